What follows belongs to an exercise in optimizing a design on an open flow for small area; a production flow would make more cautious choices. At most, simulation tests tie the RTL to the original design; equivalence was not proved. The runs stand in the order in which they began. Some may have run side by side, so a run need not build on the results above it, and the first need not be the original design. The series may have gaps, and a smaller design here may also do less where the tests do not look. No functional check of the RTL was part of runs 20 and 28. Power is estimated from default activity; no workload was simulated.

[design/flow/design.v]
module isp_tile_packer #(
  parameter int IMGW_WIDTH     = 11,
  parameter int IMGH_WIDTH     = 11,
  parameter int PIX_WIDTH      = 24,
  parameter int LANES          = 32,
  parameter int ISP_DATA_WIDTH = 768,
  parameter int ISP_ADDR_WIDTH = 10
) (
  input  logic                      clk,
  input  logic                      rst_n,
  input  logic [IMGW_WIDTH-1:0]     img_width_i,
  input  logic [IMGH_WIDTH-1:0]     img_height_i,
  input  logic                      top_start_i,
  input  logic                      pix_vld_i,
  output logic                      pix_rdy_o,
  input  logic [PIX_WIDTH-1:0]      pix_dat_i,
  input  logic                      pix_sof_i,
  input  logic                      pix_eol_i,
  input  logic                      isp_rdy_i,
  output logic                      isp_resp_o,
  output logic                      isp_wen_o,
  output logic [ISP_ADDR_WIDTH-1:0] isp_waddr_o,
  output logic [ISP_DATA_WIDTH-1:0] isp_wdata_o,
  output logic                      isp_done_o,
  output logic                      busy_o,
  output logic                      frame_done_o,
  output logic                      err_o
);
  localparam int BUF_W = (LANES - 1) * PIX_WIDTH;
  typedef enum logic [1:0] {IDLE, WAIT_RDY, FILL, DONE} state_e;
  state_e                    state_q, state_d;
  logic                      resp_d;
  logic [5:0]                tiles_q;
  logic [IMGH_WIDTH-1:0]     lines_left_q;
  logic [9:0]                col_q;
  logic [4:0]                band_row_q;
  logic [BUF_W-1:0]          lane_buf_q;
  logic                      wen_q;
  logic [ISP_ADDR_WIDTH-1:0] waddr_q;
  logic [ISP_DATA_WIDTH-1:0] wdata_q;
  logic                      done_q;
  logic                      frame_done_q;
  logic [5:0] tiles_in;
  logic       start_ok;
  logic       xfer;
  logic [4:0] lane;
  logic       last_lane;
  logic       last_col;
  logic       band_end;
  assign tiles_in  = img_width_i[10:5];
  assign start_ok  = top_start_i && (state_q == IDLE) &&
                     (tiles_in != 6'd0) && (img_height_i != '0);
  assign pix_rdy_o = (state_q == FILL);
  assign xfer      = pix_vld_i && pix_rdy_o;
  assign lane      = col_q[4:0];
  assign last_lane = &lane;
  assign last_col  = last_lane && ({1'b0, col_q[9:5]} == (tiles_q - 6'd1));
  assign band_end  = xfer && last_col &&
                     ((&band_row_q) || (lines_left_q == IMGH_WIDTH'(1)));
  always_ff @(posedge clk or negedge rst_n) begin
    if (!rst_n) begin
      state_q <= IDLE;
    end else begin
      state_q <= state_d;
    end
  end
  always_comb begin
    state_d = state_q;
    resp_d  = 1'b0;
    unique case (state_q)
      IDLE:     if (start_ok) state_d = WAIT_RDY;
      WAIT_RDY: if (isp_rdy_i) begin
                  resp_d  = 1'b1;
                  state_d = FILL;
                end
      FILL:     if (band_end) state_d = DONE;
      DONE:     state_d = (lines_left_q != '0) ? WAIT_RDY : IDLE;
      default:  state_d = IDLE;
    endcase
  end
  assign isp_resp_o = resp_d;
  assign busy_o     = (state_q != IDLE);
  always_ff @(posedge clk or negedge rst_n) begin
    if (!rst_n) begin
      tiles_q      <= '0;
      lines_left_q <= '0;
      col_q        <= '0;
      band_row_q   <= '0;
      wen_q        <= 1'b0;
      waddr_q      <= '0;
      wdata_q      <= '0;
      done_q       <= 1'b0;
      frame_done_q <= 1'b0;
    end else begin
      wen_q        <= xfer && last_lane;
      done_q       <= (state_q == DONE);
      frame_done_q <= (state_q == DONE) && (lines_left_q == '0);
      if (start_ok) begin
        tiles_q      <= tiles_in;
        lines_left_q <= img_height_i;
        col_q        <= '0;
        band_row_q   <= '0;
      end else if (xfer) begin
        if (last_col) begin
          col_q        <= '0;
          band_row_q   <= band_row_q + 5'd1;
          lines_left_q <= lines_left_q - IMGH_WIDTH'(1);
        end else begin
          col_q <= col_q + 10'd1;
        end
      end
      if (xfer && last_lane) begin
        waddr_q <= {band_row_q, col_q[9:5]};
        wdata_q <= {pix_dat_i, lane_buf_q};
      end
    end
  end
  always_ff @(posedge clk) begin
    if (xfer && !last_lane) begin
      lane_buf_q[lane*PIX_WIDTH +: PIX_WIDTH] <= pix_dat_i;
    end
  end
  assign isp_wen_o    = wen_q;
  assign isp_waddr_o  = waddr_q;
  assign isp_wdata_o  = wdata_q;
  assign isp_done_o   = done_q;
  assign frame_done_o = frame_done_q;
  logic err_q;
  logic first_q;
  always_ff @(posedge clk or negedge rst_n) begin
    if (!rst_n) begin
      err_q   <= 1'b0;
      first_q <= 1'b0;
    end else if (start_ok) begin
      err_q   <= 1'b0;
      first_q <= 1'b1;
    end else if (xfer) begin
      first_q <= 1'b0;
      if ((pix_sof_i != first_q) || (pix_eol_i != last_col)) begin
        err_q <= 1'b1;
      end
    end
  end
  assign err_o = err_q;
  logic unused_inputs;
  assign unused_inputs = ^{img_width_i[4:0], pix_sof_i, pix_eol_i};
endmodule
[design/flow/constraint.sdc]
create_clock -name core_clock -period 6.0 [get_ports {clk}]
set_input_delay 1.2000 -clock core_clock [delete_from_list [all_inputs] [get_ports {clk}]]
set_output_delay 1.2000 -clock core_clock [all_outputs]
set_load 0.01 [all_outputs]
[design/flow/run.sh]
#!/bin/bash
# synth_recipe.tcl (not shown) runs the flow's synth.tcl, then flattens the netlist and writes it again
# the make line also repeats each setting of config.mk as NAME=value (left out here)
make -C /OpenROAD-flow-scripts/flow DESIGN_CONFIG=/design/flow/config.mk WORK_HOME=/design/flow/orfs CLKGATE_MAP_FILE= SYNTH_SCRIPT=/design/flow/synth_recipe.tcl finish
[design/flow/config.mk]
export PLATFORM = sky130hd
export DESIGN_NAME = isp_tile_packer
export DESIGN_NICKNAME = isp_tile_packer
export VERILOG_FILES = /design/flow/design.v
export SDC_FILE = /design/flow/constraint.sdc
export NUM_CORES = 4
export LEC_CHECK = 0
export CAP_MARGIN = 20
export CORE_MARGIN = 2
export CORE_UTILIZATION = 40
export SLEW_MARGIN = 20
==> results of run 1 <==
==> layout make-up <==
type / count / area (sq um) / area share [%]
Clock inverter: 68 / 676 / 0.825
Tap cell: 2160 / 2700 / 3.30
Inverter: 29 / 109 / 0.133
Multi-Input combinational cell: 2435 / 20900 / 25.5
Timing Repair Buffer: 1002 / 9930 / 12.1
Antenna cell: 1 / 2.50 / 0.00306
Sequential cell: 1561 / 42800 / 52.3
Clock buffer: 240 / 4790 / 5.85
==> registers in the layout (all words and copies together) (netlist names) <==
signal,cells
wdata_q,768
band_row_q,5
frame_done_q,1
done_q,1
tiles_q,6
lane_buf_q,744
col_q,10
err_q,1
waddr_q,10
first_q,1
lines_left_q,11
wen_q,1
state_q,2
==> cell usage in the layout, fill, tap and decap left out, types with 29 or more instances in the layout <==
cell type	netlist	routed
a21oi_1	53	50
a221o_1	42	42
a22o_1	315	315
buf_4	2	144
clkbuf_1	217	42
clkbuf_16	0	169
clkbuf_8	0	29
clkdlybuf4s50_1	0	831
dfrtp_1	817	816
edfxtp_1	744	744
mux2_2	787	787
nand2_1	242	241
nand3_1	69	69
nor2_1	143	122
o21ai_0	45	45
o2bb2ai_1	347	347
==> worst paths after layout <==
kind / start / endpoint / slack, ns
min in group core_clock: lane_buf_q[734] / wdata_q[734] / 0.49
setup / recovery: col_q[0] / lane_buf_q[66] / 0.52
hold reg to reg: lane_buf_q[734] / wdata_q[734] / 0.49
max in group asynchronous: rst_n / wdata_q[208] / 4.23
setup reg to reg: col_q[0] / lane_buf_q[66] / 0.52
hold / removal: rst_n / wdata_q[242] / 0.43
==> layer usage <==
metal / up-vias / share of wire (%) / track usage (%)
met5: - / 0.0055 / 0
met1: 22900 / 43 / 38.5
met3: 334 / 8.5 / 7.96
li1: 18500 / - / -
met2: 1837 / 45 / 43.0
met4: 2 / 3.3 / 9.41
==> cell families (layout without fill, tap and decap cells) <==
kind of cell | Yosys count | after routing
adders and majority gates | 21 | 21
xor gates and xnor gates | 34 | 34
muxes | 804 | 804
AOI/OAI and AO/OA | 957 | 957
and+or+nand+nor | 619 | 619
other | 0 | 1
buffers and inverters | 281 | 1339
DFF | 1561 | 1561
==> power groups by stage <==
stage,logic [mW],registers (mW),clock network (mW)
5_1_grt,7.10,12.6,10.9
4_1_cts,6.69,12.5,10.5
3_5_place_dp,6.67,12.7,0
3_3_place_gp,6.60,12.7,0
6_report,6.76,12.5,10.3
2_1_floorplan,3.36,12.9,0
==> stage by stage <==
stage	setup WS [ns]	hold slack [ns]	power, mW	TNS [ns]
3_5_place_dp	0.418	0.493	19.3	0
2_1_floorplan	-6.79	0.461	16.2	-5052.92
5_1_grt	0.204	0.458	30.6	0
6_report	0.521	0.434	29.6	0
4_1_cts	0.423	0.413	29.7	0
3_3_place_gp	0.145	0.487	19.3	0
==> flow_summary.json, run 1 <==
{
  "synthesis.area_per_instance_sq_um": 15.0,
  "internal-power_mw": 19.7,
  "worstPathArrival_ns": 6.04,
  "setup_violations": 0,
  "final_area_sq_um": 81900,
  "layout_worst_path_cycle_share_pct": 91.3,
  "synth_common_cells": "dfrtp_1, mux2_2, edfxtp_1",
  "rows": 147,
  "synthTopCellsByArea": "edfxtp_1, dfrtp_1, mux2_2, o2bb2ai_1, a22o_1",
  "area_growth_pct": 27.3,
  "timing_worst_slew_pin_value_ns": 1.12,
  "final_max_slew_viol_count": 0,
  "pwr-share-seq_pct": 42.3,
  "synth_seq_area_share_pct": 66.5,
  "routed-via-count": 43500,
  "synth.cell_area_sq_um": 64300,
  "crit_fanout": 12,
  "max_slew_margin_pct": 24.4,
  "chipWidth_um": 405,
  "yosysMostFrequentCell": "dfrtp_1",
  "clock_latency_reported_for_the_late_side_of_the_worst_skew_pair_ns": 0.83,
  "timing.setup.critical_path_class": "reg2reg",
  "finalWirelength_um": 234000,
  "synth-compound-area-share_pct": 12.3,
  "clock_pin_slew_worst_setup_and_hold_paths_ns": 0.06,
  "combinational_family_with_the_most_area_after_synthesis": "multiplexers",
  "cp_slowest_stage_delay_ns": 0.78,
  "muxShareOfSynthArea_pct": 14.0,
  "cp.buffers_inverters": 2,
  "power.density_cell_area_nw_per_um2": 361,
  "final_skew_ns": 0.0379,
  "comb_power_share_pct": 22.8,
  "synthesized_nets": 4351,
  "clkPwrFrac_pct": 34.9,
  "top_level_i_o_count": 838,
  "filler_cell_count": 13700,
  "overall_die_area_sq_um": 164000,
  "netlist_instances": 4277,
  "cts_sinks": 1561,
  "first_pass_iters": 5,
  "portBuffers": 832,
  "share_of_layout_cells_above_drive_strength_1_pct": 24.3,
  "number_of_buffers_inserted_by_hold_repair_at_cts": 0,
  "yosys_most_used_dff": "dfrtp_1",
  "rsz0062_at_grt": "no",
  "finalWeightedCongestion": 0.904,
  "cts_resized": 0,
  "vdd_drop_max_v": 0.000309,
  "synth_edf_count": 744,
  "netlist.area_leader.share_pct": 34.7,
  "cts-buffers-inserted": 166,
  "worstPathCellList": "ha_1 > inv_1 > fa_1 > nand2b_1 > a2bb2oi_2 > xor2_1 > nor2_1 > ha_1 > a31o_2 > buf_4 > nor2_2 > nand2_1 > a22o_1",
  "drtIter0Drc": 3960,
  "post_synth_num_cell_types": 73,
  "start_kind": "register",
  "hold_viol": 0,
  "cp_data_required_time_ns": 6.56,
  "final_core_occ_pct": 51.1,
  "antenna_found_initial": 9,
  "final_period_minus_worst_setup_slack_ns": 5.48,
  "grt_pass1_wl_um": 330000,
  "timing.critical_path.to_type": "register",
  "cts.repair_timing.setup_buffer_count": 0,
  "maxClockFrequency_mhz": 183,
  "cts_root_cell": "clkbuf_16",
  "fraction_of_the_mapped_netlist_area_in_adder_cells_pct": 0.420,
  "critPathTopFamily": "simple AND/OR/NAND/NOR gates",
  "synth_top_cell_by_area": "edfxtp_1",
  "drc": 0,
  "critPathMostFrequentCell": "ha_1",
  "synth_seq_cells": 1561,
  "detail_route.vias_per_cell": 5.81,
  "first_global_vias": 43300,
  "final-instance-count-excl-fill": 7496,
  "synth-simple-area-share_pct": 4.49,
  "run_status": "complete, no violations",
  "grt.overflow.total": 0,
  "grt_max_degree": 127,
  "synth_xor_area_share_pct": 0.562,
  "htreeDepth": 4,
  "postSynth.asyncResetShare_pct": 52.3,
  "postPlaceCellArea_sq_um": 76400,
  "reg2reg_depth": 13,
  "clock_tree_from_tritoncts": "built",
  "synth.yosys.warnings": 1,
  "number_of_buffers_on_the_longest_clock_path": 3,
  "placed_cells": 7187,
  "detail-route-antenna-nets": 0,
  "grt_resource_usage_total_pct": 28.1,
  "finish.net_count": 5269,
  "switchingPower_mw": 9.92,
  "min_path_type": "in2async",
  "fp.dieH_um": 405,
  "p_sw_share_pct": 33.5,
  "critical-path-slowest-cell": "nor2_2",
  "mean_routed_wirelength_per_cell_um": 31.3,
  "cap_violations": 0,
  "critical_path_cell_count": 13,
  "initial_utilization_pct": 40.1,
  "place.detailed.hpwl_um": 161000,
  "floorplan.core_area_sq_um": 160000,
  "power.leakage_nw": 32.6
}
==> inputs of run 2 (changes only) <==
==> design/flow/design.v (replaced) <==
module isp_tile_packer #(
  parameter int IMGW_WIDTH     = 11,
  parameter int IMGH_WIDTH     = 11,
  parameter int PIX_WIDTH      = 24,
  parameter int LANES          = 32,
  parameter int ISP_DATA_WIDTH = 768,
  parameter int ISP_ADDR_WIDTH = 10
) (
  input  logic                      clk,
  input  logic                      rst_n,
  input  logic [IMGW_WIDTH-1:0]     img_width_i,
  input  logic [IMGH_WIDTH-1:0]     img_height_i,
  input  logic                      top_start_i,
  input  logic                      pix_vld_i,
  output logic                      pix_rdy_o,
  input  logic [PIX_WIDTH-1:0]      pix_dat_i,
  input  logic                      pix_sof_i,
  input  logic                      pix_eol_i,
  input  logic                      isp_rdy_i,
  output logic                      isp_resp_o,
  output logic                      isp_wen_o,
  output logic [ISP_ADDR_WIDTH-1:0] isp_waddr_o,
  output logic [ISP_DATA_WIDTH-1:0] isp_wdata_o,
  output logic                      isp_done_o,
  output logic                      busy_o,
  output logic                      frame_done_o,
  output logic                      err_o
);
  localparam int BUF_W = (LANES - 1) * PIX_WIDTH;
  typedef enum logic [1:0] {IDLE, WAIT_RDY, FILL, DONE} state_e;
  state_e                    state_q, state_d;
  logic [4:0]                tm1_q;         
  logic [IMGH_WIDTH-1:0]     lines_left_q;
  logic [4:0]                lane_q;        
  logic [4:0]                tile_q;        
  logic [4:0]                row_q;         
  logic [BUF_W-1:0]          lane_buf_q;
  logic [PIX_WIDTH-1:0]      lane31_q;
  logic                      wen_q;
  logic                      done_q;
  logic [5:0] tiles_in;
  logic [4:0] tm1_in;
  logic       start_ok;
  logic       xfer;
  logic       last_lane;
  logic       last_tile;
  logic       last_col;
  logic       band_end;
  logic       lines_zero;
  assign tiles_in   = img_width_i[10:5];
  assign tm1_in     = 5'(tiles_in - 6'd1);
  assign start_ok   = top_start_i && (state_q == IDLE) &&
                      (tiles_in != 6'd0) && (img_height_i != '0);
  assign pix_rdy_o  = (state_q == FILL);
  assign xfer       = pix_vld_i && pix_rdy_o;
  assign last_lane  = &lane_q;
  assign last_tile  = (tile_q == tm1_q);
  assign last_col   = last_lane && last_tile;
  assign lines_zero = (lines_left_q == '0);
  assign band_end   = xfer && last_col &&
                      ((&row_q) || (lines_left_q == IMGH_WIDTH'(1)));
  always_ff @(posedge clk or negedge rst_n) begin
    if (!rst_n) state_q <= IDLE;
    else        state_q <= state_d;
  end
  always_comb begin
    state_d = state_q;
    unique case (state_q)
      IDLE:     if (start_ok) state_d = WAIT_RDY;
      WAIT_RDY: if (isp_rdy_i) state_d = FILL;
      FILL:     if (band_end) state_d = DONE;
      DONE:     state_d = lines_zero ? IDLE : WAIT_RDY;
      default:  state_d = IDLE;
    endcase
  end
  assign isp_resp_o = (state_q == WAIT_RDY) && isp_rdy_i;
  assign busy_o     = (state_q != IDLE);
  always_ff @(posedge clk or negedge rst_n) begin
    if (!rst_n) begin
      wen_q  <= 1'b0;
      done_q <= 1'b0;
    end else begin
      wen_q  <= xfer && last_lane;
      done_q <= (state_q == DONE);
    end
  end
  always_ff @(posedge clk) begin
    if (start_ok) begin
      tm1_q        <= tm1_in;
      lines_left_q <= img_height_i;
      lane_q       <= '0;
      tile_q       <= tm1_in;
      row_q        <= 5'd31;
    end else if (xfer) begin
      lane_q <= lane_q + 5'd1;
      if (last_col) lines_left_q <= lines_left_q - IMGH_WIDTH'(1);
      if (lane_q == 5'd0) begin
        if (last_tile) begin
          tile_q <= '0;
          row_q  <= row_q + 5'd1;
        end else begin
          tile_q <= tile_q + 5'd1;
        end
      end
    end
  end
  for (genvar l = 0; l < LANES - 1; l++) begin : g_lane
    always_ff @(posedge clk) begin
      if (xfer && (lane_q == 5'(l))) begin
        lane_buf_q[l*PIX_WIDTH +: PIX_WIDTH] <= pix_dat_i;
      end
    end
  end
  always_ff @(posedge clk) begin
    lane31_q <= pix_dat_i;
  end
  assign isp_wen_o    = wen_q;
  assign isp_waddr_o  = {row_q, tile_q};
  assign isp_wdata_o  = {lane31_q, lane_buf_q};
  assign isp_done_o   = done_q;
  assign frame_done_o = done_q && lines_zero;
  logic err_q;
  logic first_q;
  always_ff @(posedge clk or negedge rst_n) begin
    if (!rst_n) begin
      err_q <= 1'b0;
    end else if (start_ok) begin
      err_q <= 1'b0;
    end else if (xfer) begin
      if ((pix_sof_i != first_q) || (pix_eol_i != last_col)) begin
        err_q <= 1'b1;
      end
    end
  end
  always_ff @(posedge clk) begin
    if (start_ok)  first_q <= 1'b1;
    else if (xfer) first_q <= 1'b0;
  end
  assign err_o = err_q;
  logic unused_inputs;
  assign unused_inputs = ^{img_width_i[4:0], pix_sof_i, pix_eol_i};
endmodule
==> flow_summary.json, run 2 <==
{
  "final_skew_ns": 0.0249,
  "hold-path-cell-count": 2,
  "detail_route.vias_per_cell": 4.91,
  "final.setup.tns_ns": 0,
  "antenna_found_initial": 8,
  "finish.net_count": 2037,
  "final-instance-count-excl-fill": 2868,
  "r2r-end": "lane_buf_q[486]",
  "met3RoutedLength_um": 7950,
  "netlist_instances": 1019,
  "run_status": "complete, no violations",
  "layout.cells.most_common_list": "clkdlybuf4s50_1, edfxtp_1, clkbuf_16, buf_4, dfxtp_1",
  "routed-via-count": 14100,
  "power.leakage_nw": 12.6,
  "cts_sinks": 805,
  "hold-path-endpoint": "first_q",
  "place.detailed.hpwl_um": 58600,
  "cts.repair_timing.setup_buffer_count": 0,
  "hold_viol": 0,
  "mostFrequentLayoutCell": "clkdlybuf4s50_1",
  "hold_ws_ns": 0.475,
  "final_core_occ_pct": 60.5,
  "top_level_i_o_count": 838,
  "timing.critical_path.to_type": "output port",
  "synthTopCellsByArea": "edfxtp_1, dfxtp_1, ha_1, nor2_1, xor2_1",
  "setup_violations": 0,
  "drtIter0Drc": 1398,
  "overall_power_mw": 12.3,
  "clock_latency_reported_for_the_late_side_of_the_worst_skew_pair_ns": 0.63,
  "min_path_type": "reg2reg",
  "grt_pass1_wl_um": 116000,
  "detailroute.wirelength.met2_um": 47300,
  "placed_cells": 2719,
  "postPlaceCellArea_sq_um": 34800,
  "share_of_layout_cells_above_drive_strength_1_pct": 10.8,
  "largest_register": "lane_buf_q",
  "synth.cell_area_sq_um": 25100,
  "regToRegStartpoint": "state_q[0]",
  "first_pass_iters": 6,
  "post_synth_num_cell_types": 42,
  "critical-path-slowest-cell": "clkdlybuf4s50_1",
  "finalWeightedCongestion": 0.823,
  "number_of_flip_flops_in_the_largest_register": 744,
  "mean_routed_wirelength_per_cell_um": 31.3,
  "synth_seq_area_share_pct": 94.7,
  "start_kind": "register",
  "layout_top_registers": "lane_buf_q (744), lane31_q (24), lines_left_q (11)",
  "synth_seq_cells": 805,
  "portBuffers": 832,
  "synth_edf_count": 765,
  "max_slew_margin_pct": 23.0,
  "area_growth_pct": 49.1,
  "rows": 91,
  "hold_path.startpoint": "first_q",
  "power.density_cell_area_nw_per_um2": 330,
  "cp_slowest_stage_delay_ns": 0.63,
  "reg2reg_depth": 7,
  "maxClockFrequency_mhz": 234,
  "reg2reg_slack_ns": 2.91,
  "cts_resized": 0,
  "worstPathCellList": "inv_1 > ha_1 > nor3b_1 > nand3_1 > nor3b_1 > clkdlybuf4s50_1",
  "final_area_sq_um": 37500,
  "initial_utilization_pct": 40.6,
  "clock_pin_slew_worst_setup_and_hold_paths_ns": 0.06,
  "crit_fanout": 5,
  "rsz0062_at_grt": "no",
  "synthesized_nets": 1090,
  "vdd_drop_max_v": 0.000293,
  "post-route-worst-setup-slack_ns": 1.72,
  "floorplan.core_area_sq_um": 61900,
  "synth_common_cells": "edfxtp_1, nor2_1, dfxtp_1",
  "postSynth.asyncResetShare_pct": 0.621,
  "critPathMostFrequentCell": "nor3b_1",
  "htreeDepth": 3,
  "drc": 0,
  "netlist.area_leader.share_pct": 91.4,
  "final_period_minus_worst_setup_slack_ns": 4.28,
  "timing.setup.critical_path_class": "reg2out",
  "yosysMostFrequentCell": "edfxtp_1",
  "layout_worst_path_cycle_share_pct": 71.4,
  "cap_violations": 0,
  "cts-buffers-inserted": 81,
  "chipWidth_um": 255,
  "grt.overflow.total": 0,
  "worstPathArrival_ns": 3.08,
  "yosys_most_used_dff": "edfxtp_1",
  "fp.dieH_um": 255,
  "clock_tree_from_tritoncts": "built",
  "grt_max_degree": 33,
  "timing_worst_slew_pin_value_ns": 1.16,
  "synth.yosys.warnings": 1,
  "number_of_buffers_inserted_by_hold_repair_at_cts": 0,
  "wl_met1_um": 31400,
  "synth_top_cell_by_area": "edfxtp_1",
  "overall_die_area_sq_um": 64800,
  "routed.top_layer": "met5",
  "detail-route-antenna-nets": 0,
  "grt_resource_usage_total_pct": 26.7,
  "dp_worst_setup_slack_ns": 1.95,
  "first_global_vias": 13600,
  "number_of_buffers_on_the_longest_clock_path": 3,
  "finalWirelength_um": 89800,
  "final_max_slew_viol_count": 0,
  "cts_root_cell": "clkbuf_16",
  "cp_data_required_time_ns": 4.80,
  "synthesis.area_per_instance_sq_um": 24.7
}
==> run 2: changes by cell type in the layout (fill, tap and decap cells not counted), sizes merged, moves of 108 or more <==
cell	delta
dfrtp	-812
mux2	-786
o2bb2ai	-344
a22o	-315
nand2	-218
clkbuf	-135
buf	-108
==> run 2: cells by family after synthesis <==
family / share of synthesized area (%)
fa+ha+maj: 0.896
simple gates: 2.33
buf+inv: 0.284
compound gates: 0.697
xor+xnor: 0.941
flops: 94.7
mux: 0.139
==> run 2: final cells by class <==
type / count / area [sq um]
Tap cell: 837 / 1050
Timing Repair Buffer: 871 / 8530
Sequential cell: 805 / 23800
Antenna cell: 1 / 2.50
Clock inverter: 42 / 488
Multi-Input combinational cell: 195 / 1360
Inverter: 12 / 45.0
Fill cell: 4527 / 24500
Clock buffer: 105 / 2190
==> run 2: how the worst max path moves through the flow <==
stage | endpoint | slack, ns | start | cells after the start
final | frame_done_o | 1.72 | lines_left_q[0] | 6
after global routing | frame_done_o | 1.48 | lines_left_q[0] | 6
after CTS | frame_done_o | 1.63 | lines_left_q[0] | 6
after detailed placement | lane_buf_q[615] | 1.95 | pix_vld_i | 6
after global placement | lane_buf_q[552] | 2.00 | pix_vld_i | 6
after floorplan | row_q[1] | 2.72 | pix_vld_i | 5
==> run 2: routing by layer <==
| metal | track usage, % | up-vias |
|---|---|---|
| met1 | 30.5 | 7252 |
| met5 | 0 | - |
| li1 | - | 5900 |
| met4 | 9.19 | 4 |
| met2 | 47.6 | 790 |
| met3 | 7.98 | 143 |
==> run 2: worst max-delay path, delay by kind of cell, from the launching register on <==
| family | cells | cell delay [ns] |
|---|---|---|
| and+or+nand+nor | 3 | 1.10 |
| DFF | 1 | 0.46 |
| buffers and inverters | 2 | 0.73 |
| adders and majority gates | 1 | 0.18 |
==> run 2: report_power, final <==
part	internal [mW]	switching, mW	leakage, nW
combinational	0.310	0.531	4.01
sequential	6.32	0.0888	7.24
clock	2.98	2.12	1.30
total	9.61	2.74	12.6
==> inputs of run 3 (changes only) <==
==> design/flow/flow/run.sh (new file) <==
#!/bin/bash
set -euo pipefail
cd "$(dirname "$0")/.."
bash standard.sh \
  "BUFFER_PORTS_ARGS=-buffer_cell sky130_fd_sc_hd__buf_1" \
  "CTS_ARGS=-sink_clustering_enable -repair_clock_nets -dont_use_dummy_load" \
  finish > flow_standard.log 2>&1
==> design/flow/standard.sh (new file) <==
#!/bin/bash
# synth_recipe.tcl (not shown) runs the flow's synth.tcl, then flattens the netlist and writes it again
# the make line also repeats each setting of config.mk as NAME=value (left out here)
make -C /OpenROAD-flow-scripts/flow DESIGN_CONFIG=/design/flow/config.mk WORK_HOME=/design/flow/orfs CLKGATE_MAP_FILE= SYNTH_SCRIPT=/design/flow/synth_recipe.tcl "${@:-finish}"
removed: design/flow/run.sh
==> flow_summary.json, run 3 <==
{
  "run_status": "complete, no violations",
  "cp.buffers_inverters": 2,
  "critPathMostFrequentCell": "nor3b_1",
  "rows": 91,
  "routed-via-count": 14100,
  "final_area_sq_um": 31800,
  "synth_edf_count": 765,
  "layout_worst_path_cycle_share_pct": 62.8,
  "share_of_layout_cells_above_drive_strength_1_pct": 9.50,
  "cts.repair_timing.setup_buffer_count": 0,
  "power.density_cell_area_nw_per_um2": 358,
  "drtIter0Drc": 1163,
  "postPlaceCellArea_sq_um": 29700,
  "mostFrequentLayoutCell": "buf_1",
  "chipWidth_um": 255,
  "grt.overflow.total": 0,
  "timing_worst_slew_pin_value_ns": 1.14,
  "detail_route.vias_per_cell": 5.04,
  "synth_common_cells": "edfxtp_1, nor2_1, dfxtp_1",
  "finish.net_count": 2041,
  "drc": 0,
  "place.detailed.hpwl_um": 53000,
  "antenna_found_initial": 3,
  "crit_fanout": 5,
  "synth_top_cell_by_area": "edfxtp_1",
  "final.setup.tns_ns": 0,
  "maxClockFrequency_mhz": 265,
  "yosysMostFrequentCell": "edfxtp_1",
  "insertedDiodeCount": 0,
  "synthesis.area_per_instance_sq_um": 24.7,
  "start_kind": "register",
  "final_skew_ns": 0.0586,
  "cap_violations": 0,
  "dp_worst_setup_slack_ns": 2.36,
  "synth_seq_area_share_pct": 94.7,
  "number_of_buffers_on_the_longest_clock_path": 3,
  "area_growth_pct": 26.5,
  "post_synth_num_cell_types": 42,
  "clock_tree_from_tritoncts": "built",
  "cts_sinks": 805,
  "portBuffers": 832,
  "number_of_flip_flops_in_the_largest_register": 744,
  "grt_max_degree": 33,
  "hold_ws_ns": 0.467,
  "finalWeightedCongestion": 0.839,
  "final_max_slew_viol_count": 0,
  "cp_slowest_stage_delay_ns": 0.49,
  "hold_viol": 0,
  "fp.dieH_um": 255,
  "max_slew_margin_pct": 23.9,
  "synth.cell_area_sq_um": 25100,
  "grt_pass1_wl_um": 106000,
  "finalWirelength_um": 81600,
  "cts_resized": 0,
  "synthTopCellsByArea": "edfxtp_1, dfxtp_1, ha_1, nor2_1, xor2_1",
  "setup_violations": 0,
  "mean_routed_wirelength_per_cell_um": 29.1,
  "synth.yosys.warnings": 1,
  "power.leakage_nw": 10.1,
  "worstPathArrival_ns": 2.57,
  "floorplan.core_area_sq_um": 61900,
  "rsz0062_at_grt": "no",
  "cts_root_cell": "clkbuf_16",
  "htreeDepth": 3,
  "layout_top_registers": "lane_buf_q (744), lane31_q (24), lines_left_q (11)",
  "clock_pin_slew_worst_setup_and_hold_paths_ns": 0.06,
  "clock_latency_reported_for_the_late_side_of_the_worst_skew_pair_ns": 0.63,
  "final_period_minus_worst_setup_slack_ns": 3.77,
  "overall_die_area_sq_um": 64800,
  "first_pass_iters": 5,
  "critical-path-slowest-cell": "nor3b_1",
  "layout.cells.most_common_list": "buf_1, edfxtp_1, clkbuf_16, buf_4, dfxtp_1",
  "first_global_vias": 13600,
  "post-route-worst-setup-slack_ns": 2.23,
  "top_level_i_o_count": 838,
  "worstPathCellList": "inv_1 > ha_1 > nor3b_1 > nand3_1 > nor3b_1 > buf_1",
  "cts-buffers-inserted": 82,
  "number_of_buffers_inserted_by_hold_repair_at_cts": 0,
  "netlist_instances": 1019,
  "netlist.area_leader.share_pct": 91.4,
  "vdd_drop_max_v": 0.000260,
  "timing.setup.critical_path_class": "reg2out",
  "grt_resource_usage_total_pct": 24.1,
  "synthesized_nets": 1090,
  "largest_register": "lane_buf_q",
  "yosys_most_used_dff": "edfxtp_1",
  "initial_utilization_pct": 40.6,
  "critPathTopFamily": "simple AND/OR/NAND/NOR gates",
  "timing.critical_path.to_type": "output port",
  "cp_data_required_time_ns": 4.80,
  "synth_seq_cells": 805,
  "min_path_type": "reg2reg",
  "overall_power_mw": 11.4,
  "postSynth.asyncResetShare_pct": 0.621,
  "detail-route-antenna-nets": 0
}
==> run 3: cell counts after synthesis <==
Identical to the previous run, type by type.
==> run 3: power by group <==
part	leakage [nW]	internal, mW	total [mW]	switching (mW)
sequential	7.24	6.32	6.41	0.0902
clock	1.01	2.39	4.25	1.86
combinational	1.81	0.199	0.726	0.527
==> run 3: path summary, 6_finish.rpt <==
kind | start | end | slack (ns) | depth (start not counted)
setup / recovery | lines_left_q[0] | frame_done_o | 2.23 | 6
hold / removal | first_q | first_q | 0.47 | 2
setup reg to reg | state_q[0] | lane_buf_q[636] | 3.13 | 6
hold reg to reg | first_q | first_q | 0.47 | 2
max in group asynchronous | rst_n | state_q[0] | 5.27 | 1
min in group asynchronous | rst_n | state_q[1] | 0.48 | 1
==> run 3: metrics by stage <==
step | util [%] | cells
4_1_cts | 51.3 | 2805
2_1_floorplan | - | 1019
6_report | 51.3 | 2805
5_1_grt | 51.3 | 2805
3_5_place_dp | 48.0 | 2723
3_3_place_gp | 47.9 | 2723
==> run 3: cell type report <==
class	instances	area (sq um)
sequential	805	23800
tap	837	1050
fill	5068	30200
timing repair buffer	874	3470
inverter	12	45.0
clock buffer	82	2050
multi-input combinational	195	1370
==> run 3: routing by layer <==
layer	up-vias	share of wire [%]	global-route usage [%]
met5	-	0	0
met4	0	3.4	9.34
met3	161	9.3	6.25
met2	891	52	42.3
met1	7234	35	28.5
li1	5840	-	-
==> run 3: cells by family (layout without fill, tap and decap cells) <==
| kind of cell | count (synthesis) | count (layout) | synth area share, % |
|---|---|---|---|
| buffers and inverters | 19 | 968 | 0.284 |
| flip-flops | 805 | 805 | 94.7 |
| XOR/XNOR | 27 | 27 | 0.941 |
| multiplexers | 3 | 3 | 0.139 |
| AO/OA/AOI/OAI | 28 | 28 | 0.697 |
| AND/OR/NAND/NOR | 119 | 119 | 2.33 |
| adder cells (fa/ha/maj) | 18 | 18 | 0.896 |
==> run 3: worst min-delay path, stage by stage, from the launching register on <==
cell     delay (ns)
dfxtp_1        0.32
nand2_1        0.06
nand2_1        0.05
==> inputs of run 4 (changes only) <==
--- a/design/flow/design.v
+++ b/design/flow/design.v
@@ -107,6 +107,9 @@
   for (genvar l = 0; l < LANES - 1; l++) begin : g_lane
+    logic ld, hold;
+    assign ld   = xfer && (lane_q == 5'(l));
+    assign hold = (lane_q != 5'(l));
     always_ff @(posedge clk) begin
-      if (xfer && (lane_q == 5'(l))) begin
-        lane_buf_q[l*PIX_WIDTH +: PIX_WIDTH] <= pix_dat_i;
-      end
+      lane_buf_q[l*PIX_WIDTH +: PIX_WIDTH] <=
+          (lane_buf_q[l*PIX_WIDTH +: PIX_WIDTH] & {PIX_WIDTH{hold}}) |
+          (pix_dat_i & {PIX_WIDTH{ld}});
     end
==> design/flow/run.sh (new file) <==
#!/bin/bash
# synth_recipe.tcl (not shown) runs the flow's synth.tcl, then flattens the netlist and writes it again
# the make line also repeats each setting of config.mk as NAME=value (left out here)
make -C /OpenROAD-flow-scripts/flow DESIGN_CONFIG=/design/flow/config.mk WORK_HOME=/design/flow/orfs CLKGATE_MAP_FILE= SYNTH_SCRIPT=/design/flow/synth_recipe.tcl finish
removed: design/flow/flow/run.sh
removed: design/flow/standard.sh
==> flow_summary.json, run 4 <==
{
  "run_status": "complete, no violations",
  "grt.overflow.total": 0,
  "number_of_buffers_inserted_by_hold_repair_at_cts": 0,
  "synthesized_nets": 2860,
  "place.detailed.hpwl_um": 75700,
  "start_kind": "register",
  "max_slew_margin_pct": 26.0,
  "final-instance-count-excl-fill": 4414,
  "hold_ws_ns": 0.450,
  "cts-buffers-inserted": 82,
  "placed_cells": 4257,
  "timing_worst_slew_pin_value_ns": 1.11,
  "overall_power_mw": 18.3,
  "drc": 0,
  "hold_viol": 0,
  "rsz0062_at_grt": "no",
  "final_core_occ_pct": 58.8,
  "cap_violations": 0,
  "layout_worst_path_cycle_share_pct": 61.8,
  "fp.dieH_um": 256,
  "grt_max_degree": 51,
  "maxClockFrequency_mhz": 270,
  "synthesis.area_per_instance_sq_um": 9.13,
  "chipWidth_um": 256,
  "cts_sinks": 805,
  "netlist.area_leader.share_pct": 61.3,
  "share_of_layout_cells_above_drive_strength_1_pct": 5.73,
  "timing.critical_path.to_type": "output port",
  "final_skew_ns": 0.0269,
  "initial_utilization_pct": 40.4,
  "vdd_drop_max_v": 0.000334,
  "cts.repair_timing.setup_buffer_count": 0,
  "clock_tree_from_tritoncts": "built",
  "area_growth_pct": 45.4,
  "postSynth.asyncResetShare_pct": 0.621,
  "netlist_instances": 2788,
  "rows": 92,
  "grt_pass1_wl_um": 149000,
  "synth_top_cell_by_area": "dfxtp_1",
  "power.leakage_nw": 17.3,
  "reg2reg_slack_ns": 2.90,
  "portBuffers": 832,
  "clock_latency_reported_for_the_late_side_of_the_worst_skew_pair_ns": 0.63,
  "synth.yosys.warnings": 1,
  "cts_root_cell": "clkbuf_16",
  "finish.net_count": 3567,
  "grt_resource_usage_total_pct": 31.0,
  "finalWeightedCongestion": 0.867,
  "routed-via-count": 21700,
  "post_synth_num_cell_types": 46,
  "worstPathArrival_ns": 2.51,
  "synth_common_cells": "nand2_1, dfxtp_1, o21ai_0",
  "drtIter0Drc": 1522,
  "largest_register": "lane_buf_q",
  "cts_resized": 0,
  "synth.cell_area_sq_um": 25500,
  "layout_top_registers": "lane_buf_q (744), lane31_q (24), lines_left_q (11)",
  "min_path_type": "reg2reg",
  "synth_edf_count": 21,
  "final_max_slew_viol_count": 0,
  "final.setup.tns_ns": 0,
  "number_of_buffers_on_the_longest_clock_path": 3,
  "detail_route.vias_per_cell": 4.91,
  "overall_die_area_sq_um": 65700,
  "mean_routed_wirelength_per_cell_um": 23.7,
  "setup_violations": 0,
  "first_pass_iters": 5,
  "filler_cell_count": 5476,
  "antenna_found_initial": 9,
  "synth_seq_cells": 805,
  "crit_fanout": 4,
  "power.density_cell_area_nw_per_um2": 495,
  "detail-route-antenna-nets": 0,
  "synthTopCellsByArea": "dfxtp_1, o21ai_0, nand2_1, edfxtp_1, clkbuf_1",
  "synth_seq_area_share_pct": 64.2,
  "final_period_minus_worst_setup_slack_ns": 3.71,
  "mostFrequentLayoutCell": "clkdlybuf4s50_1",
  "finalWirelength_um": 105000,
  "first_global_vias": 20200,
  "htreeDepth": 3,
  "floorplan.core_area_sq_um": 63000,
  "top_level_i_o_count": 838,
  "yosysMostFrequentCell": "nand2_1",
  "cp_data_required_time_ns": 4.80,
  "timing.setup.critical_path_class": "reg2out",
  "layout.cells.most_common_list": "clkdlybuf4s50_1, dfxtp_1, nand2_1, o21ai_0, clkbuf_16",
  "yosys_most_used_dff": "dfxtp_1",
  "clock_pin_slew_worst_setup_and_hold_paths_ns": 0.06,
  "number_of_flip_flops_in_the_largest_register": 744
}
==> run 4: final timing paths <==
| check | to | startpoint | depth (start not counted) |
|---|---|---|---|
| max | frame_done_o | lines_left_q[5] | 5 |
| min | lane_buf_q[253] | lane_buf_q[253] | 2 |
| max in group asynchronous | wen_q | rst_n | 1 |
| min reg2reg | lane_buf_q[253] | lane_buf_q[253] | 2 |
| max reg2reg | lane_buf_q[687] | state_q[0] | 6 |
| min in group asynchronous | err_q | rst_n | 1 |
==> run 4: report_power, final <==
group          total, mW  internal (mW)  switching, mW  leakage [nW]
Clock               5.33           3.15           2.19          1.41
Sequential          7.43           6.72          0.714          6.63
Combinational       5.55           2.63           2.92          9.27
==> run 4: layout make-up <==
type / instances / area [sq um] / share of cell area [%]
timing repair buffer: 865 / 8600 / 23.2
sequential: 805 / 16400 / 44.2
inverter: 38 / 143 / 0.385
multi-input combinational: 1703 / 8020 / 21.7
antenna: 9 / 22.5 / 0.0608
clock inverter: 35 / 395 / 1.07
clock buffer: 113 / 2430 / 6.55
tap: 846 / 1060 / 2.86
==> run 4: kinds of logic (layout without fill, tap and decap cells) <==
family | Yosys count | after routing | share of synthesized area (%)
muxes | 3 | 3 | 0.138
other | 0 | 9 | 0
buffers and inverters | 280 | 1051 | 4.69
adders and majority gates | 19 | 19 | 0.934
DFF | 805 | 805 | 64.2
AOI/OAI and AO/OA | 772 | 772 | 15.3
xor gates and xnor gates | 27 | 27 | 0.929
and+or+nand+nor | 882 | 882 | 13.7
==> run 4: metal layers <==
layer  track usage (%)  share of wire (%)  wire (um)
met5                 0                  0          0
met4              12.4                3.8       4010
met3              10.9                9.7      10200
met2              52.6                 48      50200
met1              35.6                 38      40300
==> run 4: per-stage QoR <==
step / worst slack [ns] / cell area (sq um)
2_1_floorplan: 3.41 / 25500
3_5_place_dp: 1.98 / 34200
4_1_cts: 2.23 / 37000
6_report: 2.29 / 37000
5_1_grt: 2.12 / 37000
3_3_place_gp: 2.08 / 34100
==> run 4: critical path, stage by stage (launching register included) <==
cell	delay, ns
edfxtp_1	0.47
nor4_2	0.35
and2_1	0.20
nand4b_1	0.17
nor2_1	0.14
clkdlybuf4s50_1	0.57
==> inputs of run 5 (changes only) <==
==> design/flow/flow/run.sh (new file) <==
#!/bin/bash
set -euo pipefail
cd "$(dirname "$0")/.."
bash standard.sh \
  "BUFFER_PORTS_ARGS=-buffer_cell sky130_fd_sc_hd__buf_1" \
  "CTS_ARGS=-sink_clustering_enable -repair_clock_nets -dont_use_dummy_load" \
  finish > flow_standard.log 2>&1
==> design/flow/standard.sh (new file) <==
#!/bin/bash
# synth_recipe.tcl (not shown) runs the flow's synth.tcl, then flattens the netlist and writes it again
# the make line also repeats each setting of config.mk as NAME=value (left out here)
make -C /OpenROAD-flow-scripts/flow DESIGN_CONFIG=/design/flow/config.mk WORK_HOME=/design/flow/orfs CLKGATE_MAP_FILE= SYNTH_SCRIPT=/design/flow/synth_recipe.tcl "${@:-finish}"
--- a/design/flow/config.mk
+++ b/design/flow/config.mk
@@ -10,2 +10,5 @@
 export CORE_UTILIZATION = 40
+export CTS_BUF_LIST = sky130_fd_sc_hd__clkbuf_4
+export CTS_CLUSTER_DIAMETER = 80
+export CTS_CLUSTER_SIZE = 20
 export SLEW_MARGIN = 20
removed: design/flow/run.sh
==> flow_summary.json, run 5 <==
{
  "rsz0062_at_grt": "no",
  "wl_met1_um": 38000,
  "yosys_most_used_dff": "dfxtp_1",
  "routed-via-count": 20900,
  "synthesis.area_per_instance_sq_um": 9.13,
  "cp_data_required_time_ns": 4.80,
  "synthTopCellsByArea": "dfxtp_1, o21ai_0, nand2_1, edfxtp_1, clkbuf_1",
  "overall_die_area_sq_um": 65700,
  "cts_sinks": 805,
  "top_level_i_o_count": 838,
  "final_area_sq_um": 31100,
  "place.detailed.hpwl_um": 67400,
  "startpoint": "lines_left_q[7]",
  "switchingPower_mw": 5.35,
  "min_path_type": "in2async",
  "synth_top_cell_by_area": "dfxtp_1",
  "portBuffers": 832,
  "synth_edf_count": 21,
  "cts-buffers-inserted": 83,
  "detailroute.wirelength.met2_um": 44200,
  "met3RoutedLength_um": 8400,
  "finish.net_count": 3569,
  "clkPwrFrac_pct": 27.9,
  "reg2reg_depth": 5,
  "initial_utilization_pct": 40.4,
  "yosysMostFrequentCell": "nand2_1",
  "rows": 92,
  "p_sw_share_pct": 34.3,
  "post-route-worst-setup-slack_ns": 2.74,
  "reg2reg_slack_ns": 3.04,
  "final_skew_ns": 0.0803,
  "clock_pin_slew_worst_setup_and_hold_paths_ns": 0.06,
  "first_global_vias": 19300,
  "clock_tree_from_tritoncts": "built",
  "grt_max_degree": 56,
  "start_kind": "register",
  "multi_input_area_sq_um": 8010,
  "fp.dieH_um": 256,
  "mean_routed_wirelength_per_cell_um": 21.7,
  "r2r-end": "lane_buf_q[637]",
  "finalWirelength_um": 94300,
  "vdd_drop_max_v": 0.000285,
  "finalWeightedCongestion": 0.868,
  "regToRegStartpoint": "state_q[0]",
  "final_max_slew_viol_count": 0,
  "postPlaceCellArea_sq_um": 28900,
  "crit_fanout": 4,
  "internal-power_mw": 10.2,
  "maxClockFrequency_mhz": 307,
  "clock_latency_reported_for_the_late_side_of_the_worst_skew_pair_ns": 0.62,
  "netlist.area_leader.share_pct": 61.3,
  "dp_worst_setup_slack_ns": 2.54,
  "synth_seq_area_share_pct": 64.2,
  "final_period_minus_worst_setup_slack_ns": 3.26,
  "cts_root_cell": "clkbuf_16",
  "routed.top_layer": "met4",
  "filler_cell_count": 6246,
  "synth.cell_area_sq_um": 25500,
  "number_of_flip_flops_in_the_largest_register": 744,
  "final.setup.tns_ns": 0,
  "synth_common_cells": "nand2_1, dfxtp_1, o21ai_0",
  "crit_path_end": "frame_done_o",
  "synth_seq_cells": 805,
  "max_slew_margin_pct": 27.7,
  "cts_resized": 0,
  "power.density_cell_area_nw_per_um2": 501,
  "number_of_buffers_inserted_by_hold_repair_at_cts": 0,
  "cts.repair_timing.setup_buffer_count": 0,
  "antenna_found_initial": 8,
  "cap_violations": 0,
  "post_synth_num_cell_types": 46,
  "timing.setup.critical_path_class": "reg2out",
  "grt.overflow.total": 0,
  "power.leakage_nw": 14.5,
  "regArea_sq_um": 16400,
  "setup_violations": 0,
  "synth.yosys.warnings": 1,
  "detail_route.vias_per_cell": 4.80,
  "detail-route-antenna-nets": 0,
  "chipWidth_um": 256,
  "netlist_instances": 2788,
  "drtIter0Drc": 1390,
  "first_pass_iters": 5,
  "layout_worst_path_cycle_share_pct": 54.3,
  "layout.cells.most_common_list": "buf_1, dfxtp_1, nand2_1, o21ai_0, clkbuf_16",
  "hold_viol": 0,
  "timing.critical_path.to_type": "output port",
  "run_status": "complete, no violations",
  "share_of_layout_cells_above_drive_strength_1_pct": 4.32,
  "timing_worst_slew_pin_value_ns": 1.08,
  "area_growth_pct": 22.2,
  "pwr-share-seq_pct": 47.5,
  "largest_register": "lane_buf_q",
  "number_of_buffers_on_the_longest_clock_path": 3,
  "hold_ws_ns": 0.432,
  "mostFrequentLayoutCell": "buf_1",
  "worstPathArrival_ns": 2.06,
  "floorplan.core_area_sq_um": 63000,
  "htreeDepth": 3,
  "comb_power_share_pct": 24.6,
  "drc": 0,
  "postSynth.asyncResetShare_pct": 0.621,
  "grt_pass1_wl_um": 136000,
  "grt_resource_usage_total_pct": 28.0,
  "layout_top_registers": "lane_buf_q (744), lane31_q (24), lines_left_q (11)",
  "synthesized_nets": 2860
}
-- run 5: routing by layer --
layer / up-vias / global-route usage (%)
li1: 10500 / -
met1: 9499 / 33.4
met2: 745 / 47.1
met3: 174 / 8.76
met4: 0 / 10.6
met5: - / 0
-- run 5: cell type report --
class | count | share of cell area [%]
diodes | 8 | 0.0644
flip-flops and latches | 805 | 52.6
well taps | 846 | 3.40
multi-input cells | 1703 | 25.8
inverters | 38 | 0.459
repair buffers | 866 | 11.0
clock buffers | 83 | 6.68
-- run 5: power groups by stage --
stage	Clock, mW	Sequential [mW]	Combinational [mW]
floorplan	0	8.04	1.43
global placement	0	7.43	3.83
detailed placement	0	7.47	3.88
CTS	4.42	7.39	3.88
global route	4.62	7.55	4.24
finish	4.35	7.40	3.83
-- run 5: kinds of logic (layout without fill, tap and decap cells) --
| family | Yosys count | count (layout) | share of synthesized area (%) |
|---|---|---|---|
| other | 0 | 8 | 0 |
| buffers and inverters | 280 | 987 | 4.69 |
| AND/OR/NAND/NOR | 882 | 882 | 13.7 |
| AO/OA/AOI/OAI | 772 | 772 | 15.3 |
| multiplexers | 3 | 3 | 0.138 |
| flip-flops | 805 | 805 | 64.2 |
| adder cells (fa/ha/maj) | 19 | 19 | 0.934 |
| XOR/XNOR | 27 | 27 | 0.929 |
-- run 5: metrics by stage --
stage	instances	utilization (%)	total power [mW]
2_1_floorplan	2788	-	9.48
3_3_place_gp	4255	45.9	11.3
3_5_place_dp	4256	45.9	11.4
4_1_cts	4339	49.2	15.7
5_1_grt	4342	49.4	16.4
6_report	4349	49.4	15.6
-- run 5: critical path, cell delays in order (launching register included) --
cell	delay, ns
edfxtp_1	0.41
nor4_2	0.40
and2_1	0.20
nand4b_1	0.17
nor2_1	0.13
buf_1	0.18
-- run 5: how the worst min path moves through the flow --
stage / from / endpoint / slack (ns)
2_1_floorplan: first_q / first_q / 0.43
3_3_place_gp: lane_buf_q[603] / lane_buf_q[603] / 0.43
3_5_place_dp: lane_buf_q[104] / lane_buf_q[104] / 0.44
4_1_cts: rst_n / err_q / 0.39
5_1_grt: rst_n / err_q / 0.44
6_report: rst_n / err_q / 0.43
==> inputs of run 6 (changes only) <==
--- a/design/flow/config.mk
+++ b/design/flow/config.mk
@@ -10,5 +10,5 @@
 export CORE_UTILIZATION = 40
-export CTS_BUF_LIST = sky130_fd_sc_hd__clkbuf_4
-export CTS_CLUSTER_DIAMETER = 80
-export CTS_CLUSTER_SIZE = 20
+export CTS_BUF_LIST = sky130_fd_sc_hd__clkbuf_8
+export CTS_CLUSTER_DIAMETER = 100
+export CTS_CLUSTER_SIZE = 30
 export SLEW_MARGIN = 20
==> flow_summary.json, run 6 <==
{
  "run_status": "complete, no violations",
  "number_of_buffers_on_the_longest_clock_path": 3,
  "final_skew_ns": 0.0803,
  "hold_ws_ns": 0.432,
  "drc": 0,
  "placed_cells": 4256,
  "postSynth.asyncResetShare_pct": 0.621,
  "synthesis.area_per_instance_sq_um": 9.13,
  "cts_resized": 0,
  "detail-route-antenna-nets": 0,
  "synth_seq_area_share_pct": 64.2,
  "initial_utilization_pct": 40.4,
  "start_kind": "register",
  "layout.cells.most_common_list": "buf_1, dfxtp_1, nand2_1, o21ai_0, clkbuf_16",
  "cts_sinks": 805,
  "top_level_i_o_count": 838,
  "max_slew_margin_pct": 27.7,
  "post_synth_num_cell_types": 46,
  "grt.overflow.total": 0,
  "post-route-worst-setup-slack_ns": 2.74,
  "mostFrequentLayoutCell": "buf_1",
  "cts_root_cell": "clkbuf_16",
  "rsz0062_at_grt": "no",
  "mean_routed_wirelength_per_cell_um": 21.7,
  "clock_tree_from_tritoncts": "built",
  "timing.setup.critical_path_class": "reg2out",
  "first_pass_iters": 5,
  "overall_die_area_sq_um": 65700,
  "finalWeightedCongestion": 0.868,
  "routed-via-count": 20900,
  "area_growth_pct": 22.2,
  "cp_data_required_time_ns": 4.80,
  "clock_latency_reported_for_the_late_side_of_the_worst_skew_pair_ns": 0.62,
  "detail_route.vias_per_cell": 4.80,
  "multi_input_area_sq_um": 8010,
  "floorplan.core_area_sq_um": 63000,
  "filler_cell_count": 6246,
  "synth.cell_area_sq_um": 25500,
  "maxClockFrequency_mhz": 307,
  "power.density_cell_area_nw_per_um2": 501,
  "number_of_buffers_inserted_by_hold_repair_at_cts": 0,
  "worstPathArrival_ns": 2.06,
  "final_period_minus_worst_setup_slack_ns": 3.26,
  "crit_fanout": 4,
  "rows": 92,
  "synth.yosys.warnings": 1,
  "regArea_sq_um": 16400,
  "antenna_found_initial": 8,
  "timing.critical_path.to_type": "output port",
  "fp.dieH_um": 256,
  "number_of_flip_flops_in_the_largest_register": 744,
  "layout_top_registers": "lane_buf_q (744), lane31_q (24), lines_left_q (11)",
  "clock_pin_slew_worst_setup_and_hold_paths_ns": 0.06,
  "final.setup.tns_ns": 0,
  "min_path_type": "in2async",
  "synth_edf_count": 21,
  "vdd_drop_max_v": 0.000285,
  "synthesized_nets": 2860,
  "portBuffers": 832,
  "first_global_vias": 19300,
  "final-instance-count-excl-fill": 4349,
  "cap_violations": 0,
  "place.detailed.hpwl_um": 67400,
  "final_max_slew_viol_count": 0,
  "synth_common_cells": "nand2_1, dfxtp_1, o21ai_0",
  "netlist_instances": 2788,
  "grt_max_degree": 56,
  "grt_resource_usage_total_pct": 28.0,
  "hold_viol": 0,
  "chipWidth_um": 256,
  "grt_pass1_wl_um": 136000,
  "cts-buffers-inserted": 83,
  "largest_register": "lane_buf_q",
  "layout_worst_path_cycle_share_pct": 54.3,
  "yosysMostFrequentCell": "nand2_1",
  "reg2reg_slack_ns": 3.04,
  "synth_top_cell_by_area": "dfxtp_1",
  "drtIter0Drc": 1390,
  "power.leakage_nw": 14.5,
  "netlist.area_leader.share_pct": 61.3,
  "htreeDepth": 3,
  "cts.repair_timing.setup_buffer_count": 0,
  "timing_worst_slew_pin_value_ns": 1.08,
  "synth_seq_cells": 805,
  "finish.net_count": 3569,
  "finalWirelength_um": 94300,
  "synthTopCellsByArea": "dfxtp_1, o21ai_0, nand2_1, edfxtp_1, clkbuf_1",
  "setup_violations": 0,
  "yosys_most_used_dff": "dfxtp_1",
  "dp_worst_setup_slack_ns": 2.54,
  "share_of_layout_cells_above_drive_strength_1_pct": 4.32
}
## run 6: cell counts after synthesis
No cell type changed its count.
## run 6: logic make-up after synthesis
family / Yosys count / share of synthesized area, %
and+or+nand+nor: 882 / 13.7
DFF: 805 / 64.2
AOI/OAI and AO/OA: 772 / 15.3
buffers and inverters: 280 / 4.69
xor gates and xnor gates: 27 / 0.929
adders and majority gates: 19 / 0.934
muxes: 3 / 0.138
## run 6: through the flow
| step | area, sq um | util [%] | power (mW) |
|---|---|---|---|
| after floorplan | 25500 | - | 9.48 |
| after CTS | 31000 | 49.2 | 15.7 |
| final | 31100 | 49.4 | 15.6 |
| after global placement | 28900 | 45.9 | 11.3 |
| after global routing | 31100 | 49.4 | 16.4 |
| after detailed placement | 28900 | 45.9 | 11.4 |
## run 6: power by group
group          total (mW)  switching [mW]  internal [mW]  leakage [nW]
Sequential           7.40           0.679           6.72          6.63
Combinational        3.83            2.74           1.09          6.81
Clock                4.35            1.93           2.42          1.02
## run 6: path summary, 6_finish.rpt
kind | start | to | cells past startpoint
worst max-delay path | lines_left_q[7] | frame_done_o | 5
worst min-delay path | rst_n | err_q | 1
worst max register to register | state_q[0] | lane_buf_q[637] | 5
worst min register to register | lane_buf_q[371] | lane_buf_q[371] | 2
max in group asynchronous | rst_n | state_q[0] | 1
min in group core_clock | lane_buf_q[371] | lane_buf_q[371] | 2
## run 6: worst max-delay path, cell delays in order (launching register included)
cell      delay (ns)
edfxtp_1        0.41
nor4_2          0.40
and2_1          0.20
nand4b_1        0.17
nor2_1          0.13
buf_1           0.18
## run 6: area by class of cell
cell class / instances / share of cell area (%)
Antenna cell: 8 / 0.0644
Clock buffer: 83 / 6.68
Inverter: 38 / 0.459
Multi-Input combinational cell: 1703 / 25.8
Sequential cell: 805 / 52.6
Tap cell: 846 / 3.40
Timing Repair Buffer: 866 / 11.0
## run 6: per-layer routing
metal,global-route usage (%),routed length [um],vias to the layer above
met3,8.76,8400,174
met5,0,0,-
met2,47.1,44200,745
met1,33.4,38000,9499
li1,-,-,10500
met4,10.6,3770,0
==> inputs of run 7 (changes only) <==
==> design/flow/flow/run.sh (replaced) <==
#!/bin/bash
set -euo pipefail
cd "$(dirname "$0")/.."
bash standard.sh \
  "BUFFER_PORTS_ARGS=-buffer_cell sky130_fd_sc_hd__buf_1" \
  "CTS_ARGS=-sink_clustering_enable -repair_clock_nets -dont_use_dummy_load -buf_list sky130_fd_sc_hd__clkbuf_8 -sink_clustering_size 16 -sink_clustering_max_diameter 50" \
  finish > flow_standard.log 2>&1
--- a/design/flow/config.mk
+++ b/design/flow/config.mk
@@ -10,5 +10,2 @@
 export CORE_UTILIZATION = 40
-export CTS_BUF_LIST = sky130_fd_sc_hd__clkbuf_8
-export CTS_CLUSTER_DIAMETER = 100
-export CTS_CLUSTER_SIZE = 30
 export SLEW_MARGIN = 20
==> flow_summary.json, run 7 <==
{
  "overall_die_area_sq_um": 65700,
  "first_global_vias": 19100,
  "timing.setup.critical_path_class": "reg2out",
  "chipWidth_um": 256,
  "dp_worst_setup_slack_ns": 2.54,
  "timing.critical_path.to_type": "output port",
  "postPlaceCellArea_sq_um": 28900,
  "cts_resized": 0,
  "vdd_drop_max_v": 0.000290,
  "max_slew_margin_pct": 27.9,
  "finish.net_count": 3562,
  "grt_max_degree": 56,
  "cap_violations": 0,
  "detail-route-antenna-nets": 0,
  "postSynth.asyncResetShare_pct": 0.621,
  "antenna_found_initial": 9,
  "rsz0062_at_grt": "no",
  "routed-via-count": 20800,
  "synthesis.area_per_instance_sq_um": 9.13,
  "grt.overflow.total": 0,
  "final_period_minus_worst_setup_slack_ns": 3.30,
  "final_skew_ns": 0.0850,
  "grt_resource_usage_total_pct": 27.9,
  "synth_common_cells": "nand2_1, dfxtp_1, o21ai_0",
  "run_status": "complete, no violations",
  "timing_worst_slew_pin_value_ns": 1.08,
  "synth.yosys.warnings": 1,
  "drc": 0,
  "hold_viol": 0,
  "place.detailed.hpwl_um": 67400,
  "number_of_buffers_on_the_longest_clock_path": 3,
  "number_of_buffers_inserted_by_hold_repair_at_cts": 0,
  "largest_register": "lane_buf_q",
  "htreeDepth": 3,
  "regToRegStartpoint": "state_q[0]",
  "layout_worst_path_cycle_share_pct": 55.1,
  "setup_violations": 0,
  "maxClockFrequency_mhz": 303,
  "detail_route.vias_per_cell": 4.79,
  "cts.repair_timing.setup_buffer_count": 0,
  "final.setup.tns_ns": 0,
  "cts_sinks": 805,
  "layout_top_registers": "lane_buf_q (744), lane31_q (24), lines_left_q (11)",
  "worstPathArrival_ns": 2.10,
  "final_area_sq_um": 30000,
  "final_max_slew_viol_count": 0,
  "power.leakage_nw": 14.0,
  "grt_pass1_wl_um": 136000,
  "layout.cells.most_common_list": "buf_1, dfxtp_1, nand2_1, o21ai_0, clkbuf_8",
  "reg2reg_depth": 5,
  "finalWeightedCongestion": 0.868,
  "r2r-end": "lane_buf_q[711]",
  "final_core_occ_pct": 47.7,
  "clock_pin_slew_worst_setup_and_hold_paths_ns": 0.09,
  "mean_routed_wirelength_per_cell_um": 21.7,
  "synth_edf_count": 21,
  "netlist_instances": 2788,
  "number_of_flip_flops_in_the_largest_register": 744,
  "cp_data_required_time_ns": 4.80,
  "synth_seq_area_share_pct": 64.2,
  "top_level_i_o_count": 838,
  "crit_fanout": 4,
  "synthesized_nets": 2860,
  "clock_tree_from_tritoncts": "built",
  "worstPathCellList": "nor4_2 > and2_1 > nand4b_1 > nor2_1 > buf_1",
  "area_growth_pct": 18.1,
  "crit_path_end": "frame_done_o",
  "fp.dieH_um": 256,
  "share_of_layout_cells_above_drive_strength_1_pct": 4.13,
  "drtIter0Drc": 1349,
  "min_path_type": "in2async",
  "cts-buffers-inserted": 77,
  "synth.cell_area_sq_um": 25500,
  "critical-path-slowest-cell": "edfxtp_1",
  "cp_slowest_stage_delay_ns": 0.46,
  "synth_top_cell_by_area": "dfxtp_1",
  "yosys_most_used_dff": "dfxtp_1",
  "power.density_cell_area_nw_per_um2": 469,
  "finalWirelength_um": 94100,
  "synthTopCellsByArea": "dfxtp_1, o21ai_0, nand2_1, edfxtp_1, clkbuf_1",
  "post-route-worst-setup-slack_ns": 2.70,
  "initial_utilization_pct": 40.4,
  "floorplan.core_area_sq_um": 63000,
  "startpoint": "lines_left_q[5]",
  "reg2reg_slack_ns": 3.07,
  "post_synth_num_cell_types": 46,
  "clock_latency_reported_for_the_late_side_of_the_worst_skew_pair_ns": 0.66,
  "netlist.area_leader.share_pct": 61.3,
  "start_kind": "register",
  "yosysMostFrequentCell": "nand2_1",
  "overall_power_mw": 14.1,
  "rows": 92,
  "synth_seq_cells": 805,
  "mostFrequentLayoutCell": "buf_1",
  "first_pass_iters": 5,
  "portBuffers": 832,
  "cts_root_cell": "clkbuf_8"
}
[run 7: cell counts after synthesis]
Identical to the previous run, type by type.
[run 7: worst min path at each step]
stage / slack [ns] / startpoint / cells past startpoint / to
final: 0.39 / rst_n / 1 / done_q
after global routing: 0.36 / rst_n / 1 / state_q[0]
after CTS: 0.32 / rst_n / 1 / done_q
after detailed placement: 0.44 / lane_buf_q[104] / 2 / lane_buf_q[104]
after global placement: 0.43 / lane_buf_q[603] / 2 / lane_buf_q[603]
after floorplan: 0.43 / first_q / 2 / first_q
[run 7: area by class of cell]
| class | count | area [sq um] |
|---|---|---|
| fillers | 6387 | 32900 |
| well taps | 846 | 1060 |
| repair buffers | 865 | 3400 |
| multi-input cells | 1703 | 8010 |
| clock buffers | 77 | 1060 |
| diodes | 9 | 22.5 |
| flip-flops and latches | 805 | 16400 |
| inverters | 38 | 143 |
[run 7: stage by stage]
stage,hold WS [ns],instances
2_1_floorplan,0.434,2788
3_3_place_gp,0.432,4255
3_5_place_dp,0.440,4256
4_1_cts,0.323,4333
5_1_grt,0.358,4339
6_report,0.385,4343
[run 7: layer usage]
metal / routed length (um) / part of all wire [%] / up-vias / track usage [%]
met1: 38300 / 41 / 9446 / 33.5
met2: 44400 / 47 / 740 / 47.0
met3: 8340 / 8.9 / 153 / 8.96
met4: 3090 / 3.3 / 0 / 9.23
li1: - / - / 10500 / -
met5: 0 / 0 / - / 0
[run 7: power by group]
part	internal, mW	switching, mW	total (mW)
clock network	1.15	1.73	2.88
logic	1.09	2.75	3.83
registers	6.71	0.678	7.38
total	8.94	5.16	14.1
[run 7: kinds of logic after synthesis]
logic type               Yosys count  synth area share (%)
AO/OA/AOI/OAI                    772                  15.3
XOR/XNOR                          27                 0.929
adder cells (fa/ha/maj)           19                 0.934
buffers and inverters            280                  4.69
flip-flops                       805                  64.2
multiplexers                       3                 0.138
AND/OR/NAND/NOR                  882                  13.7
[run 7: worst max-delay path: cells and delay by family, from the launching register on]
family	cells	cell delay (ns)
buffers and inverters	1	0.17
AND/OR/NAND/NOR	4	0.86
flip-flops	1	0.46
==> inputs of run 8 (changes only) <==
==> design/flow/flow/run.sh (replaced) <==
#!/bin/bash
set -euo pipefail
cd "$(dirname "$0")/.."
bash standard.sh \
  "BUFFER_PORTS_ARGS=-buffer_cell sky130_fd_sc_hd__buf_1" \
  "CTS_ARGS=-sink_clustering_enable -repair_clock_nets -dont_use_dummy_load -buf_list sky130_fd_sc_hd__clkbuf_4 -sink_clustering_size 8 -sink_clustering_max_diameter 40" \
  finish > flow_standard.log 2>&1
==> flow_summary.json, run 8 <==
{
  "drc": 0,
  "layout.cells.most_common_list": "buf_1, dfxtp_1, nand2_1, o21ai_0, clkbuf_4",
  "p_sw_share_pct": 37.3,
  "switchingPower_mw": 5.17,
  "mostFrequentLayoutCell": "buf_1",
  "pwr-share-seq_pct": 53.3,
  "grt_resource_usage_total_pct": 28.0,
  "finish.net_count": 3605,
  "synth_common_cells": "nand2_1, dfxtp_1, o21ai_0",
  "synthesized_nets": 2860,
  "start_kind": "register",
  "rows": 92,
  "synth.cell_area_sq_um": 25500,
  "synth_top_cell_by_area": "dfxtp_1",
  "timing_worst_slew_pin_value_ns": 1.07,
  "finalWeightedCongestion": 0.868,
  "timing.critical_path.to_type": "output port",
  "yosys_most_used_dff": "dfxtp_1",
  "postSynth.asyncResetShare_pct": 0.621,
  "synth.yosys.warnings": 1,
  "cts_sinks": 805,
  "area_growth_pct": 17.5,
  "setup_violations": 0,
  "top_level_i_o_count": 838,
  "first_pass_iters": 5,
  "finalWirelength_um": 94100,
  "cts_root_cell": "clkbuf_4",
  "hold_ws_ns": 0.206,
  "cp_data_required_time_ns": 4.80,
  "final_period_minus_worst_setup_slack_ns": 3.53,
  "yosysMostFrequentCell": "nand2_1",
  "grt_pass1_wl_um": 137000,
  "place.detailed.hpwl_um": 67400,
  "number_of_flip_flops_in_the_largest_register": 744,
  "layout_worst_path_cycle_share_pct": 58.8,
  "clock_latency_reported_for_the_late_side_of_the_worst_skew_pair_ns": 0.96,
  "power.density_cell_area_nw_per_um2": 464,
  "htreeDepth": 3,
  "drtIter0Drc": 1329,
  "chipWidth_um": 256,
  "comb_power_share_pct": 27.6,
  "clock_tree_from_tritoncts": "built",
  "floorplan.core_area_sq_um": 63000,
  "netlist_instances": 2788,
  "routed-via-count": 21200,
  "portBuffers": 832,
  "run_status": "complete, no violations",
  "clock_pin_slew_worst_setup_and_hold_paths_ns": 0.08,
  "worstPathArrival_ns": 2.33,
  "synthTopCellsByArea": "dfxtp_1, o21ai_0, nand2_1, edfxtp_1, clkbuf_1",
  "hold_viol": 0,
  "power.leakage_nw": 14.0,
  "internal-power_mw": 8.70,
  "final_max_slew_viol_count": 0,
  "layout_top_registers": "lane_buf_q (744), lane31_q (24), lines_left_q (11)",
  "number_of_buffers_inserted_by_hold_repair_at_cts": 0,
  "final-instance-count-excl-fill": 4388,
  "overall_power_mw": 13.9,
  "maxClockFrequency_mhz": 284,
  "grt.overflow.total": 0,
  "detail-route-antenna-nets": 0,
  "final_core_occ_pct": 47.5,
  "min_path_type": "in2async",
  "grt_max_degree": 56,
  "overall_die_area_sq_um": 65700,
  "final_skew_ns": 0.148,
  "largest_register": "lane_buf_q",
  "rsz0062_at_grt": "no",
  "initial_utilization_pct": 40.4,
  "cap_violations": 0,
  "mean_routed_wirelength_per_cell_um": 21.4,
  "crit_fanout": 4,
  "placed_cells": 4256,
  "timing.setup.critical_path_class": "reg2out",
  "clkPwrFrac_pct": 19.1,
  "antenna_found_initial": 10,
  "first_global_vias": 19600,
  "number_of_buffers_on_the_longest_clock_path": 3,
  "cts_resized": 0,
  "detail_route.vias_per_cell": 4.83,
  "synth_edf_count": 21,
  "vdd_drop_max_v": 0.000280,
  "share_of_layout_cells_above_drive_strength_1_pct": 5.30,
  "synthesis.area_per_instance_sq_um": 9.13,
  "synth_seq_area_share_pct": 64.2,
  "max_slew_margin_pct": 28.5,
  "synth_seq_cells": 805,
  "final.setup.tns_ns": 0,
  "post_synth_num_cell_types": 46,
  "cts.repair_timing.setup_buffer_count": 0,
  "cts-buffers-inserted": 120,
  "fp.dieH_um": 256,
  "netlist.area_leader.share_pct": 61.3
}
==> run 8: cell counts after synthesis <==
No cell type changed its count.
==> run 8: layout make-up <==
type | count | area, sq um
Multi-Input combinational cell | 1703 | 8010
Tap cell | 846 | 1060
Fill cell | 6441 | 33100
Sequential cell | 805 | 16400
Clock buffer | 120 | 901
Inverter | 38 | 143
Antenna cell | 11 | 27.5
Timing Repair Buffer | 865 | 3400
==> run 8: routing by layer <==
layer,vias up,track usage [%],wire (um)
li1,10600,-,-
met1,9607,33.3,38200
met2,801,47.0,44400
met3,176,9.29,7990
met4,0,10.3,3520
met5,-,0,0
==> run 8: cells by family after synthesis <==
family                   Yosys count  synth area share (%)
AND/OR/NAND/NOR                  882                  13.7
multiplexers                       3                 0.138
XOR/XNOR                          27                 0.929
AO/OA/AOI/OAI                    772                  15.3
flip-flops                       805                  64.2
buffers and inverters            280                  4.69
adder cells (fa/ha/maj)           19                 0.934
==> run 8: stage by stage <==
step	area (sq um)	worst slack (ns)
6_report	29900	2.47
5_1_grt	29900	2.21
4_1_cts	29800	2.36
3_5_place_dp	28900	2.54
3_3_place_gp	28900	2.63
2_1_floorplan	25500	3.41
==> run 8: path summary, 6_finish.rpt <==
path | startpoint | endpoint | slack (ns) | cells after the start
min | rst_n | err_q | 0.21 | 1
min reg2reg | lane_buf_q[371] | lane_buf_q[371] | 0.44 | 2
max reg2reg | lane_q[0] | tile_q[4] | 3.12 | 5
max | lines_left_q[5] | frame_done_o | 2.47 | 5
min in group core_clock | lane_buf_q[371] | lane_buf_q[371] | 0.44 | 2
max in group asynchronous | rst_n | state_q[0] | 5.54 | 1
==> run 8: critical path: stages, from the launching register on <==
cell and delay [ns]:
edfxtp_1 0.47, nor4_2 0.36, and2_1 0.20, nand4b_1 0.18, nor2_1 0.13, buf_1 0.18
==> run 8: power by group through the flow <==
stage / combinational [mW] / sequential (mW) / clock (mW)
6_report: 3.83 / 7.38 / 2.65
5_1_grt: 4.24 / 7.54 / 2.95
4_1_cts: 3.88 / 7.37 / 2.73
3_5_place_dp: 3.88 / 7.47 / 0
3_3_place_gp: 3.83 / 7.43 / 0
2_1_floorplan: 1.43 / 8.04 / 0
==> inputs of run 9 (changes only) <==
==> design/flow/flow/run.sh (replaced) <==
#!/bin/bash
set -euo pipefail
cd "$(dirname "$0")/.."
bash standard.sh \
  "BUFFER_PORTS_ARGS=-buffer_cell sky130_fd_sc_hd__buf_1" \
  "CTS_ARGS=-sink_clustering_enable -repair_clock_nets -dont_use_dummy_load -buf_list sky130_fd_sc_hd__clkbuf_4 -sink_clustering_size 12 -sink_clustering_max_diameter 35" \
  finish > flow_standard.log 2>&1
--- a/design/flow/config.mk
+++ b/design/flow/config.mk
@@ -9,3 +9,4 @@
 export CORE_MARGIN = 2
-export CORE_UTILIZATION = 40
+export CORE_UTILIZATION = 65
+export PLACE_DENSITY = 0.75
 export SLEW_MARGIN = 20
==> flow_summary.json, run 9 <==
{
  "run_status": "aborted with a tool error",
  "stop_stage": "3_2_place_iop",
  "flow.first_error": "[ERROR PPL-0024] Number of IO pins (838) exceeds maximum number of available positions (726). Increase the die perimeter from 807.54um to 1139.68um.",
  "synthesized_nets": 2860,
  "initial_utilization_pct": 65.9,
  "synth_common_cells": "nand2_1, dfxtp_1, o21ai_0",
  "synth.yosys.warnings": 1,
  "post_synth_num_cell_types": 46,
  "synth_seq_area_share_pct": 64.2,
  "synthTopCellsByArea": "dfxtp_1, o21ai_0, nand2_1, edfxtp_1, clkbuf_1",
  "netlist_instances": 2788,
  "chipWidth_um": 202,
  "fp.dieH_um": 202,
  "rows": 72,
  "synth.cell_area_sq_um": 25500,
  "synth_seq_cells": 805,
  "synth_top_cell_by_area": "dfxtp_1",
  "yosysMostFrequentCell": "nand2_1",
  "synthesis.area_per_instance_sq_um": 9.13,
  "yosys_most_used_dff": "dfxtp_1",
  "postSynth.asyncResetShare_pct": 0.621,
  "netlist.area_leader.share_pct": 61.3,
  "synth_edf_count": 21
}
-- run 9: cell families after synthesis --
family / synth area share (%)
AND/OR/NAND/NOR: 13.7
adder cells (fa/ha/maj): 0.934
XOR/XNOR: 0.929
AO/OA/AOI/OAI: 15.3
flip-flops: 64.2
multiplexers: 0.138
buffers and inverters: 4.69
==> inputs of run 10 (changes only) <==
==> design/flow/flow/run.sh (replaced) <==
#!/bin/bash
set -euo pipefail
cd "$(dirname "$0")/.."
bash standard.sh \
  "BUFFER_PORTS_ARGS=-buffer_cell sky130_fd_sc_hd__buf_1" \
  "CTS_ARGS=-sink_clustering_enable -repair_clock_nets -dont_use_dummy_load -buf_list sky130_fd_sc_hd__clkbuf_8 -sink_clustering_size 22 -sink_clustering_max_diameter 50" \
  finish > flow_standard.log 2>&1
--- a/design/flow/config.mk
+++ b/design/flow/config.mk
@@ -9,4 +9,3 @@
 export CORE_MARGIN = 2
-export CORE_UTILIZATION = 65
-export PLACE_DENSITY = 0.75
+export CORE_UTILIZATION = 40
 export SLEW_MARGIN = 20
==> flow_summary.json, run 10 <==
{
  "cts.repair_timing.setup_buffer_count": 0,
  "final_core_occ_pct": 47.7,
  "cp.buffers_inverters": 1,
  "pwr-share-seq_pct": 52.6,
  "htreeDepth": 3,
  "number_of_buffers_inserted_by_hold_repair_at_cts": 0,
  "start_kind": "register",
  "power.density_cell_area_nw_per_um2": 467,
  "netlist.area_leader.share_pct": 61.3,
  "finish.net_count": 3559,
  "first_pass_iters": 7,
  "switchingPower_mw": 5.13,
  "placed_cells": 4256,
  "grt.overflow.total": 0,
  "layout_top_registers": "lane_buf_q (744), lane31_q (24), lines_left_q (11)",
  "cp_data_required_time_ns": 4.80,
  "hold_viol": 0,
  "finalWeightedCongestion": 0.868,
  "maxClockFrequency_mhz": 302,
  "internal-power_mw": 8.90,
  "routed-via-count": 20800,
  "netlist_instances": 2788,
  "worstPathCellList": "nor4_2 > and2_1 > nand4b_1 > nor2_1 > buf_1",
  "clock_pin_slew_worst_setup_and_hold_paths_ns": 0.09,
  "cts_sinks": 805,
  "run_status": "complete, no violations",
  "cts-buffers-inserted": 74,
  "cp_slowest_stage_delay_ns": 0.47,
  "clkPwrFrac_pct": 20.0,
  "timing.critical_path.to_type": "output port",
  "yosys_most_used_dff": "dfxtp_1",
  "portBuffers": 832,
  "hold_ws_ns": 0.381,
  "final_period_minus_worst_setup_slack_ns": 3.31,
  "final_skew_ns": 0.103,
  "comb_power_share_pct": 27.3,
  "synth.yosys.warnings": 1,
  "timing_worst_slew_pin_value_ns": 1.08,
  "drc": 0,
  "power.leakage_nw": 14.0,
  "number_of_buffers_on_the_longest_clock_path": 3,
  "worstPathArrival_ns": 2.11,
  "regToRegStartpoint": "state_q[0]",
  "min_path_type": "in2async",
  "cts_resized": 0,
  "clock_tree_from_tritoncts": "built",
  "layout_worst_path_cycle_share_pct": 55.1,
  "synth_seq_cells": 805,
  "final_max_slew_viol_count": 0,
  "detail_route.vias_per_cell": 4.80,
  "p_sw_share_pct": 36.6,
  "synth_top_cell_by_area": "dfxtp_1",
  "synthesis.area_per_instance_sq_um": 9.13,
  "final.setup.tns_ns": 0,
  "dp_worst_setup_slack_ns": 2.54,
  "floorplan.core_area_sq_um": 63000,
  "mean_routed_wirelength_per_cell_um": 21.6,
  "reg2reg_depth": 5,
  "finalWirelength_um": 93800,
  "top_level_i_o_count": 838,
  "chipWidth_um": 256,
  "r2r-end": "lane_buf_q[711]",
  "rows": 92,
  "number_of_flip_flops_in_the_largest_register": 744,
  "layout.cells.most_common_list": "buf_1, dfxtp_1, nand2_1, o21ai_0, clkbuf_8",
  "postPlaceCellArea_sq_um": 28900,
  "reg2reg_slack_ns": 3.08,
  "timing.setup.critical_path_class": "reg2out",
  "drtIter0Drc": 1277,
  "post_synth_num_cell_types": 46,
  "cts_root_cell": "clkbuf_8",
  "fp.dieH_um": 256,
  "synth_edf_count": 21,
  "startpoint": "lines_left_q[5]",
  "crit_path_end": "frame_done_o",
  "synth.cell_area_sq_um": 25500,
  "clock_latency_reported_for_the_late_side_of_the_worst_skew_pair_ns": 0.66,
  "setup_violations": 0,
  "grt_max_degree": 56,
  "yosysMostFrequentCell": "nand2_1",
  "final_area_sq_um": 30000,
  "critical_path_cell_count": 5,
  "synthTopCellsByArea": "dfxtp_1, o21ai_0, nand2_1, edfxtp_1, clkbuf_1",
  "crit_fanout": 4,
  "synthesized_nets": 2860,
  "grt_pass1_wl_um": 135000,
  "mostFrequentLayoutCell": "buf_1",
  "largest_register": "lane_buf_q",
  "post-route-worst-setup-slack_ns": 2.69,
  "overall_die_area_sq_um": 65700,
  "critPathTopFamily": "simple AND/OR/NAND/NOR gates",
  "initial_utilization_pct": 40.4,
  "overall_power_mw": 14.0,
  "vdd_drop_max_v": 0.000263,
  "postSynth.asyncResetShare_pct": 0.621,
  "share_of_layout_cells_above_drive_strength_1_pct": 4.05,
  "detail-route-antenna-nets": 0,
  "rsz0062_at_grt": "no",
  "synth_seq_area_share_pct": 64.2,
  "area_growth_pct": 17.9,
  "synth_common_cells": "nand2_1, dfxtp_1, o21ai_0",
  "final-instance-count-excl-fill": 4340,
  "antenna_found_initial": 8,
  "cap_violations": 0,
  "grt_resource_usage_total_pct": 27.8,
  "first_global_vias": 19100,
  "max_slew_margin_pct": 27.7,
  "critical-path-slowest-cell": "edfxtp_1",
  "place.detailed.hpwl_um": 67400
}
[run 10: cell type report]
class	count	area (sq um)
flip-flops and latches	805	16400
fillers	6392	33000
clock buffers	74	1020
well taps	846	1060
diodes	9	22.5
multi-input cells	1703	8010
repair buffers	865	3400
inverters	38	143
[run 10: power groups by stage]
stage          Clock, mW  Combinational, mW  Sequential [mW]
3_5_place_dp           0               3.88             7.47
5_1_grt             3.08               4.24             7.54
6_report            2.81               3.83             7.39
2_1_floorplan          0               1.43             8.04
4_1_cts             2.89               3.88             7.37
3_3_place_gp           0               3.83             7.43
[run 10: cells by family after synthesis]
logic type               share of synthesized area [%]
AND/OR/NAND/NOR                                   13.7
AO/OA/AOI/OAI                                     15.3
multiplexers                                     0.138
XOR/XNOR                                         0.929
flip-flops                                        64.2
adder cells (fa/ha/maj)                          0.934
buffers and inverters                             4.69
[run 10: how the worst min path moves through the flow]
stage                    start  cells after the start         endpoint
3_3_place_gp   lane_buf_q[603]                      2  lane_buf_q[603]
5_1_grt                  rst_n                      1       state_q[0]
6_report                 rst_n                      1           done_q
3_5_place_dp   lane_buf_q[104]                      2  lane_buf_q[104]
2_1_floorplan          first_q                      2          first_q
4_1_cts                  rst_n                      1           done_q
[run 10: layer usage]
layer / up-vias / global-route usage [%] / part of all wire, %
met3: 157 / 8.77 / 8.3
met5: - / 0 / 0
met2: 735 / 46.7 / 47
met1: 9490 / 33.5 / 41
li1: 10400 / - / -
met4: 0 / 9.60 / 3.6
==> inputs of run 11 (changes only) <==
==> design/flow/flow/run.sh (replaced) <==
#!/bin/bash
set -euo pipefail
cd "$(dirname "$0")/.."
bash standard.sh \
  "BUFFER_PORTS_ARGS=-buffer_cell sky130_fd_sc_hd__buf_1" \
  "CTS_ARGS=-sink_clustering_enable -repair_clock_nets -dont_use_dummy_load -buf_list sky130_fd_sc_hd__clkbuf_4 -sink_clustering_size 8 -sink_clustering_max_diameter 40" \
  finish > flow_standard.log 2>&1
--- a/design/flow/config.mk
+++ b/design/flow/config.mk
@@ -10,2 +10,3 @@
 export CORE_UTILIZATION = 40
+export PLACE_DENSITY = 0.85
 export SLEW_MARGIN = 20
==> flow_summary.json, run 11 <==
{
  "crit_fanout": 4,
  "synth_edf_count": 21,
  "setup_violations": 0,
  "layout_worst_path_cycle_share_pct": 60.7,
  "share_of_layout_cells_above_drive_strength_1_pct": 5.28,
  "top_level_i_o_count": 838,
  "fp.dieH_um": 256,
  "grt_resource_usage_total_pct": 25.8,
  "clock_tree_from_tritoncts": "built",
  "postPlaceCellArea_sq_um": 28900,
  "clkPwrFrac_pct": 18.8,
  "cts_sinks": 805,
  "netlist.area_leader.share_pct": 61.3,
  "place.detailed.hpwl_um": 62300,
  "chipWidth_um": 256,
  "first_global_vias": 20600,
  "cp_data_required_time_ns": 4.80,
  "clock_latency_reported_for_the_late_side_of_the_worst_skew_pair_ns": 0.89,
  "post_synth_num_cell_types": 46,
  "cts-buffers-inserted": 117,
  "initial_utilization_pct": 40.4,
  "postSynth.asyncResetShare_pct": 0.621,
  "worstPathCellList": "nor4_2 > and2_1 > nand4b_1 > nor2_1 > buf_1",
  "final_period_minus_worst_setup_slack_ns": 3.64,
  "comb_power_share_pct": 27.2,
  "min_path_type": "in2async",
  "finalWeightedCongestion": 0.862,
  "area_growth_pct": 17.4,
  "max_slew_margin_pct": 27.9,
  "r2r-end": "lane_buf_q[721]",
  "htreeDepth": 3,
  "synthesis.area_per_instance_sq_um": 9.13,
  "overall_power_mw": 13.7,
  "layout.cells.most_common_list": "buf_1, dfxtp_1, nand2_1, o21ai_0, clkbuf_4",
  "portBuffers": 832,
  "overall_die_area_sq_um": 65700,
  "reg2reg_slack_ns": 2.75,
  "internal-power_mw": 8.68,
  "cts.repair_timing.setup_buffer_count": 0,
  "maxClockFrequency_mhz": 275,
  "grt_pass1_wl_um": 127000,
  "number_of_buffers_on_the_longest_clock_path": 3,
  "synth_seq_cells": 805,
  "final.setup.tns_ns": 0,
  "final_skew_ns": 0.166,
  "grt.overflow.total": 0,
  "cts_resized": 0,
  "vdd_drop_max_v": 0.000332,
  "grt_max_degree": 51,
  "worstPathArrival_ns": 2.44,
  "final_max_slew_viol_count": 0,
  "startpoint": "lines_left_q[6]",
  "synth_common_cells": "nand2_1, dfxtp_1, o21ai_0",
  "power.leakage_nw": 14.0,
  "rsz0062_at_grt": "no",
  "hold_viol": 0,
  "critical-path-slowest-cell": "edfxtp_1",
  "run_status": "complete, no violations",
  "mean_routed_wirelength_per_cell_um": 20.2,
  "timing.setup.critical_path_class": "reg2out",
  "largest_register": "lane_buf_q",
  "routed-via-count": 22300,
  "mostFrequentLayoutCell": "buf_1",
  "synth_top_cell_by_area": "dfxtp_1",
  "number_of_flip_flops_in_the_largest_register": 744,
  "finalWirelength_um": 88400,
  "clock_pin_slew_worst_setup_and_hold_paths_ns": 0.10,
  "dp_worst_setup_slack_ns": 2.41,
  "netlist_instances": 2788,
  "first_pass_iters": 5,
  "number_of_buffers_inserted_by_hold_repair_at_cts": 0,
  "start_kind": "register",
  "synth.cell_area_sq_um": 25500,
  "finish.net_count": 3599,
  "cp_slowest_stage_delay_ns": 0.45,
  "detail-route-antenna-nets": 0,
  "synthesized_nets": 2860,
  "timing.critical_path.to_type": "output port",
  "synthTopCellsByArea": "dfxtp_1, o21ai_0, nand2_1, edfxtp_1, clkbuf_1",
  "synth.yosys.warnings": 1,
  "reg2reg_depth": 6,
  "switchingPower_mw": 5.02,
  "cap_violations": 0,
  "synth_seq_area_share_pct": 64.2,
  "floorplan.core_area_sq_um": 63000,
  "pwr-share-seq_pct": 53.9,
  "yosysMostFrequentCell": "nand2_1",
  "regToRegStartpoint": "state_q[0]",
  "drtIter0Drc": 1915,
  "final_area_sq_um": 29900,
  "rows": 92,
  "antenna_found_initial": 24,
  "layout_top_registers": "lane_buf_q (744), lane31_q (24), lines_left_q (11)",
  "yosys_most_used_dff": "dfxtp_1",
  "detail_route.vias_per_cell": 5.08,
  "timing_worst_slew_pin_value_ns": 1.08,
  "cts_root_cell": "clkbuf_4",
  "p_sw_share_pct": 36.6,
  "post-route-worst-setup-slack_ns": 2.36,
  "power.density_cell_area_nw_per_um2": 459,
  "drc": 0
}
run 11: cell counts after synthesis:
Identical to the previous run, type by type.
run 11: layout make-up:
cell class	instances	area, sq um
Antenna cell	9	22.5
Clock buffer	117	878
Fill cell	5885	33100
Inverter	38	143
Multi-Input combinational cell	1703	8030
Sequential cell	805	16400
Tap cell	846	1060
Timing Repair Buffer	862	3390
run 11: worst max-delay path by stage:
stage,cells past startpoint,to,slack (ns)
final,5,frame_done_o,2.36
after global placement,5,lane_buf_q[740],2.34
after global routing,5,frame_done_o,2.13
after detailed placement,5,lane_buf_q[205],2.41
after floorplan,6,lines_left_q[0],3.41
after CTS,5,frame_done_o,2.22
run 11: routing by layer:
| layer | up-vias | share of wire [%] | track usage, % |
|---|---|---|---|
| li1 | 10600 | - | - |
| met1 | 10100 | 38 | 30.3 |
| met2 | 1287 | 46 | 41.8 |
| met3 | 332 | 9.4 | 6.22 |
| met4 | 2 | 6.7 | 17.6 |
| met5 | - | 0.015 | 0 |
run 11: power by group through the flow:
stage | sequential (mW) | clock [mW] | combinational, mW
after global routing | 7.53 | 2.84 | 4.12
final | 7.39 | 2.58 | 3.73
after CTS | 7.37 | 2.63 | 3.72
after detailed placement | 7.47 | 0 | 3.71
after global placement | 7.41 | 0 | 3.58
after floorplan | 8.04 | 0 | 1.43
run 11: cells by family (layout without fill, tap and decap cells):
kind of cell / count (synthesis) / after routing / synth area share (%)
XOR/XNOR: 27 / 27 / 0.929
AND/OR/NAND/NOR: 882 / 882 / 13.7
multiplexers: 3 / 3 / 0.138
adder cells (fa/ha/maj): 19 / 19 / 0.934
buffers and inverters: 280 / 1017 / 4.69
flip-flops: 805 / 805 / 64.2
AO/OA/AOI/OAI: 772 / 772 / 15.3
other: 0 / 9 / 0
run 11: critical path, delay by kind of cell (launching register included):
| family | cells | cell delay (ns) |
|---|---|---|
| buf+inv | 1 | 0.19 |
| simple gates | 4 | 0.95 |
| flops | 1 | 0.45 |
run 11: per-stage QoR:
step | util [%] | hold slack, ns | instances
after floorplan | - | 0.434 | 2788
after global placement | 45.9 | 0.431 | 4250
after detailed placement | 45.9 | 0.439 | 4251
after CTS | 47.3 | 0.0401 | 4368
after global routing | 47.4 | 0.0832 | 4379
final | 47.5 | 0.170 | 4380
==> inputs of run 12 (changes only) <==
==> design/flow/flow/run.sh (replaced) <==
#!/bin/bash
set -euo pipefail
cd "$(dirname "$0")/.."
bash standard.sh \
  "BUFFER_PORTS_ARGS=-buffer_cell sky130_fd_sc_hd__buf_1" \
  "CTS_ARGS=-sink_clustering_enable -repair_clock_nets -dont_use_dummy_load -buf_list sky130_fd_sc_hd__clkbuf_4 -sink_clustering_size 12 -sink_clustering_max_diameter 30" \
  finish > flow_standard.log 2>&1
==> flow_summary.json, run 12 <==
{
  "grt.overflow.total": 0,
  "cts_sinks": 805,
  "synth.cell_area_sq_um": 25500,
  "final_area_sq_um": 29900,
  "final_core_occ_pct": 47.5,
  "hold_ws_ns": 0.171,
  "critPathTopFamily": "simple AND/OR/NAND/NOR gates",
  "cts-buffers-inserted": 119,
  "yosysMostFrequentCell": "nand2_1",
  "synth_top_cell_by_area": "dfxtp_1",
  "timing.critical_path.to_type": "output port",
  "crit_fanout": 4,
  "clock_tree_from_tritoncts": "built",
  "final-instance-count-excl-fill": 4383,
  "synth_common_cells": "nand2_1, dfxtp_1, o21ai_0",
  "initial_utilization_pct": 40.4,
  "chipWidth_um": 256,
  "rows": 92,
  "cts_root_cell": "clkbuf_4",
  "number_of_buffers_on_the_longest_clock_path": 3,
  "start_kind": "register",
  "grt_pass1_wl_um": 128000,
  "cts_resized": 0,
  "critical-path-slowest-cell": "edfxtp_1",
  "overall_die_area_sq_um": 65700,
  "max_slew_margin_pct": 26.4,
  "hold_viol": 0,
  "routed-via-count": 22400,
  "finalWirelength_um": 87900,
  "finish.net_count": 3600,
  "antenna_found_initial": 23,
  "timing.setup.critical_path_class": "reg2out",
  "final_max_slew_viol_count": 0,
  "largest_register": "lane_buf_q",
  "timing_worst_slew_pin_value_ns": 1.10,
  "htreeDepth": 3,
  "post-route-worst-setup-slack_ns": 2.38,
  "cp_slowest_stage_delay_ns": 0.45,
  "final_period_minus_worst_setup_slack_ns": 3.62,
  "cts.repair_timing.setup_buffer_count": 0,
  "postSynth.asyncResetShare_pct": 0.621,
  "layout_top_registers": "lane_buf_q (744), lane31_q (24), lines_left_q (11)",
  "post_synth_num_cell_types": 46,
  "setup_violations": 0,
  "overall_power_mw": 13.7,
  "min_path_type": "in2async",
  "run_status": "complete, no violations",
  "final.setup.tns_ns": 0,
  "worstPathCellList": "nor4_2 > and2_1 > nand4b_1 > nor2_1 > buf_1",
  "netlist_instances": 2788,
  "clock_pin_slew_worst_setup_and_hold_paths_ns": 0.09,
  "number_of_buffers_inserted_by_hold_repair_at_cts": 0,
  "cp_data_required_time_ns": 4.80,
  "netlist.area_leader.share_pct": 61.3,
  "final_skew_ns": 0.149,
  "maxClockFrequency_mhz": 276,
  "vdd_drop_max_v": 0.000330,
  "dp_worst_setup_slack_ns": 2.41,
  "power.density_cell_area_nw_per_um2": 459,
  "drc": 0,
  "cp.buffers_inverters": 1,
  "yosys_most_used_dff": "dfxtp_1",
  "drtIter0Drc": 1941,
  "power.leakage_nw": 14.0,
  "mean_routed_wirelength_per_cell_um": 20.1,
  "synthTopCellsByArea": "dfxtp_1, o21ai_0, nand2_1, edfxtp_1, clkbuf_1",
  "fp.dieH_um": 256,
  "placed_cells": 4251,
  "synth_seq_area_share_pct": 64.2,
  "synth.yosys.warnings": 1,
  "clock_latency_reported_for_the_late_side_of_the_worst_skew_pair_ns": 0.95,
  "number_of_flip_flops_in_the_largest_register": 744,
  "area_growth_pct": 17.4,
  "layout_worst_path_cycle_share_pct": 60.3,
  "first_global_vias": 20800,
  "grt_max_degree": 51,
  "synth_edf_count": 21,
  "portBuffers": 832,
  "postPlaceCellArea_sq_um": 28900,
  "detail_route.vias_per_cell": 5.11,
  "reg2reg_slack_ns": 2.81,
  "mostFrequentLayoutCell": "buf_1",
  "grt_resource_usage_total_pct": 25.8,
  "synthesized_nets": 2860,
  "synth_seq_cells": 805,
  "place.detailed.hpwl_um": 62300,
  "layout.cells.most_common_list": "buf_1, dfxtp_1, nand2_1, o21ai_0, clkbuf_4",
  "rsz0062_at_grt": "no",
  "finalWeightedCongestion": 0.862,
  "synthesis.area_per_instance_sq_um": 9.13,
  "top_level_i_o_count": 838,
  "first_pass_iters": 6,
  "worstPathArrival_ns": 2.42,
  "cap_violations": 0,
  "detail-route-antenna-nets": 0,
  "share_of_layout_cells_above_drive_strength_1_pct": 5.30,
  "floorplan.core_area_sq_um": 63000
}
run 12: path summary, 6_finish.rpt:
path	start	endpoint	cells after the start
worst max register to register	state_q[0]	lane_buf_q[205]	6
min in group core_clock	pix_dat_i[17]	lane31_q[17]	1
max in group asynchronous	rst_n	state_q[0]	1
worst max-delay path	lines_left_q[6]	frame_done_o	5
worst min-delay path	rst_n	wen_q	1
worst min register to register	lane_buf_q[16]	lane_buf_q[16]	2
run 12: layout make-up:
class,instances,area [sq um]
inverter,38,143
antenna,11,27.5
clock buffer,119,893
sequential,805,16400
timing repair buffer,861,3370
tap,846,1060
fill,5909,33100
multi-input combinational,1703,8030
run 12: worst reg2reg max path, cell delays in order, from the launching register on:
cell	delay [ns]
dfrtp_1	0.41
inv_1	0.18
ha_1	0.27
and2_2	0.31
buf_4	0.59
nand2_2	0.85
o21ai_0	0.46
run 12: metal layers:
layer  track usage, %  wire length [um]  vias to the layer above
li1                 -                 -                    10600
met1             29.9             33400                    10200
met2             42.3             40300                     1261
met3             6.76              8480                      327
met4             16.9              5740                        2
met5                0                13                        -
run 12: kinds of logic (layout without fill, tap and decap cells):
family	count (synthesis)	after routing	synth area share [%]
AO/OA/AOI/OAI	772	772	15.3
adder cells (fa/ha/maj)	19	19	0.934
flip-flops	805	805	64.2
buffers and inverters	280	1018	4.69
multiplexers	3	3	0.138
other	0	11	0
AND/OR/NAND/NOR	882	882	13.7
XOR/XNOR	27	27	0.929
run 12: where the power goes:
group | internal [mW] | switching [mW] | total (mW) | leakage [nW]
clock | 0.899 | 1.69 | 2.59 | 0.548
combinational | 1.09 | 2.64 | 3.73 | 6.79
sequential | 6.71 | 0.683 | 7.39 | 6.63
==> inputs of run 13 (changes only) <==
==> design/flow/flow/run.sh (replaced) <==
#!/bin/bash
set -euo pipefail
cd "$(dirname "$0")/.."
bash standard.sh \
  "BUFFER_PORTS_ARGS=-buffer_cell sky130_fd_sc_hd__buf_1" \
  "CTS_ARGS=-sink_clustering_enable -repair_clock_nets -dont_use_dummy_load -buf_list {sky130_fd_sc_hd__clkbuf_2 sky130_fd_sc_hd__clkbuf_4} -sink_clustering_size 8 -sink_clustering_max_diameter 30" \
  finish > flow_standard.log 2>&1
--- a/design/flow/config.mk
+++ b/design/flow/config.mk
@@ -10,3 +10,2 @@
 export CORE_UTILIZATION = 40
-export PLACE_DENSITY = 0.85
 export SLEW_MARGIN = 20
==> flow_summary.json, run 13 <==
{
  "run_status": "complete, no violations",
  "hold_ws_ns": 0.429,
  "final_skew_ns": 0.112,
  "vdd_drop_max_v": 0.000271,
  "layout.cells.most_common_list": "buf_1, dfxtp_1, nand2_1, o21ai_0, clkbuf_4",
  "synthesis.area_per_instance_sq_um": 9.13,
  "drc": 0,
  "clock_pin_slew_worst_setup_and_hold_paths_ns": 0.08,
  "synth.yosys.warnings": 1,
  "rows": 92,
  "cp_data_required_time_ns": 4.80,
  "critical-path-slowest-cell": "edfxtp_1",
  "place.detailed.hpwl_um": 67400,
  "synth.cell_area_sq_um": 25500,
  "overall_die_area_sq_um": 65700,
  "timing.critical_path.to_type": "output port",
  "grt.overflow.total": 0,
  "portBuffers": 832,
  "share_of_layout_cells_above_drive_strength_1_pct": 6.20,
  "finalWeightedCongestion": 0.868,
  "worstPathArrival_ns": 2.43,
  "layout_top_registers": "lane_buf_q (744), lane31_q (24), lines_left_q (11)",
  "top_level_i_o_count": 838,
  "clkPwrFrac_pct": 21.1,
  "start_kind": "register",
  "grt_max_degree": 56,
  "switchingPower_mw": 5.25,
  "internal-power_mw": 8.97,
  "routed-via-count": 21400,
  "final_max_slew_viol_count": 0,
  "detail-route-antenna-nets": 0,
  "first_pass_iters": 6,
  "synth_seq_area_share_pct": 64.2,
  "combinational_family_with_the_most_area_after_synthesis": "compound AO/OA/AOI/OAI gates",
  "min_path_type": "in2reg",
  "mean_routed_wirelength_per_cell_um": 21.4,
  "placed_cells": 4256,
  "grt_resource_usage_total_pct": 28.3,
  "synth_edf_count": 21,
  "power.density_cell_area_nw_per_um2": 472,
  "comb_power_share_pct": 27.0,
  "synth_xor_area_share_pct": 0.929,
  "filler_cell_count": 6415,
  "finalWirelength_um": 94700,
  "antenna_found_initial": 8,
  "synthesized_nets": 2860,
  "cp_slowest_stage_delay_ns": 0.47,
  "number_of_buffers_on_the_longest_clock_path": 3,
  "drtIter0Drc": 1192,
  "cap_violations": 0,
  "hold_viol": 0,
  "setup_violations": 0,
  "post_synth_num_cell_types": 46,
  "final_core_occ_pct": 47.9,
  "cts_resized": 0,
  "floorplan.core_area_sq_um": 63000,
  "netlist_instances": 2788,
  "number_of_flip_flops_in_the_largest_register": 744,
  "mostFrequentLayoutCell": "buf_1",
  "htreeDepth": 4,
  "synth-simple-area-share_pct": 13.7,
  "largest_register": "lane_buf_q",
  "cts_sinks": 805,
  "yosysMostFrequentCell": "nand2_1",
  "netlist.area_leader.share_pct": 61.3,
  "cts-buffers-inserted": 155,
  "yosys_most_used_dff": "dfxtp_1",
  "synth_seq_cells": 805,
  "layout_worst_path_cycle_share_pct": 60.4,
  "final-instance-count-excl-fill": 4423,
  "crit_fanout": 4,
  "synth-compound-area-share_pct": 15.3,
  "final_period_minus_worst_setup_slack_ns": 3.63,
  "dp_worst_setup_slack_ns": 2.54,
  "timing.setup.critical_path_class": "reg2out",
  "fraction_of_the_mapped_netlist_area_in_adder_cells_pct": 0.934,
  "chipWidth_um": 256,
  "worstPathCellList": "nor4_2 > and2_1 > nand4b_1 > nor2_1 > buf_1",
  "postSynth.asyncResetShare_pct": 0.621,
  "grt_pass1_wl_um": 137000,
  "critPathTopFamily": "simple AND/OR/NAND/NOR gates",
  "rsz0062_at_grt": "no",
  "fp.dieH_um": 256,
  "synth_common_cells": "nand2_1, dfxtp_1, o21ai_0",
  "clock_tree_from_tritoncts": "built",
  "maxClockFrequency_mhz": 276,
  "timing_worst_slew_pin_value_ns": 1.10,
  "muxShareOfSynthArea_pct": 0.138,
  "finish.net_count": 3640,
  "first_global_vias": 19900,
  "synthTopCellsByArea": "dfxtp_1, o21ai_0, nand2_1, edfxtp_1, clkbuf_1",
  "p_sw_share_pct": 36.9,
  "pwr-share-seq_pct": 51.9,
  "detail_route.vias_per_cell": 4.84,
  "initial_utilization_pct": 40.4,
  "clock_latency_reported_for_the_late_side_of_the_worst_skew_pair_ns": 0.98,
  "power.leakage_nw": 14.1,
  "max_slew_margin_pct": 26.6,
  "final.setup.tns_ns": 0,
  "area_growth_pct": 18.4,
  "synth_top_cell_by_area": "dfxtp_1",
  "cp.buffers_inverters": 1,
  "post-route-worst-setup-slack_ns": 2.37,
  "cts_root_cell": "clkbuf_4"
}
run 13: layout make-up:
cell class	count	area, sq um	area share, %
inverters	38	143	0.473
repair buffers	865	3390	11.2
multi-input cells	1703	8010	26.6
well taps	846	1060	3.51
clock buffers	155	1160	3.86
flip-flops and latches	805	16400	54.2
diodes	11	27.5	0.0913
run 13: per-layer routing:
layer  wire, um  track usage (%)
met5          0                0
met4       3330             11.4
met3       8680             10.2
met2      44700             47.3
met1      38000             33.0
run 13: power groups by stage:
stage | Clock [mW] | Sequential, mW | Combinational, mW
global route | 3.32 | 7.54 | 4.24
global placement | 0 | 7.43 | 3.83
CTS | 3.09 | 7.38 | 3.88
detailed placement | 0 | 7.47 | 3.88
finish | 3.00 | 7.39 | 3.84
floorplan | 0 | 8.04 | 1.43
run 13: per-stage QoR:
| stage | cell area (sq um) | power (mW) |
|---|---|---|
| after floorplan | 25500 | 9.48 |
| after global placement | 28900 | 11.3 |
| after detailed placement | 28900 | 11.4 |
| after CTS | 30100 | 14.3 |
| after global routing | 30100 | 15.1 |
| final | 30100 | 14.2 |
run 13: worst paths after layout:
| check | startpoint | endpoint | slack, ns | cells after the start |
|---|---|---|---|---|
| worst max-delay path | lines_left_q[5] | frame_done_o | 2.37 | 5 |
| worst min-delay path | pix_dat_i[7] | lane31_q[7] | 0.43 | 1 |
| worst max register to register | state_q[0] | lane_buf_q[589] | 3.09 | 5 |
| worst min register to register | lane_buf_q[97] | lane_buf_q[97] | 0.44 | 2 |
| max in group asynchronous | rst_n | state_q[1] | 5.05 | 2 |
| min in group asynchronous | rst_n | err_q | 0.68 | 2 |
run 13: kinds of logic (layout without fill, tap and decap cells):
kind of cell / Yosys count / in the layout
and+or+nand+nor: 882 / 882
xor gates and xnor gates: 27 / 27
other: 0 / 11
DFF: 805 / 805
muxes: 3 / 3
buffers and inverters: 280 / 1058
AOI/OAI and AO/OA: 772 / 772
adders and majority gates: 19 / 19
run 13: timing repair:
action | in CTS | in global routing
hold buffers | 1 | 0
setup buffers | 0 | 0
setup endpoints to repair | 0 | 0
endpoints found under the hold margin | 2 | 0
==> inputs of run 14 (changes only) <==
==> design/flow/flow/run.sh (replaced) <==
#!/bin/bash
set -euo pipefail
cd "$(dirname "$0")/.."
bash standard.sh \
  "BUFFER_PORTS_ARGS=-buffer_cell sky130_fd_sc_hd__buf_1" \
  "CTS_ARGS=-sink_clustering_enable -repair_clock_nets -dont_use_dummy_load -buf_list sky130_fd_sc_hd__clkbuf_4 -sink_clustering_size 10 -sink_clustering_max_diameter 40" \
  finish > flow_standard.log 2>&1
==> flow_summary.json, run 14 <==
{
  "crit_fanout": 4,
  "placed_cells": 4256,
  "synthTopCellsByArea": "dfxtp_1, o21ai_0, nand2_1, edfxtp_1, clkbuf_1",
  "fp.dieH_um": 256,
  "synth.yosys.warnings": 1,
  "layout.cells.most_common_list": "buf_1, dfxtp_1, nand2_1, o21ai_0, clkbuf_4",
  "cts-buffers-inserted": 109,
  "worstPathArrival_ns": 2.32,
  "hold_viol": 0,
  "synth.cell_area_sq_um": 25500,
  "synth_top_cell_by_area": "dfxtp_1",
  "number_of_buffers_on_the_longest_clock_path": 3,
  "cts_sinks": 805,
  "synth_edf_count": 21,
  "final-instance-count-excl-fill": 4372,
  "timing.setup.critical_path_class": "reg2out",
  "maxClockFrequency_mhz": 284,
  "rows": 92,
  "portBuffers": 832,
  "synthesis.area_per_instance_sq_um": 9.13,
  "final_max_slew_viol_count": 0,
  "vdd_drop_max_v": 0.000276,
  "grt_resource_usage_total_pct": 28.0,
  "finish.net_count": 3595,
  "drtIter0Drc": 1474,
  "detail_route.vias_per_cell": 4.81,
  "chipWidth_um": 256,
  "max_slew_margin_pct": 25.6,
  "place.detailed.hpwl_um": 67400,
  "mean_routed_wirelength_per_cell_um": 21.6,
  "reg2reg_depth": 5,
  "floorplan.core_area_sq_um": 63000,
  "run_status": "complete, no violations",
  "grt_max_degree": 56,
  "mostFrequentLayoutCell": "buf_1",
  "final_skew_ns": 0.113,
  "layout_top_registers": "lane_buf_q (744), lane31_q (24), lines_left_q (11)",
  "largest_register": "lane_buf_q",
  "synth_seq_area_share_pct": 64.2,
  "setup_violations": 0,
  "antenna_found_initial": 8,
  "clock_pin_slew_worst_setup_and_hold_paths_ns": 0.10,
  "cts.repair_timing.setup_buffer_count": 0,
  "overall_die_area_sq_um": 65700,
  "r2r-end": "lane_buf_q[711]",
  "final_period_minus_worst_setup_slack_ns": 3.52,
  "reg2reg_slack_ns": 3.00,
  "post_synth_num_cell_types": 46,
  "regToRegStartpoint": "state_q[0]",
  "htreeDepth": 3,
  "cp_data_required_time_ns": 4.80,
  "synth_common_cells": "nand2_1, dfxtp_1, o21ai_0",
  "synthesized_nets": 2860,
  "grt_pass1_wl_um": 137000,
  "cap_violations": 0,
  "clock_tree_from_tritoncts": "built",
  "share_of_layout_cells_above_drive_strength_1_pct": 5.03,
  "layout_worst_path_cycle_share_pct": 58.7,
  "post-route-worst-setup-slack_ns": 2.48,
  "timing.critical_path.to_type": "output port",
  "top_level_i_o_count": 838,
  "clock_latency_reported_for_the_late_side_of_the_worst_skew_pair_ns": 0.87,
  "postSynth.asyncResetShare_pct": 0.621,
  "min_path_type": "in2async",
  "overall_power_mw": 13.8,
  "number_of_buffers_inserted_by_hold_repair_at_cts": 0,
  "final.setup.tns_ns": 0,
  "area_growth_pct": 17.1,
  "dp_worst_setup_slack_ns": 2.54,
  "finalWirelength_um": 94300,
  "cts_root_cell": "clkbuf_4",
  "routed-via-count": 21000,
  "netlist_instances": 2788,
  "number_of_flip_flops_in_the_largest_register": 744,
  "initial_utilization_pct": 40.4,
  "rsz0062_at_grt": "no",
  "start_kind": "register",
  "cts_resized": 0,
  "timing_worst_slew_pin_value_ns": 1.11,
  "netlist.area_leader.share_pct": 61.3,
  "first_global_vias": 19500,
  "power.leakage_nw": 13.9,
  "yosys_most_used_dff": "dfxtp_1",
  "drc": 0,
  "finalWeightedCongestion": 0.868,
  "yosysMostFrequentCell": "nand2_1",
  "synth_seq_cells": 805,
  "detail-route-antenna-nets": 0,
  "power.density_cell_area_nw_per_um2": 461,
  "grt.overflow.total": 0,
  "first_pass_iters": 5
}
==> run 14: worst max-delay path, cell delays in order (launching register included) <==
cell and delay (ns):
edfxtp_1 0.47, nor4_2 0.36, and2_1 0.20, nand4b_1 0.18
nor2_1 0.13, buf_1 0.17
==> run 14: logic make-up after synthesis <==
kind of cell             share of synthesized area, %
AND/OR/NAND/NOR                                  13.7
flip-flops                                       64.2
AO/OA/AOI/OAI                                    15.3
buffers and inverters                            4.69
XOR/XNOR                                        0.929
adder cells (fa/ha/maj)                         0.934
multiplexers                                    0.138
==> run 14: final cells by class <==
class,instances,area (sq um)
inverters,38,143
diodes,5,12.5
clock buffers,109,818
repair buffers,866,3420
fillers,6458,33100
flip-flops and latches,805,16400
well taps,846,1060
multi-input cells,1703,8010
==> run 14: metal layers <==
layer | vias up | routed length (um) | GRT usage, %
li1 | 10500 | - | -
met1 | 9533 | 38500 | 33.2
met2 | 768 | 44200 | 47.2
met3 | 171 | 8050 | 8.80
met4 | 0 | 3500 | 10.8
met5 | - | 0 | 0
==> run 14: stage by stage <==
step	cell area [sq um]	utilization, %	hold WS, ns
2_1_floorplan	25500	-	0.434
3_3_place_gp	28900	45.9	0.432
3_5_place_dp	28900	45.9	0.440
4_1_cts	29700	47.2	0.0646
5_1_grt	29800	47.3	0.123
6_report	29800	47.4	0.171
==> run 14: how the worst max path moves through the flow <==
stage	from	end	slack [ns]	cells past startpoint
after detailed placement	pix_vld_i	lane_buf_q[711]	2.54	4
after global placement	pix_vld_i	lane_buf_q[735]	2.63	4
after CTS	lines_left_q[5]	frame_done_o	2.33	5
after global routing	lines_left_q[5]	frame_done_o	2.23	5
after floorplan	img_height_i[3]	lines_left_q[0]	3.41	6
final	lines_left_q[5]	frame_done_o	2.48	5
==> run 14: power breakdown <==
| part | internal [mW] | switching [mW] | leakage [nW] |
|---|---|---|---|
| Clock | 0.828 | 1.71 | 0.502 |
| Combinational | 1.09 | 2.75 | 6.81 |
| Sequential | 6.70 | 0.679 | 6.63 |
| Total | 8.62 | 5.14 | 13.9 |
==> inputs of run 15 (changes only) <==
==> design/flow/flow/run.sh (replaced) <==
#!/bin/bash
set -euo pipefail
cd "$(dirname "$0")/.."
bash standard.sh \
  "BUFFER_PORTS_ARGS=-buffer_cell sky130_fd_sc_hd__buf_1" \
  "CTS_ARGS=-sink_clustering_enable -repair_clock_nets -dont_use_dummy_load -buf_list sky130_fd_sc_hd__clkbuf_4 -sink_clustering_size 11 -sink_clustering_max_diameter 45" \
  finish > flow_standard.log 2>&1
==> flow_summary.json, run 15 <==
{
  "layout.cells.most_common_list": "buf_1, dfxtp_1, nand2_1, o21ai_0, clkbuf_4",
  "number_of_flip_flops_in_the_largest_register": 744,
  "detail_route.vias_per_cell": 4.82,
  "max_slew_margin_pct": 28.6,
  "cts_sinks": 805,
  "netlist_instances": 2788,
  "final_skew_ns": 0.116,
  "rsz0062_at_grt": "no",
  "cts_root_cell": "clkbuf_4",
  "place.detailed.hpwl_um": 67400,
  "routed-via-count": 21000,
  "critical-path-slowest-cell": "edfxtp_1",
  "synth_seq_area_share_pct": 64.2,
  "finalWirelength_um": 93900,
  "initial_utilization_pct": 40.4,
  "timing_worst_slew_pin_value_ns": 1.07,
  "netlist.area_leader.share_pct": 61.3,
  "detail-route-antenna-nets": 0,
  "number_of_buffers_on_the_longest_clock_path": 3,
  "grt_max_degree": 56,
  "synth_seq_cells": 805,
  "synth_common_cells": "nand2_1, dfxtp_1, o21ai_0",
  "synth.cell_area_sq_um": 25500,
  "portBuffers": 832,
  "final_max_slew_viol_count": 0,
  "synth-compound-area-share_pct": 15.3,
  "rows": 92,
  "synth-simple-area-share_pct": 13.7,
  "start_kind": "register",
  "clock_pin_slew_worst_setup_and_hold_paths_ns": 0.11,
  "first_pass_iters": 5,
  "timing.setup.critical_path_class": "reg2out",
  "synth_xor_area_share_pct": 0.929,
  "synthesis.area_per_instance_sq_um": 9.13,
  "number_of_buffers_inserted_by_hold_repair_at_cts": 0,
  "mean_routed_wirelength_per_cell_um": 21.5,
  "clock_latency_reported_for_the_late_side_of_the_worst_skew_pair_ns": 0.84,
  "grt.overflow.total": 0,
  "overall_die_area_sq_um": 65700,
  "synth_edf_count": 21,
  "layout_top_registers": "lane_buf_q (744), lane31_q (24), lines_left_q (11)",
  "final_area_sq_um": 29700,
  "fraction_of_the_mapped_netlist_area_in_adder_cells_pct": 0.934,
  "power.density_cell_area_nw_per_um2": 459,
  "area_growth_pct": 16.7,
  "htreeDepth": 3,
  "yosys_most_used_dff": "dfxtp_1",
  "synth_top_cell_by_area": "dfxtp_1",
  "min_path_type": "in2async",
  "postSynth.asyncResetShare_pct": 0.621,
  "cts-buffers-inserted": 98,
  "synth.yosys.warnings": 1,
  "setup_violations": 0,
  "cts.repair_timing.setup_buffer_count": 0,
  "vdd_drop_max_v": 0.000278,
  "grt_resource_usage_total_pct": 27.9,
  "share_of_layout_cells_above_drive_strength_1_pct": 4.70,
  "combinational_family_with_the_most_area_after_synthesis": "compound AO/OA/AOI/OAI gates",
  "finish.net_count": 3583,
  "largest_register": "lane_buf_q",
  "hold_viol": 0,
  "yosysMostFrequentCell": "nand2_1",
  "floorplan.core_area_sq_um": 63000,
  "drtIter0Drc": 1255,
  "drc": 0,
  "cap_violations": 0,
  "pwr-share-seq_pct": 54.1,
  "postPlaceCellArea_sq_um": 28900,
  "p_sw_share_pct": 37.4,
  "timing.critical_path.to_type": "output port",
  "worstPathCellList": "nor4_2 > and2_1 > nand4b_1 > nor2_1 > buf_1",
  "cts_resized": 0,
  "clkPwrFrac_pct": 17.8,
  "first_global_vias": 19400,
  "maxClockFrequency_mhz": 287,
  "cp_data_required_time_ns": 4.80,
  "filler_cell_count": 6455,
  "synthTopCellsByArea": "dfxtp_1, o21ai_0, nand2_1, edfxtp_1, clkbuf_1",
  "reg2reg_slack_ns": 3.04,
  "r2r-end": "lane_buf_q[711]",
  "regToRegStartpoint": "state_q[0]",
  "clock_tree_from_tritoncts": "built",
  "muxShareOfSynthArea_pct": 0.138,
  "hold_ws_ns": 0.195,
  "mostFrequentLayoutCell": "buf_1",
  "reg2reg_depth": 5,
  "final_period_minus_worst_setup_slack_ns": 3.48,
  "final.setup.tns_ns": 0,
  "post_synth_num_cell_types": 46,
  "internal-power_mw": 8.54,
  "switchingPower_mw": 5.10,
  "top_level_i_o_count": 838,
  "comb_power_share_pct": 28.1,
  "finalWeightedCongestion": 0.868,
  "crit_fanout": 4,
  "power.leakage_nw": 13.9,
  "chipWidth_um": 256,
  "fp.dieH_um": 256,
  "synthesized_nets": 2860,
  "cp_slowest_stage_delay_ns": 0.47,
  "layout_worst_path_cycle_share_pct": 58.0,
  "antenna_found_initial": 8,
  "run_status": "complete, no violations",
  "worstPathArrival_ns": 2.28,
  "grt_pass1_wl_um": 136000
}
==> run 15: area by class of cell <==
cell class,count,area [sq um],area share [%]
Clock buffer,98,736,2.48
Sequential cell,805,16400,55.0
Tap cell,846,1060,3.56
Antenna cell,5,12.5,0.0421
Timing Repair Buffer,865,3400,11.5
Multi-Input combinational cell,1703,8010,27.0
Inverter,38,143,0.480
==> run 15: kinds of logic after synthesis <==
kind of cell,Yosys count
AOI/OAI and AO/OA,772
xor gates and xnor gates,27
adders and majority gates,19
buffers and inverters,280
DFF,805
muxes,3
and+or+nand+nor,882
==> run 15: layer usage <==
layer	track usage [%]	wire length, um	up-vias
li1	-	-	10500
met1	33.2	38400	9588
met2	47.3	44700	761
met3	8.93	7970	145
met4	9.54	2860	0
met5	0	0	-
==> run 15: critical path, delay by kind of cell, from the launching register on <==
kind | cells | cell delay [ns]
buf+inv | 1 | 0.18
flops | 1 | 0.47
simple gates | 4 | 0.87
==> run 15: worst max-delay path by stage <==
stage,start,to,slack [ns]
floorplan,img_height_i[3],lines_left_q[0],3.41
global placement,pix_vld_i,lane_buf_q[735],2.63
detailed placement,pix_vld_i,lane_buf_q[711],2.54
CTS,lines_left_q[5],frame_done_o,2.40
global route,lines_left_q[5],frame_done_o,2.28
finish,lines_left_q[5],frame_done_o,2.52
==> run 15: power by group through the flow <==
| stage | Clock [mW] | Sequential [mW] | Combinational [mW] |
|---|---|---|---|
| floorplan | 0 | 8.04 | 1.43 |
| global placement | 0 | 7.43 | 3.83 |
| detailed placement | 0 | 7.47 | 3.88 |
| CTS | 2.50 | 7.37 | 3.88 |
| global route | 2.71 | 7.53 | 4.24 |
| finish | 2.43 | 7.38 | 3.83 |
==> run 15: through the flow <==
stage	util, %	power, mW	worst slack [ns]	instances
2_1_floorplan	-	9.48	3.41	2788
3_3_place_gp	45.9	11.3	2.63	4255
3_5_place_dp	45.9	11.4	2.54	4256
4_1_cts	47.1	13.7	2.40	4354
5_1_grt	47.2	14.5	2.28	4358
6_report	47.2	13.6	2.52	4360
==> inputs of run 16 (changes only) <==
--- a/design/flow/config.mk
+++ b/design/flow/config.mk
@@ -10,2 +10,4 @@
 export CORE_UTILIZATION = 40
+export GPL_ROUTABILITY_DRIVEN = 0
+export GPL_TIMING_DRIVEN = 0
 export SLEW_MARGIN = 20
==> flow_summary.json, run 16 <==
{
  "vdd_drop_max_v": 0.000255,
  "final_skew_ns": 0.154,
  "setup_violations": 0,
  "grt_resource_usage_total_pct": 31.8,
  "yosys_most_used_dff": "dfxtp_1",
  "mean_routed_wirelength_per_cell_um": 23.6,
  "fp.dieH_um": 256,
  "mostFrequentLayoutCell": "buf_1",
  "cts-buffers-inserted": 100,
  "antenna_found_initial": 6,
  "worstPathArrival_ns": 2.43,
  "post-route-worst-setup-slack_ns": 2.37,
  "initial_utilization_pct": 40.4,
  "grt_pass1_wl_um": 153000,
  "timing.setup.critical_path_class": "reg2out",
  "detail-route-antenna-nets": 0,
  "floorplan.core_area_sq_um": 63000,
  "run_status": "complete, no violations",
  "synth_top_cell_by_area": "dfxtp_1",
  "postSynth.asyncResetShare_pct": 0.621,
  "synth.yosys.warnings": 1,
  "first_pass_iters": 7,
  "reg2reg_slack_ns": 3.10,
  "synthesis.area_per_instance_sq_um": 9.13,
  "synthTopCellsByArea": "dfxtp_1, o21ai_0, nand2_1, edfxtp_1, clkbuf_1",
  "dp_worst_setup_slack_ns": 2.80,
  "clock_latency_reported_for_the_late_side_of_the_worst_skew_pair_ns": 0.92,
  "final_max_slew_viol_count": 0,
  "final_core_occ_pct": 48.3,
  "cap_violations": 0,
  "start_kind": "register",
  "filler_cell_count": 6493,
  "clock_pin_slew_worst_setup_and_hold_paths_ns": 0.12,
  "htreeDepth": 3,
  "cp_data_required_time_ns": 4.80,
  "rows": 92,
  "largest_register": "lane_buf_q",
  "grt.overflow.total": 0,
  "power.leakage_nw": 14.1,
  "number_of_buffers_inserted_by_hold_repair_at_cts": 0,
  "layout.cells.most_common_list": "buf_1, nand2_1, dfxtp_1, o21ai_0, clkbuf_1",
  "power.density_cell_area_nw_per_um2": 461,
  "hold_viol": 0,
  "finalWirelength_um": 108000,
  "synth_edf_count": 21,
  "drc": 0,
  "netlist_instances": 2788,
  "portBuffers": 832,
  "share_of_layout_cells_above_drive_strength_1_pct": 5.08,
  "synth_seq_cells": 805,
  "number_of_flip_flops_in_the_largest_register": 744,
  "rsz0062_at_grt": "no",
  "clock_tree_from_tritoncts": "built",
  "maxClockFrequency_mhz": 275,
  "top_level_i_o_count": 838,
  "cts.repair_timing.setup_buffer_count": 0,
  "reg2reg_depth": 7,
  "hold_ws_ns": 0.183,
  "crit_fanout": 4,
  "timing.critical_path.to_type": "output port",
  "regToRegStartpoint": "lane_q[0]",
  "routed-via-count": 23100,
  "first_global_vias": 21400,
  "chipWidth_um": 256,
  "cts_root_cell": "clkbuf_4",
  "postPlaceCellArea_sq_um": 29600,
  "overall_die_area_sq_um": 65700,
  "layout_top_registers": "lane_buf_q (744), lane31_q (24), lines_left_q (11)",
  "synth.cell_area_sq_um": 25500,
  "r2r-end": "tile_q[2]",
  "final_area_sq_um": 30400,
  "finish.net_count": 3794,
  "layout_worst_path_cycle_share_pct": 60.5,
  "place.detailed.hpwl_um": 84200,
  "timing_worst_slew_pin_value_ns": 1.03,
  "synth_common_cells": "nand2_1, dfxtp_1, o21ai_0",
  "max_slew_margin_pct": 30.7,
  "post_synth_num_cell_types": 46,
  "final.setup.tns_ns": 0,
  "detail_route.vias_per_cell": 5.06,
  "area_growth_pct": 19.4,
  "synth_seq_area_share_pct": 64.2,
  "synthesized_nets": 2860,
  "drtIter0Drc": 1927,
  "cts_sinks": 805,
  "yosysMostFrequentCell": "nand2_1",
  "cts_resized": 0,
  "number_of_buffers_on_the_longest_clock_path": 3,
  "netlist.area_leader.share_pct": 61.3,
  "min_path_type": "in2async",
  "grt_max_degree": 15,
  "final_period_minus_worst_setup_slack_ns": 3.63
}
==> run 16: worst max-delay path, cell delays in order, from the launching register on <==
cell and delay, ns:
edfxtp_1 0.48, nor4_2 0.38, and2_1 0.20, nand4b_1 0.18, nor2_1 0.14, buf_1 0.17
==> run 16: routing by layer <==
metal | up-vias | part of all wire, % | track usage (%)
met5 | - | 0 | 0
met4 | 0 | 4.1 | 13.2
met3 | 179 | 9.0 | 10.0
met2 | 915 | 48 | 54.0
met1 | 11100 | 39 | 37.2
li1 | 11000 | - | -
==> run 16: cell families (layout without fill, tap and decap cells) <==
family                   count (synthesis)  in the layout  share of synthesized area, %
XOR/XNOR                                27             27                         0.929
adder cells (fa/ha/maj)                 19             19                         0.934
multiplexers                             3              3                         0.138
AO/OA/AOI/OAI                          772            772                          15.3
AND/OR/NAND/NOR                        882            882                          13.7
buffers and inverters                  280           1212                          4.69
flip-flops                             805            805                          64.2
other                                    0              5                             0
==> run 16: power by group <==
group          internal, mW  switching (mW)
Sequential             6.70           0.721
Clock                 0.762            1.73
Combinational          1.15            2.94
==> run 16: how the worst max path moves through the flow <==
stage	start	to	slack, ns	cells past startpoint
after global placement	pix_vld_i	lane_buf_q[143]	2.81	7
after floorplan	img_height_i[3]	lines_left_q[0]	3.41	6
final	lines_left_q[5]	frame_done_o	2.37	5
after detailed placement	pix_vld_i	lane_buf_q[95]	2.80	7
after CTS	lines_left_q[5]	frame_done_o	2.28	5
after global routing	lines_left_q[5]	frame_done_o	2.18	5
==> run 16: layout make-up <==
type / count / area [sq um] / area share, %
Timing Repair Buffer: 832 / 3120 / 10.3
Inverter: 38 / 143 / 0.469
Antenna cell: 5 / 12.5 / 0.0412
Multi-Input combinational cell: 1703 / 7910 / 26.0
Clock buffer: 100 / 751 / 2.47
Tap cell: 846 / 1060 / 3.48
Buffer: 242 / 1050 / 3.46
Sequential cell: 805 / 16400 / 53.8
==> run 16: metrics by stage <==
stage                     cells  total power [mW]
after floorplan            2788              9.48
after global placement     4466              11.5
after detailed placement   4466              11.6
after CTS                  4566              14.0
after global routing       4571              14.8
final                      4571              14.0
==> inputs of run 17 (changes only) <==
--- a/design/flow/config.mk
+++ b/design/flow/config.mk
@@ -10,4 +10,3 @@
 export CORE_UTILIZATION = 40
-export GPL_ROUTABILITY_DRIVEN = 0
-export GPL_TIMING_DRIVEN = 0
+export PLACE_DENSITY = 0.95
 export SLEW_MARGIN = 20
==> flow_summary.json, run 17 <==
{
  "layout_worst_path_cycle_share_pct": 61.4,
  "drc": 0,
  "detail_route.vias_per_cell": 5.36,
  "min_path_type": "in2async",
  "crit_path_end": "frame_done_o",
  "cts_resized": 0,
  "start_kind": "register",
  "reg2reg_slack_ns": 2.63,
  "overall_power_mw": 13.6,
  "initial_utilization_pct": 40.4,
  "rsz0062_at_grt": "no",
  "final_max_slew_viol_count": 0,
  "regToRegStartpoint": "lane_q[0]",
  "synthesis.area_per_instance_sq_um": 9.13,
  "grt_use_met3_pct": 8.35,
  "cp_data_required_time_ns": 4.80,
  "crit_fanout": 4,
  "cts-buffers-inserted": 89,
  "area_growth_pct": 16.9,
  "cp.buffers_inverters": 1,
  "clock_pin_slew_worst_setup_and_hold_paths_ns": 0.10,
  "worstPathCellList": "nor4_2 > and2_1 > nand4b_1 > nor2_1 > buf_1",
  "final.setup.tns_ns": 0,
  "filler_cell_count": 5466,
  "run_status": "complete, no violations",
  "clock_tree_from_tritoncts": "built",
  "portBuffers": 832,
  "grt_max_degree": 49,
  "critical_path_cell_count": 5,
  "chipWidth_um": 256,
  "cts_sinks": 805,
  "hold_viol": 0,
  "startpoint": "lines_left_q[6]",
  "layout.cells.most_common_list": "buf_1, dfxtp_1, nand2_1, o21ai_0, clkbuf_4",
  "number_of_flip_flops_in_the_largest_register": 744,
  "yosysMostFrequentCell": "nand2_1",
  "grt_use_met2_pct": 43.1,
  "top_usage_layer": "met2",
  "share_of_layout_cells_above_drive_strength_1_pct": 4.55,
  "global_route.usage.met1_pct": 28.7,
  "finish.net_count": 3567,
  "regArea_sq_um": 16400,
  "rows": 92,
  "clock_latency_reported_for_the_late_side_of_the_worst_skew_pair_ns": 0.86,
  "grt_pass1_wl_um": 133000,
  "vdd_drop_max_v": 0.000335,
  "netlist.area_leader.share_pct": 61.3,
  "timing_worst_slew_pin_value_ns": 1.18,
  "yosys_most_used_dff": "dfxtp_1",
  "fp.dieH_um": 256,
  "floorplan.core_area_sq_um": 63000,
  "top_level_i_o_count": 838,
  "power.density_cell_area_nw_per_um2": 457,
  "synth.cell_area_sq_um": 25500,
  "synth_top_cell_by_area": "dfxtp_1",
  "cts.repair_timing.setup_buffer_count": 0,
  "cts_root_cell": "clkbuf_4",
  "r2r-end": "tile_q[4]",
  "timing.critical_path.to_type": "output port",
  "overall_die_area_sq_um": 65700,
  "number_of_buffers_inserted_by_hold_repair_at_cts": 0,
  "cap_violations": 0,
  "largest_register": "lane_buf_q",
  "detail-route-antenna-nets": 0,
  "postSynth.asyncResetShare_pct": 0.621,
  "timing.setup.critical_path_class": "reg2out",
  "finalWirelength_um": 92500,
  "layout_top_registers": "lane_buf_q (744), lane31_q (24), lines_left_q (11)",
  "synth_common_cells": "nand2_1, dfxtp_1, o21ai_0",
  "post_synth_num_cell_types": 46,
  "finalWeightedCongestion": 0.906,
  "worstPathArrival_ns": 2.48,
  "grt_resource_usage_total_pct": 26.9,
  "synth_seq_cells": 805,
  "critical-path-slowest-cell": "edfxtp_1",
  "multi_input_area_sq_um": 8060,
  "power.leakage_nw": 13.8,
  "place.detailed.hpwl_um": 63700,
  "synth.yosys.warnings": 1,
  "final_period_minus_worst_setup_slack_ns": 3.68,
  "number_of_buffers_on_the_longest_clock_path": 3,
  "setup_violations": 0,
  "netlist_instances": 2788,
  "synthesized_nets": 2860,
  "synth_edf_count": 21,
  "first_pass_iters": 9,
  "mean_routed_wirelength_per_cell_um": 21.2,
  "grt.overflow.total": 0,
  "max_slew_margin_pct": 21.2,
  "mostFrequentLayoutCell": "buf_1",
  "htreeDepth": 3,
  "synthTopCellsByArea": "dfxtp_1, o21ai_0, nand2_1, edfxtp_1, clkbuf_1",
  "first_global_vias": 22300,
  "cp_slowest_stage_delay_ns": 0.47,
  "maxClockFrequency_mhz": 272,
  "routed-via-count": 23400,
  "reg2reg_depth": 5,
  "drtIter0Drc": 2385,
  "final_skew_ns": 0.137,
  "synth_seq_area_share_pct": 64.2,
  "critPathTopFamily": "simple AND/OR/NAND/NOR gates",
  "antenna_found_initial": 23
}
run 17: power breakdown:
part	leakage (nW)	switching, mW	internal [mW]
registers	6.63	0.730	6.71
clock network	0.410	1.64	0.680
logic	6.80	2.75	1.09
run 17: layout make-up:
class,count,share of cell area (%)
diodes,22,0.185
clock buffers,89,2.25
inverters,38,0.480
multi-input cells,1703,27.1
flip-flops and latches,805,55.0
well taps,846,3.56
repair buffers,858,11.5
run 17: how the worst min path moves through the flow:
stage / from / to / slack, ns / cells after the start
floorplan: first_q / first_q / 0.43 / 2
global placement: lane_buf_q[519] / lane_buf_q[519] / 0.43 / 2
detailed placement: lane_buf_q[673] / lane_buf_q[673] / 0.44 / 2
CTS: rst_n / done_q / 0.06 / 1
global route: rst_n / done_q / 0.1 / 1
finish: rst_n / done_q / 0.20 / 1
run 17: cell families (layout without fill, tap and decap cells):
kind of cell,count (synthesis),count (layout),synth area share (%)
AOI/OAI and AO/OA,772,772,15.3
xor gates and xnor gates,27,27,0.929
adders and majority gates,19,19,0.934
buffers and inverters,280,985,4.69
DFF,805,805,64.2
muxes,3,3,0.138
other,0,22,0
and+or+nand+nor,882,882,13.7
run 17: per-layer routing:
layer	share of wire, %	vias to the layer above	routed length, um
met5	0.014	-	13
met4	8.5	2	7850
met3	12	453	11300
met2	45	1614	42000
met1	34	10800	31300
li1	-	10500	-
run 17: metrics by stage:
stage	hold slack, ns	util [%]	worst slack (ns)	cell area, sq um	cells
floorplan	0.434	-	3.41	25500	2788
global placement	0.431	45.9	2.03	28900	4245
detailed placement	0.439	45.9	1.93	28900	4245
CTS	0.0622	46.9	2.25	29500	4334
global route	0.0979	47.2	2.09	29700	4351
finish	0.205	47.2	2.32	29700	4361
run 17: worst reg2reg max path, cell delays in order (launching register included):
cell	delay, ns
dfxtp_1	0.36
inv_1	0.11
ha_1	0.32
or4b_2	1.03
buf_4	0.46
o21ai_0	0.64
==> inputs of run 18 (changes only) <==
--- a/design/flow/config.mk
+++ b/design/flow/config.mk
@@ -7,6 +7,5 @@
 export LEC_CHECK = 0
-export CAP_MARGIN = 20
+export CAP_MARGIN = 0
 export CORE_MARGIN = 2
 export CORE_UTILIZATION = 40
-export PLACE_DENSITY = 0.95
-export SLEW_MARGIN = 20
+export SLEW_MARGIN = 0
==> flow_summary.json, run 18 <==
{
  "finalWeightedCongestion": 0.868,
  "number_of_buffers_on_the_longest_clock_path": 3,
  "timing.setup.critical_path_class": "reg2out",
  "yosys_most_used_dff": "dfxtp_1",
  "power.density_cell_area_nw_per_um2": 460,
  "timing_worst_slew_pin_value_ns": 1.14,
  "top_level_i_o_count": 838,
  "synth_edf_count": 21,
  "area_growth_pct": 16.6,
  "synth_common_cells": "nand2_1, dfxtp_1, o21ai_0",
  "grt_max_degree": 56,
  "cts-buffers-inserted": 97,
  "r2r-end": "lane_buf_q[711]",
  "run_status": "complete, no violations",
  "netlist.area_leader.share_pct": 61.3,
  "netlist_instances": 2788,
  "vdd_drop_max_v": 0.000259,
  "synth_seq_cells": 805,
  "largest_register": "lane_buf_q",
  "cts.repair_timing.setup_buffer_count": 0,
  "hold_viol": 0,
  "min_path_type": "in2async",
  "rsz0062_at_grt": "no",
  "synth.cell_area_sq_um": 25500,
  "synth_top_cell_by_area": "dfxtp_1",
  "max_slew_margin_pct": 23.9,
  "filler_cell_count": 6543,
  "postSynth.asyncResetShare_pct": 0.621,
  "layout.cells.most_common_list": "buf_1, dfxtp_1, nand2_1, o21ai_0, clkbuf_4",
  "drtIter0Drc": 1451,
  "post_synth_num_cell_types": 46,
  "first_pass_iters": 5,
  "mean_routed_wirelength_per_cell_um": 21.6,
  "grt_pass1_wl_um": 137000,
  "chipWidth_um": 256,
  "cts_root_cell": "clkbuf_4",
  "portBuffers": 832,
  "final.setup.tns_ns": 0,
  "cp_data_required_time_ns": 4.80,
  "cap_violations": 0,
  "mostFrequentLayoutCell": "buf_1",
  "htreeDepth": 3,
  "number_of_buffers_inserted_by_hold_repair_at_cts": 0,
  "fp.dieH_um": 256,
  "layout_worst_path_cycle_share_pct": 57.7,
  "detail_route.vias_per_cell": 4.85,
  "yosysMostFrequentCell": "nand2_1",
  "synth_seq_area_share_pct": 64.2,
  "clock_pin_slew_worst_setup_and_hold_paths_ns": 0.11,
  "reg2reg_depth": 5,
  "final_skew_ns": 0.110,
  "clock_latency_reported_for_the_late_side_of_the_worst_skew_pair_ns": 0.84,
  "final_max_slew_viol_count": 0,
  "final_period_minus_worst_setup_slack_ns": 3.46,
  "clock_tree_from_tritoncts": "built",
  "finalWirelength_um": 94100,
  "grt.overflow.total": 0,
  "rows": 92,
  "drc": 0,
  "antenna_found_initial": 7,
  "grt_resource_usage_total_pct": 28.0,
  "crit_fanout": 4,
  "initial_utilization_pct": 40.4,
  "routed-via-count": 21200,
  "reg2reg_slack_ns": 3.00,
  "cts_sinks": 805,
  "setup_violations": 0,
  "start_kind": "register",
  "finish.net_count": 3580,
  "regToRegStartpoint": "state_q[0]",
  "timing.critical_path.to_type": "output port",
  "synthTopCellsByArea": "dfxtp_1, o21ai_0, nand2_1, edfxtp_1, clkbuf_1",
  "floorplan.core_area_sq_um": 63000,
  "synth.yosys.warnings": 1,
  "synthesis.area_per_instance_sq_um": 9.13,
  "synthesized_nets": 2860,
  "first_global_vias": 19400,
  "number_of_flip_flops_in_the_largest_register": 744,
  "layout_top_registers": "lane_buf_q (744), lane31_q (24), lines_left_q (11)",
  "share_of_layout_cells_above_drive_strength_1_pct": 4.62,
  "overall_die_area_sq_um": 65700,
  "worstPathArrival_ns": 2.26,
  "maxClockFrequency_mhz": 289,
  "place.detailed.hpwl_um": 67700,
  "overall_power_mw": 13.6,
  "cts_resized": 0,
  "detail-route-antenna-nets": 0,
  "power.leakage_nw": 13.8
}
## run 18: cell families after synthesis
kind of cell | share of synthesized area (%)
buf+inv | 4.69
fa+ha+maj | 0.934
compound gates | 15.3
simple gates | 13.7
flops | 64.2
mux | 0.138
xor+xnor | 0.929
## run 18: power breakdown
group	switching (mW)	internal, mW	total (mW)
Clock	1.69	0.740	2.43
Combinational	2.75	1.09	3.83
Sequential	0.679	6.70	7.38
## run 18: routing by layer
metal | global-route usage (%) | vias to the layer above | share of wire [%]
met2 | 47.1 | 760 | 48
met5 | 0 | - | 0.030
met1 | 33.4 | 9718 | 40
li1 | - | 10500 | -
met3 | 8.84 | 157 | 8.8
met4 | 10.8 | 4 | 3.5
## run 18: worst max-delay path, cell delays in order, from the launching register on
cell and delay, ns:
edfxtp_1 0.47, nor4_2 0.36, and2_1 0.20, nand4b_1 0.17
nor2_1 0.13, buf_1 0.18
## run 18: final cells by class
| class | instances | area, sq um | share of cell area (%) |
|---|---|---|---|
| Multi-Input combinational cell | 1703 | 8000 | 27.0 |
| Inverter | 38 | 143 | 0.481 |
| Sequential cell | 805 | 16400 | 55.1 |
| Tap cell | 846 | 1060 | 3.57 |
| Antenna cell | 11 | 27.5 | 0.0928 |
| Clock buffer | 97 | 728 | 2.45 |
| Timing Repair Buffer | 863 | 3360 | 11.3 |
## run 18: per-stage QoR
step | std cells | instance area [sq um] | hold WS (ns) | util [%] | setup slack [ns]
after detailed placement | 4255 | 28900 | 0.440 | 45.9 | 2.55
after floorplan | 2788 | 25500 | 0.434 | - | 3.41
after global routing | 4355 | 29600 | 0.125 | 47.1 | 2.32
after CTS | 4352 | 29600 | 0.0574 | 47.1 | 2.40
after global placement | 4255 | 28900 | 0.432 | 45.9 | 2.63
final | 4363 | 29700 | 0.175 | 47.1 | 2.54
## run 18: how the worst max path moves through the flow
stage	to	depth (start not counted)	from	slack, ns
finish	frame_done_o	5	lines_left_q[5]	2.54
global route	frame_done_o	5	lines_left_q[5]	2.32
CTS	frame_done_o	5	lines_left_q[5]	2.40
detailed placement	lane_buf_q[711]	4	pix_vld_i	2.55
global placement	lane_buf_q[735]	4	pix_vld_i	2.63
floorplan	lines_left_q[0]	6	img_height_i[3]	3.41
==> inputs of run 19 (changes only) <==
--- a/design/flow/design.v
+++ b/design/flow/design.v
@@ -31,3 +31,3 @@
   state_e                    state_q, state_d;
-  logic [4:0]                tm1_q;         
+  logic [5:0]                tiles_q;       
   logic [IMGH_WIDTH-1:0]     lines_left_q;
@@ -36,2 +36,3 @@
   logic [4:0]                row_q;         
+  logic                      first_q;       
   logic [BUF_W-1:0]          lane_buf_q;
@@ -41,3 +42,3 @@
   logic [5:0] tiles_in;
-  logic [4:0] tm1_in;
+  logic [5:0] tile_inc;
   logic       start_ok;
@@ -50,3 +51,2 @@
   assign tiles_in   = img_width_i[10:5];
-  assign tm1_in     = 5'(tiles_in - 6'd1);
   assign start_ok   = top_start_i && (state_q == IDLE) &&
@@ -56,3 +56,4 @@
   assign last_lane  = &lane_q;
-  assign last_tile  = (tile_q == tm1_q);
+  assign tile_inc   = {1'b0, tile_q} + 6'd1;
+  assign last_tile  = (tile_inc == tiles_q);
   assign last_col   = last_lane && last_tile;
@@ -88,12 +89,15 @@
     if (start_ok) begin
-      tm1_q        <= tm1_in;
+      tiles_q      <= tiles_in;
       lines_left_q <= img_height_i;
       lane_q       <= '0;
-      tile_q       <= tm1_in;
-      row_q        <= 5'd31;
+      first_q      <= 1'b1;
     end else if (xfer) begin
-      lane_q <= lane_q + 5'd1;
+      lane_q  <= lane_q + 5'd1;
+      first_q <= 1'b0;
       if (last_col) lines_left_q <= lines_left_q - IMGH_WIDTH'(1);
       if (lane_q == 5'd0) begin
-        if (last_tile) begin
+        if (first_q) begin
+          tile_q <= '0;
+          row_q  <= '0;
+        end else if (last_tile) begin
           tile_q <= '0;
@@ -101,3 +105,3 @@
         end else begin
-          tile_q <= tile_q + 5'd1;
+          tile_q <= tile_inc[4:0];
         end
@@ -125,3 +129,2 @@
   logic err_q;
-  logic first_q;
   always_ff @(posedge clk or negedge rst_n) begin
@@ -137,6 +140,2 @@
   end
-  always_ff @(posedge clk) begin
-    if (start_ok)  first_q <= 1'b1;
-    else if (xfer) first_q <= 1'b0;
-  end
   assign err_o = err_q;
==> flow_summary.json, run 19 <==
{
  "cp_data_required_time_ns": 4.80,
  "overall_die_area_sq_um": 65200,
  "layout_worst_path_cycle_share_pct": 58.6,
  "synth_top_cell_by_area": "dfxtp_1",
  "timing.setup.critical_path_class": "reg2out",
  "final.setup.tns_ns": 0,
  "start_kind": "register",
  "synth.cell_area_sq_um": 25300,
  "filler_cell_count": 6387,
  "synthesized_nets": 2843,
  "number_of_buffers_on_the_longest_clock_path": 3,
  "vdd_drop_max_v": 0.000246,
  "cts-buffers-inserted": 98,
  "finalWirelength_um": 93700,
  "grt.overflow.total": 0,
  "min_path_type": "in2async",
  "yosysMostFrequentCell": "nand2_1",
  "grt_pass1_wl_um": 134000,
  "final-instance-count-excl-fill": 4327,
  "clock_tree_from_tritoncts": "built",
  "synth_seq_cells": 806,
  "crit_fanout": 4,
  "synth.yosys.warnings": 1,
  "final_max_slew_viol_count": 0,
  "cap_violations": 0,
  "share_of_layout_cells_above_drive_strength_1_pct": 4.81,
  "netlist_instances": 2773,
  "max_slew_margin_pct": 19.6,
  "synth_seq_area_share_pct": 65.0,
  "post_synth_num_cell_types": 40,
  "cts_sinks": 806,
  "portBuffers": 832,
  "finish.net_count": 3545,
  "routed-via-count": 21100,
  "run_status": "complete, no violations",
  "synthTopCellsByArea": "dfxtp_1, nand2_1, o21ai_1, o21ai_0, clkbuf_1",
  "synth_common_cells": "nand2_1, dfxtp_1, o21ai_1",
  "reg2reg_depth": 6,
  "timing.critical_path.to_type": "output port",
  "finalWeightedCongestion": 0.869,
  "worstPathArrival_ns": 2.32,
  "postSynth.asyncResetShare_pct": 0.620,
  "hold_ws_ns": 0.219,
  "rsz0062_at_grt": "no",
  "multi_input_area_sq_um": 7950,
  "largest_register": "lane_buf_q",
  "maxClockFrequency_mhz": 284,
  "mean_routed_wirelength_per_cell_um": 21.6,
  "number_of_buffers_inserted_by_hold_repair_at_cts": 0,
  "regArea_sq_um": 16400,
  "drc": 0,
  "power.density_cell_area_nw_per_um2": 461,
  "antenna_found_initial": 14,
  "cts_root_cell": "clkbuf_4",
  "area_growth_pct": 16.9,
  "floorplan.core_area_sq_um": 62700,
  "placed_cells": 4221,
  "synth_edf_count": 27,
  "first_pass_iters": 5,
  "layout.cells.most_common_list": "buf_1, dfxtp_1, nand2_1, o21ai_1, o21ai_0",
  "drtIter0Drc": 1246,
  "cts.repair_timing.setup_buffer_count": 0,
  "power.leakage_nw": 13.7,
  "detail_route.vias_per_cell": 4.89,
  "detail-route-antenna-nets": 0,
  "yosys_most_used_dff": "dfxtp_1",
  "chipWidth_um": 255,
  "clock_latency_reported_for_the_late_side_of_the_worst_skew_pair_ns": 0.93,
  "layout_top_registers": "lane_buf_q (744), lane31_q (24), lines_left_q (11)",
  "rows": 92,
  "top_level_i_o_count": 838,
  "place.detailed.hpwl_um": 65700,
  "hold_viol": 0,
  "cts_resized": 0,
  "grt_resource_usage_total_pct": 27.9,
  "first_global_vias": 19000,
  "htreeDepth": 3,
  "clock_pin_slew_worst_setup_and_hold_paths_ns": 0.11,
  "netlist.area_leader.share_pct": 61.3,
  "final_skew_ns": 0.128,
  "final_period_minus_worst_setup_slack_ns": 3.52,
  "setup_violations": 0,
  "initial_utilization_pct": 40.3,
  "grt_max_degree": 56,
  "fp.dieH_um": 255,
  "number_of_flip_flops_in_the_largest_register": 744,
  "timing_worst_slew_pin_value_ns": 1.21,
  "synthesis.area_per_instance_sq_um": 9.11,
  "mostFrequentLayoutCell": "buf_1"
}
run 19: cells by family (layout without fill, tap and decap cells):
family                     after synthesis  after routing  share of synthesized area [%]
buffers and inverters                  276            976                           4.11
DFF                                    806            806                           65.0
xor gates and xnor gates                25             25                          0.897
other                                    0              8                              0
adders and majority gates               17             17                          0.842
muxes                                    1              1                         0.0594
and+or+nand+nor                        879            879                           13.7
AOI/OAI and AO/OA                      769            769                           15.4
run 19: worst max-delay path, stage by stage (launching register included):
cell,delay (ns)
edfxtp_1,0.43
nor4_2,0.42
and2_1,0.23
and3_1,0.15
buf_1,0.21
run 19: per-layer routing:
layer,wire length [um],track usage [%],vias up
met5,78,0,-
met4,4710,13.6,14
met2,44000,46.2,818
met3,8110,9.02,224
met1,36800,32.7,9509
li1,-,-,10600
run 19: layout make-up:
cell class                      count  share of cell area, %
Sequential cell                   806                   55.6
Multi-Input combinational cell   1691                   26.9
Timing Repair Buffer              843                   10.9
Tap cell                          846                   3.58
Clock buffer                       98                   2.49
Inverter                           35                  0.445
Antenna cell                        8                 0.0678
run 19: path summary, 6_finish.rpt:
kind                                  from              end  slack, ns
min                                  rst_n            err_q       0.22
max in group asynchronous            rst_n       state_q[1]       5.54
min reg2reg                lane_buf_q[251]  lane_buf_q[251]       0.44
max                        lines_left_q[5]     frame_done_o       2.48
max reg2reg                      lane_q[0]         row_q[2]       2.53
min in group core_clock       pix_dat_i[1]      lane31_q[1]       0.42
run 19: power breakdown:
| part | leakage (nW) | total [mW] | internal, mW | switching, mW |
|---|---|---|---|---|
| Combinational | 6.58 | 3.87 | 1.08 | 2.79 |
| Clock | 0.451 | 2.45 | 0.748 | 1.70 |
| Sequential | 6.64 | 7.29 | 6.66 | 0.628 |
run 19: through the flow:
stage                     power (mW)  cell area, sq um  utilization (%)  setup slack (ns)
after floorplan                 9.47             25300                -              2.74
after CTS                       13.7             29500             47.0              2.36
after detailed placement        11.3             28800             45.9              1.87
after global placement          11.2             28800             45.9              1.86
final                           13.6             29500             47.1              2.48
after global routing            14.4             29500             47.1              2.22
==> inputs of run 20 (changes only) <==
--- a/design/flow/design.v
+++ b/design/flow/design.v
@@ -110,6 +110,11 @@
   end
+  logic [3:0] lane_lo;
+  logic [7:0] lane_hi;
+  assign lane_lo = 4'b0001 << lane_q[1:0];
+  assign lane_hi = 8'b0000_0001 << lane_q[4:2];
   for (genvar l = 0; l < LANES - 1; l++) begin : g_lane
-    logic ld, hold;
-    assign ld   = xfer && (lane_q == 5'(l));
-    assign hold = (lane_q != 5'(l));
+    logic sel, ld, hold;
+    assign sel  = lane_lo[l % 4] && lane_hi[l / 4];
+    assign ld   = xfer && sel;
+    assign hold = !sel;
     always_ff @(posedge clk) begin
==> design/flow/flow/run.sh (replaced) <==
#!/bin/bash
set -euo pipefail
cd "$(dirname "$0")/.."
bash standard.sh \
  "BUFFER_PORTS_ARGS=-buffer_cell sky130_fd_sc_hd__buf_1" \
  "CTS_ARGS=-sink_clustering_enable -repair_clock_nets -dont_use_dummy_load -buf_list sky130_fd_sc_hd__clkbuf_4 -sink_clustering_size 10 -sink_clustering_max_diameter 40" \
  finish > flow_standard.log 2>&1
==> flow_summary.json, run 20 <==
{
  "run_status": "complete, no violations",
  "netlist_instances": 2593,
  "htreeDepth": 3,
  "clock_pin_slew_worst_setup_and_hold_paths_ns": 0.10,
  "post-route-worst-setup-slack_ns": 2.30,
  "number_of_buffers_on_the_longest_clock_path": 3,
  "final-instance-count-excl-fill": 4193,
  "filler_cell_count": 6296,
  "share_of_layout_cells_above_drive_strength_1_pct": 5.45,
  "largest_register": "lane_buf_q",
  "portBuffers": 832,
  "area_growth_pct": 17.6,
  "regToRegStartpoint": "state_q[0]",
  "final_skew_ns": 0.143,
  "placed_cells": 4079,
  "cp_data_required_time_ns": 4.80,
  "grt.overflow.total": 0,
  "clock_tree_from_tritoncts": "built",
  "mean_routed_wirelength_per_cell_um": 22.0,
  "first_pass_iters": 7,
  "drc": 0,
  "antenna_found_initial": 5,
  "detailroute.wirelength.met2_um": 43700,
  "start_kind": "register",
  "cts.repair_timing.setup_buffer_count": 0,
  "worstPathArrival_ns": 2.50,
  "fp.dieH_um": 255,
  "met3RoutedLength_um": 7250,
  "cts-buffers-inserted": 109,
  "timing.critical_path.to_type": "output port",
  "detail-route-antenna-nets": 0,
  "maxClockFrequency_mhz": 270,
  "top_level_i_o_count": 838,
  "synth.yosys.warnings": 1,
  "synthesized_nets": 2662,
  "cts_root_cell": "clkbuf_4",
  "layout.cells.most_common_list": "buf_1, dfxtp_1, nand2_1, o21ai_0, a22o_1",
  "synth_edf_count": 27,
  "rows": 92,
  "final.setup.tns_ns": 0,
  "detail_route.vias_per_cell": 4.95,
  "grt_resource_usage_total_pct": 27.6,
  "synth_seq_cells": 806,
  "grt_pass1_wl_um": 135000,
  "hold_viol": 0,
  "initial_utilization_pct": 40.3,
  "floorplan.core_area_sq_um": 62700,
  "cts_resized": 0,
  "power.density_cell_area_nw_per_um2": 560,
  "synth_common_cells": "dfxtp_1, nand2_1, o21ai_0",
  "max_slew_margin_pct": 21.8,
  "timing.setup.critical_path_class": "reg2out",
  "startpoint": "lines_left_q[5]",
  "layout_top_registers": "lane_buf_q (744), lane31_q (24), lines_left_q (11)",
  "yosysMostFrequentCell": "dfxtp_1",
  "cap_violations": 0,
  "setup_violations": 0,
  "grt_max_degree": 49,
  "wl_met1_um": 37600,
  "crit_fanout": 4,
  "final_period_minus_worst_setup_slack_ns": 3.70,
  "mostFrequentLayoutCell": "buf_1",
  "cts_sinks": 806,
  "synth_seq_area_share_pct": 65.0,
  "number_of_buffers_inserted_by_hold_repair_at_cts": 0,
  "hold_ws_ns": 0.207,
  "finalWeightedCongestion": 0.873,
  "synthTopCellsByArea": "dfxtp_1, o21ai_0, nand2_1, a22o_1, edfxtp_1",
  "overall_die_area_sq_um": 65200,
  "clock_latency_reported_for_the_late_side_of_the_worst_skew_pair_ns": 0.93,
  "routed.top_layer": "met4",
  "routed-via-count": 20700,
  "dp_worst_setup_slack_ns": 2.26,
  "vdd_drop_max_v": 0.000278,
  "final_max_slew_viol_count": 0,
  "yosys_most_used_dff": "dfxtp_1",
  "netlist.area_leader.share_pct": 61.3,
  "chipWidth_um": 255,
  "first_global_vias": 19400,
  "synth_top_cell_by_area": "dfxtp_1",
  "overall_power_mw": 16.6,
  "number_of_flip_flops_in_the_largest_register": 744,
  "power.leakage_nw": 12.7,
  "finalWirelength_um": 92300,
  "finish.net_count": 3413,
  "drtIter0Drc": 1390,
  "rsz0062_at_grt": "no",
  "place.detailed.hpwl_um": 64300,
  "post_synth_num_cell_types": 41,
  "synth.cell_area_sq_um": 25300,
  "layout_worst_path_cycle_share_pct": 61.6,
  "synthesis.area_per_instance_sq_um": 9.75,
  "timing_worst_slew_pin_value_ns": 1.17,
  "postSynth.asyncResetShare_pct": 0.620,
  "min_path_type": "in2async"
}
run 20: layout make-up:
type                    instances  area (sq um)  share of cell area, %
inverters                      12          47.5                  0.160
clock buffers                 109           818                   2.75
repair buffers                880          3480                   11.7
diodes                          5          12.5                 0.0421
flip-flops and latches        806         16400                   55.3
multi-input cells            1535          7880                   26.5
well taps                     846          1060                   3.56
run 20: cell families (layout without fill, tap and decap cells):
logic type	count (synthesis)	in the layout	synth area share, %
flip-flops	806	806	65.0
AO/OA/AOI/OAI	769	769	17.9
other	0	5	0
buffers and inverters	252	1001	4.02
XOR/XNOR	26	26	0.901
adder cells (fa/ha/maj)	16	16	0.792
AND/OR/NAND/NOR	724	724	11.4
run 20: routing by layer:
layer / vias up / track usage (%)
met1: 9606 / 33.1
met3: 173 / 7.96
met4: 0 / 10.6
met5: - / 0
met2: 828 / 46.6
li1: 10100 / -
run 20: per-stage QoR:
step                instance area, sq um  utilization [%]
finish                             29700             47.4
global route                       29700             47.4
CTS                                29700             47.4
detailed placement                 28900             46.1
global placement                   28900             46.1
floorplan                          25300                -
run 20: final timing paths:
path,to,slack [ns],cells after the start
max in group asynchronous,state_q[0],5.54,1
worst min register to register,lane_buf_q[607],0.45,2
min in group core_clock,lane_buf_q[607],0.45,2
worst max register to register,lane_buf_q[367],2.70,6
worst min-delay path,done_q,0.21,1
worst max-delay path,frame_done_o,2.30,4
run 20: critical path: stages, from the launching register on:
cell and delay (ns):
edfxtp_1 0.45, nor4_1 0.50, and3_1 0.34, and3_1 0.20
buf_1 0.19
run 20: power by group:
part	switching (mW)	total [mW]	internal [mW]
Combinational	3.85	5.54	1.70
Clock	1.71	2.54	0.828
Sequential	1.08	8.55	7.47
==> inputs of run 21 (changes only) <==
--- a/design/flow/design.v
+++ b/design/flow/design.v
@@ -110,11 +110,6 @@
   end
-  logic [3:0] lane_lo;
-  logic [7:0] lane_hi;
-  assign lane_lo = 4'b0001 << lane_q[1:0];
-  assign lane_hi = 8'b0000_0001 << lane_q[4:2];
   for (genvar l = 0; l < LANES - 1; l++) begin : g_lane
-    logic sel, ld, hold;
-    assign sel  = lane_lo[l % 4] && lane_hi[l / 4];
-    assign ld   = xfer && sel;
-    assign hold = !sel;
+    logic ld, hold;
+    assign ld   = xfer && (lane_q == 5'(l));
+    assign hold = (lane_q != 5'(l));
     always_ff @(posedge clk) begin
==> flow_summary.json, run 21 <==
{
  "run_status": "complete, no violations",
  "clock_latency_reported_for_the_late_side_of_the_worst_skew_pair_ns": 0.92,
  "timing_worst_slew_pin_value_ns": 1.17,
  "final_skew_ns": 0.103,
  "reg2reg_depth": 6,
  "mean_routed_wirelength_per_cell_um": 21.6,
  "regArea_sq_um": 16400,
  "cts_root_cell": "clkbuf_4",
  "detail_route.vias_per_cell": 4.90,
  "synth_top_cell_by_area": "dfxtp_1",
  "cts-buffers-inserted": 105,
  "routed-via-count": 21200,
  "routed.top_layer": "met5",
  "synthTopCellsByArea": "dfxtp_1, nand2_1, o21ai_1, o21ai_0, clkbuf_1",
  "post_synth_num_cell_types": 40,
  "maxClockFrequency_mhz": 286,
  "detailroute.wirelength.met2_um": 44200,
  "synthesis.area_per_instance_sq_um": 9.11,
  "finalWeightedCongestion": 0.869,
  "largest_register": "lane_buf_q",
  "met3RoutedLength_um": 8090,
  "crit_path_end": "row_q[4]",
  "crit_fanout": 49,
  "synth-compound-area-share_pct": 15.4,
  "netlist.area_leader.share_pct": 61.3,
  "rows": 92,
  "start_kind": "register",
  "yosys_most_used_dff": "dfxtp_1",
  "place.detailed.hpwl_um": 65700,
  "power.density_cell_area_nw_per_um2": 462,
  "antenna_found_initial": 14,
  "area_growth_pct": 17.1,
  "worstPathArrival_ns": 3.99,
  "placed_cells": 4221,
  "wl_met1_um": 36600,
  "share_of_layout_cells_above_drive_strength_1_pct": 5.00,
  "timing.setup.critical_path_class": "reg2reg",
  "postPlaceCellArea_sq_um": 28800,
  "clock_tree_from_tritoncts": "built",
  "chipWidth_um": 255,
  "postSynth.asyncResetShare_pct": 0.620,
  "r2r-end": "row_q[4]",
  "cp_data_required_time_ns": 6.50,
  "synth.cell_area_sq_um": 25300,
  "synth_xor_area_share_pct": 0.897,
  "drtIter0Drc": 1150,
  "top_level_i_o_count": 838,
  "yosysMostFrequentCell": "nand2_1",
  "final_period_minus_worst_setup_slack_ns": 3.49,
  "synth_seq_cells": 806,
  "filler_cell_count": 6383,
  "hold_viol": 0,
  "synth_common_cells": "nand2_1, dfxtp_1, o21ai_1",
  "reg2reg_slack_ns": 2.51,
  "rsz0062_at_grt": "no",
  "layout_top_registers": "lane_buf_q (744), lane31_q (24), lines_left_q (11)",
  "regToRegStartpoint": "lane_q[0]",
  "first_global_vias": 19000,
  "drc": 0,
  "setup_violations": 0,
  "clock_pin_slew_worst_setup_and_hold_paths_ns": 0.11,
  "initial_utilization_pct": 40.3,
  "finish.net_count": 3552,
  "grt_max_degree": 56,
  "fraction_of_the_mapped_netlist_area_in_adder_cells_pct": 0.842,
  "number_of_flip_flops_in_the_largest_register": 744,
  "synth.yosys.warnings": 1,
  "cts.repair_timing.setup_buffer_count": 0,
  "synthesized_nets": 2843,
  "netlist_instances": 2773,
  "finalWirelength_um": 93700,
  "synth_seq_area_share_pct": 65.0,
  "muxShareOfSynthArea_pct": 0.0594,
  "final-instance-count-excl-fill": 4332,
  "vdd_drop_max_v": 0.000248,
  "portBuffers": 832,
  "grt_pass1_wl_um": 134000,
  "htreeDepth": 3,
  "floorplan.core_area_sq_um": 62700,
  "final_max_slew_viol_count": 0,
  "mostFrequentLayoutCell": "buf_1",
  "layout.cells.most_common_list": "buf_1, dfxtp_1, nand2_1, o21ai_1, o21ai_0",
  "synth_edf_count": 27,
  "hold_ws_ns": 0.192,
  "power.leakage_nw": 13.7,
  "final.setup.tns_ns": 0,
  "grt.overflow.total": 0,
  "cap_violations": 0,
  "max_slew_margin_pct": 21.7,
  "post-route-worst-setup-slack_ns": 2.51,
  "synth-simple-area-share_pct": 13.7,
  "final_area_sq_um": 29600,
  "cts_sinks": 806,
  "number_of_buffers_on_the_longest_clock_path": 3,
  "number_of_buffers_inserted_by_hold_repair_at_cts": 0,
  "fp.dieH_um": 255,
  "grt_resource_usage_total_pct": 27.9,
  "multi_input_area_sq_um": 7950,
  "combinational_family_with_the_most_area_after_synthesis": "compound AO/OA/AOI/OAI gates",
  "dp_worst_setup_slack_ns": 1.87,
  "startpoint": "lane_q[0]",
  "layout_worst_path_cycle_share_pct": 58.2,
  "min_path_type": "in2async",
  "cts_resized": 0,
  "first_pass_iters": 5,
  "detail-route-antenna-nets": 0,
  "timing.critical_path.to_type": "register",
  "overall_die_area_sq_um": 65200
}
## run 21: cell count changes in the layout (fill, tap and decap cells not counted), moves of 4 or more
cell and delta:
o21ai_1 +560, nand3_2 +14, a22o_1 -168, clkbuf_4 -4
nand2_2 +25, buf_4 -37, nand3_1 +25, nand2_1 +100
inv_1 +22, o21ai_0 -393, xnor2_1 -4, nor2b_1 +5
and3_1 -7
## run 21: how the worst min path moves through the flow
stage,startpoint,endpoint,cells past startpoint,slack (ns)
finish,rst_n,state_q[1],1,0.19
global placement,lane_buf_q[651],lane_buf_q[651],2,0.43
global route,rst_n,state_q[1],1,0.14
CTS,rst_n,state_q[0],1,0.09
floorplan,lane_buf_q[0],lane_buf_q[0],2,0.47
detailed placement,lane_buf_q[124],lane_buf_q[124],2,0.44
## run 21: cell families (layout without fill, tap and decap cells)
| group | count (synthesis) | count (layout) |
|---|---|---|
| flip-flops | 806 | 806 |
| adder cells (fa/ha/maj) | 17 | 17 |
| XOR/XNOR | 25 | 25 |
| AND/OR/NAND/NOR | 879 | 879 |
| buffers and inverters | 276 | 983 |
| multiplexers | 1 | 1 |
| AO/OA/AOI/OAI | 769 | 769 |
| other | 0 | 6 |
## run 21: layout make-up
cell class / count / area share, %
repair buffers: 843 / 10.8
well taps: 846 / 3.58
multi-input cells: 1691 / 26.9
flip-flops and latches: 806 / 55.5
diodes: 6 / 0.0508
clock buffers: 105 / 2.66
inverters: 35 / 0.444
## run 21: per-stage QoR
stage	util (%)	power, mW
after floorplan	-	9.47
after global placement	45.9	11.2
after detailed placement	45.9	11.3
after CTS	47.1	13.8
after global routing	47.1	14.5
final	47.2	13.7
## run 21: where the power goes
group	switching, mW	internal [mW]
Combinational	2.78	1.08
Clock	1.70	0.798
Sequential	0.633	6.66
## run 21: metal layers
layer  GRT usage (%)  vias up
met5               0        -
met4            14.3       14
met3            9.15      215
met2            46.3      803
met1            32.2     9611
li1                -    10600
## run 21: critical path, stage by stage, from the launching register on
cell and delay (ns):
dfxtp_1 0.36, inv_1 0.10, ha_1 0.33, nor2b_1 0.45
nand2_2 0.64, nor3_1 0.91, and2_1 0.37
==> inputs of run 22 (changes only) <==
==> design/flow/flow/run.sh (replaced) <==
#!/bin/bash
set -euo pipefail
cd "$(dirname "$0")/.."
bash standard.sh \
  "BUFFER_PORTS_ARGS=-buffer_cell sky130_fd_sc_hd__buf_1" \
  "CTS_ARGS=-sink_clustering_enable -repair_clock_nets -dont_use_dummy_load -buf_list sky130_fd_sc_hd__clkbuf_4 -root_buf sky130_fd_sc_hd__clkbuf_16 -sink_clustering_size 10 -sink_clustering_max_diameter 40" \
  finish > flow_standard.log 2>&1
==> flow_summary.json, run 22 <==
{
  "regToRegStartpoint": "lane_q[0]",
  "timing.setup.critical_path_class": "in2reg",
  "synth_top_cell_by_area": "dfxtp_1",
  "largest_register": "lane_buf_q",
  "final_max_slew_viol_count": 0,
  "cp_slowest_stage_delay_ns": 0.79,
  "min_path_type": "in2async",
  "p_sw_share_pct": 37.0,
  "crit_fanout": 26,
  "synthesized_nets": 2843,
  "cts_root_cell": "clkbuf_16",
  "regArea_sq_um": 16400,
  "critPathTopFamily": "simple AND/OR/NAND/NOR gates",
  "synthesis.area_per_instance_sq_um": 9.11,
  "dp_worst_setup_slack_ns": 1.87,
  "initial_utilization_pct": 40.3,
  "finalWeightedCongestion": 0.869,
  "routed-via-count": 21200,
  "final_period_minus_worst_setup_slack_ns": 3.58,
  "synth.cell_area_sq_um": 25300,
  "run_status": "complete, no violations",
  "synth_seq_cells": 806,
  "post-route-worst-setup-slack_ns": 2.42,
  "final.setup.tns_ns": 0,
  "netlist_instances": 2773,
  "comb_power_share_pct": 27.8,
  "cts_resized": 0,
  "timing_worst_slew_pin_value_ns": 1.19,
  "detail-route-antenna-nets": 0,
  "hold_viol": 0,
  "start_kind": "input port",
  "grt_pass1_wl_um": 134000,
  "overall_die_area_sq_um": 65200,
  "wl_met1_um": 36300,
  "htreeDepth": 3,
  "synth_edf_count": 27,
  "worstPathCellList": "buf_1 > or4_1 > o311a_1 > nand2_1 > buf_4 > inv_2 > nor3_1 > and2_1",
  "number_of_buffers_inserted_by_hold_repair_at_cts": 0,
  "layout_top_registers": "lane_buf_q (744), lane31_q (24), lines_left_q (11)",
  "multi_input_area_sq_um": 7950,
  "worstPathArrival_ns": 3.82,
  "number_of_flip_flops_in_the_largest_register": 744,
  "fp.dieH_um": 255,
  "finalWirelength_um": 93900,
  "antenna_found_initial": 13,
  "synthTopCellsByArea": "dfxtp_1, nand2_1, o21ai_1, o21ai_0, clkbuf_1",
  "number_of_buffers_on_the_longest_clock_path": 3,
  "setup_violations": 0,
  "place.detailed.hpwl_um": 65700,
  "power.density_cell_area_nw_per_um2": 468,
  "startpoint": "img_width_i[8]",
  "finish.net_count": 3552,
  "drtIter0Drc": 1143,
  "area_growth_pct": 17.7,
  "cts_sinks": 806,
  "timing.critical_path.to_type": "register",
  "layout_worst_path_cycle_share_pct": 59.6,
  "grt_resource_usage_total_pct": 28.0,
  "mean_routed_wirelength_per_cell_um": 21.7,
  "yosys_most_used_dff": "dfxtp_1",
  "cp.buffers_inverters": 3,
  "hold_ws_ns": 0.446,
  "switchingPower_mw": 5.14,
  "critical-path-slowest-cell": "nor3_1",
  "drc": 0,
  "routed.top_layer": "met5",
  "portBuffers": 832,
  "maxClockFrequency_mhz": 280,
  "first_global_vias": 18900,
  "share_of_layout_cells_above_drive_strength_1_pct": 5.00,
  "clkPwrFrac_pct": 19.7,
  "detailroute.wirelength.met2_um": 43100,
  "rows": 92,
  "vdd_drop_max_v": 0.000249,
  "chipWidth_um": 255,
  "mostFrequentLayoutCell": "buf_1",
  "synth.yosys.warnings": 1,
  "cap_violations": 0,
  "detail_route.vias_per_cell": 4.89,
  "clock_latency_reported_for_the_late_side_of_the_worst_skew_pair_ns": 0.63,
  "layout.cells.most_common_list": "buf_1, dfxtp_1, nand2_1, o21ai_1, o21ai_0",
  "floorplan.core_area_sq_um": 62700,
  "rsz0062_at_grt": "no",
  "overall_power_mw": 13.9,
  "clock_tree_from_tritoncts": "built",
  "grt.overflow.total": 0,
  "final_skew_ns": 0.0618,
  "internal-power_mw": 8.76,
  "yosysMostFrequentCell": "nand2_1",
  "grt_max_degree": 56,
  "first_pass_iters": 6,
  "met3RoutedLength_um": 8600,
  "top_level_i_o_count": 838,
  "cp_data_required_time_ns": 6.24,
  "pwr-share-seq_pct": 52.5,
  "post_synth_num_cell_types": 40,
  "filler_cell_count": 6365,
  "clock_pin_slew_worst_setup_and_hold_paths_ns": 0.10,
  "netlist.area_leader.share_pct": 61.3,
  "synth_common_cells": "nand2_1, dfxtp_1, o21ai_1",
  "cts-buffers-inserted": 105,
  "postSynth.asyncResetShare_pct": 0.620,
  "max_slew_margin_pct": 20.5,
  "synth_seq_area_share_pct": 65.0,
  "cts.repair_timing.setup_buffer_count": 0,
  "power.leakage_nw": 13.8
}
[run 22: changes by cell type in the layout (fill, tap and decap cells not counted), sizes merged]
cell | previous run | this run
diode | 6 | 2
[run 22: cells by family (layout without fill, tap and decap cells)]
kind of cell,count (synthesis),after routing,synth area share (%)
AOI/OAI and AO/OA,769,769,15.4
xor gates and xnor gates,25,25,0.897
adders and majority gates,17,17,0.842
buffers and inverters,276,983,4.11
DFF,806,806,65.0
muxes,1,1,0.0594
other,0,2,0
and+or+nand+nor,879,879,13.7
[run 22: worst paths after layout]
kind	end	slack [ns]	cells after the start
min	state_q[1]	0.45	1
max reg2reg	row_q[0]	2.50	6
max in group asynchronous	done_q	5.29	1
max	row_q[0]	2.42	8
min in group core_clock	lane_buf_q[251]	0.45	2
min reg2reg	lane_buf_q[251]	0.45	2
[run 22: stage by stage]
stage          cell area [sq um]  instances  utilization [%]
4_1_cts                    29700       4326             47.4
3_3_place_gp               28800       4221             45.9
2_1_floorplan              25300       2773                -
5_1_grt                    29700       4326             47.4
3_5_place_dp               28800       4221             45.9
6_report                   29700       4328             47.4
[run 22: final cells by class]
class / instances / share of cell area [%]
clock buffer: 105 / 3.18
antenna: 2 / 0.0168
timing repair buffer: 843 / 10.8
tap: 846 / 3.56
multi-input combinational: 1691 / 26.8
sequential: 806 / 55.3
inverter: 35 / 0.442
[run 22: power groups by stage]
stage                     Sequential (mW)  Clock [mW]  Combinational (mW)
final                                7.30        2.74                3.86
after detailed placement             7.40           0                3.91
after global routing                 7.45        3.01                4.25
after floorplan                      7.95           0                1.52
after CTS                            7.29        2.80                3.91
after global placement               7.36           0                3.86
[run 22: layer usage]
metal	vias up	GRT usage [%]
li1	10600	-
met3	255	9.32
met2	862	45.2
met4	18	16.8
met1	9461	32.2
met5	-	0
==> inputs of run 23 (changes only) <==
==> design/flow/flow/run.sh (replaced) <==
#!/bin/bash
set -euo pipefail
cd "$(dirname "$0")/.."
bash standard.sh \
  "BUFFER_PORTS_ARGS=-buffer_cell sky130_fd_sc_hd__buf_1" \
  "CTS_ARGS=-sink_clustering_enable -repair_clock_nets -dont_use_dummy_load -buf_list {sky130_fd_sc_hd__clkbuf_4 sky130_fd_sc_hd__clkbuf_8} -sink_clustering_size 10 -sink_clustering_max_diameter 40" \
  finish > flow_standard.log 2>&1
==> flow_summary.json, run 23 <==
{
  "synthTopCellsByArea": "dfxtp_1, nand2_1, o21ai_1, o21ai_0, clkbuf_1",
  "rows": 92,
  "mean_routed_wirelength_per_cell_um": 21.7,
  "chipWidth_um": 255,
  "power.density_cell_area_nw_per_um2": 481,
  "cap_violations": 0,
  "initial_utilization_pct": 40.3,
  "rsz0062_at_grt": "no",
  "grt.overflow.total": 0,
  "timing_worst_slew_pin_value_ns": 1.18,
  "detail_route.vias_per_cell": 4.86,
  "final_max_slew_viol_count": 0,
  "drc": 0,
  "multi_input_area_sq_um": 7950,
  "synth.yosys.warnings": 1,
  "floorplan.core_area_sq_um": 62700,
  "detail-route-antenna-nets": 0,
  "routed-via-count": 21100,
  "htreeDepth": 3,
  "synth_top_cell_by_area": "dfxtp_1",
  "synth-simple-area-share_pct": 13.7,
  "synthesized_nets": 2843,
  "number_of_buffers_on_the_longest_clock_path": 3,
  "clock_pin_slew_worst_setup_and_hold_paths_ns": 0.07,
  "number_of_buffers_inserted_by_hold_repair_at_cts": 0,
  "crit_fanout": 26,
  "worstPathArrival_ns": 3.82,
  "layout.cells.most_common_list": "buf_1, dfxtp_1, nand2_1, o21ai_1, o21ai_0",
  "yosysMostFrequentCell": "nand2_1",
  "first_global_vias": 19000,
  "antenna_found_initial": 13,
  "share_of_layout_cells_above_drive_strength_1_pct": 5.00,
  "run_status": "complete, no violations",
  "finalWeightedCongestion": 0.869,
  "synth_edf_count": 27,
  "reg2reg_depth": 6,
  "start_kind": "input port",
  "synth_xor_area_share_pct": 0.897,
  "final_period_minus_worst_setup_slack_ns": 3.50,
  "regArea_sq_um": 16400,
  "fp.dieH_um": 255,
  "synth_seq_cells": 806,
  "cts_resized": 0,
  "clock_latency_reported_for_the_late_side_of_the_worst_skew_pair_ns": 0.73,
  "yosys_most_used_dff": "dfxtp_1",
  "setup_violations": 0,
  "finalWirelength_um": 93800,
  "post_synth_num_cell_types": 40,
  "largest_register": "lane_buf_q",
  "clock_tree_from_tritoncts": "built",
  "filler_cell_count": 6318,
  "overall_die_area_sq_um": 65200,
  "synth.cell_area_sq_um": 25300,
  "netlist_instances": 2773,
  "regToRegStartpoint": "lane_q[0]",
  "mostFrequentLayoutCell": "buf_1",
  "postSynth.asyncResetShare_pct": 0.620,
  "cts-buffers-inserted": 105,
  "portBuffers": 832,
  "cts.repair_timing.setup_buffer_count": 0,
  "combinational_family_with_the_most_area_after_synthesis": "compound AO/OA/AOI/OAI gates",
  "top_level_i_o_count": 838,
  "hold_viol": 0,
  "place.detailed.hpwl_um": 65700,
  "synth-compound-area-share_pct": 15.4,
  "finish.net_count": 3552,
  "final.setup.tns_ns": 0,
  "area_growth_pct": 19.7,
  "timing.critical_path.to_type": "register",
  "final_skew_ns": 0.0783,
  "layout_worst_path_cycle_share_pct": 58.3,
  "number_of_flip_flops_in_the_largest_register": 744,
  "timing.setup.critical_path_class": "in2reg",
  "min_path_type": "in2async",
  "synth_common_cells": "nand2_1, dfxtp_1, o21ai_1",
  "r2r-end": "row_q[0]",
  "cts_sinks": 806,
  "grt_resource_usage_total_pct": 27.9,
  "grt_max_degree": 56,
  "synthesis.area_per_instance_sq_um": 9.11,
  "fraction_of_the_mapped_netlist_area_in_adder_cells_pct": 0.842,
  "max_slew_margin_pct": 21.3,
  "muxShareOfSynthArea_pct": 0.0594,
  "netlist.area_leader.share_pct": 61.3,
  "cts_root_cell": "clkbuf_8",
  "synth_seq_area_share_pct": 65.0,
  "hold_ws_ns": 0.388,
  "cp_data_required_time_ns": 6.32,
  "first_pass_iters": 5,
  "power.leakage_nw": 14.0,
  "reg2reg_slack_ns": 2.51,
  "grt_pass1_wl_um": 134000,
  "layout_top_registers": "lane_buf_q (744), lane31_q (24), lines_left_q (11)",
  "maxClockFrequency_mhz": 286,
  "vdd_drop_max_v": 0.000266,
  "drtIter0Drc": 1111
}
## run 23: stage by stage
step,area [sq um],cells,setup slack (ns),util (%),power [mW]
2_1_floorplan,25300,2773,2.74,-,9.47
3_3_place_gp,28800,4221,1.86,45.9,11.2
3_5_place_dp,28800,4221,1.87,45.9,11.3
4_1_cts,30200,4326,2.44,48.2,14.6
5_1_grt,30200,4328,2.20,48.2,15.3
6_report,30200,4332,2.50,48.2,14.5
## run 23: cell families (layout without fill, tap and decap cells)
logic type,Yosys count,count (layout)
other,0,6
and+or+nand+nor,879,879
adders and majority gates,17,17
xor gates and xnor gates,25,25
DFF,806,806
muxes,1,1
buffers and inverters,276,983
AOI/OAI and AO/OA,769,769
## run 23: worst max path at each step
stage	from	endpoint	slack, ns
after floorplan	img_width_i[8]	row_q[0]	2.74
after global placement	img_width_i[8]	row_q[1]	1.86
after detailed placement	img_width_i[8]	row_q[0]	1.87
after CTS	lane_q[0]	row_q[0]	2.44
after global routing	lane_q[1]	row_q[0]	2.20
final	img_width_i[8]	row_q[0]	2.50
## run 23: cell type report
type,count,area share [%]
inverter,35,0.434
tap,846,3.50
sequential,806,54.3
clock buffer,105,4.78
timing repair buffer,843,10.6
multi-input combinational,1691,26.3
antenna,6,0.0497
## run 23: report_power, final
part           leakage, nW  switching, mW  internal, mW  total [mW]
clock                0.755           1.82          1.54        3.36
combinational         6.58           2.79          1.08        3.87
sequential            6.64          0.632          6.68        7.31
## run 23: worst max-delay path: stages
cell and delay (ns):
buf_1 0.09, or4_1 0.53, o311a_1 0.32, nand2_1 0.08, buf_4 0.19, inv_2 0.24
nor3_1 0.79, and2_1 0.37
## run 23: routing by layer
layer  GRT usage [%]  share of wire [%]  wire (um)
met2            46.2                 47      43900
met4            14.4                5.1       4830
met5               0               0.10         95
met1            32.2                 39      36600
met3            9.21                8.9       8370
==> inputs of run 24 (changes only) <==
==> design/flow/flow/run.sh (replaced) <==
#!/bin/bash
set -euo pipefail
cd "$(dirname "$0")/.."
bash standard.sh \
  "BUFFER_PORTS_ARGS=-buffer_cell sky130_fd_sc_hd__buf_1" \
  "CTS_ARGS=-sink_clustering_enable -repair_clock_nets -dont_use_dummy_load -buf_list sky130_fd_sc_hd__clkbuf_4 -sink_clustering_size 10 -sink_clustering_max_diameter 40" \
  finish > flow_standard.log 2>&1
--- a/design/flow/config.mk
+++ b/design/flow/config.mk
@@ -9,3 +9,3 @@
 export CORE_MARGIN = 2
-export CORE_UTILIZATION = 40
+export CORE_UTILIZATION = 46
 export SLEW_MARGIN = 0
==> flow_summary.json, run 24 <==
{
  "run_status": "complete, no violations",
  "cap_violations": 0,
  "cts_resized": 0,
  "overall_power_mw": 13.9,
  "routed-via-count": 22000,
  "yosys_most_used_dff": "dfxtp_1",
  "final.setup.tns_ns": 0,
  "finalWirelength_um": 97700,
  "power.leakage_nw": 13.7,
  "final_area_sq_um": 29400,
  "largest_register": "lane_buf_q",
  "critPathTopFamily": "simple AND/OR/NAND/NOR gates",
  "first_pass_iters": 5,
  "final_core_occ_pct": 54.5,
  "layout_top_registers": "lane_buf_q (744), lane31_q (24), lines_left_q (11)",
  "internal-power_mw": 8.58,
  "clkPwrFrac_pct": 18.2,
  "synth_seq_cells": 806,
  "comb_power_share_pct": 28.7,
  "timing_worst_slew_pin_value_ns": 1.18,
  "synthTopCellsByArea": "dfxtp_1, nand2_1, o21ai_1, o21ai_0, clkbuf_1",
  "htreeDepth": 3,
  "rsz0062_at_grt": "no",
  "cp_data_required_time_ns": 4.80,
  "detail_route.vias_per_cell": 5.24,
  "top_level_i_o_count": 838,
  "clock_tree_from_tritoncts": "built",
  "detail-route-antenna-nets": 0,
  "chipWidth_um": 238,
  "initial_utilization_pct": 46.8,
  "drc": 0,
  "synth_edf_count": 27,
  "p_sw_share_pct": 38.1,
  "final_max_slew_viol_count": 0,
  "setup_violations": 0,
  "postPlaceCellArea_sq_um": 28600,
  "overall_die_area_sq_um": 56800,
  "number_of_buffers_inserted_by_hold_repair_at_cts": 0,
  "worstPathCellList": "nor4_2 > and2_1 > and3_1 > buf_1",
  "switchingPower_mw": 5.28,
  "crit_fanout": 4,
  "synth_seq_area_share_pct": 65.0,
  "synthesis.area_per_instance_sq_um": 9.11,
  "antenna_found_initial": 15,
  "cts.repair_timing.setup_buffer_count": 0,
  "cts_sinks": 806,
  "share_of_layout_cells_above_drive_strength_1_pct": 4.96,
  "mostFrequentLayoutCell": "buf_1",
  "synth.yosys.warnings": 1,
  "synth.cell_area_sq_um": 25300,
  "synthesized_nets": 2843,
  "cts_root_cell": "clkbuf_4",
  "hold_viol": 0,
  "vdd_drop_max_v": 0.000280,
  "mean_routed_wirelength_per_cell_um": 23.3,
  "cp_slowest_stage_delay_ns": 0.45,
  "number_of_buffers_on_the_longest_clock_path": 3,
  "timing.critical_path.to_type": "output port",
  "final_period_minus_worst_setup_slack_ns": 3.58,
  "portBuffers": 832,
  "maxClockFrequency_mhz": 280,
  "cp.buffers_inverters": 1,
  "drtIter0Drc": 1263,
  "max_slew_margin_pct": 20.9,
  "timing.setup.critical_path_class": "reg2out",
  "critical-path-slowest-cell": "edfxtp_1",
  "pwr-share-seq_pct": 53.1,
  "fp.dieH_um": 238,
  "number_of_flip_flops_in_the_largest_register": 744,
  "clock_latency_reported_for_the_late_side_of_the_worst_skew_pair_ns": 0.85,
  "floorplan.core_area_sq_um": 54000,
  "place.detailed.hpwl_um": 70900,
  "power.density_cell_area_nw_per_um2": 471,
  "finalWeightedCongestion": 0.928,
  "start_kind": "register",
  "layout.cells.most_common_list": "buf_1, dfxtp_1, nand2_1, o21ai_1, o21ai_0",
  "grt.overflow.total": 0,
  "clock_pin_slew_worst_setup_and_hold_paths_ns": 0.10,
  "grt_pass1_wl_um": 139000,
  "final_skew_ns": 0.0608,
  "worstPathArrival_ns": 2.38,
  "grt_max_degree": 50,
  "synth_common_cells": "nand2_1, dfxtp_1, o21ai_1",
  "synth_top_cell_by_area": "dfxtp_1",
  "post_synth_num_cell_types": 40,
  "yosysMostFrequentCell": "nand2_1",
  "finish.net_count": 3562,
  "hold_ws_ns": 0.217,
  "min_path_type": "in2async",
  "rows": 85,
  "first_global_vias": 20000,
  "netlist_instances": 2773,
  "netlist.area_leader.share_pct": 61.3,
  "postSynth.asyncResetShare_pct": 0.620,
  "cts-buffers-inserted": 108,
  "layout_worst_path_cycle_share_pct": 59.6,
  "area_growth_pct": 16.5,
  "grt_resource_usage_total_pct": 33.3
}
run 24: cell families (layout without fill, tap and decap cells):
| group | Yosys count | in the layout | share of synthesized area [%] |
|---|---|---|---|
| compound gates | 769 | 769 | 15.4 |
| xor+xnor | 25 | 25 | 0.897 |
| fa+ha+maj | 17 | 17 | 0.842 |
| buf+inv | 276 | 993 | 4.11 |
| flops | 806 | 806 | 65.0 |
| mux | 1 | 1 | 0.0594 |
| other cells | 0 | 4 | 0 |
| simple gates | 879 | 879 | 13.7 |
run 24: final timing paths:
path                                 start         endpoint  slack [ns]  cells past startpoint
max                        lines_left_q[3]     frame_done_o        2.42                      4
min                                  rst_n            err_q        0.22                      1
max reg2reg                      lane_q[0]         row_q[4]        2.45                      6
min reg2reg                lane_buf_q[128]  lane_buf_q[128]        0.45                      2
max in group asynchronous            rst_n       state_q[1]        5.52                      1
min in group core_clock    lane_buf_q[128]  lane_buf_q[128]        0.45                      2
run 24: layer usage:
layer / global-route usage (%) / wire [um]
met1: 38.0 / 36800
met2: 56.1 / 46700
met3: 11.0 / 9090
met4: 16.4 / 5050
met5: 0 / 152
run 24: power by group through the flow:
stage	logic [mW]	registers, mW	clock network [mW]
after floorplan	1.52	7.95	0
after global placement	3.93	7.39	0
after detailed placement	4.01	7.44	0
after CTS	4.01	7.34	2.57
after global routing	4.31	7.48	2.80
final	3.98	7.35	2.52
run 24: layout make-up:
type | count | area, sq um
timing repair buffer | 850 | 3260
inverter | 35 | 131
clock buffer | 108 | 811
fill | 5228 | 24600
multi-input combinational | 1691 | 7930
sequential | 806 | 16400
antenna | 4 | 10.0
tap | 696 | 871
run 24: through the flow:
stage	std cells	setup slack (ns)
after detailed placement	4078	1.73
after floorplan	2773	2.74
after CTS	4186	2.30
after global routing	4187	2.19
after global placement	4078	1.84
final	4190	2.42
==> inputs of run 25 (changes only) <==
--- a/design/flow/flow/run.sh
+++ b/design/flow/flow/run.sh
@@ -6,2 +6,3 @@
   "CTS_ARGS=-sink_clustering_enable -repair_clock_nets -dont_use_dummy_load -buf_list sky130_fd_sc_hd__clkbuf_4 -sink_clustering_size 10 -sink_clustering_max_diameter 40" \
+  "RECOVER_POWER=100" \
   finish > flow_standard.log 2>&1
--- a/design/flow/config.mk
+++ b/design/flow/config.mk
@@ -9,3 +9,3 @@
 export CORE_MARGIN = 2
-export CORE_UTILIZATION = 46
+export CORE_UTILIZATION = 40
 export SLEW_MARGIN = 0
==> flow_summary.json, run 25 <==
{
  "run_status": "failed layout checks",
  "layout.failed_checks": "max-capacitance violations, max-slew violations",
  "number_of_flip_flops_in_the_largest_register": 744,
  "place.detailed.hpwl_um": 65700,
  "detail_route.vias_per_cell": 4.89,
  "mostFrequentLayoutCell": "buf_1",
  "rsz0062_at_grt": "no",
  "cp_data_required_time_ns": 6.47,
  "cap_violations": 21,
  "hold_viol": 0,
  "setup_violations": 0,
  "min_path_type": "in2async",
  "netlist_instances": 2773,
  "critPathTopFamily": "simple AND/OR/NAND/NOR gates",
  "finish.net_count": 3552,
  "hold_ws_ns": 0.190,
  "clkPwrFrac_pct": 18.5,
  "number_of_buffers_inserted_by_hold_repair_at_cts": 0,
  "pwr-share-seq_pct": 54.0,
  "first_global_vias": 19000,
  "grt_max_degree": 56,
  "layout.cells.most_common_list": "buf_1, dfxtp_1, nand2_1, o21ai_0, clkbuf_4",
  "cts.repair_timing.setup_buffer_count": 0,
  "fp.dieH_um": 255,
  "synthesis.area_per_instance_sq_um": 9.11,
  "maxClockFrequency_mhz": 245,
  "netlist.area_leader.share_pct": 61.3,
  "share_of_layout_cells_above_drive_strength_1_pct": 4.14,
  "initial_utilization_pct": 40.3,
  "synth_seq_area_share_pct": 65.0,
  "floorplan.core_area_sq_um": 62700,
  "timing_worst_slew_pin_value_ns": 2.04,
  "final_area_sq_um": 29500,
  "timing.critical_path.to_type": "register",
  "final_max_slew_viol_count": 561,
  "cts_root_cell": "clkbuf_4",
  "cts_sinks": 806,
  "finalWirelength_um": 93900,
  "layout_worst_path_cycle_share_pct": 68.0,
  "overall_die_area_sq_um": 65200,
  "postSynth.asyncResetShare_pct": 0.620,
  "vdd_drop_max_v": 0.000247,
  "synthTopCellsByArea": "dfxtp_1, nand2_1, o21ai_1, o21ai_0, clkbuf_1",
  "final-instance-count-excl-fill": 4334,
  "final_period_minus_worst_setup_slack_ns": 4.08,
  "clock_latency_reported_for_the_late_side_of_the_worst_skew_pair_ns": 0.92,
  "post-route-worst-setup-slack_ns": 1.92,
  "grt_pass1_wl_um": 134000,
  "routed-via-count": 21200,
  "placed_cells": 4221,
  "final_skew_ns": 0.103,
  "clock_pin_slew_worst_setup_and_hold_paths_ns": 0.11,
  "power.density_cell_area_nw_per_um2": 458,
  "synth_top_cell_by_area": "dfxtp_1",
  "critical-path-slowest-cell": "nor3_1",
  "detail-route-antenna-nets": 0,
  "top_level_i_o_count": 838,
  "internal-power_mw": 8.47,
  "portBuffers": 832,
  "start_kind": "input port",
  "mean_routed_wirelength_per_cell_um": 21.7,
  "cp.buffers_inverters": 3,
  "switchingPower_mw": 5.03,
  "worstPathCellList": "buf_1 > or4_1 > o311a_1 > nand2_1 > clkbuf_1 > inv_1 > nor3_1 > and2_0",
  "area_growth_pct": 16.8,
  "power.leakage_nw": 13.8,
  "cts_resized": 0,
  "yosysMostFrequentCell": "nand2_1",
  "yosys_most_used_dff": "dfxtp_1",
  "largest_register": "lane_buf_q",
  "synth_seq_cells": 806,
  "crit_fanout": 26,
  "synth_common_cells": "nand2_1, dfxtp_1, o21ai_1",
  "final_core_occ_pct": 47.0,
  "postPlaceCellArea_sq_um": 28800,
  "p_sw_share_pct": 37.3,
  "finalWeightedCongestion": 0.869,
  "synthesized_nets": 2843,
  "rows": 92,
  "number_of_buffers_on_the_longest_clock_path": 3,
  "post_synth_num_cell_types": 40,
  "overall_power_mw": 13.5,
  "first_pass_iters": 5,
  "layout_top_registers": "lane_buf_q (744), lane31_q (24), lines_left_q (11)",
  "cts-buffers-inserted": 105,
  "cp_slowest_stage_delay_ns": 0.86,
  "chipWidth_um": 255,
  "grt_resource_usage_total_pct": 27.9,
  "synth.cell_area_sq_um": 25300,
  "drc": 0,
  "timing.setup.critical_path_class": "in2reg",
  "final.setup.tns_ns": 0,
  "dp_worst_setup_slack_ns": 1.87,
  "max_slew_margin_pct": -35.8,
  "drtIter0Drc": 1118,
  "clock_tree_from_tritoncts": "built",
  "synth_edf_count": 27,
  "htreeDepth": 3,
  "grt.overflow.total": 0,
  "synth.yosys.warnings": 1,
  "comb_power_share_pct": 27.4,
  "worstPathArrival_ns": 4.55,
  "antenna_found_initial": 15
}
==> run 25: power by group through the flow <==
stage / Clock, mW / Combinational [mW] / Sequential (mW)
after floorplan: 0 / 1.52 / 7.95
after global placement: 0 / 3.86 / 7.36
after detailed placement: 0 / 3.91 / 7.40
after CTS: 2.56 / 3.91 / 7.29
after global routing: 2.78 / 4.08 / 7.45
final: 2.50 / 3.70 / 7.30
==> run 25: path summary, 6_finish.rpt <==
check                                    start              end  slack (ns)  cells past startpoint
worst max-delay path            img_width_i[8]         row_q[0]        1.92                      8
worst min-delay path                     rst_n       state_q[1]        0.19                      1
worst max register to register      state_q[0]  lane_buf_q[723]        2.38                      5
worst min register to register  lane_buf_q[80]   lane_buf_q[80]        0.45                      2
max in group asynchronous                rst_n           done_q        5.55                      1
min in group core_clock         lane_buf_q[80]   lane_buf_q[80]        0.45                      2
==> run 25: metal layers <==
layer / part of all wire, % / vias to the layer above / GRT usage, %
met5: 0.093 / - / 0
met1: 39 / 9631 / 32.2
met2: 47 / 857 / 46.3
met4: 5.2 / 14 / 14.3
li1: - / 10500 / -
met3: 8.5 / 222 / 9.15
==> run 25: area by class of cell <==
| type | instances | area, sq um |
|---|---|---|
| Antenna cell | 8 | 20.0 |
| Clock buffer | 105 | 788 |
| Fill cell | 6401 | 33200 |
| Inverter | 35 | 131 |
| Multi-Input combinational cell | 1691 | 7870 |
| Sequential cell | 806 | 16400 |
| Tap cell | 846 | 1060 |
| Timing Repair Buffer | 843 | 3200 |
==> run 25: cells by family after synthesis <==
group / after synthesis / synth area share (%)
AO/OA/AOI/OAI: 769 / 15.4
adder cells (fa/ha/maj): 17 / 0.842
AND/OR/NAND/NOR: 879 / 13.7
flip-flops: 806 / 65.0
multiplexers: 1 / 0.0594
buffers and inverters: 276 / 4.11
XOR/XNOR: 25 / 0.897
==> run 25: worst reg2reg max path: stages (launching register included) <==
cell     delay [ns]
dfrtp_1        0.43
inv_1          0.15
ha_1           0.30
and2_4         0.65
nand2_1        1.38
o21ai_0        0.59
==> inputs of run 26 (changes only) <==
--- a/design/flow/flow/run.sh
+++ b/design/flow/flow/run.sh
@@ -6,3 +6,2 @@
   "CTS_ARGS=-sink_clustering_enable -repair_clock_nets -dont_use_dummy_load -buf_list sky130_fd_sc_hd__clkbuf_4 -sink_clustering_size 10 -sink_clustering_max_diameter 40" \
-  "RECOVER_POWER=100" \
   finish > flow_standard.log 2>&1
--- a/design/flow/config.mk
+++ b/design/flow/config.mk
@@ -10,2 +10,3 @@
 export CORE_UTILIZATION = 40
+export GPL_ROUTABILITY_DRIVEN = 0
 export SLEW_MARGIN = 0
==> flow_summary.json, run 26 <==
{
  "share_of_layout_cells_above_drive_strength_1_pct": 5.00,
  "fp.dieH_um": 255,
  "run_status": "complete, no violations",
  "synthesis.area_per_instance_sq_um": 9.11,
  "detail_route.vias_per_cell": 4.90,
  "initial_utilization_pct": 40.3,
  "setup_violations": 0,
  "grt_resource_usage_total_pct": 27.9,
  "place.detailed.hpwl_um": 65700,
  "first_pass_iters": 5,
  "synth_top_cell_by_area": "dfxtp_1",
  "min_path_type": "in2async",
  "synth_common_cells": "nand2_1, dfxtp_1, o21ai_1",
  "layout.cells.most_common_list": "buf_1, dfxtp_1, nand2_1, o21ai_1, o21ai_0",
  "drtIter0Drc": 1150,
  "clock_tree_from_tritoncts": "built",
  "synthTopCellsByArea": "dfxtp_1, nand2_1, o21ai_1, o21ai_0, clkbuf_1",
  "area_growth_pct": 17.1,
  "comb_power_share_pct": 28.3,
  "p_sw_share_pct": 37.5,
  "postSynth.asyncResetShare_pct": 0.620,
  "grt.overflow.total": 0,
  "synth.cell_area_sq_um": 25300,
  "number_of_buffers_inserted_by_hold_repair_at_cts": 0,
  "chipWidth_um": 255,
  "final_max_slew_viol_count": 0,
  "power.density_cell_area_nw_per_um2": 462,
  "top_level_i_o_count": 838,
  "finalWirelength_um": 93700,
  "antenna_found_initial": 14,
  "routed-via-count": 21200,
  "portBuffers": 832,
  "final_area_sq_um": 29600,
  "yosys_most_used_dff": "dfxtp_1",
  "htreeDepth": 3,
  "hold_ws_ns": 0.192,
  "cp_data_required_time_ns": 6.50,
  "first_global_vias": 19000,
  "number_of_buffers_on_the_longest_clock_path": 3,
  "pwr-share-seq_pct": 53.4,
  "cap_violations": 0,
  "maxClockFrequency_mhz": 286,
  "vdd_drop_max_v": 0.000248,
  "synth.yosys.warnings": 1,
  "final_skew_ns": 0.103,
  "layout_worst_path_cycle_share_pct": 58.2,
  "grt_max_degree": 56,
  "overall_die_area_sq_um": 65200,
  "final-instance-count-excl-fill": 4332,
  "timing_worst_slew_pin_value_ns": 1.17,
  "rows": 92,
  "yosysMostFrequentCell": "nand2_1",
  "finish.net_count": 3552,
  "clkPwrFrac_pct": 18.3,
  "max_slew_margin_pct": 21.7,
  "netlist_instances": 2773,
  "cts_root_cell": "clkbuf_4",
  "rsz0062_at_grt": "no",
  "placed_cells": 4221,
  "worstPathCellList": "inv_1 > ha_1 > nor2b_1 > nand2_2 > nor3_1 > and2_1",
  "mostFrequentLayoutCell": "buf_1",
  "clock_pin_slew_worst_setup_and_hold_paths_ns": 0.11,
  "critical-path-slowest-cell": "nor3_1",
  "synth_seq_cells": 806,
  "largest_register": "lane_buf_q",
  "switchingPower_mw": 5.12,
  "floorplan.core_area_sq_um": 62700,
  "post_synth_num_cell_types": 40,
  "final.setup.tns_ns": 0,
  "grt_pass1_wl_um": 134000,
  "number_of_flip_flops_in_the_largest_register": 744,
  "cts_sinks": 806,
  "netlist.area_leader.share_pct": 61.3,
  "filler_cell_count": 6383,
  "reg2reg_depth": 6,
  "drc": 0,
  "synthesized_nets": 2843,
  "detail-route-antenna-nets": 0,
  "cts_resized": 0,
  "final_core_occ_pct": 47.2,
  "worstPathArrival_ns": 3.99,
  "synth_seq_area_share_pct": 65.0,
  "cts.repair_timing.setup_buffer_count": 0,
  "cts-buffers-inserted": 105,
  "timing.setup.critical_path_class": "reg2reg",
  "start_kind": "register",
  "layout_top_registers": "lane_buf_q (744), lane31_q (24), lines_left_q (11)",
  "postPlaceCellArea_sq_um": 28800,
  "power.leakage_nw": 13.7,
  "crit_fanout": 49,
  "hold_viol": 0,
  "synth_edf_count": 27,
  "mean_routed_wirelength_per_cell_um": 21.6,
  "clock_latency_reported_for_the_late_side_of_the_worst_skew_pair_ns": 0.92,
  "timing.critical_path.to_type": "register",
  "cp_slowest_stage_delay_ns": 0.91,
  "final_period_minus_worst_setup_slack_ns": 3.49,
  "internal-power_mw": 8.55
}
[run 26: worst max-delay path: cells and delay by family, from the launching register on]
family / cells / cell delay [ns]
flops: 1 / 0.36
simple gates: 4 / 2.37
fa+ha+maj: 1 / 0.33
buf+inv: 1 / 0.10
[run 26: area by class of cell]
| type | count | area (sq um) | share of cell area (%) |
|---|---|---|---|
| flip-flops and latches | 806 | 16400 | 55.5 |
| multi-input cells | 1691 | 7950 | 26.9 |
| clock buffers | 105 | 788 | 2.66 |
| diodes | 6 | 15.0 | 0.0508 |
| repair buffers | 843 | 3210 | 10.8 |
| well taps | 846 | 1060 | 3.58 |
| inverters | 35 | 131 | 0.444 |
[run 26: final timing paths]
kind,startpoint,to,slack [ns]
setup / recovery,lane_q[0],row_q[4],2.51
setup reg to reg,lane_q[0],row_q[4],2.51
min in group core_clock,lane_buf_q[251],lane_buf_q[251],0.45
hold / removal,rst_n,state_q[1],0.19
hold reg to reg,lane_buf_q[251],lane_buf_q[251],0.45
max in group asynchronous,rst_n,done_q,5.54
[run 26: cell families (layout without fill, tap and decap cells)]
group / Yosys count / after routing / synth area share [%]
AOI/OAI and AO/OA: 769 / 769 / 15.4
adders and majority gates: 17 / 17 / 0.842
xor gates and xnor gates: 25 / 25 / 0.897
and+or+nand+nor: 879 / 879 / 13.7
DFF: 806 / 806 / 65.0
muxes: 1 / 1 / 0.0594
buffers and inverters: 276 / 983 / 4.11
other: 0 / 6 / 0
[run 26: power by group through the flow]
stage	Sequential (mW)	Clock [mW]	Combinational [mW]
3_5_place_dp	7.40	0	3.91
4_1_cts	7.29	2.56	3.91
6_report	7.30	2.50	3.87
3_3_place_gp	7.36	0	3.86
5_1_grt	7.45	2.78	4.25
2_1_floorplan	7.95	0	1.52
[run 26: stage by stage]
step           setup WS [ns]  total power, mW
2_1_floorplan           2.74             9.47
3_3_place_gp            1.86             11.2
3_5_place_dp            1.87             11.3
4_1_cts                 2.41             13.8
5_1_grt                 2.19             14.5
6_report                2.51             13.7
[run 26: per-layer routing]
layer  track usage [%]  share of wire, %
met5                 0             0.089
met4              14.3               5.1
met3              9.15               8.6
met2              46.3                47
met1              32.2                39
==> inputs of run 27 (changes only) <==
==> design/flow/flow/run.sh (replaced) <==
#!/bin/bash
set -euo pipefail
cd "$(dirname "$0")/.."
bash standard.sh \
  "BUFFER_PORTS_ARGS=-buffer_cell sky130_fd_sc_hd__buf_1" \
  "CTS_ARGS=-sink_clustering_enable -repair_clock_nets -dont_use_dummy_load -buf_list sky130_fd_sc_hd__clkbuf_4 -sink_clustering_size 9 -sink_clustering_max_diameter 36" \
  finish > flow_standard.log 2>&1
--- a/design/flow/config.mk
+++ b/design/flow/config.mk
@@ -10,3 +10,2 @@
 export CORE_UTILIZATION = 40
-export GPL_ROUTABILITY_DRIVEN = 0
 export SLEW_MARGIN = 0
==> flow_summary.json, run 27 <==
{
  "run_status": "complete, no violations",
  "routed-via-count": 21200,
  "cp_data_required_time_ns": 6.51,
  "cts_resized": 0,
  "drc": 0,
  "chipWidth_um": 255,
  "internal-power_mw": 8.63,
  "final_skew_ns": 0.0948,
  "clock_latency_reported_for_the_late_side_of_the_worst_skew_pair_ns": 0.92,
  "clock_tree_from_tritoncts": "built",
  "rsz0062_at_grt": "no",
  "floorplan.core_area_sq_um": 62700,
  "yosysMostFrequentCell": "nand2_1",
  "critPathTopFamily": "simple AND/OR/NAND/NOR gates",
  "synth_common_cells": "nand2_1, dfxtp_1, o21ai_1",
  "post_synth_num_cell_types": 40,
  "hold_viol": 0,
  "synth-compound-area-share_pct": 15.4,
  "final_period_minus_worst_setup_slack_ns": 3.49,
  "fraction_of_the_mapped_netlist_area_in_adder_cells_pct": 0.842,
  "cp.buffers_inverters": 1,
  "timing.critical_path.to_type": "register",
  "synth_seq_cells": 806,
  "cp_slowest_stage_delay_ns": 0.90,
  "antenna_found_initial": 13,
  "final.setup.tns_ns": 0,
  "detail-route-antenna-nets": 0,
  "clock_pin_slew_worst_setup_and_hold_paths_ns": 0.09,
  "synth.cell_area_sq_um": 25300,
  "synthTopCellsByArea": "dfxtp_1, nand2_1, o21ai_1, o21ai_0, clkbuf_1",
  "p_sw_share_pct": 37.3,
  "synth_xor_area_share_pct": 0.897,
  "timing_worst_slew_pin_value_ns": 1.16,
  "finish.net_count": 3563,
  "post-route-worst-setup-slack_ns": 2.51,
  "finalWirelength_um": 93500,
  "clkPwrFrac_pct": 18.9,
  "layout_worst_path_cycle_share_pct": 58.2,
  "cts_root_cell": "clkbuf_4",
  "comb_power_share_pct": 28.1,
  "combinational_family_with_the_most_area_after_synthesis": "compound AO/OA/AOI/OAI gates",
  "first_pass_iters": 5,
  "dp_worst_setup_slack_ns": 1.87,
  "final_max_slew_viol_count": 0,
  "share_of_layout_cells_above_drive_strength_1_pct": 5.30,
  "cts-buffers-inserted": 116,
  "largest_register": "lane_buf_q",
  "place.detailed.hpwl_um": 65700,
  "drtIter0Drc": 1276,
  "fp.dieH_um": 255,
  "min_path_type": "in2async",
  "netlist_instances": 2773,
  "top_level_i_o_count": 838,
  "portBuffers": 832,
  "grt_max_degree": 56,
  "reg2reg_slack_ns": 2.51,
  "final-instance-count-excl-fill": 4341,
  "postPlaceCellArea_sq_um": 28800,
  "reg2reg_depth": 6,
  "cap_violations": 0,
  "grt_pass1_wl_um": 135000,
  "finalWeightedCongestion": 0.869,
  "worstPathArrival_ns": 4.00,
  "cts_sinks": 806,
  "area_growth_pct": 17.4,
  "synth_edf_count": 27,
  "detail_route.vias_per_cell": 4.88,
  "htreeDepth": 3,
  "power.density_cell_area_nw_per_um2": 464,
  "final_core_occ_pct": 47.3,
  "start_kind": "register",
  "number_of_buffers_inserted_by_hold_repair_at_cts": 0,
  "setup_violations": 0,
  "final_area_sq_um": 29700,
  "overall_die_area_sq_um": 65200,
  "grt.overflow.total": 0,
  "pwr-share-seq_pct": 53.0,
  "mean_routed_wirelength_per_cell_um": 21.5,
  "power.leakage_nw": 13.8,
  "regToRegStartpoint": "lane_q[0]",
  "synth_top_cell_by_area": "dfxtp_1",
  "maxClockFrequency_mhz": 286,
  "max_slew_margin_pct": 22.6,
  "synth_seq_area_share_pct": 65.0,
  "timing.setup.critical_path_class": "reg2reg",
  "synth.yosys.warnings": 1,
  "synthesis.area_per_instance_sq_um": 9.11,
  "postSynth.asyncResetShare_pct": 0.620,
  "grt_resource_usage_total_pct": 28.0,
  "r2r-end": "row_q[0]",
  "netlist.area_leader.share_pct": 61.3,
  "yosys_most_used_dff": "dfxtp_1",
  "switchingPower_mw": 5.14,
  "placed_cells": 4221,
  "synthesized_nets": 2843,
  "number_of_buffers_on_the_longest_clock_path": 3,
  "synth-simple-area-share_pct": 13.7,
  "worstPathCellList": "inv_1 > ha_1 > nor2b_1 > nand2_2 > nor3_1 > and2_1",
  "rows": 92,
  "first_global_vias": 19100,
  "mostFrequentLayoutCell": "buf_1",
  "muxShareOfSynthArea_pct": 0.0594,
  "critical-path-slowest-cell": "nor3_1",
  "layout_top_registers": "lane_buf_q (744), lane31_q (24), lines_left_q (11)",
  "layout.cells.most_common_list": "buf_1, dfxtp_1, nand2_1, o21ai_1, o21ai_0",
  "filler_cell_count": 6388,
  "crit_fanout": 49,
  "number_of_flip_flops_in_the_largest_register": 744,
  "vdd_drop_max_v": 0.000249,
  "initial_utilization_pct": 40.3,
  "cts.repair_timing.setup_buffer_count": 0
}
==> run 27: cell counts after synthesis <==
Identical to the previous run, type by type.
==> run 27: metal layers <==
metal | track usage [%] | vias to the layer above | part of all wire (%)
met5 | 0 | - | 0.10
met4 | 13.8 | 16 | 4.7
met3 | 9.04 | 211 | 8.8
met2 | 46.5 | 833 | 47
met1 | 32.4 | 9490 | 39
li1 | - | 10600 | -
==> run 27: worst max path at each step <==
stage                    start      endpoint  slack, ns  cells past startpoint
6_report             lane_q[0]      row_q[0]       2.51                      6
3_3_place_gp    img_width_i[8]      row_q[1]       1.86                      8
5_1_grt              lane_q[1]      row_q[1]       2.19                      6
2_1_floorplan   img_width_i[8]      row_q[0]       2.74                      6
3_5_place_dp    img_width_i[8]      row_q[0]       1.87                      8
4_1_cts        lines_left_q[3]  frame_done_o       2.42                      4
==> run 27: kinds of logic after synthesis <==
logic type                 after synthesis
xor gates and xnor gates                25
adders and majority gates               17
and+or+nand+nor                        879
DFF                                    806
muxes                                    1
AOI/OAI and AO/OA                      769
buffers and inverters                  276
==> run 27: area by class of cell <==
class | instances | area [sq um] | share of cell area, %
antenna | 4 | 10.0 | 0.0337
clock buffer | 116 | 871 | 2.94
inverter | 35 | 131 | 0.443
multi-input combinational | 1691 | 7950 | 26.8
sequential | 806 | 16400 | 55.4
tap | 846 | 1060 | 3.57
timing repair buffer | 843 | 3210 | 10.8
==> run 27: per-stage QoR <==
| stage | power [mW] | hold WS (ns) |
|---|---|---|
| 2_1_floorplan | 9.47 | 0.474 |
| 3_3_place_gp | 11.2 | 0.432 |
| 3_5_place_dp | 11.3 | 0.440 |
| 4_1_cts | 13.9 | 0.0754 |
| 5_1_grt | 14.6 | 0.143 |
| 6_report | 13.8 | 0.172 |
==> run 27: power by group through the flow <==
stage / combinational, mW / clock (mW) / sequential [mW]
final: 3.86 / 2.60 / 7.29
after global routing: 4.24 / 2.89 / 7.45
after CTS: 3.91 / 2.66 / 7.29
after detailed placement: 3.91 / 0 / 7.40
after global placement: 3.86 / 0 / 7.36
after floorplan: 1.52 / 0 / 7.95
==> inputs of run 28 (changes only) <==
--- a/design/flow/design.v
+++ b/design/flow/design.v
@@ -29,3 +29,3 @@
   localparam int BUF_W = (LANES - 1) * PIX_WIDTH;
-  typedef enum logic [1:0] {IDLE, WAIT_RDY, FILL, DONE} state_e;
+  typedef enum logic [1:0] {IDLE = 2'b00, WAIT_RDY = 2'b10, FILL = 2'b11, DONE = 2'b01} state_e;
   state_e                    state_q, state_d;
==> design/flow/flow/run.sh (replaced) <==
#!/bin/bash
set -euo pipefail
cd "$(dirname "$0")/.."
bash standard.sh \
  "BUFFER_PORTS_ARGS=-buffer_cell sky130_fd_sc_hd__buf_1" \
  "CTS_ARGS=-sink_clustering_enable -repair_clock_nets -dont_use_dummy_load -buf_list sky130_fd_sc_hd__clkbuf_4 -sink_clustering_size 10 -sink_clustering_max_diameter 40" \
  finish > flow_standard.log 2>&1
==> flow_summary.json, run 28 <==
{
  "cap_violations": 0,
  "synth_seq_area_share_pct": 65.3,
  "regArea_sq_um": 16400,
  "area_growth_pct": 17.5,
  "synthTopCellsByArea": "dfxtp_1, o21ai_0, nand2_1, clkbuf_1, edfxtp_1",
  "cp_slowest_stage_delay_ns": 0.48,
  "yosysMostFrequentCell": "nand2_1",
  "clock_latency_reported_for_the_late_side_of_the_worst_skew_pair_ns": 0.87,
  "met3RoutedLength_um": 8630,
  "post_synth_num_cell_types": 39,
  "routed.top_layer": "met5",
  "final_core_occ_pct": 47.7,
  "antenna_found_initial": 11,
  "cp.buffers_inverters": 1,
  "mean_routed_wirelength_per_cell_um": 21.7,
  "setup_violations": 0,
  "cp_data_required_time_ns": 4.80,
  "grt_resource_usage_total_pct": 27.5,
  "final_area_sq_um": 29600,
  "routed-via-count": 21000,
  "critical_path_cell_count": 5,
  "vdd_drop_max_v": 0.000287,
  "number_of_buffers_inserted_by_hold_repair_at_cts": 0,
  "grt_pass1_wl_um": 130000,
  "first_pass_iters": 5,
  "final_period_minus_worst_setup_slack_ns": 3.92,
  "overall_die_area_sq_um": 64900,
  "floorplan.core_area_sq_um": 61900,
  "finalWeightedCongestion": 0.857,
  "netlist_instances": 2765,
  "min_path_type": "in2async",
  "wl_met1_um": 36500,
  "layout_top_registers": "lane_buf_q (744), lane31_q (24), lines_left_q (11)",
  "rsz0062_at_grt": "no",
  "worstPathCellList": "or3_1 > or4_1 > nor2_1 > and3b_1 > buf_1",
  "timing.setup.critical_path_class": "reg2out",
  "top_level_i_o_count": 838,
  "power.leakage_nw": 12.5,
  "first_global_vias": 18300,
  "clock_tree_from_tritoncts": "built",
  "cts.repair_timing.setup_buffer_count": 0,
  "initial_utilization_pct": 40.6,
  "synth_seq_cells": 806,
  "rows": 91,
  "reg2reg_depth": 5,
  "timing_worst_slew_pin_value_ns": 1.08,
  "final-instance-count-excl-fill": 4332,
  "number_of_buffers_on_the_longest_clock_path": 3,
  "synth.cell_area_sq_um": 25200,
  "postSynth.asyncResetShare_pct": 0.620,
  "mostFrequentLayoutCell": "buf_1",
  "power.density_cell_area_nw_per_um2": 614,
  "synth_common_cells": "nand2_1, dfxtp_1, o21ai_0",
  "portBuffers": 832,
  "chipWidth_um": 255,
  "final_skew_ns": 0.144,
  "final_max_slew_viol_count": 0,
  "synth.yosys.warnings": 1,
  "grt_max_degree": 50,
  "final.setup.tns_ns": 0,
  "cts_root_cell": "clkbuf_4",
  "detail_route.vias_per_cell": 4.84,
  "cts-buffers-inserted": 108,
  "finalWirelength_um": 93800,
  "run_status": "complete, no violations",
  "htreeDepth": 3,
  "placed_cells": 4220,
  "maxClockFrequency_mhz": 255,
  "critical-path-slowest-cell": "or4_1",
  "fp.dieH_um": 255,
  "layout_worst_path_cycle_share_pct": 65.4,
  "timing.critical_path.to_type": "output port",
  "post-route-worst-setup-slack_ns": 2.08,
  "multi_input_area_sq_um": 7830,
  "yosys_most_used_dff": "dfxtp_1",
  "dp_worst_setup_slack_ns": 2.45,
  "cts_sinks": 806,
  "finish.net_count": 3557,
  "hold_viol": 0,
  "number_of_flip_flops_in_the_largest_register": 744,
  "max_slew_margin_pct": 27.8,
  "synthesized_nets": 2829,
  "crit_fanout": 4,
  "drtIter0Drc": 1398,
  "drc": 0,
  "start_kind": "register",
  "place.detailed.hpwl_um": 66300,
  "layout.cells.most_common_list": "buf_1, dfxtp_1, nand2_1, o21ai_0, clkbuf_4",
  "largest_register": "lane_buf_q",
  "synth_edf_count": 27,
  "synth_top_cell_by_area": "dfxtp_1",
  "detail-route-antenna-nets": 0,
  "worstPathArrival_ns": 2.72,
  "detailroute.wirelength.met2_um": 44700,
  "clock_pin_slew_worst_setup_and_hold_paths_ns": 0.11,
  "filler_cell_count": 6292,
  "share_of_layout_cells_above_drive_strength_1_pct": 4.90,
  "postPlaceCellArea_sq_um": 28700,
  "critPathTopFamily": "simple AND/OR/NAND/NOR gates",
  "synthesis.area_per_instance_sq_um": 9.10,
  "cts_resized": 0,
  "grt.overflow.total": 0,
  "netlist.area_leader.share_pct": 61.6
}
run 28: path summary, 6_finish.rpt:
check / slack, ns / endpoint / from
setup / recovery: 2.08 / frame_done_o / lines_left_q[6]
hold / removal: 0.17 / state_q[1] / rst_n
setup reg to reg: 3.13 / lane_buf_q[64] / state_q[1]
hold reg to reg: 0.45 / lane_buf_q[73] / lane_buf_q[73]
max in group asynchronous: 5.55 / done_q / rst_n
min in group core_clock: 0.45 / lane_buf_q[73] / lane_buf_q[73]
run 28: worst register-to-register path, stage by stage, from the launching register on:
cell and delay, ns:
dfrtp_1 0.51, and3_2 0.75, buf_4 0.36, nand2_1 0.41, buf_4 0.41, o21ai_0 0.24
run 28: cell families (layout without fill, tap and decap cells):
kind of cell	count (synthesis)	in the layout	synth area share, %
other	0	4	0
and+or+nand+nor	883	883	13.8
xor gates and xnor gates	22	22	0.825
muxes	1	1	0.0398
buffers and inverters	273	999	4.08
DFF	806	806	65.3
adders and majority gates	11	11	0.547
AOI/OAI and AO/OA	769	769	15.4
run 28: power breakdown:
part	internal (mW)	switching (mW)	total, mW
clock network	0.820	1.71	2.53
logic	1.89	4.55	6.44
registers	7.92	1.26	9.18
total	10.6	7.53	18.2
run 28: area by class of cell:
class | count | area share (%)
Timing Repair Buffer | 858 | 11.2
Multi-Input combinational cell | 1686 | 26.5
Sequential cell | 806 | 55.6
Clock buffer | 108 | 2.74
Antenna cell | 4 | 0.0339
Tap cell | 837 | 3.54
Inverter | 33 | 0.419
run 28: per-layer routing:
| layer | global-route usage (%) | vias to the layer above |
|---|---|---|
| met4 | 12.2 | 2 |
| met5 | 0 | - |
| li1 | - | 10500 |
| met2 | 46.2 | 796 |
| met3 | 8.36 | 168 |
| met1 | 32.4 | 9533 |
run 28: per-stage QoR:
step,hold WS [ns],power (mW)
after floorplan,0.474,12.4
after global placement,0.431,15.6
after detailed placement,0.440,15.8
after CTS,0.0576,18.3
after global routing,0.102,19.4
final,0.171,18.2
==> inputs of run 29 (changes only) <==
--- a/design/flow/design.v
+++ b/design/flow/design.v
@@ -29,3 +29,3 @@
   localparam int BUF_W = (LANES - 1) * PIX_WIDTH;
-  typedef enum logic [1:0] {IDLE = 2'b00, WAIT_RDY = 2'b10, FILL = 2'b11, DONE = 2'b01} state_e;
+  typedef enum logic [1:0] {IDLE, WAIT_RDY, FILL, DONE} state_e;
   state_e                    state_q, state_d;
==> design/flow/flow/run.sh (replaced) <==
#!/bin/bash
set -euo pipefail
cd "$(dirname "$0")/.."
bash standard.sh \
  "BUFFER_PORTS_ARGS=-buffer_cell sky130_fd_sc_hd__buf_1" \
  "CTS_ARGS=-sink_clustering_enable -dont_use_dummy_load -buf_list sky130_fd_sc_hd__clkbuf_4 -sink_clustering_size 10 -sink_clustering_max_diameter 40" \
  finish > flow_standard.log 2>&1
==> flow_summary.json, run 29 <==
{
  "overall_die_area_sq_um": 65200,
  "number_of_buffers_inserted_by_hold_repair_at_cts": 0,
  "power.leakage_nw": 13.7,
  "setup_violations": 0,
  "grt_resource_usage_total_pct": 27.9,
  "first_global_vias": 19000,
  "min_path_type": "in2async",
  "filler_cell_count": 6383,
  "cts-buffers-inserted": 105,
  "rsz0062_at_grt": "no",
  "cts_resized": 0,
  "multi_input_area_sq_um": 7950,
  "regToRegStartpoint": "lane_q[0]",
  "place.detailed.hpwl_um": 65700,
  "post_synth_num_cell_types": 40,
  "grt_max_degree": 56,
  "reg2reg_slack_ns": 2.51,
  "number_of_buffers_on_the_longest_clock_path": 3,
  "cap_violations": 0,
  "r2r-end": "row_q[4]",
  "start_kind": "register",
  "top_level_i_o_count": 838,
  "antenna_found_initial": 14,
  "power.density_cell_area_nw_per_um2": 462,
  "synthesis.area_per_instance_sq_um": 9.11,
  "drc": 0,
  "synth_top_cell_by_area": "dfxtp_1",
  "synth.cell_area_sq_um": 25300,
  "postSynth.asyncResetShare_pct": 0.620,
  "hold_viol": 0,
  "worstPathArrival_ns": 3.99,
  "cts_sinks": 806,
  "cp_data_required_time_ns": 6.50,
  "crit_fanout": 49,
  "finalWeightedCongestion": 0.869,
  "share_of_layout_cells_above_drive_strength_1_pct": 5.00,
  "largest_register": "lane_buf_q",
  "overall_power_mw": 13.7,
  "maxClockFrequency_mhz": 286,
  "finish.net_count": 3552,
  "netlist_instances": 2773,
  "cts.repair_timing.setup_buffer_count": 0,
  "timing.setup.critical_path_class": "reg2reg",
  "run_status": "complete, no violations",
  "area_growth_pct": 17.1,
  "cts_root_cell": "clkbuf_4",
  "timing_worst_slew_pin_value_ns": 1.17,
  "layout.cells.most_common_list": "buf_1, dfxtp_1, nand2_1, o21ai_1, o21ai_0",
  "synth_common_cells": "nand2_1, dfxtp_1, o21ai_1",
  "clock_tree_from_tritoncts": "built",
  "timing.critical_path.to_type": "register",
  "final-instance-count-excl-fill": 4332,
  "grt_pass1_wl_um": 134000,
  "layout_worst_path_cycle_share_pct": 58.2,
  "portBuffers": 832,
  "final_period_minus_worst_setup_slack_ns": 3.49,
  "reg2reg_depth": 6,
  "final_core_occ_pct": 47.2,
  "synth_seq_area_share_pct": 65.0,
  "routed-via-count": 21200,
  "chipWidth_um": 255,
  "yosys_most_used_dff": "dfxtp_1",
  "first_pass_iters": 5,
  "htreeDepth": 3,
  "vdd_drop_max_v": 0.000248,
  "synthTopCellsByArea": "dfxtp_1, nand2_1, o21ai_1, o21ai_0, clkbuf_1",
  "synthesized_nets": 2843,
  "mean_routed_wirelength_per_cell_um": 21.6,
  "final.setup.tns_ns": 0,
  "clock_latency_reported_for_the_late_side_of_the_worst_skew_pair_ns": 0.92,
  "clock_pin_slew_worst_setup_and_hold_paths_ns": 0.11,
  "netlist.area_leader.share_pct": 61.3,
  "regArea_sq_um": 16400,
  "floorplan.core_area_sq_um": 62700,
  "fp.dieH_um": 255,
  "detail_route.vias_per_cell": 4.90,
  "synth_edf_count": 27,
  "detail-route-antenna-nets": 0,
  "final_max_slew_viol_count": 0,
  "mostFrequentLayoutCell": "buf_1",
  "rows": 92,
  "layout_top_registers": "lane_buf_q (744), lane31_q (24), lines_left_q (11)",
  "synth.yosys.warnings": 1,
  "placed_cells": 4221,
  "yosysMostFrequentCell": "nand2_1",
  "synth_seq_cells": 806,
  "initial_utilization_pct": 40.3,
  "final_skew_ns": 0.103,
  "max_slew_margin_pct": 21.7,
  "grt.overflow.total": 0,
  "number_of_flip_flops_in_the_largest_register": 744,
  "drtIter0Drc": 1150,
  "finalWirelength_um": 93700
}
[run 29: metal layers]
metal / GRT usage, % / vias to the layer above / part of all wire [%]
met5: 0 / - / 0.089
met4: 14.3 / 14 / 5.1
met3: 9.15 / 215 / 8.6
met2: 46.3 / 803 / 47
met1: 32.2 / 9611 / 39
li1: - / 10600 / -
[run 29: logic make-up (layout without fill, tap and decap cells)]
group	count (synthesis)	in the layout	synth area share, %
AO/OA/AOI/OAI	769	769	15.4
AND/OR/NAND/NOR	879	879	13.7
flip-flops	806	806	65.0
buffers and inverters	276	983	4.11
multiplexers	1	1	0.0594
other	0	6	0
adder cells (fa/ha/maj)	17	17	0.842
XOR/XNOR	25	25	0.897
[run 29: how the worst max path moves through the flow]
| stage | end | from | slack [ns] |
|---|---|---|---|
| after detailed placement | row_q[0] | img_width_i[8] | 1.87 |
| after floorplan | row_q[0] | img_width_i[8] | 2.74 |
| after global placement | row_q[1] | img_width_i[8] | 1.86 |
| after CTS | frame_done_o | lines_left_q[3] | 2.41 |
| final | row_q[4] | lane_q[0] | 2.51 |
| after global routing | row_q[4] | lane_q[1] | 2.19 |
[run 29: layout make-up]
type                       count  share of cell area [%]
multi-input combinational   1691                    26.9
antenna                        6                  0.0508
clock buffer                 105                    2.66
sequential                   806                    55.5
tap                          846                    3.58
timing repair buffer         843                    10.8
inverter                      35                   0.444
[run 29: where the power goes]
group	switching, mW	internal (mW)	leakage [nW]	total, mW
Clock	1.70	0.798	0.483	2.50
Sequential	0.633	6.66	6.64	7.30
Combinational	2.78	1.08	6.58	3.87
[run 29: critical path: stages (launching register included)]
cell and delay (ns):
dfxtp_1 0.36, inv_1 0.10, ha_1 0.33, nor2b_1 0.45
nand2_2 0.64, nor3_1 0.91, and2_1 0.37
[run 29: stage by stage]
stage,setup slack [ns],instance area [sq um],hold slack [ns]
6_report,2.51,29600,0.192
5_1_grt,2.19,29600,0.144
4_1_cts,2.41,29600,0.0933
3_5_place_dp,1.87,28800,0.440
3_3_place_gp,1.86,28800,0.432
2_1_floorplan,2.74,25300,0.474
==> inputs of run 30 (changes only) <==
--- a/design/flow/design.v
+++ b/design/flow/design.v
@@ -29,3 +29,37 @@
   localparam int BUF_W = (LANES - 1) * PIX_WIDTH;
-  typedef enum logic [1:0] {IDLE, WAIT_RDY, FILL, DONE} state_e;
+  localparam logic [32*5-1:0] LANE_CODE = {
+    5'd16,
+    5'd8,
+    5'd20,
+    5'd10,
+    5'd21,
+    5'd26,
+    5'd29,
+    5'd14,
+    5'd23,
+    5'd27,
+    5'd13,
+    5'd6,
+    5'd3,
+    5'd17,
+    5'd24,
+    5'd28,
+    5'd30,
+    5'd31,
+    5'd15,
+    5'd7,
+    5'd19,
+    5'd25,
+    5'd12,
+    5'd22,
+    5'd11,
+    5'd5,
+    5'd18,
+    5'd9,
+    5'd4,
+    5'd2,
+    5'd1,
+    5'd0
+  };
+  typedef enum logic [1:0] {IDLE = 2'b00, WAIT_RDY = 2'b10, FILL = 2'b11, DONE = 2'b01} state_e;
   state_e                    state_q, state_d;
@@ -55,3 +89,3 @@
   assign xfer       = pix_vld_i && pix_rdy_o;
-  assign last_lane  = &lane_q;
+  assign last_lane  = (lane_q == LANE_CODE[31*5 +: 5]);
   assign tile_inc   = {1'b0, tile_q} + 6'd1;
@@ -94,6 +128,6 @@
     end else if (xfer) begin
-      lane_q  <= lane_q + 5'd1;
+      lane_q  <= {lane_q[3:0], lane_q[4] ^ lane_q[2] ^ (lane_q[3:0] == 4'd0)};
       first_q <= 1'b0;
       if (last_col) lines_left_q <= lines_left_q - IMGH_WIDTH'(1);
-      if (lane_q == 5'd0) begin
+      if (lane_q == LANE_CODE[0 +: 5]) begin
         if (first_q) begin
@@ -112,4 +146,4 @@
     logic ld, hold;
-    assign ld   = xfer && (lane_q == 5'(l));
-    assign hold = (lane_q != 5'(l));
+    assign ld   = xfer && (lane_q == LANE_CODE[l*5 +: 5]);
+    assign hold = (lane_q != LANE_CODE[l*5 +: 5]);
     always_ff @(posedge clk) begin
==> design/flow/flow/run.sh (replaced) <==
#!/bin/bash
set -euo pipefail
cd "$(dirname "$0")/.."
bash standard.sh \
  "BUFFER_PORTS_ARGS=-buffer_cell sky130_fd_sc_hd__buf_1" \
  "CTS_ARGS=-sink_clustering_enable -repair_clock_nets -dont_use_dummy_load -buf_list sky130_fd_sc_hd__clkbuf_4 -sink_clustering_size 10 -sink_clustering_max_diameter 40" \
  finish > flow_standard.log 2>&1
==> flow_summary.json, run 30 <==
{
  "run_status": "complete, no violations",
  "global_route.usage.met1_pct": 31.8,
  "cts_sinks": 806,
  "clock_pin_slew_worst_setup_and_hold_paths_ns": 0.08,
  "floorplan.core_area_sq_um": 61900,
  "synth_seq_area_share_pct": 65.4,
  "drc": 0,
  "final_skew_ns": 0.115,
  "timing.setup.critical_path_class": "reg2out",
  "synth-compound-area-share_pct": 16.0,
  "mostFrequentLayoutCell": "buf_1",
  "synth_edf_count": 27,
  "top_usage_layer": "met2",
  "layout_worst_path_cycle_share_pct": 64.8,
  "yosysMostFrequentCell": "nand2_1",
  "muxShareOfSynthArea_pct": 0.0996,
  "overall_die_area_sq_um": 64800,
  "area_growth_pct": 17.4,
  "layout_top_registers": "lane_buf_q (744), lane31_q (24), lines_left_q (11)",
  "synthesis.area_per_instance_sq_um": 9.12,
  "start_kind": "register",
  "vdd_drop_max_v": 0.000265,
  "switchingPower_mw": 6.88,
  "timing.critical_path.to_type": "output port",
  "timing_worst_slew_pin_value_ns": 1.14,
  "fp.dieH_um": 255,
  "cts-buffers-inserted": 110,
  "synthesized_nets": 2813,
  "final-instance-count-excl-fill": 4323,
  "finalWirelength_um": 93700,
  "final_max_slew_viol_count": 0,
  "synth_xor_area_share_pct": 0.592,
  "power.density_cell_area_nw_per_um2": 569,
  "min_path_type": "in2async",
  "netlist_instances": 2755,
  "p_sw_share_pct": 41.0,
  "yosys_most_used_dff": "dfxtp_1",
  "share_of_layout_cells_above_drive_strength_1_pct": 5.11,
  "reg2reg_depth": 3,
  "grt_max_degree": 50,
  "mean_routed_wirelength_per_cell_um": 21.7,
  "fraction_of_the_mapped_netlist_area_in_adder_cells_pct": 0.249,
  "antenna_found_initial": 5,
  "reg2reg_slack_ns": 3.14,
  "crit_fanout": 3,
  "grt.overflow.total": 0,
  "cp_data_required_time_ns": 4.80,
  "post_synth_num_cell_types": 46,
  "htreeDepth": 3,
  "layout.cells.most_common_list": "buf_1, nand2_1, dfxtp_1, o21ai_0, clkbuf_4",
  "synthTopCellsByArea": "dfxtp_1, o21ai_0, nand2_1, clkbuf_1, edfxtp_1",
  "worstPathArrival_ns": 2.69,
  "rsz0062_at_grt": "no",
  "comb_power_share_pct": 33.9,
  "final_period_minus_worst_setup_slack_ns": 3.89,
  "number_of_buffers_on_the_longest_clock_path": 3,
  "hold_viol": 0,
  "finalWeightedCongestion": 0.840,
  "top_level_i_o_count": 838,
  "synth_top_cell_by_area": "dfxtp_1",
  "cts.repair_timing.setup_buffer_count": 0,
  "synth-simple-area-share_pct": 13.8,
  "synth.cell_area_sq_um": 25100,
  "initial_utilization_pct": 40.6,
  "postSynth.asyncResetShare_pct": 0.620,
  "grt_resource_usage_total_pct": 27.7,
  "synth.yosys.warnings": 1,
  "clock_latency_reported_for_the_late_side_of_the_worst_skew_pair_ns": 0.94,
  "detail-route-antenna-nets": 0,
  "internal-power_mw": 9.89,
  "rows": 91,
  "place.detailed.hpwl_um": 65200,
  "regToRegStartpoint": "state_q[1]",
  "finish.net_count": 3542,
  "clock_tree_from_tritoncts": "built",
  "number_of_flip_flops_in_the_largest_register": 744,
  "detail_route.vias_per_cell": 4.79,
  "grt_use_met2_pct": 48.8,
  "power.leakage_nw": 13.3,
  "maxClockFrequency_mhz": 257,
  "grt_pass1_wl_um": 131000,
  "grt_use_met3_pct": 8.67,
  "first_pass_iters": 5,
  "largest_register": "lane_buf_q",
  "placed_cells": 4209,
  "routed-via-count": 20700,
  "cts_resized": 0,
  "first_global_vias": 18700,
  "drtIter0Drc": 1264,
  "pwr-share-seq_pct": 50.8,
  "final.setup.tns_ns": 0,
  "synth_common_cells": "nand2_1, dfxtp_1, o21ai_0",
  "number_of_buffers_inserted_by_hold_repair_at_cts": 0,
  "chipWidth_um": 255,
  "max_slew_margin_pct": 23.8,
  "synth_seq_cells": 806,
  "combinational_family_with_the_most_area_after_synthesis": "compound AO/OA/AOI/OAI gates",
  "r2r-end": "lane_buf_q[734]",
  "cap_violations": 0,
  "clkPwrFrac_pct": 15.3,
  "setup_violations": 0,
  "portBuffers": 832,
  "netlist.area_leader.share_pct": 61.7,
  "cts_root_cell": "clkbuf_4"
}
run 30: changes by cell type after synthesis, sizes merged, moves of 4 or more:
cell    before  now
clkbuf     221  227
xor2        15    8
nand3       47   14
inv         35   10
nand2b       0    4
nand2      780  817
buf         20   15
ha          17    5
a21oi        4    9
run 30: power groups by stage:
stage | clock network, mW | logic [mW] | registers (mW)
floorplan | 0 | 1.99 | 9.46
global placement | 0 | 5.71 | 8.53
global route | 2.84 | 6.31 | 8.78
finish | 2.57 | 5.69 | 8.52
CTS | 2.63 | 5.77 | 8.51
detailed placement | 0 | 5.77 | 8.61
run 30: cells by family after synthesis:
logic type | Yosys count
and+or+nand+nor | 888
DFF | 806
AOI/OAI and AO/OA | 785
buffers and inverters | 252
xor gates and xnor gates | 17
adders and majority gates | 5
muxes | 2
run 30: cell type report:
cell class	count	area [sq um]
multi-input cells	1697	7820
inverters	10	37.5
clock buffers	110	826
diodes	4	10.0
flip-flops and latches	806	16400
well taps	837	1050
fillers	6381	32400
repair buffers	859	3330
run 30: worst max path at each step:
stage / start / endpoint / slack, ns / depth (start not counted)
global placement: pix_vld_i / lane_buf_q[249] / 2.29 / 5
floorplan: img_width_i[6] / lines_left_q[0] / 3.18 / 5
CTS: lines_left_q[7] / frame_done_o / 1.99 / 5
finish: lines_left_q[7] / frame_done_o / 2.11 / 5
detailed placement: pix_vld_i / lane_buf_q[393] / 2.23 / 5
global route: lines_left_q[7] / frame_done_o / 1.93 / 5
run 30: metal layers:
layer / up-vias / share of wire (%)
met3: 148 / 7.8
met5: - / 0.015
li1: 10400 / -
met4: 2 / 3.2
met2: 669 / 49
met1: 9470 / 40
run 30: through the flow:
step / total power, mW / utilization (%) / hold slack [ns] / worst slack, ns / instance area [sq um]
floorplan: 11.5 / - / 0.483 / 3.18 / 25100
global placement: 14.2 / 46.3 / 0.432 / 2.29 / 28700
detailed placement: 14.4 / 46.3 / 0.439 / 2.23 / 28700
CTS: 16.9 / 47.6 / 0.0699 / 1.99 / 29500
global route: 17.9 / 47.6 / 0.113 / 1.93 / 29500
finish: 16.8 / 47.6 / 0.172 / 2.11 / 29500
run 30: critical path: stages (launching register included):
cell and delay [ns]:
edfxtp_1 0.44, or4_4 0.57, nor3_1 0.20, nor2b_1 0.30
and2_1 0.17, buf_1 0.15
==> inputs of run 31 (changes only) <==
--- a/design/flow/design.v
+++ b/design/flow/design.v
@@ -146,3 +146,3 @@
     logic ld, hold;
-    assign ld   = xfer && (lane_q == LANE_CODE[l*5 +: 5]);
+    assign ld   = pix_vld_i && (lane_q == LANE_CODE[l*5 +: 5]);
     assign hold = (lane_q != LANE_CODE[l*5 +: 5]);
==> flow_summary.json, run 31 <==
{
  "filler_cell_count": 6271,
  "netlist.area_leader.share_pct": 61.6,
  "postSynth.asyncResetShare_pct": 0.620,
  "cts_resized": 0,
  "drc": 0,
  "power.density_cell_area_nw_per_um2": 597,
  "critPathMostFrequentCell": "and3_1",
  "mean_routed_wirelength_per_cell_um": 21.0,
  "synth_common_cells": "nand2_1, dfxtp_1, o21ai_0",
  "regToRegStartpoint": "lane_q[4]",
  "clock_latency_reported_for_the_late_side_of_the_worst_skew_pair_ns": 0.90,
  "grt_resource_usage_total_pct": 26.8,
  "setup_violations": 0,
  "multi_input_area_sq_um": 7790,
  "post_synth_num_cell_types": 41,
  "synth.yosys.warnings": 1,
  "synthesis.area_per_instance_sq_um": 9.14,
  "area_growth_pct": 17.1,
  "yosys_most_used_dff": "dfxtp_1",
  "synth_seq_cells": 806,
  "netlist_instances": 2752,
  "startpoint": "lines_left_q[0]",
  "power.leakage_nw": 12.5,
  "timing_worst_slew_pin_value_ns": 1.13,
  "reg2reg_depth": 4,
  "top_level_i_o_count": 838,
  "chipWidth_um": 255,
  "final_skew_ns": 0.122,
  "finish.net_count": 3537,
  "clock_pin_slew_worst_setup_and_hold_paths_ns": 0.10,
  "vdd_drop_max_v": 0.000280,
  "cp_data_required_time_ns": 4.80,
  "cts-buffers-inserted": 107,
  "maxClockFrequency_mhz": 297,
  "reg2reg_slack_ns": 2.99,
  "cp.buffers_inverters": 2,
  "timing.setup.critical_path_class": "reg2out",
  "final_period_minus_worst_setup_slack_ns": 3.37,
  "layout_worst_path_cycle_share_pct": 56.1,
  "final_max_slew_viol_count": 0,
  "overall_die_area_sq_um": 64900,
  "detail_route.vias_per_cell": 4.82,
  "grt.overflow.total": 0,
  "run_status": "complete, no violations",
  "yosysMostFrequentCell": "nand2_1",
  "mostFrequentLayoutCell": "buf_1",
  "min_path_type": "in2async",
  "number_of_flip_flops_in_the_largest_register": 744,
  "crit_fanout": 5,
  "worstPathArrival_ns": 2.17,
  "cts.repair_timing.setup_buffer_count": 0,
  "floorplan.core_area_sq_um": 61900,
  "finalWeightedCongestion": 0.824,
  "worstPathCellList": "inv_1 > ha_1 > and3_1 > and3_1 > buf_1",
  "rsz0062_at_grt": "no",
  "detail-route-antenna-nets": 0,
  "start_kind": "register",
  "cap_violations": 0,
  "synthesized_nets": 2810,
  "clock_tree_from_tritoncts": "built",
  "max_slew_margin_pct": 24.6,
  "number_of_buffers_inserted_by_hold_repair_at_cts": 0,
  "share_of_layout_cells_above_drive_strength_1_pct": 4.95,
  "placed_cells": 4207,
  "grt_max_degree": 49,
  "routed-via-count": 20800,
  "final.setup.tns_ns": 0,
  "final-instance-count-excl-fill": 4324,
  "layout.cells.most_common_list": "buf_1, nand2_1, dfxtp_1, o21ai_0, clkbuf_4",
  "hold_viol": 0,
  "synth_seq_area_share_pct": 65.3,
  "place.detailed.hpwl_um": 62800,
  "regArea_sq_um": 16400,
  "r2r-end": "lane_buf_q[287]",
  "first_pass_iters": 5,
  "layout_top_registers": "lane_buf_q (744), lane31_q (24), lines_left_q (11)",
  "drtIter0Drc": 1166,
  "number_of_buffers_on_the_longest_clock_path": 3,
  "rows": 91,
  "finalWirelength_um": 90800,
  "timing.critical_path.to_type": "output port",
  "synth.cell_area_sq_um": 25200,
  "cts_root_cell": "clkbuf_4",
  "htreeDepth": 3,
  "overall_power_mw": 17.6,
  "cts_sinks": 806,
  "initial_utilization_pct": 40.6,
  "synth_edf_count": 27,
  "antenna_found_initial": 9,
  "synth_top_cell_by_area": "dfxtp_1",
  "first_global_vias": 18600,
  "cp_slowest_stage_delay_ns": 0.44,
  "critical-path-slowest-cell": "edfxtp_1",
  "portBuffers": 832,
  "synthTopCellsByArea": "dfxtp_1, o21ai_0, nand2_1, edfxtp_1, clkbuf_1",
  "largest_register": "lane_buf_q",
  "critPathTopFamily": "simple AND/OR/NAND/NOR gates",
  "fp.dieH_um": 255,
  "grt_pass1_wl_um": 127000
}
-- run 31: metal layers --
metal	vias up	track usage, %	part of all wire [%]
li1	10400	-	-
met1	9472	31.0	40
met2	735	45.7	48
met3	178	7.58	7.6
met4	0	13.0	4.5
met5	-	0	0
-- run 31: how the worst max path moves through the flow --
| stage | endpoint | depth (start not counted) |
|---|---|---|
| after global routing | frame_done_o | 5 |
| after CTS | frame_done_o | 5 |
| final | frame_done_o | 5 |
| after global placement | lines_left_q[7] | 4 |
| after floorplan | lines_left_q[0] | 5 |
| after detailed placement | lines_left_q[7] | 4 |
-- run 31: through the flow --
step,area [sq um],util (%),hold slack (ns),setup slack [ns]
global placement,28600,46.2,0.432,2.21
floorplan,25200,-,0.474,3.12
CTS,29400,47.5,0.132,2.50
global route,29400,47.5,0.178,2.44
detailed placement,28600,46.2,0.440,2.19
finish,29500,47.6,0.244,2.63
-- run 31: cell type report --
type / instances / area share, %
clock buffers: 107 / 2.73
inverters: 7 / 0.0892
repair buffers: 860 / 11.3
well taps: 837 / 3.56
flip-flops and latches: 806 / 55.8
diodes: 10 / 0.0849
multi-input cells: 1697 / 26.4
-- run 31: power by group --
part | leakage, nW | switching, mW | internal (mW) | total [mW]
clock network | 0.492 | 1.70 | 0.814 | 2.51
registers | 6.79 | 1.23 | 7.86 | 9.08
logic | 5.20 | 4.19 | 1.81 | 6.00
-- run 31: logic make-up (layout without fill, tap and decap cells) --
group           Yosys count  after routing  synth area share (%)
fa+ha+maj                 5              5                 0.249
simple gates            896            896                  14.0
flops                   806            806                  65.3
other cells               0             10                     0
xor+xnor                 21             21                 0.731
buf+inv                 249            974                  4.15
compound gates          775            775                  15.6
==> inputs of run 32 (changes only) <==
==> design/flow/flow/run.sh (replaced) <==
#!/bin/bash
set -euo pipefail
cd "$(dirname "$0")/.."
bash standard.sh \
  "BUFFER_PORTS_ARGS=-buffer_cell sky130_fd_sc_hd__buf_1" \
  "CTS_ARGS=-sink_clustering_enable -repair_clock_nets -dont_use_dummy_load -buf_list sky130_fd_sc_hd__clkbuf_4 -sink_clustering_size 10 -sink_clustering_max_diameter 45" \
  finish > flow_standard.log 2>&1
==> flow_summary.json, run 32 <==
{
  "cp.buffers_inverters": 2,
  "final_max_slew_viol_count": 0,
  "post_synth_num_cell_types": 41,
  "power.leakage_nw": 12.4,
  "detail_route.vias_per_cell": 4.83,
  "max_slew_margin_pct": 26.3,
  "setup_violations": 0,
  "share_of_layout_cells_above_drive_strength_1_pct": 4.73,
  "timing.critical_path.to_type": "output port",
  "rsz0062_at_grt": "no",
  "finish.net_count": 3529,
  "top_usage_layer": "met2",
  "netlist.area_leader.share_pct": 61.6,
  "drc": 0,
  "critical_path_cell_count": 5,
  "synth_seq_area_share_pct": 65.3,
  "netlist_instances": 2752,
  "cts_sinks": 806,
  "finalWirelength_um": 90900,
  "cp_data_required_time_ns": 4.80,
  "fp.dieH_um": 255,
  "number_of_flip_flops_in_the_largest_register": 744,
  "floorplan.core_area_sq_um": 61900,
  "htreeDepth": 3,
  "critical-path-slowest-cell": "edfxtp_1",
  "run_status": "complete, no violations",
  "final_skew_ns": 0.0891,
  "synth_common_cells": "nand2_1, dfxtp_1, o21ai_0",
  "maxClockFrequency_mhz": 294,
  "mostFrequentLayoutCell": "buf_1",
  "chipWidth_um": 255,
  "cts-buffers-inserted": 99,
  "filler_cell_count": 6243,
  "power.density_cell_area_nw_per_um2": 597,
  "final.setup.tns_ns": 0,
  "grt_use_met2_pct": 46.1,
  "critPathTopFamily": "simple AND/OR/NAND/NOR gates",
  "reg2reg_depth": 3,
  "first_pass_iters": 5,
  "number_of_buffers_inserted_by_hold_repair_at_cts": 0,
  "clock_pin_slew_worst_setup_and_hold_paths_ns": 0.11,
  "global_route.usage.met1_pct": 31.0,
  "synth_edf_count": 27,
  "yosys_most_used_dff": "dfxtp_1",
  "grt_resource_usage_total_pct": 26.8,
  "mean_routed_wirelength_per_cell_um": 21.1,
  "grt_pass1_wl_um": 127000,
  "cts.repair_timing.setup_buffer_count": 0,
  "layout.cells.most_common_list": "buf_1, nand2_1, dfxtp_1, o21ai_0, clkbuf_4",
  "cp_slowest_stage_delay_ns": 0.44,
  "final_period_minus_worst_setup_slack_ns": 3.40,
  "synthesized_nets": 2810,
  "detail-route-antenna-nets": 0,
  "crit_fanout": 5,
  "overall_die_area_sq_um": 64900,
  "portBuffers": 832,
  "grt.overflow.total": 0,
  "antenna_found_initial": 7,
  "synth.yosys.warnings": 1,
  "initial_utilization_pct": 40.6,
  "drtIter0Drc": 1070,
  "synthesis.area_per_instance_sq_um": 9.14,
  "first_global_vias": 18500,
  "top_level_i_o_count": 838,
  "clock_tree_from_tritoncts": "built",
  "routed-via-count": 20800,
  "overall_power_mw": 17.6,
  "critPathMostFrequentCell": "and3_1",
  "place.detailed.hpwl_um": 62800,
  "cts_resized": 0,
  "area_growth_pct": 16.8,
  "synth_seq_cells": 806,
  "synthTopCellsByArea": "dfxtp_1, o21ai_0, nand2_1, edfxtp_1, clkbuf_1",
  "cts_root_cell": "clkbuf_4",
  "synth_top_cell_by_area": "dfxtp_1",
  "finalWeightedCongestion": 0.824,
  "vdd_drop_max_v": 0.000296,
  "layout_top_registers": "lane_buf_q (744), lane31_q (24), lines_left_q (11)",
  "start_kind": "register",
  "min_path_type": "in2async",
  "timing.setup.critical_path_class": "reg2out",
  "worstPathCellList": "inv_1 > ha_1 > and3_1 > and3_1 > buf_1",
  "largest_register": "lane_buf_q",
  "worstPathArrival_ns": 2.20,
  "number_of_buffers_on_the_longest_clock_path": 3,
  "rows": 91,
  "clock_latency_reported_for_the_late_side_of_the_worst_skew_pair_ns": 0.86,
  "timing_worst_slew_pin_value_ns": 1.10,
  "synth.cell_area_sq_um": 25200,
  "postSynth.asyncResetShare_pct": 0.620,
  "grt_max_degree": 49,
  "layout_worst_path_cycle_share_pct": 56.7,
  "cap_violations": 0,
  "yosysMostFrequentCell": "nand2_1",
  "hold_viol": 0,
  "grt_use_met3_pct": 7.42
}
## run 32: cell count changes in the layout (fill, tap and decap cells not counted)
cell,delta
clkbuf_4,-8
diode_2,-3
## run 32: logic make-up (layout without fill, tap and decap cells)
kind of cell | after synthesis | in the layout | share of synthesized area [%]
AOI/OAI and AO/OA | 775 | 775 | 15.6
DFF | 806 | 806 | 65.3
adders and majority gates | 5 | 5 | 0.249
and+or+nand+nor | 896 | 896 | 14.0
other | 0 | 7 | 0
buffers and inverters | 249 | 966 | 4.15
xor gates and xnor gates | 21 | 21 | 0.731
## run 32: final timing paths
path                                  from               to  slack [ns]
setup reg to reg                 lane_q[4]  lane_buf_q[284]        2.94
min in group core_clock    lane_buf_q[570]  lane_buf_q[570]        0.45
hold reg to reg            lane_buf_q[570]  lane_buf_q[570]        0.45
setup / recovery           lines_left_q[0]     frame_done_o        2.60
max in group asynchronous            rst_n           done_q        5.58
hold / removal                       rst_n       state_q[0]        0.17
## run 32: where the power goes
part,leakage [nW],switching [mW],internal [mW]
clock,0.456,1.70,0.756
combinational,5.20,4.20,1.81
sequential,6.79,1.23,7.85
total,12.4,7.13,10.4
## run 32: routing by layer
metal,up-vias,routed length [um]
li1,10400,-
met1,9510,35500
met2,748,44500
met3,173,7020
met4,0,3840
met5,-,0
## run 32: through the flow
step / instances / cell area [sq um] / utilization, % / setup slack, ns / hold slack, ns
floorplan: 2752 / 25200 / - / 3.12 / 0.474
global placement: 4207 / 28600 / 46.2 / 2.21 / 0.432
detailed placement: 4207 / 28600 / 46.2 / 2.19 / 0.440
CTS: 4306 / 29400 / 47.4 / 2.44 / 0.0693
global route: 4310 / 29400 / 47.4 / 2.37 / 0.0933
finish: 4313 / 29400 / 47.5 / 2.60 / 0.174
## run 32: final cells by class
type                       count  area, sq um  share of cell area [%]
sequential                   806        16400                    55.9
multi-input combinational   1697         7790                    26.5
timing repair buffer         860         3330                    11.3
tap                          837         1050                    3.56
clock buffer                  99          743                    2.53
inverter                       7         26.3                  0.0894
antenna                        7         17.5                  0.0596
==> inputs of run 33 (changes only) <==
==> design/flow/flow/run.sh (replaced) <==
#!/bin/bash
set -euo pipefail
cd "$(dirname "$0")/.."
bash standard.sh \
  "BUFFER_PORTS_ARGS=-buffer_cell sky130_fd_sc_hd__buf_1" \
  "CTS_ARGS=-sink_clustering_enable -repair_clock_nets -dont_use_dummy_load -buf_list sky130_fd_sc_hd__clkbuf_4 -sink_clustering_size 11 -sink_clustering_max_diameter 40" \
  finish > flow_standard.log 2>&1
==> flow_summary.json, run 33 <==
{
  "run_status": "complete, no violations",
  "routed-via-count": 21000,
  "first_pass_iters": 5,
  "power.density_cell_area_nw_per_um2": 598,
  "synthTopCellsByArea": "dfxtp_1, o21ai_0, nand2_1, edfxtp_1, clkbuf_1",
  "fp.dieH_um": 255,
  "max_slew_margin_pct": 23.6,
  "htreeDepth": 3,
  "clock_pin_slew_worst_setup_and_hold_paths_ns": 0.10,
  "postPlaceCellArea_sq_um": 28600,
  "chipWidth_um": 255,
  "first_global_vias": 18600,
  "drc": 0,
  "grt_max_degree": 49,
  "synth_top_cell_by_area": "dfxtp_1",
  "clock_latency_reported_for_the_late_side_of_the_worst_skew_pair_ns": 0.91,
  "layout_top_registers": "lane_buf_q (744), lane31_q (24), lines_left_q (11)",
  "synth_seq_area_share_pct": 65.3,
  "synth.yosys.warnings": 1,
  "mostFrequentLayoutCell": "buf_1",
  "cts_resized": 0,
  "final.setup.tns_ns": 0,
  "timing.critical_path.to_type": "output port",
  "number_of_flip_flops_in_the_largest_register": 744,
  "number_of_buffers_on_the_longest_clock_path": 3,
  "share_of_layout_cells_above_drive_strength_1_pct": 4.92,
  "power.leakage_nw": 12.5,
  "min_path_type": "in2async",
  "reg2reg_slack_ns": 2.98,
  "filler_cell_count": 6252,
  "multi_input_area_sq_um": 7790,
  "yosysMostFrequentCell": "nand2_1",
  "post_synth_num_cell_types": 41,
  "final_max_slew_viol_count": 0,
  "drtIter0Drc": 1200,
  "detail-route-antenna-nets": 0,
  "portBuffers": 832,
  "final_period_minus_worst_setup_slack_ns": 3.38,
  "finish.net_count": 3536,
  "cts_sinks": 806,
  "cts-buffers-inserted": 106,
  "setup_violations": 0,
  "worstPathArrival_ns": 2.18,
  "cap_violations": 0,
  "synthesized_nets": 2810,
  "rows": 91,
  "overall_die_area_sq_um": 64900,
  "finalWeightedCongestion": 0.824,
  "start_kind": "register",
  "largest_register": "lane_buf_q",
  "synth_seq_cells": 806,
  "postSynth.asyncResetShare_pct": 0.620,
  "cts_root_cell": "clkbuf_4",
  "place.detailed.hpwl_um": 62800,
  "synth_edf_count": 27,
  "placed_cells": 4207,
  "antenna_found_initial": 10,
  "rsz0062_at_grt": "no",
  "timing_worst_slew_pin_value_ns": 1.15,
  "crit_fanout": 5,
  "grt_pass1_wl_um": 128000,
  "cp_data_required_time_ns": 4.80,
  "number_of_buffers_inserted_by_hold_repair_at_cts": 0,
  "hold_viol": 0,
  "final-instance-count-excl-fill": 4324,
  "clock_tree_from_tritoncts": "built",
  "final_area_sq_um": 29500,
  "netlist_instances": 2752,
  "synth_common_cells": "nand2_1, dfxtp_1, o21ai_0",
  "yosys_most_used_dff": "dfxtp_1",
  "synth.cell_area_sq_um": 25200,
  "top_level_i_o_count": 838,
  "finalWirelength_um": 91100,
  "netlist.area_leader.share_pct": 61.6,
  "area_growth_pct": 17.0,
  "maxClockFrequency_mhz": 296,
  "synthesis.area_per_instance_sq_um": 9.14,
  "grt.overflow.total": 0,
  "detail_route.vias_per_cell": 4.85,
  "layout.cells.most_common_list": "buf_1, nand2_1, dfxtp_1, o21ai_0, clkbuf_4",
  "regArea_sq_um": 16400,
  "timing.setup.critical_path_class": "reg2out",
  "initial_utilization_pct": 40.6,
  "vdd_drop_max_v": 0.000282,
  "grt_resource_usage_total_pct": 26.8,
  "mean_routed_wirelength_per_cell_um": 21.1,
  "final_skew_ns": 0.114,
  "cts.repair_timing.setup_buffer_count": 0,
  "floorplan.core_area_sq_um": 61900,
  "layout_worst_path_cycle_share_pct": 56.3
}
run 33: cell counts after synthesis:
Identical to the previous run, type by type.
run 33: cell families after synthesis:
kind of cell / Yosys count / share of synthesized area, %
simple gates: 896 / 14.0
flops: 806 / 65.3
compound gates: 775 / 15.6
buf+inv: 249 / 4.15
xor+xnor: 21 / 0.731
fa+ha+maj: 5 / 0.249
run 33: metal layers:
layer,share of wire (%),up-vias,wire length (um),global-route usage [%]
met5,0,-,0,0
met4,3.5,0,3170,11.2
met3,7.6,163,6930,7.10
met2,49,712,45100,46.5
met1,39,9679,35900,31.4
li1,-,10400,-,-
run 33: final cells by class:
class	count	share of cell area, %
antenna	11	0.0935
clock buffer	106	2.70
inverter	7	0.0892
multi-input combinational	1697	26.5
sequential	806	55.8
tap	837	3.56
timing repair buffer	860	11.3
run 33: through the flow:
stage | setup WS (ns) | power, mW | util (%) | hold WS (ns)
after floorplan | 3.12 | 12.2 | - | 0.474
after global placement | 2.21 | 15.1 | 46.2 | 0.432
after detailed placement | 2.19 | 15.3 | 46.2 | 0.440
after CTS | 2.50 | 17.7 | 47.5 | 0.131
after global routing | 2.45 | 18.8 | 47.5 | 0.181
final | 2.62 | 17.6 | 47.6 | 0.232
run 33: critical path: stages, from the launching register on:
cell and delay (ns):
edfxtp_1 0.44, inv_1 0.09, ha_1 0.19, and3_1 0.28, and3_1 0.18, buf_1 0.18
run 33: worst paths after layout:
path	start	end	depth (start not counted)
setup / recovery	lines_left_q[0]	frame_done_o	5
min in group core_clock	pix_dat_i[16]	lane31_q[16]	1
max in group asynchronous	rst_n	done_q	1
hold / removal	rst_n	state_q[0]	1
hold reg to reg	lane_buf_q[505]	lane_buf_q[505]	2
setup reg to reg	lane_q[4]	lane_buf_q[287]	4
run 33: power breakdown:
| part | switching [mW] | internal (mW) |
|---|---|---|
| clock network | 1.70 | 0.806 |
| logic | 4.19 | 1.81 |
| registers | 1.23 | 7.86 |
==> inputs of run 34 (changes only) <==
==> design/flow/flow/run.sh (replaced) <==
#!/bin/bash
set -euo pipefail
cd "$(dirname "$0")/.."
bash standard.sh \
  "BUFFER_PORTS_ARGS=-buffer_cell sky130_fd_sc_hd__buf_1" \
  "CTS_ARGS=-sink_clustering_enable -repair_clock_nets -dont_use_dummy_load -buf_list sky130_fd_sc_hd__clkbuf_4 -sink_clustering_size 9 -sink_clustering_max_diameter 50" \
  finish > flow_standard.log 2>&1
==> flow_summary.json, run 34 <==
{
  "cts_sinks": 806,
  "r2r-end": "lane_buf_q[271]",
  "power.density_cell_area_nw_per_um2": 597,
  "initial_utilization_pct": 40.6,
  "met3RoutedLength_um": 7410,
  "place.detailed.hpwl_um": 62800,
  "first_global_vias": 18500,
  "final_area_sq_um": 29400,
  "clock_pin_slew_worst_setup_and_hold_paths_ns": 0.09,
  "regToRegStartpoint": "lane_q[4]",
  "number_of_buffers_on_the_longest_clock_path": 3,
  "cts.repair_timing.setup_buffer_count": 0,
  "finalWirelength_um": 91100,
  "maxClockFrequency_mhz": 295,
  "synth_edf_count": 27,
  "cap_violations": 0,
  "detail_route.vias_per_cell": 4.84,
  "synthesis.area_per_instance_sq_um": 9.14,
  "mean_routed_wirelength_per_cell_um": 21.1,
  "setup_violations": 0,
  "layout.cells.most_common_list": "buf_1, nand2_1, dfxtp_1, o21ai_0, clkbuf_4",
  "drc": 0,
  "mostFrequentLayoutCell": "buf_1",
  "netlist.area_leader.share_pct": 61.6,
  "detail-route-antenna-nets": 0,
  "routed.top_layer": "met4",
  "drtIter0Drc": 1141,
  "grt_pass1_wl_um": 128000,
  "reg2reg_slack_ns": 2.99,
  "clock_latency_reported_for_the_late_side_of_the_worst_skew_pair_ns": 0.91,
  "grt.overflow.total": 0,
  "rows": 91,
  "synth.cell_area_sq_um": 25200,
  "rsz0062_at_grt": "no",
  "finish.net_count": 3531,
  "max_slew_margin_pct": 21.3,
  "timing.setup.critical_path_class": "reg2out",
  "reg2reg_depth": 3,
  "cts_resized": 0,
  "routed-via-count": 20900,
  "synthesized_nets": 2810,
  "synth_top_cell_by_area": "dfxtp_1",
  "finalWeightedCongestion": 0.824,
  "number_of_flip_flops_in_the_largest_register": 744,
  "largest_register": "lane_buf_q",
  "top_level_i_o_count": 838,
  "postPlaceCellArea_sq_um": 28600,
  "detailroute.wirelength.met2_um": 45000,
  "worstPathArrival_ns": 2.19,
  "clkPwrFrac_pct": 14.1,
  "grt_max_degree": 49,
  "p_sw_share_pct": 40.6,
  "grt_resource_usage_total_pct": 26.9,
  "wl_met1_um": 35600,
  "run_status": "complete, no violations",
  "antenna_found_initial": 10,
  "share_of_layout_cells_above_drive_strength_1_pct": 4.78,
  "timing_worst_slew_pin_value_ns": 1.18,
  "htreeDepth": 3,
  "first_pass_iters": 5,
  "crit_fanout": 5,
  "synth_seq_cells": 806,
  "chipWidth_um": 255,
  "cp_data_required_time_ns": 4.80,
  "number_of_buffers_inserted_by_hold_repair_at_cts": 0,
  "final_skew_ns": 0.0966,
  "comb_power_share_pct": 34.2,
  "overall_die_area_sq_um": 64900,
  "cts-buffers-inserted": 101,
  "layout_top_registers": "lane_buf_q (744), lane31_q (24), lines_left_q (11)",
  "floorplan.core_area_sq_um": 61900,
  "synth.yosys.warnings": 1,
  "start_kind": "register",
  "fp.dieH_um": 255,
  "area_growth_pct": 16.9,
  "vdd_drop_max_v": 0.000267,
  "final_max_slew_viol_count": 0,
  "timing.critical_path.to_type": "output port",
  "switchingPower_mw": 7.14,
  "synth_common_cells": "nand2_1, dfxtp_1, o21ai_0",
  "synth_seq_area_share_pct": 65.3,
  "clock_tree_from_tritoncts": "built",
  "pwr-share-seq_pct": 51.7,
  "post_synth_num_cell_types": 41,
  "cts_root_cell": "clkbuf_4",
  "internal-power_mw": 10.4,
  "yosysMostFrequentCell": "nand2_1",
  "final.setup.tns_ns": 0,
  "power.leakage_nw": 12.4,
  "synthTopCellsByArea": "dfxtp_1, o21ai_0, nand2_1, edfxtp_1, clkbuf_1",
  "portBuffers": 832,
  "min_path_type": "in2async",
  "layout_worst_path_cycle_share_pct": 56.6,
  "yosys_most_used_dff": "dfxtp_1",
  "netlist_instances": 2752,
  "hold_viol": 0,
  "postSynth.asyncResetShare_pct": 0.620,
  "final_period_minus_worst_setup_slack_ns": 3.39
}
run 34: logic make-up after synthesis:
| kind of cell | share of synthesized area [%] |
|---|---|
| AND/OR/NAND/NOR | 14.0 |
| flip-flops | 65.3 |
| AO/OA/AOI/OAI | 15.6 |
| buffers and inverters | 4.15 |
| XOR/XNOR | 0.731 |
| adder cells (fa/ha/maj) | 0.249 |
run 34: stage by stage:
step                      hold WS (ns)  cells  worst slack [ns]  power, mW  util [%]
final                            0.159   4319              2.61       17.6      47.5
after global routing            0.0696   4316              2.38       18.8      47.5
after CTS                       0.0773   4308              2.47       17.7      47.4
after detailed placement         0.440   4207              2.19       15.3      46.2
after global placement           0.432   4207              2.21       15.1      46.2
after floorplan                  0.474   2752              3.12       12.2         -
run 34: power groups by stage:
stage	Combinational, mW	Sequential [mW]	Clock [mW]
final	6.01	9.09	2.48
after floorplan	1.89	10.3	0
after global placement	6.01	9.07	0
after detailed placement	6.09	9.16	0
after global routing	6.68	9.38	2.75
after CTS	6.09	9.07	2.54
run 34: final cells by class:
type | instances | area (sq um)
diodes | 11 | 27.5
clock buffers | 101 | 758
fillers | 6266 | 32500
inverters | 7 | 26.3
multi-input cells | 1697 | 7790
flip-flops and latches | 806 | 16400
well taps | 837 | 1050
repair buffers | 860 | 3330
run 34: worst max path at each step:
stage,start,to,slack (ns),depth (start not counted)
finish,lines_left_q[0],frame_done_o,2.61,5
global route,lines_left_q[0],frame_done_o,2.38,5
CTS,lines_left_q[0],frame_done_o,2.47,5
detailed placement,pix_vld_i,lines_left_q[7],2.19,4
global placement,pix_vld_i,lines_left_q[7],2.21,4
floorplan,pix_vld_i,lines_left_q[0],3.12,5
run 34: worst max-delay path: stages (launching register included):
cell	delay [ns]
edfxtp_1	0.44
inv_1	0.09
ha_1	0.19
and3_1	0.28
and3_1	0.18
buf_1	0.18
run 34: routing by layer:
layer / vias up / global-route usage, %
met5: - / 0
met3: 153 / 7.66
met2: 732 / 46.6
met4: 0 / 9.96
met1: 9605 / 31.6
li1: 10400 / -
==> inputs of run 35 (changes only) <==
==> design/flow/flow/run.sh (replaced) <==
#!/bin/bash
set -euo pipefail
cd "$(dirname "$0")/.."
bash standard.sh \
  "BUFFER_PORTS_ARGS=-buffer_cell sky130_fd_sc_hd__buf_1" \
  "CTS_ARGS=-sink_clustering_enable -repair_clock_nets -dont_use_dummy_load -buf_list sky130_fd_sc_hd__clkbuf_4 -sink_clustering_size 10 -sink_clustering_max_diameter 50" \
  finish > flow_standard.log 2>&1
==> flow_summary.json, run 35 <==
{
  "floorplan.core_area_sq_um": 61900,
  "worstPathCellList": "inv_1 > ha_1 > and3_1 > and3_1 > buf_1",
  "final_period_minus_worst_setup_slack_ns": 3.39,
  "maxClockFrequency_mhz": 295,
  "cp.buffers_inverters": 2,
  "synth_seq_area_share_pct": 65.3,
  "synth_common_cells": "nand2_1, dfxtp_1, o21ai_0",
  "clock_tree_from_tritoncts": "built",
  "power.density_cell_area_nw_per_um2": 596,
  "mostFrequentLayoutCell": "buf_1",
  "antenna_found_initial": 10,
  "number_of_buffers_inserted_by_hold_repair_at_cts": 0,
  "max_slew_margin_pct": 19.2,
  "synthesized_nets": 2810,
  "synth_top_cell_by_area": "dfxtp_1",
  "netlist_instances": 2752,
  "portBuffers": 832,
  "area_growth_pct": 16.7,
  "finalWeightedCongestion": 0.824,
  "cts_sinks": 806,
  "cts_root_cell": "clkbuf_4",
  "top_level_i_o_count": 838,
  "final_core_occ_pct": 47.4,
  "overall_die_area_sq_um": 64900,
  "cp_slowest_stage_delay_ns": 0.45,
  "place.detailed.hpwl_um": 62800,
  "min_path_type": "in2async",
  "clock_latency_reported_for_the_late_side_of_the_worst_skew_pair_ns": 0.88,
  "post_synth_num_cell_types": 41,
  "initial_utilization_pct": 40.6,
  "timing.critical_path.to_type": "output port",
  "postSynth.asyncResetShare_pct": 0.620,
  "chipWidth_um": 255,
  "synth.cell_area_sq_um": 25200,
  "cap_violations": 0,
  "largest_register": "lane_buf_q",
  "grt_pass1_wl_um": 128000,
  "htreeDepth": 3,
  "run_status": "complete, no violations",
  "critical-path-slowest-cell": "edfxtp_1",
  "start_kind": "register",
  "synth_seq_cells": 806,
  "detail-route-antenna-nets": 0,
  "cts_resized": 0,
  "final.setup.tns_ns": 0,
  "layout_worst_path_cycle_share_pct": 56.4,
  "synthTopCellsByArea": "dfxtp_1, o21ai_0, nand2_1, edfxtp_1, clkbuf_1",
  "cts.repair_timing.setup_buffer_count": 0,
  "critPathTopFamily": "simple AND/OR/NAND/NOR gates",
  "timing_worst_slew_pin_value_ns": 1.21,
  "cts-buffers-inserted": 93,
  "synth.yosys.warnings": 1,
  "detail_route.vias_per_cell": 4.82,
  "final_skew_ns": 0.0939,
  "layout.cells.most_common_list": "buf_1, nand2_1, dfxtp_1, o21ai_0, clkbuf_4",
  "critPathMostFrequentCell": "and3_1",
  "setup_violations": 0,
  "finish.net_count": 3523,
  "postPlaceCellArea_sq_um": 28600,
  "layout_top_registers": "lane_buf_q (744), lane31_q (24), lines_left_q (11)",
  "clock_pin_slew_worst_setup_and_hold_paths_ns": 0.11,
  "grt.overflow.total": 0,
  "number_of_buffers_on_the_longest_clock_path": 3,
  "fp.dieH_um": 255,
  "first_pass_iters": 6,
  "rsz0062_at_grt": "no",
  "share_of_layout_cells_above_drive_strength_1_pct": 4.56,
  "drc": 0,
  "routed-via-count": 20800,
  "power.leakage_nw": 12.4,
  "synth_edf_count": 27,
  "mean_routed_wirelength_per_cell_um": 21.1,
  "synthesis.area_per_instance_sq_um": 9.14,
  "crit_fanout": 5,
  "finalWirelength_um": 91200,
  "yosysMostFrequentCell": "nand2_1",
  "yosys_most_used_dff": "dfxtp_1",
  "worstPathArrival_ns": 2.19,
  "drtIter0Drc": 1063,
  "hold_viol": 0,
  "filler_cell_count": 6271,
  "timing.setup.critical_path_class": "reg2out",
  "vdd_drop_max_v": 0.000289,
  "first_global_vias": 18500,
  "cp_data_required_time_ns": 4.80,
  "overall_power_mw": 17.5,
  "rows": 91,
  "grt_max_degree": 49,
  "grt_resource_usage_total_pct": 26.9,
  "netlist.area_leader.share_pct": 61.6,
  "number_of_flip_flops_in_the_largest_register": 744,
  "final_max_slew_viol_count": 0,
  "final_area_sq_um": 29400
}
run 35: cell counts after synthesis:
Identical to the previous run, type by type.
run 35: through the flow:
step,cells,setup slack (ns),hold WS (ns)
after detailed placement,4207,2.19,0.440
after global routing,4306,2.42,0.148
after CTS,4300,2.47,0.103
after global placement,4207,2.21,0.432
final,4311,2.61,0.224
after floorplan,2752,3.12,0.474
run 35: worst paths after layout:
check	start	end	slack, ns	cells past startpoint
min in group core_clock	pix_dat_i[1]	lane31_q[1]	0.45	1
setup / recovery	lines_left_q[0]	frame_done_o	2.61	5
setup reg to reg	lane_q[4]	lines_left_q[5]	3.01	3
max in group asynchronous	rst_n	done_q	5.55	1
hold reg to reg	lane_buf_q[650]	lane_buf_q[650]	0.45	2
hold / removal	rst_n	state_q[0]	0.22	1
run 35: report_power, final:
part | internal [mW] | total, mW | switching, mW
sequential | 7.85 | 9.09 | 1.23
clock | 0.712 | 2.42 | 1.70
combinational | 1.81 | 6.00 | 4.19
total | 10.4 | 17.5 | 7.13
run 35: routing by layer:
layer	track usage [%]	up-vias	wire length, um
met5	0	-	13
met4	11.7	2	3300
met3	7.19	162	6760
met2	46.2	698	44900
met1	31.5	9540	36200
li1	-	10400	-
run 35: cell families after synthesis:
kind of cell    after synthesis  synth area share (%)
simple gates                896                  14.0
flops                       806                  65.3
xor+xnor                     21                 0.731
fa+ha+maj                     5                 0.249
compound gates              775                  15.6
buf+inv                     249                  4.15
run 35: worst reg2reg max path, stage by stage, from the launching register on:
cell and delay (ns):
dfxtp_1 0.90, nor3b_2 0.66, nand3_1 0.23, o21ai_1 0.83
run 35: final cells by class:
type	instances	area (sq um)	share of cell area [%]
inverters	7	26.3	0.0895
multi-input cells	1697	7790	26.5
flip-flops and latches	806	16400	56.0
repair buffers	860	3330	11.4
well taps	837	1050	3.57
clock buffers	93	698	2.38
diodes	11	27.5	0.0938
==> inputs of run 36 (changes only) <==
==> design/flow/flow/run.sh (replaced) <==
#!/bin/bash
set -euo pipefail
cd "$(dirname "$0")/.."
bash standard.sh \
  "BUFFER_PORTS_ARGS=-buffer_cell sky130_fd_sc_hd__buf_1" \
  "CTS_ARGS=-sink_clustering_enable -repair_clock_nets -dont_use_dummy_load -buf_list sky130_fd_sc_hd__clkbuf_4 -sink_clustering_size 10 -sink_clustering_max_diameter 80" \
  finish > flow_standard.log 2>&1
==> flow_summary.json, run 36 <==
{
  "run_status": "complete, no violations",
  "top_level_i_o_count": 838,
  "cts.repair_timing.setup_buffer_count": 0,
  "antenna_found_initial": 8,
  "synth.yosys.warnings": 1,
  "min_path_type": "in2async",
  "power.leakage_nw": 12.4,
  "final.setup.tns_ns": 0,
  "postSynth.asyncResetShare_pct": 0.620,
  "hold_viol": 0,
  "grt_pass1_wl_um": 127000,
  "synth_edf_count": 27,
  "clock_tree_from_tritoncts": "built",
  "cts-buffers-inserted": 90,
  "start_kind": "register",
  "synth.cell_area_sq_um": 25200,
  "number_of_buffers_on_the_longest_clock_path": 3,
  "rsz0062_at_grt": "no",
  "yosys_most_used_dff": "dfxtp_1",
  "area_growth_pct": 16.5,
  "cp_data_required_time_ns": 4.80,
  "cts_root_cell": "clkbuf_4",
  "synthTopCellsByArea": "dfxtp_1, o21ai_0, nand2_1, edfxtp_1, clkbuf_1",
  "pwr-share-seq_pct": 52.0,
  "initial_utilization_pct": 40.6,
  "synthesized_nets": 2810,
  "finalWirelength_um": 91000,
  "timing.critical_path.to_type": "output port",
  "switchingPower_mw": 7.11,
  "number_of_buffers_inserted_by_hold_repair_at_cts": 0,
  "chipWidth_um": 255,
  "grt_max_degree": 49,
  "floorplan.core_area_sq_um": 61900,
  "htreeDepth": 3,
  "netlist_instances": 2752,
  "mostFrequentLayoutCell": "buf_1",
  "overall_power_mw": 17.5,
  "p_sw_share_pct": 40.7,
  "netlist.area_leader.share_pct": 61.6,
  "detail-route-antenna-nets": 0,
  "finish.net_count": 3520,
  "layout.cells.most_common_list": "buf_1, nand2_1, dfxtp_1, o21ai_0, clkbuf_4",
  "routed-via-count": 20800,
  "finalWeightedCongestion": 0.824,
  "first_global_vias": 18500,
  "first_pass_iters": 5,
  "cap_violations": 0,
  "crit_fanout": 5,
  "number_of_flip_flops_in_the_largest_register": 744,
  "hold_ws_ns": 0.218,
  "layout_worst_path_cycle_share_pct": 56.6,
  "final_max_slew_viol_count": 0,
  "synth_top_cell_by_area": "dfxtp_1",
  "largest_register": "lane_buf_q",
  "internal-power_mw": 10.4,
  "synth_seq_cells": 806,
  "yosysMostFrequentCell": "nand2_1",
  "final_period_minus_worst_setup_slack_ns": 3.40,
  "final_core_occ_pct": 47.3,
  "drc": 0,
  "grt.overflow.total": 0,
  "final_skew_ns": 0.0541,
  "layout_top_registers": "lane_buf_q (744), lane31_q (24), lines_left_q (11)",
  "clock_pin_slew_worst_setup_and_hold_paths_ns": 0.11,
  "timing.setup.critical_path_class": "reg2out",
  "dp_worst_setup_slack_ns": 2.19,
  "synthesis.area_per_instance_sq_um": 9.14,
  "power.density_cell_area_nw_per_um2": 596,
  "fp.dieH_um": 255,
  "cts_resized": 0,
  "portBuffers": 832,
  "max_slew_margin_pct": 24.6,
  "vdd_drop_max_v": 0.000290,
  "drtIter0Drc": 1186,
  "synth_seq_area_share_pct": 65.3,
  "post_synth_num_cell_types": 41,
  "comb_power_share_pct": 34.4,
  "worstPathArrival_ns": 2.20,
  "setup_violations": 0,
  "rows": 91,
  "clkPwrFrac_pct": 13.6,
  "cts_sinks": 806,
  "mean_routed_wirelength_per_cell_um": 21.1,
  "maxClockFrequency_mhz": 295,
  "share_of_layout_cells_above_drive_strength_1_pct": 4.48,
  "timing_worst_slew_pin_value_ns": 1.13,
  "filler_cell_count": 6247,
  "grt_resource_usage_total_pct": 26.8,
  "detail_route.vias_per_cell": 4.83,
  "post-route-worst-setup-slack_ns": 2.60,
  "clock_latency_reported_for_the_late_side_of_the_worst_skew_pair_ns": 0.88,
  "synth_common_cells": "nand2_1, dfxtp_1, o21ai_0",
  "place.detailed.hpwl_um": 62800,
  "overall_die_area_sq_um": 64900
}
[run 36: cell counts after synthesis]
Identical to the previous run, type by type.
[run 36: layout make-up]
class | instances | area [sq um] | area share (%)
repair buffers | 860 | 3330 | 11.4
clock buffers | 90 | 676 | 2.30
diodes | 7 | 17.5 | 0.0597
multi-input cells | 1697 | 7790 | 26.6
inverters | 7 | 26.3 | 0.0896
well taps | 837 | 1050 | 3.57
flip-flops and latches | 806 | 16400 | 56.0
[run 36: worst max-delay path: stages, from the launching register on]
cell and delay (ns):
edfxtp_1 0.44, inv_1 0.09, ha_1 0.19, and3_1 0.29, and3_1 0.19, buf_1 0.19
[run 36: logic make-up (layout without fill, tap and decap cells)]
group | after synthesis | in the layout | synth area share (%)
AOI/OAI and AO/OA | 775 | 775 | 15.6
buffers and inverters | 249 | 957 | 4.15
adders and majority gates | 5 | 5 | 0.249
DFF | 806 | 806 | 65.3
xor gates and xnor gates | 21 | 21 | 0.731
and+or+nand+nor | 896 | 896 | 14.0
other | 0 | 7 | 0
[run 36: power groups by stage]
| stage | registers [mW] | clock network [mW] | logic (mW) |
|---|---|---|---|
| after floorplan | 10.3 | 0 | 1.89 |
| after global placement | 9.07 | 0 | 6.01 |
| after detailed placement | 9.16 | 0 | 6.09 |
| after CTS | 9.07 | 2.44 | 6.08 |
| after global routing | 9.37 | 2.63 | 6.68 |
| final | 9.08 | 2.38 | 6.00 |
[run 36: path summary, 6_finish.rpt]
check                                start         endpoint  slack, ns  cells after the start
min                                  rst_n            err_q       0.22                      1
min in group core_clock      pix_dat_i[16]     lane31_q[16]       0.45                      1
min reg2reg                lane_buf_q[193]  lane_buf_q[193]       0.45                      2
max                        lines_left_q[0]     frame_done_o       2.60                      5
max reg2reg                      lane_q[4]  lines_left_q[6]       2.91                      3
max in group asynchronous            rst_n       state_q[0]       5.56                      1
[run 36: layer usage]
layer,vias to the layer above,GRT usage (%),share of wire [%]
met5,-,0,0
met3,184,7.47,7.6
li1,10400,-,-
met4,0,13.0,4.6
met2,730,45.8,48
met1,9468,31.0,39
[run 36: metrics by stage]
stage / area [sq um] / instances
2_1_floorplan: 25200 / 2752
3_3_place_gp: 28600 / 4207
3_5_place_dp: 28600 / 4207
4_1_cts: 29300 / 4297
5_1_grt: 29300 / 4301
6_report: 29300 / 4304
==> inputs of run 37 (changes only) <==
==> design/flow/flow/run.sh (replaced) <==
#!/bin/bash
set -euo pipefail
cd "$(dirname "$0")/.."
bash standard.sh \
  "BUFFER_PORTS_ARGS=-buffer_cell sky130_fd_sc_hd__buf_1" \
  "CTS_ARGS=-sink_clustering_enable -repair_clock_nets -dont_use_dummy_load -buf_list sky130_fd_sc_hd__clkbuf_4 -sink_clustering_size 10 -sink_clustering_max_diameter 60" \
  finish > flow_standard.log 2>&1
==> flow_summary.json, run 37 <==
{
  "cts.repair_timing.setup_buffer_count": 0,
  "chipWidth_um": 255,
  "clock_latency_reported_for_the_late_side_of_the_worst_skew_pair_ns": 0.87,
  "power.density_cell_area_nw_per_um2": 595,
  "number_of_buffers_on_the_longest_clock_path": 3,
  "met3RoutedLength_um": 6960,
  "synth.yosys.warnings": 1,
  "synthesized_nets": 2810,
  "drc": 0,
  "drtIter0Drc": 1129,
  "fp.dieH_um": 255,
  "mean_routed_wirelength_per_cell_um": 21.1,
  "synth_edf_count": 27,
  "synth_common_cells": "nand2_1, dfxtp_1, o21ai_0",
  "number_of_buffers_inserted_by_hold_repair_at_cts": 0,
  "finalWirelength_um": 91000,
  "grt_resource_usage_total_pct": 26.9,
  "hold_viol": 0,
  "place.detailed.hpwl_um": 62800,
  "grt_pass1_wl_um": 128000,
  "portBuffers": 832,
  "yosys_most_used_dff": "dfxtp_1",
  "cp_slowest_stage_delay_ns": 0.45,
  "grt_max_degree": 49,
  "cts-buffers-inserted": 91,
  "maxClockFrequency_mhz": 296,
  "netlist.area_leader.share_pct": 61.6,
  "netlist_instances": 2752,
  "crit_fanout": 5,
  "run_status": "complete, no violations",
  "yosysMostFrequentCell": "nand2_1",
  "initial_utilization_pct": 40.6,
  "post_synth_num_cell_types": 41,
  "cap_violations": 0,
  "mostFrequentLayoutCell": "buf_1",
  "min_path_type": "in2async",
  "share_of_layout_cells_above_drive_strength_1_pct": 4.51,
  "floorplan.core_area_sq_um": 61900,
  "synth.cell_area_sq_um": 25200,
  "first_global_vias": 18500,
  "synthTopCellsByArea": "dfxtp_1, o21ai_0, nand2_1, edfxtp_1, clkbuf_1",
  "synth_seq_area_share_pct": 65.3,
  "largest_register": "lane_buf_q",
  "synthesis.area_per_instance_sq_um": 9.14,
  "routed-via-count": 20800,
  "wl_met1_um": 35900,
  "detail_route.vias_per_cell": 4.83,
  "final_period_minus_worst_setup_slack_ns": 3.37,
  "cp_data_required_time_ns": 4.80,
  "cts_resized": 0,
  "final.setup.tns_ns": 0,
  "grt.overflow.total": 0,
  "clock_tree_from_tritoncts": "built",
  "final_area_sq_um": 29300,
  "layout.cells.most_common_list": "buf_1, nand2_1, dfxtp_1, o21ai_0, clkbuf_4",
  "overall_die_area_sq_um": 64900,
  "area_growth_pct": 16.6,
  "synth_top_cell_by_area": "dfxtp_1",
  "multi_input_area_sq_um": 7790,
  "postSynth.asyncResetShare_pct": 0.620,
  "layout_worst_path_cycle_share_pct": 56.2,
  "start_kind": "register",
  "timing.setup.critical_path_class": "reg2out",
  "cts_sinks": 806,
  "rows": 91,
  "regArea_sq_um": 16400,
  "cp.buffers_inverters": 2,
  "synth_seq_cells": 806,
  "filler_cell_count": 6257,
  "final_skew_ns": 0.114,
  "worstPathCellList": "inv_1 > ha_1 > and3_1 > and3_1 > buf_1",
  "final_max_slew_viol_count": 0,
  "layout_top_registers": "lane_buf_q (744), lane31_q (24), lines_left_q (11)",
  "vdd_drop_max_v": 0.000288,
  "clock_pin_slew_worst_setup_and_hold_paths_ns": 0.11,
  "cts_root_cell": "clkbuf_4",
  "rsz0062_at_grt": "no",
  "max_slew_margin_pct": 22.9,
  "worstPathArrival_ns": 2.17,
  "detail-route-antenna-nets": 0,
  "timing.critical_path.to_type": "output port",
  "timing_worst_slew_pin_value_ns": 1.15,
  "setup_violations": 0,
  "routed.top_layer": "met4",
  "critical-path-slowest-cell": "edfxtp_1",
  "antenna_found_initial": 9,
  "number_of_flip_flops_in_the_largest_register": 744,
  "postPlaceCellArea_sq_um": 28600,
  "power.leakage_nw": 12.4,
  "htreeDepth": 3,
  "finish.net_count": 3521,
  "critPathMostFrequentCell": "and3_1",
  "detailroute.wirelength.met2_um": 44900,
  "first_pass_iters": 5,
  "top_level_i_o_count": 838,
  "critPathTopFamily": "simple AND/OR/NAND/NOR gates",
  "finalWeightedCongestion": 0.824
}
## run 37: final timing paths
| path | start | to | slack (ns) | cells past startpoint |
|---|---|---|---|---|
| setup / recovery | lines_left_q[0] | frame_done_o | 2.63 | 5 |
| hold / removal | rst_n | state_q[1] | 0.22 | 1 |
| setup reg to reg | lane_q[4] | lines_left_q[5] | 3.02 | 3 |
| hold reg to reg | lane_buf_q[650] | lane_buf_q[650] | 0.45 | 2 |
| max in group asynchronous | rst_n | state_q[0] | 5.54 | 1 |
| min in group core_clock | lane_buf_q[650] | lane_buf_q[650] | 0.45 | 2 |
## run 37: kinds of logic after synthesis
family                   Yosys count  synth area share, %
flip-flops                       806                 65.3
AND/OR/NAND/NOR                  896                 14.0
AO/OA/AOI/OAI                    775                 15.6
buffers and inverters            249                 4.15
adder cells (fa/ha/maj)            5                0.249
XOR/XNOR                          21                0.731
## run 37: routing by layer
| layer | GRT usage [%] | vias up |
|---|---|---|
| li1 | - | 10400 |
| met1 | 31.5 | 9499 |
| met2 | 46.3 | 747 |
| met3 | 7.26 | 156 |
| met5 | 0 | - |
| met4 | 11.7 | 0 |
## run 37: metrics by stage
step,hold slack (ns),util (%),cells,worst slack (ns),power [mW]
finish,0.223,47.4,4307,2.63,17.5
global route,0.164,47.3,4304,2.46,18.7
CTS,0.118,47.3,4298,2.50,17.6
detailed placement,0.440,46.2,4207,2.19,15.3
global placement,0.432,46.2,4207,2.21,15.1
floorplan,0.474,-,2752,3.12,12.2
## run 37: area by class of cell
class,instances,area share (%)
Sequential cell,806,56.0
Antenna cell,9,0.0768
Inverter,7,0.0896
Multi-Input combinational cell,1697,26.6
Timing Repair Buffer,860,11.4
Tap cell,837,3.57
Clock buffer,91,2.33
## run 37: power breakdown
group	switching [mW]	internal [mW]	leakage [nW]
Combinational	4.19	1.81	5.20
Clock	1.69	0.697	0.419
Sequential	1.23	7.85	6.79
Total	7.11	10.4	12.4

## what the ideal ports hide
In the flow no input, the clock included, has a driving cell. The finished layouts below were timed again as built, in two steps.
Step 1, drivers: a clkbuf_16 drives clk and a buf_2 each remaining input, both assumed.
Step 2 moves the port delays by t, midway between the first and last clock arrival at a register: inputs arrive t later, outputs are due t later. That takes back most of the time a late clock gives input paths.
Slacks: no drivers / after step 1 / after step 2; pairs: no drivers / after step 1.
run	t, ns	setup slack, ns	worst data-port slew with drivers (ns)	pins driven straight from the clock port
run 1	0.891	0.521 / 0.521 / 0.521	0.13	1
run 2	0.670	1.718 / 1.661 / 2.004	0.09	1
run 3	0.643	2.232 / 2.178 / 2.579	0.07	1
run 4	0.680	2.290 / 2.224 / 1.950	0.16	1
run 5	0.648	2.740 / 2.675 / 2.497	0.16	1
run 6	0.648	2.740 / 2.675 / 2.497	0.16	1
run 7	0.701	2.696 / 2.632 / 2.555	0.14	1
run 8	0.931	2.474 / 2.411 / 2.536	0.15	1
run 10	0.686	2.693 / 2.627 / 2.578	0.22	1
run 11	0.879	2.360 / 2.299 / 2.296	0.18	1
run 12	0.909	2.380 / 2.322 / 2.305	0.17	1
run 13	0.972	2.373 / 2.310 / 2.540	0.15	1
run 14	0.894	2.480 / 2.415 / 2.506	0.14	1
run 15	0.869	2.522 / 2.456 / 2.542	0.14	1
run 16	0.904	2.370 / 2.308 / 2.737	0.17	1
run 17	0.870	2.319 / 2.262 / 1.927	0.18	1
run 18	0.875	2.536 / 2.473 / 2.493	0.14	1
run 19	0.922	2.482 / 2.418 / 1.818	0.20	1
run 20	0.893	2.302 / 2.243 / 2.181	0.09	1
run 21	0.916	2.509 / 2.458 / 1.824	0.19	1
run 22	0.650	2.424 / 2.464 / 1.813	0.18	1
run 23	0.739	2.500 / 2.511 / 1.800	0.19	1
run 24	0.892	2.423 / 2.372 / 1.698	0.17	1
run 25	0.909	1.921 / 1.958 / 1.049	0.20	1
run 26	0.916	2.509 / 2.458 / 1.824	0.19	1
run 27	0.917	2.507 / 2.466 / 1.819	0.21	1
run 28	0.883	2.077 / 2.013 / 2.444	0.18	1
run 29	0.916	2.509 / 2.458 / 1.824	0.19	1
run 30	0.917	2.112 / 2.051 / 2.272	0.14	1
run 31	0.883	2.635 / 2.574 / 2.191	0.11	1
run 32	0.884	2.598 / 2.539 / 2.205	0.11	1
run 33	0.891	2.624 / 2.563 / 2.170	0.10	1
run 34	0.916	2.605 / 2.542 / 2.184	0.11	1
run 35	0.891	2.615 / 2.554 / 2.186	0.12	1
run 36	0.897	2.605 / 2.544 / 2.177	0.11	1
run 37	0.876	2.626 / 2.565 / 2.177	0.11	1
For run 25, which loses most, drivers alone change the setup slack by +0.037 ns; drivers and shift together by -0.872 ns.
